Context: an optimization exercise on an open-source flow, tuned for small area, a short achievable clock period and few clock cycles per item. The choices shown serve that exercise and are no tape-out recipe. RTL that was checked went through simulation tests only; none was proved equivalent to the original. Runs are listed by start time; runs that overlapped did not see each other's results, and the first one shown may already differ from the original design. Not every run is shown, and edits may drop behaviour that the tests do not exercise. For runs 1 to 4, 7 to 9 and 14 to 16, only the layout was checked, not whether the RTL still works.

==> design.v <==
package ascon_pkg;
    typedef logic [64-1:0] lane_t;
    typedef logic [2*64-1:0] block_t;
    typedef logic [5-1:0] slice_t;
    typedef logic [5*64-1:0] state_t;
    typedef enum logic [1:0]
    {
        INIT,
        ASSOC,
        TEXT,
        FINAL
    } phase_t;
endpackage
`timescale 1ns/1ps
module ascon_xnor2
(
    input  logic a,
    input  logic b,
    output logic y
);
    assign y = ~(a ^ b);
endmodule
module ascon_nand2
(
    input  logic a,
    input  logic b,
    output logic y
);
    assign y = ~(a & b);
endmodule
module ascon_nor2
(
    input  logic a,
    input  logic b,
    output logic y
);
    assign y = ~(a | b);
endmodule
module ascon_inv
(
    input  logic a,
    output logic y
);
    assign y = ~a;
endmodule
module ascon_sbox_column
(
    input  ascon_pkg::slice_t col_in,
    output ascon_pkg::slice_t col_out
);
    logic x0, x1, x2, x3, x4;
    logic x1n;
    logic m0, m2n, m4n;            
    logic u0, u1n, u2, u3n, u4;    
    logic c0, c1, c2n, c3, c4;     
    assign {x4, x3, x2, x1, x0} = col_in;
    ascon_xor2  u_m0  (.a (x0),  .b (x4),  .y (m0));
    ascon_xnor2 u_m2  (.a (x1),  .b (x2),  .y (m2n));
    ascon_xnor2 u_m4  (.a (x3),  .b (x4),  .y (m4n));
    ascon_nor2  u_u0  (.a (x1),  .b (m2n), .y (u0));
    ascon_nand2 u_u1  (.a (m2n), .b (x3),  .y (u1n));
    ascon_nor2  u_u2  (.a (x3),  .b (m4n), .y (u2));
    ascon_nand2 u_u3  (.a (m4n), .b (m0),  .y (u3n));
    ascon_inv   u_x1n (.a (x1),  .y (x1n));
    ascon_nor2  u_u4  (.a (m0),  .b (x1n), .y (u4));
    ascon_xor2  u_c0  (.a (m0),  .b (u0),  .y (c0));
    ascon_xnor2 u_c1  (.a (x1),  .b (u1n), .y (c1));
    ascon_xor2  u_c2  (.a (m2n), .b (u2),  .y (c2n));
    ascon_xnor2 u_c3  (.a (x3),  .b (u3n), .y (c3));
    ascon_xnor2 u_c4  (.a (m4n), .b (u4),  .y (c4));
    ascon_xor2  u_y0  (.a (c0),  .b (c4),  .y (col_out[0]));
    ascon_xor2  u_y1  (.a (c1),  .b (c0),  .y (col_out[1]));
    assign col_out[2] = c2n;
    ascon_xnor2 u_y3  (.a (c3),  .b (c2n), .y (col_out[3]));
    assign col_out[4] = c4;
endmodule
module ascon_a22o
(
    input  logic a1,
    input  logic a2,
    input  logic b1,
    input  logic b2,
    output logic y
);
    assign y = (a1 & a2) | (b1 & b2);
endmodule
module ascon_and2
(
    input  logic a,
    input  logic b,
    output logic y
);
    assign y = a & b;
endmodule
module ascon_or2
(
    input  logic a,
    input  logic b,
    output logic y
);
    assign y = a | b;
endmodule
`timescale 1ns/1ps
module ascon_xor2
(
    input  logic a,
    input  logic b,
    output logic y
);
    assign y = a ^ b;
endmodule
module ascon_linear_layer
(
    input  ascon_pkg::lane_t s0,
    input  ascon_pkg::lane_t s1,
    input  ascon_pkg::lane_t s2,
    input  ascon_pkg::lane_t s3,
    input  ascon_pkg::lane_t s4,
    output ascon_pkg::lane_t x0,
    output ascon_pkg::lane_t x1,
    output ascon_pkg::lane_t x2,
    output ascon_pkg::lane_t x3,
    output ascon_pkg::lane_t x4
);
    localparam int W = 64;
    logic [4:0][W-1:0] s;
    logic [4:0][W-1:0] h;
    logic [4:0][W-1:0] x;
    function automatic int ra(input int l);
        case (l)
            0: ra = 19;
            1: ra = 61;
            2: ra = 1;
            3: ra = 10;
            default: ra = 7;
        endcase
    endfunction
    function automatic int rb(input int l);
        case (l)
            0: rb = 28;
            1: rb = 39;
            2: rb = 6;
            3: rb = 17;
            default: rb = 41;
        endcase
    endfunction
    assign s[0] = s0;
    assign s[1] = s1;
    assign s[2] = s2;
    assign s[3] = s3;
    assign s[4] = s4;
    for (genvar l = 0; l < 5; l++)
    begin : g_lane
        for (genvar i = 0; i < W; i++)
        begin : g_bit
            ascon_xor2 u_a
            (
                .a (s[l][(i + ra(l)) % W]),
                .b (s[l][(i + rb(l)) % W]),
                .y (h[l][i])
            );
            ascon_xor2 u_b
            (
                .a (s[l][i]),
                .b (h[l][i]),
                .y (x[l][i])
            );
        end
    end
    assign x0 = x[0];
    assign x1 = x[1];
    assign x2 = x[2];
    assign x3 = x[3];
    assign x4 = x[4];
endmodule
`timescale 1ns/1ps
module ascon_sequencer
(
    input  ascon_pkg::state_t s_in,
    input  logic [7:0]        rc,
    output ascon_pkg::state_t s_out
);
    ascon_pkg::lane_t a0, a1, a2, a3, a4;
    ascon_pkg::lane_t b0, b1, b2, b3, b4;
    ascon_pkg::lane_t l0, l1, l2, l3, l4;
    assign {a0, a1, a2, a3, a4} = s_in;
    for (genvar b = 0; b < 64; b++)
    begin : g_col
        wire ascon_pkg::slice_t col_in;
        wire ascon_pkg::slice_t col_out;
        wire                    k;
        if (b < 8)
        begin : g_rc
            assign k = rc[b];
        end
        else
        begin : g_norc
            assign k = 1'b0;
        end
        assign col_in = {a4[b], a3[b], a2[b] ^ k, a1[b], a0[b]};
        ascon_sbox_column u_sbox
        (
            .col_in  (col_in),
            .col_out (col_out)
        );
        assign b0[b] = col_out[0];
        assign b1[b] = col_out[1];
        assign b2[b] = col_out[2];
        assign b3[b] = col_out[3];
        assign b4[b] = col_out[4];
    end
    ascon_linear_layer u_linear
    (
        .s0 (b0),
        .s1 (b1),
        .s2 (b2),
        .s3 (b3),
        .s4 (b4),
        .x0 (l0),
        .x1 (l1),
        .x2 (l2),
        .x3 (l3),
        .x4 (l4)
    );
    assign s_out = {l0, l1, l2, l3, l4};
endmodule
`timescale 1ns/1ps
module ascon_encrypt_1block
(
    input  logic              clk,
    input  logic              reset,
    input  logic              start,
    input  ascon_pkg::block_t key,
    input  ascon_pkg::block_t nonce,
    input  ascon_pkg::block_t ad,
    input  ascon_pkg::block_t pt,
    output ascon_pkg::block_t c,
    output ascon_pkg::block_t t,
    output logic              busy,
    output logic              done
);
    localparam int U      = 1;
    localparam int W      = 64;
    localparam int NCYC   = 12 / U;
    localparam int PB_CYC = (12 - 8) / U;
    ascon_pkg::phase_t phase;
    logic [3:0]        cyc;
    ascon_pkg::lane_t  x0, x1, x2, x3, x4;
    ascon_pkg::block_t key_q;
    ascon_pkg::block_t ad_q;
    ascon_pkg::block_t pc_q;       
    ascon_pkg::state_t chain [0:U];
    ascon_pkg::lane_t  r0, r1, r2, r3, r4;
    ascon_pkg::lane_t  n0, n1, n2, n3, n4;
    logic              accept;
    logic              last;
    assign accept = start && !busy;
    assign last   = (cyc == 4'(NCYC - 1));
    assign chain[0] = {x0, x1, x2, x3, x4};
    for (genvar u = 0; u < U; u++)
    begin : g_round
        logic [3:0] r;
        logic [7:0] rc;
        assign r  = 4'(cyc * U + u);
        assign rc = {~r, r};           
        ascon_sequencer u_round
        (
            .s_in  (chain[u]),
            .rc    (rc),
            .s_out (chain[u+1])
        );
    end
    assign {r0, r1, r2, r3, r4} = chain[U];
    logic inj_init, inj_assoc, inj_text, inj_key34;
    assign inj_init  = last && (phase == ascon_pkg::INIT);
    assign inj_assoc = last && (phase == ascon_pkg::ASSOC);
    assign inj_text  = last && (phase == ascon_pkg::TEXT);
    assign inj_key34 = last && ((phase == ascon_pkg::INIT) || (phase == ascon_pkg::FINAL));
    ascon_pkg::lane_t k0, k1, a0, a1, p0, p1;
    ascon_pkg::lane_t m0, m1, m2, m3, m4;         
    ascon_pkg::lane_t d0, d1, d2, d3, d4;         
    localparam ascon_pkg::lane_t IV = 64'h80800c0800000000;
    logic acc_n;
    assign acc_n = ~accept;
    assign {k0, k1} = key_q;
    assign {a0, a1} = ad_q;
    assign {p0, p1} = pc_q;
    for (genvar i = 0; i < W; i++)
    begin : g_bit
        ascon_a22o u_m0 (.a1 (inj_init), .a2 (a0[i]), .b1 (inj_assoc), .b2 (p0[i]), .y (m0[i]));
        ascon_a22o u_m1 (.a1 (inj_init), .a2 (a1[i]), .b1 (inj_assoc), .b2 (p1[i]), .y (m1[i]));
        ascon_and2 u_m2 (.a (inj_text), .b (k0[i]), .y (m2[i]));
        ascon_a22o u_m3 (.a1 (inj_key34), .a2 (k0[i]), .b1 (inj_text), .b2 (k1[i]), .y (m3[i]));
        if (i == 0)
        begin : g_dom
            ascon_a22o u_m4 (.a1 (inj_key34), .a2 (k1[i]), .b1 (inj_assoc), .b2 (1'b1), .y (m4[i]));
        end
        else
        begin : g_nodom
            ascon_and2 u_m4 (.a (inj_key34), .b (k1[i]), .y (m4[i]));
        end
        ascon_xor2 u_n0 (.a (r0[i]), .b (m0[i]), .y (n0[i]));
        ascon_xor2 u_n1 (.a (r1[i]), .b (m1[i]), .y (n1[i]));
        ascon_xor2 u_n2 (.a (r2[i]), .b (m2[i]), .y (n2[i]));
        ascon_xor2 u_n3 (.a (r3[i]), .b (m3[i]), .y (n3[i]));
        ascon_xor2 u_n4 (.a (r4[i]), .b (m4[i]), .y (n4[i]));
        if (IV[i])
        begin : g_iv1
            ascon_or2  u_d0 (.a (accept), .b (n0[i]), .y (d0[i]));
        end
        else
        begin : g_iv0
            ascon_and2 u_d0 (.a (acc_n), .b (n0[i]), .y (d0[i]));
        end
        ascon_a22o u_d1 (.a1 (accept), .a2 (key[W + i]),   .b1 (acc_n), .b2 (n1[i]), .y (d1[i]));
        ascon_a22o u_d2 (.a1 (accept), .a2 (key[i]),       .b1 (acc_n), .b2 (n2[i]), .y (d2[i]));
        ascon_a22o u_d3 (.a1 (accept), .a2 (nonce[W + i]), .b1 (acc_n), .b2 (n3[i]), .y (d3[i]));
        ascon_a22o u_d4 (.a1 (accept), .a2 (nonce[i]),     .b1 (acc_n), .b2 (n4[i]), .y (d4[i]));
    end
    always_ff @(posedge clk)
    begin
        x0 <= d0;
        x1 <= d1;
        x2 <= d2;
        x3 <= d3;
        x4 <= d4;
        if (accept)
        begin
            key_q <= key;
            ad_q  <= ad;
            pc_q  <= pt;
        end
        else if (inj_assoc)
        begin
            pc_q <= {n0, n1};
        end
    end
    always_ff @(posedge clk)
    begin
        if (reset)
        begin
            busy  <= 1'b0;
            done  <= 1'b0;
            phase <= ascon_pkg::INIT;
            cyc   <= '0;
        end
        else
        begin
            done <= 1'b0;
            if (!busy)
            begin
                if (start)
                begin
                    busy  <= 1'b1;
                    phase <= ascon_pkg::INIT;
                    cyc   <= '0;
                end
            end
            else if (!last)
            begin
                cyc <= cyc + 1'b1;
            end
            else
            begin
                case (phase)
                    ascon_pkg::INIT:
                    begin
                        phase <= ascon_pkg::ASSOC;
                        cyc   <= 4'(PB_CYC);
                    end
                    ascon_pkg::ASSOC:
                    begin
                        phase <= ascon_pkg::TEXT;
                        cyc   <= 4'(PB_CYC);
                    end
                    ascon_pkg::TEXT:
                    begin
                        phase <= ascon_pkg::FINAL;
                        cyc   <= '0;
                    end
                    default:
                    begin
                        busy <= 1'b0;
                        done <= 1'b1;
                        cyc  <= '0;
                    end
                endcase
            end
        end
    end
    assign c = pc_q;
    assign t = {x3, x4};
endmodule
==> run.sh <==
#!/bin/bash
# synth_recipe.tcl (not shown) runs the flow's synth.tcl, then flattens the netlist and writes it again
# the make line also repeats each setting of config.mk as NAME=value (left out here)
make -C /OpenROAD-flow-scripts/flow DESIGN_CONFIG=/design/flow/config.mk WORK_HOME=/design/flow/orfs CLKGATE_MAP_FILE= SYNTH_SCRIPT=/design/flow/synth_recipe.tcl finish
==> config.mk <==
export PLATFORM = sky130hd
export DESIGN_NAME = ascon_encrypt_1block
export DESIGN_NICKNAME = ascon_encrypt_1block
export VERILOG_FILES = /design/flow/design.v
export SDC_FILE = /design/flow/constraint.sdc
export NUM_CORES = 4
export LEC_CHECK = 0
export CAP_MARGIN = 20
export CORE_MARGIN = 2
export CORE_UTILIZATION = 40
export SLEW_MARGIN = 30
export SYNTH_HIERARCHICAL = 1
export SYNTH_MINIMUM_KEEP_SIZE = 0
==> constraint.sdc <==
create_clock -name core_clock -period 8.0 [get_ports {clk}]
set_input_delay 1.6000 -clock core_clock [delete_from_list [all_inputs] [get_ports {clk}]]
set_output_delay 1.6000 -clock core_clock [all_outputs]
set_load 0.01 [all_outputs]
==> results of run 1 <==
==> area by class of cell <==
class	count	area (µm²)
multi-input combinational	3060	22900
fill	10000	53200
timing repair buffer	819	8130
tap	1403	1760
antenna	18	45.0
sequential	712	18100
clock inverter	34	409
inverter	72	287
clock buffer	121	2430
==> worst max-delay path, delay by kind of cell <==
family	cells	cell delay, ns
buffers and inverters	3	1.72
and+or+nand+nor	2	1.23
==> Yosys stat by module (local to each module, per instance), excerpt <==
module             cell area, µm²  flip-flops and latches  cells inside
ascon_a22o                   8.76                       0             1
ascon_inv                    3.75                       0             1
ascon_nand2                  3.75                       0             1
ascon_nor2                   3.75                       0             1
ascon_sbox_column            15.0                       0             2
ascon_xnor2                  8.76                       0             1
ascon_xor2                   8.76                       0             1
==> logic make-up (layout without fill, tap and decap cells) <==
logic type | after synthesis | after routing | synth area share
adder cells (fa/ha/maj) | 6 | 6 | 0.00174
flip-flops | 712 | 712 | 0.419
XOR/XNOR | 1672 | 1672 | 0.339
AO/OA/AOI/OAI | 461 | 461 | 0.0926
AND/OR/NAND/NOR | 920 | 920 | 0.0922
other | 1 | 19 | 0.0000867
buffers and inverters | 359 | 1046 | 0.0561
==> flip-flops by register name, summed over array words and instances, names as in the netlist <==
name / count
x2: 64
x0: 64
done: 1
phase: 2
x3: 64
pc_q: 128
cyc: 4
x4: 64
ad_q: 128
busy: 1
x1: 64
key_q: 128
==> per-layer routing <==
metal / global-route usage / share of wire / vias to the layer above
met5: 0 / 0.00078 / -
met1: 0.404 / 0.41 / 16200
met2: 0.544 / 0.48 / 1337
met3: 0.0622 / 0.070 / 265
li1: - / - / 14800
met4: 0.126 / 0.041 / 20
==> layout by cell type (no fill, tap or decap), types with 3 or more instances in the layout <==
master	instances
clkdlybuf4s50_1	772
clkinv_1	4
buf_12	4
nand2_1	514
nor2_1	196
or2_1	5
clkbuf_8	10
clkbuf_1	23
edfxtp_1	384
diode_2	18
clkinvlp_4	3
xor2_1	1285
clkbuf_16	88
buf_4	42
xnor2_1	371
and2_4	3
xnor2_2	13
xor2_2	3
and2_1	186
dfxtp_1	328
a21oi_1	6
inv_1	71
a22o_1	449
clkinv_2	15
ha_1	6
bufinv_16	9
==> stage by stage <==
step / setup slack [ns] / cells / area, µm² / util
detailed placement: 2.71 / 6066 / 51100 / 0.477
CTS: 3.41 / 6221 / 53900 / 0.503
finish: 3.35 / 6239 / 54000 / 0.504
global route: 3.19 / 6235 / 54000 / 0.504
floorplan: 0.324 / 4131 / 43200 / -
global placement: 2.75 / 6066 / 51000 / 0.476
==> how the worst max path moves through the flow <==
stage / startpoint / endpoint / slack, ns / cells past startpoint
after global routing: start / pc_q[76]$_DFFE_PP_ / 3.19 / 5
after global placement: start / pc_q[7]$_DFFE_PP_ / 2.75 / 5
after floorplan: start / x1[0]$_DFF_P_ / 0.32 / 5
after detailed placement: start / pc_q[3]$_DFFE_PP_ / 2.71 / 5
after CTS: start / pc_q[16]$_DFFE_PP_ / 3.41 / 5
final: start / pc_q[3]$_DFFE_PP_ / 3.35 / 5
==> impl_metrics.toml, run 1 <==
[critical_path]
critPathCaptureType = "flop"
slowest_stage = "or2_4"
path_cells = "clkdlybuf4s50_1, nand2b_4, inv_16, or2_4, buf_4"
critPathKind = "input port to flop"
r2r_slack_ns = 4.06
max_stage_delay_ns = 0.76
reg2reg_to = "pc_q[124]$_DFFE_PP_"
rr_startpoint = "x4[24]$_DFF_P_"
start_kind = "input port"
critical_path_arrival_ns = 4.96
rr_worst_depth = 9
cp_max_fo = 166
cp.required_ns = 8.31

[floorplanning]
rows = 120
die_x_um = 333
die_h_um = 333
initial_utilization = 0.403
coreArea_mm2 = 0.107
die_area_mm2 = 0.111
ioPinCount = 773

[detailed_routing]
drt-pass1-iter-count = 5
routed_wirelength_um = 184000
via_count = 32500
first_iter_violations = 3020
viasPerCell = 5.22
drtAntennaViolNets = 0
drcViolationCount = 0
wire_per_inst_um = 29.5

[clock_network]
clock_sinks = 712
clkTransAtPathRegs_ns = 0.06
cts_made_buffers = 84
clock_latency_ns = 0.68
cts_buffer_depth = 3
h-tree-depth = 3
cts-root-buf = "clkbuf_16"
hold_buffers = 0
cts_tree = "built"
cts_resized = 0
cts_setup_buffers = 0

[timing]
rsz0062_at_grt = "false"
setup_viol = 0
clock_skew_ns = 0.0204
hold_viol_final = 0
slew_headroom = 0.217
worst_pin_slew_ns = 1.17
fmax_mhz = 215
post-route-min-period_ns = 4.65
fin_setup_tns_ns = 0
whs_ns = 0.534
drv_slew = 0
period_share = 0.581

[synthesis]
yosysMostFrequentCell = "xor2_1"
async_flop_share = 0
synth_warnings = 9
synthCells = 4131
synth_top_area_share = 0.267
ys.flop_type = "edfxtp_1"
synth_area_mm2 = 0.0432
syn-num-nets = 4652
ys_seq_elements = 712
synthTopCellsByArea = "edfxtp_1 (27%), xor2_1 (26%), dfxtp_1 (15%), a22o_1 (9.1%), xnor2_1 (7.8%)"
synth_edf_count = 384
ys_seq_area_frac = 0.419
avgSynthCellArea_um2 = 10.5
synth.top_cells.by_count = "xor2_1 (1288), nand2_1 (514), a22o_1 (449)"
ys_types = 33
synth_top_area_cell = "edfxtp_1"

[cells_and_area]
drive_above_1_share = 0.0411
syn_to_final_growth_pct = 24.9
final_nets = 5270

[hold_path]
hp-class = "flop to flop"
hold_end = "cyc[0]$_SDFFE_PP0P_"
hold_start = "cyc[0]$_SDFFE_PP0P_"
whs_path_depth = 2

[placement]
gp_congestion = 1.02
dp.final_hpwl_um = 150000
port-buffer-count = 772

[global_route]
grt_pass1_vias = 32400
grtUsageTotal = 0.322
grt_pass1_wl_um = 250000
grt_overflow = 0
grt_max_degree = 182
antenna_found_initial = 25

[flow_run]
maxCapViolCount = 0

[outcome]
outcome = "timing/DRC/antenna clean"
Power of run 1 is left out: the tool's default activity adds up to more than one toggle a clock period on the data nets, which glitch-free logic cannot reach.
==> run 2, diff against run 1 <==
==> flow/run.sh (new file) <==
#!/bin/bash
# Standard layout, with plain buf_1 cells as the port buffers instead of
# the delay buffer that buffer_ports picks by default.
set -euo pipefail
export BUFFER_PORTS_ARGS="-buffer_cell sky130_fd_sc_hd__buf_1"
bash standard.sh > standard.log 2>&1
==> standard.sh (new file) <==
#!/bin/bash
# synth_recipe.tcl (not shown) runs the flow's synth.tcl, then flattens the netlist and writes it again
# the make line also repeats each setting of config.mk as NAME=value (left out here)
make -C /OpenROAD-flow-scripts/flow DESIGN_CONFIG=/design/flow/config.mk WORK_HOME=/design/flow/orfs CLKGATE_MAP_FILE= SYNTH_SCRIPT=/design/flow/synth_recipe.tcl "${@:-finish}"
removed: run.sh
==> impl_metrics.toml, run 2 <==
[outcome]
outcome = "timing/DRC/antenna clean"

[clock_network]
cts_resized = 0
clock_sinks = 712
cts_made_buffers = 85
h-tree-depth = 3
cts_buffer_depth = 3
clkTransAtPathRegs_ns = 0.06
hold_buffers = 0
cts-root-buf = "clkbuf_16"
cts_tree = "built"
clock_latency_ns = 0.70
cts_setup_buffers = 0

[synthesis]
ys.flop_type = "edfxtp_1"
synthTopCellsByArea = "edfxtp_1 (27%), xor2_1 (26%), dfxtp_1 (15%), a22o_1 (9.1%), xnor2_1 (7.8%)"
ys_types = 33
synth.top_cells.by_count = "xor2_1 (1288), nand2_1 (514), a22o_1 (449)"
ys_seq_area_frac = 0.419
synthCells = 4131
synth_warnings = 9
synth_area_mm2 = 0.0432
yosysMostFrequentCell = "xor2_1"
synth_edf_count = 384
avgSynthCellArea_um2 = 10.5
synth_top_area_cell = "edfxtp_1"
ys_seq_elements = 712
async_flop_share = 0
synth_top_area_share = 0.267
syn-num-nets = 4652

[floorplanning]
rows = 120
die_h_um = 333
ioPinCount = 773
die_area_mm2 = 0.111
die_x_um = 333
initial_utilization = 0.403
coreArea_mm2 = 0.107

[global_route]
antenna_found_initial = 19
grtUsageTotal = 0.319
grt_pass1_vias = 32700
grt_max_degree = 196
grt_pass1_wl_um = 249000
grt_overflow = 0

[hold_path]
hp-class = "flop to flop"

[timing]
fin_setup_tns_ns = 0
period_share = 0.481
clock_skew_ns = 0.0403
setup_viol = 0
hold_viol_final = 0
fmax_mhz = 260
drv_slew = 0
worst_pin_slew_ns = 1.17
slew_headroom = 0.222
post-route-min-period_ns = 3.85
rsz0062_at_grt = "false"

[detailed_routing]
wire_per_inst_um = 29.2
viasPerCell = 5.23
drt-pass1-iter-count = 6
via_count = 32600
drtAntennaViolNets = 0
routed_wirelength_um = 182000
drcViolationCount = 0
first_iter_violations = 2792

[placement]
dp.final_hpwl_um = 148000
gp_congestion = 1.05
port-buffer-count = 772

[critical_path]
max_stage_delay_ns = 0.84
cp_max_fo = 4
slowest_stage = "xnor2_1"
critical_path_arrival_ns = 4.27
path_common_cell = "xor2_1"
path_cells = "xor2_1, nor2_1, xnor2_1, xor2_1, xor2_1, xor2_1, xor2_1, nand2_1, nand2_1"
start_kind = "flop"
critPathCaptureType = "flop"
cp.required_ns = 8.43
critPathKind = "flop to flop"

[cells_and_area]
drive_above_1_share = 0.0411
layout_commonest_cell = "xor2_1"
syn_to_final_growth_pct = 13.7
reg.largest.list = "ad_q: 128 flops, key_q: 128 flops, pc_q: 128 flops"
final_cell_mix = "xor2_1 (1286), buf_1 (772), nand2_1 (514)"
final_nets = 5266

[flow_run]
maxCapViolCount = 0
[run 2: changes by cell type in the layout (fill, tap and decap cells not counted), sizes merged, moves of 3 or more]
cell	change
clkdlybuf4s50	-772
buf	+767
clkbuf	-9
clkinv	+8
diode	-6
inv	+3
[run 2: path summary, 6_finish.rpt]
check / cells past startpoint / startpoint / slack (ns) / end
max: 9 / x4[23]$_DFF_P_ / 4.15 / pc_q[123]$_DFFE_PP_
max reg2reg: 9 / x4[23]$_DFF_P_ / 4.15 / pc_q[123]$_DFFE_PP_
min reg2reg: 2 / cyc[0]$_SDFFE_PP0P_ / 0.55 / cyc[0]$_SDFFE_PP0P_
min: 2 / cyc[0]$_SDFFE_PP0P_ / 0.55 / cyc[0]$_SDFFE_PP0P_
[run 2: cells by family (layout without fill, tap and decap cells)]
logic type | after synthesis | count (layout) | synth area share
buf+inv | 359 | 1044 | 0.0561
fa+ha+maj | 6 | 6 | 0.00174
flops | 712 | 712 | 0.419
compound gates | 461 | 461 | 0.0926
xor+xnor | 1672 | 1672 | 0.339
simple gates | 920 | 920 | 0.0922
other cells | 1 | 13 | 0.0000867
[run 2: modules after synthesis, one instance, submodules excluded, excerpt]
| module | cells inside | copies in the design |
|---|---|---|
| ascon_a22o | 1 | 449 |
| ascon_and2 | 1 | 186 |
| ascon_encrypt_1block | 1307 | 1 |
| ascon_inv | 1 | 64 |
| ascon_nand2 | 1 | 128 |
| ascon_nor2 | 1 | 192 |
| ascon_or2 | 1 | 5 |
| ascon_sbox_column | 2 | 64 |
| ascon_sequencer | 8 | 1 |
| ascon_xnor2 | 1 | 384 |
| ascon_xor2 | 1 | 1280 |
[run 2: per-stage QoR]
step | util | instance area, µm² | hold slack [ns] | instances | setup slack (ns)
finish | 0.458 | 49100 | 0.554 | 6231 | 4.15
global route | 0.458 | 49100 | 0.576 | 6228 | 4.09
CTS | 0.458 | 49100 | 0.562 | 6218 | 4.24
detailed placement | 0.432 | 46300 | 0.553 | 6060 | 3.89
global placement | 0.430 | 46100 | 0.541 | 6060 | 3.98
floorplan | - | 43200 | 0.485 | 4131 | 0.324
[run 2: critical path: cells and delay by family (launching register included)]
kind          cells  cell delay [ns]
xor+xnor          6             2.87
flops             1             0.45
simple gates      3             0.27
[run 2: layout make-up]
type | instances | area [µm²]
Inverter | 72 | 287
Tap cell | 1403 | 1760
Antenna cell | 12 | 30.0
Clock inverter | 46 | 468
Sequential cell | 712 | 18100
Multi-Input combinational cell | 3060 | 22900
Fill cell | 10600 | 58100
Clock buffer | 112 | 2340
Timing Repair Buffer | 814 | 3280
[run 2: routing by layer]
metal	wire length [µm]	share of wire	global-route usage	vias up
li1	-	-	-	14700
met1	74000	0.41	0.400	16200
met2	85600	0.47	0.527	1360
met3	13400	0.074	0.0658	322
met4	8940	0.049	0.143	18
met5	131	0.00072	0	-
Power of run 2 is left out for the same reason.
==> run 3, diff against run 2 <==
--- a/design.v
+++ b/design.v
@@ -253,7 +253,7 @@
     ascon_pkg::lane_t  r0, r1, r2, r3, r4;
     ascon_pkg::lane_t  n0, n1, n2, n3, n4;
-    logic              accept;
+    logic              ld;
+    logic              busy_nx;
     logic              last;
-    assign accept = start && !busy;
     assign last   = (cyc == 4'(NCYC - 1));
     assign chain[0] = {x0, x1, x2, x3, x4};
@@ -280,7 +280,8 @@
     ascon_pkg::lane_t m0, m1, m2, m3, m4;         
     ascon_pkg::lane_t d0, d1, d2, d3, d4;         
+    ascon_pkg::block_t dk, da, dp, hp;            
     localparam ascon_pkg::lane_t IV = 64'h80800c0800000000;
-    logic acc_n;
-    assign acc_n = ~accept;
+    logic inj_assoc_n;
+    assign inj_assoc_n = ~inj_assoc;
     assign {k0, k1} = key_q;
     assign {a0, a1} = ad_q;
@@ -307,38 +308,62 @@
         if (IV[i])
         begin : g_iv1
-            ascon_or2  u_d0 (.a (accept), .b (n0[i]), .y (d0[i]));
+            ascon_or2  u_d0 (.a (ld), .b (n0[i]), .y (d0[i]));
         end
         else
         begin : g_iv0
-            ascon_and2 u_d0 (.a (acc_n), .b (n0[i]), .y (d0[i]));
+            ascon_and2 u_d0 (.a (busy), .b (n0[i]), .y (d0[i]));
         end
-        ascon_a22o u_d1 (.a1 (accept), .a2 (key[W + i]),   .b1 (acc_n), .b2 (n1[i]), .y (d1[i]));
-        ascon_a22o u_d2 (.a1 (accept), .a2 (key[i]),       .b1 (acc_n), .b2 (n2[i]), .y (d2[i]));
-        ascon_a22o u_d3 (.a1 (accept), .a2 (nonce[W + i]), .b1 (acc_n), .b2 (n3[i]), .y (d3[i]));
-        ascon_a22o u_d4 (.a1 (accept), .a2 (nonce[i]),     .b1 (acc_n), .b2 (n4[i]), .y (d4[i]));
+        ascon_a22o u_d1 (.a1 (ld), .a2 (key[W + i]),   .b1 (busy), .b2 (n1[i]), .y (d1[i]));
+        ascon_a22o u_d2 (.a1 (ld), .a2 (key[i]),       .b1 (busy), .b2 (n2[i]), .y (d2[i]));
+        ascon_a22o u_d3 (.a1 (ld), .a2 (nonce[W + i]), .b1 (busy), .b2 (n3[i]), .y (d3[i]));
+        ascon_a22o u_d4 (.a1 (ld), .a2 (nonce[i]),     .b1 (busy), .b2 (n4[i]), .y (d4[i]));
+    end
+    for (genvar i = 0; i < 2 * W; i++)
+    begin : g_hold
+        ascon_a22o u_dk (.a1 (ld), .a2 (key[i]), .b1 (busy), .b2 (key_q[i]), .y (dk[i]));
+        ascon_a22o u_da (.a1 (ld), .a2 (ad[i]),  .b1 (busy), .b2 (ad_q[i]),  .y (da[i]));
+        if (i >= W)
+        begin : g_hi
+            ascon_a22o u_hp (.a1 (inj_assoc), .a2 (n0[i - W]), .b1 (inj_assoc_n), .b2 (pc_q[i]), .y (hp[i]));
+        end
+        else
+        begin : g_lo
+            ascon_a22o u_hp (.a1 (inj_assoc), .a2 (n1[i]), .b1 (inj_assoc_n), .b2 (pc_q[i]), .y (hp[i]));
+        end
+        ascon_a22o u_dp (.a1 (ld), .a2 (pt[i]),  .b1 (busy), .b2 (hp[i]),    .y (dp[i]));
     end
     always_ff @(posedge clk)
     begin
-        x0 <= d0;
-        x1 <= d1;
-        x2 <= d2;
-        x3 <= d3;
-        x4 <= d4;
-        if (accept)
+        x0    <= d0;
+        x1    <= d1;
+        x2    <= d2;
+        x3    <= d3;
+        x4    <= d4;
+        key_q <= dk;
+        ad_q  <= da;
+        pc_q  <= dp;
+    end
+    always_comb
+    begin
+        busy_nx = busy;
+        if (reset)
         begin
-            key_q <= key;
-            ad_q  <= ad;
-            pc_q  <= pt;
+            busy_nx = 1'b0;
         end
-        else if (inj_assoc)
+        else if (!busy)
         begin
-            pc_q <= {n0, n1};
+            busy_nx = start;
+        end
+        else if (last && (phase == ascon_pkg::FINAL))
+        begin
+            busy_nx = 1'b0;
         end
     end
     always_ff @(posedge clk)
     begin
+        busy <= busy_nx;
+        ld   <= ~busy_nx;
         if (reset)
         begin
-            busy  <= 1'b0;
             done  <= 1'b0;
             phase <= ascon_pkg::INIT;
@@ -350,10 +375,6 @@
             if (!busy)
             begin
-                if (start)
-                begin
-                    busy  <= 1'b1;
-                    phase <= ascon_pkg::INIT;
-                    cyc   <= '0;
-                end
+                phase <= ascon_pkg::INIT;
+                cyc   <= '0;
             end
             else if (!last)
@@ -381,7 +402,7 @@
                     default:
                     begin
-                        busy <= 1'b0;
-                        done <= 1'b1;
-                        cyc  <= '0;
+                        done  <= 1'b1;
+                        phase <= ascon_pkg::INIT;
+                        cyc   <= '0;
                     end
                 endcase
--- a/config.mk
+++ b/config.mk
@@ -9,4 +9,5 @@
 export CORE_MARGIN = 2
 export CORE_UTILIZATION = 40
+export SETUP_SLACK_MARGIN = 4.7
 export SLEW_MARGIN = 30
 export SYNTH_HIERARCHICAL = 1
==> impl_metrics.toml, run 3 <==
[critical_path]
critical_path_arrival_ns = 3.96
cp_max_fo = 48
rr_worst_depth = 7
cp.required_ns = 8.62
rr_startpoint = "cyc[0]$_SDFF_PP0_"
start_kind = "flop"
crit_start = "cyc[0]$_SDFF_PP0_"
critPathCaptureType = "flop"
critPathKind = "flop to flop"

[cells_and_area]
drive_above_1_share = 0.0671
nFillCells = 10200
final_nets = 5418
syn_to_final_growth_pct = 17.2
layout_commonest_cell = "xor2_1"
final-seq-area_mm2 = 0.0143
final_cell_mix = "xor2_1 (1217), a22o_1 (961), buf_1 (772)"
multiInputGateArea_mm2 = 0.0267
reg.largest.list = "ad_q: 128 flops, key_q: 128 flops, pc_q: 128 flops"

[synthesis]
synth_area_mm2 = 0.0422
synth_top_area_share = 0.338
synth_edf_count = 0
ys_types = 29
synthTopCellsByArea = "dfxtp_1 (34%), xor2_1 (27%), a22o_1 (20%), xnor2_1 (8.0%), buf_4 (4.6%)"
yosysMostFrequentCell = "xor2_1"
ys_seq_elements = 713
syn-num-nets = 4741
synth_top_area_cell = "dfxtp_1"
synthCells = 4220
synth_warnings = 9
synth.top_cells.by_count = "xor2_1 (1288), a22o_1 (961), dfxtp_1 (713)"
avgSynthCellArea_um2 = 10.0
ys_seq_area_frac = 0.338
async_flop_share = 0
ys.flop_type = "dfxtp_1"

[timing]
hold_viol_final = 0
drv_slew = 0
fin_setup_tns_ns = 0
setup_viol = 0
rsz0062_at_grt = "true"
whs_ns = 0.468
fmax_mhz = 299
clock_skew_ns = 0.0314
slew_headroom = 0.179
period_share = 0.418
post-route-min-period_ns = 3.34
worst_pin_slew_ns = 1.23

[detailed_routing]
drt-pass1-iter-count = 5
routed_wirelength_um = 192000
via_count = 35000
drcViolationCount = 0
wire_per_inst_um = 30.1
first_iter_violations = 3052
viasPerCell = 5.50
drtAntennaViolNets = 0

[clock_network]
clock_latency_ns = 0.69
clock_sinks = 713
cts_tree = "built"
cts-root-buf = "clkbuf_16"
h-tree-depth = 3
cts_made_buffers = 84
cts_buffer_depth = 3
hold_buffers = 0
clkTransAtPathRegs_ns = 0.06

[global_route]
grtUsageTotal = 0.338
grt_pass1_wl_um = 256000
grt_overflow = 0
grt_pass1_vias = 33400
antenna_found_initial = 26
grt_max_degree = 194

[hold_path]
whs_path_depth = 1
hp-class = "flop to flop"
hold_start = "ad_q[27]$_DFF_P_"

[outcome]
outcome = "timing/DRC/antenna clean"

[placement]
dp.final_hpwl_um = 149000
gp_congestion = 0.967
port-buffer-count = 772

[floorplanning]
die_area_mm2 = 0.108
initial_utilization = 0.402
ioPinCount = 773
die_x_um = 329
die_h_um = 329
rows = 119
coreArea_mm2 = 0.105

[flow_run]
maxCapViolCount = 0
[run 3: cell types whose count changed after synthesis, moves of 2 or more]
| cell | previous run | this run |
|---|---|---|
| a22o_1 | 449 | 961 |
| dfxtp_1 | 328 | 713 |
| edfxtp_1 | 384 | 0 |
| nand2_1 | 514 | 131 |
| buf_2 | 15 | 0 |
| buf_6 | 12 | 1 |
| a21oi_1 | 6 | 2 |
| and2_1 | 189 | 186 |
| and2_2 | 0 | 3 |
| buf_4 | 258 | 256 |
| nand3b_1 | 2 | 0 |
| o211ai_1 | 2 | 0 |
| o21ai_0 | 2 | 0 |
[run 3: modules after synthesis, one instance, submodules excluded, excerpt]
| module | cells | flip-flops and latches |
|---|---|---|
| ascon_inv | 1 | 0 |
| ascon_sbox_column | 2 | 0 |
| ascon_xor2 | 1 | 0 |
| ascon_sequencer | 8 | 0 |
| ascon_nand2 | 1 | 0 |
| ascon_and2 | 1 | 0 |
| ascon_or2 | 1 | 0 |
| ascon_nor2 | 1 | 0 |
[run 3: final timing paths]
kind / to / slack, ns
min: ad_q[27]$_DFF_P_ / 0.47
max reg2reg: x3[54]$_DFF_P_ / 4.66
min reg2reg: ad_q[27]$_DFF_P_ / 0.47
max: x3[54]$_DFF_P_ / 4.66
[run 3: area by class of cell]
class                      count  share of cell area
tap                         1391              0.0352
clock buffer                 113              0.0480
clock inverter                36             0.00775
multi-input combinational   3181               0.541
antenna                       13            0.000658
sequential                   713               0.289
timing repair buffer         846              0.0732
inverter                      71             0.00539
[run 3: kinds of logic after synthesis]
kind of cell / synth area share
xor gates and xnor gates: 0.347
AOI/OAI and AO/OA: 0.201
DFF: 0.338
and+or+nand+nor: 0.0599
buffers and inverters: 0.0521
adders and majority gates: 0.00178
other: 0.0000889
muxes: 0.000237
[run 3: metrics by stage]
step	instances	area, µm²	setup slack, ns	utilization
4_1_cts	6341	48700	4.62	0.464
3_5_place_dp	6190	45700	4.34	0.435
2_1_floorplan	4220	42200	2.81	-
5_1_grt	6358	49400	4.58	0.471
6_report	6364	49400	4.66	0.471
3_3_place_gp	6190	45500	4.27	0.433
[run 3: routing by layer]
metal | global-route usage | routed length [µm] | vias to the layer above
met5 | 0 | 182 | -
met4 | 0.151 | 9650 | 30
li1 | - | - | 15800
met3 | 0.0876 | 16400 | 368
met1 | 0.423 | 77800 | 17200
met2 | 0.543 | 87800 | 1642
[run 3: what timing repair did]
| item | CTS | global route |
|---|---|---|
| gates cloned | 2 | 1 |
| endpoints found under the setup margin | 144 | 73 |
| resized for setup | 38 | 70 |
| setup buffers | 0 | 7 |
| pin swaps | 2 | 7 |
[run 3: worst max-delay path, cell delays in order, from the launching register on]
cell     delay [ns]
dfxtp_1        0.44
ha_1           0.32
and3_2         0.43
and2_4         0.46
buf_4          0.63
a22o_1         0.25
xor2_1         0.49
a22o_1         0.20
Power of run 3 is left out for the same reason.
==> run 4, diff against run 3 <==
--- a/config.mk
+++ b/config.mk
@@ -9,5 +9,5 @@
 export CORE_MARGIN = 2
 export CORE_UTILIZATION = 40
-export SETUP_SLACK_MARGIN = 4.7
+export SETUP_SLACK_MARGIN = 5.0
 export SLEW_MARGIN = 30
 export SYNTH_HIERARCHICAL = 1
==> impl_metrics.toml, run 4 <==
[timing]
hold_viol_final = 0
worst_pin_slew_ns = 1.16
rsz0062_at_grt = "true"
period_share = 0.390
clock_skew_ns = 0.0300
drv_slew = 0
fmax_mhz = 320
setup_viol = 0
slew_headroom = 0.226
post-route-min-period_ns = 3.12
fin_setup_tns_ns = 0

[synthesis]
ys_seq_elements = 713
synth_top_area_cell = "dfxtp_1"
synth_warnings = 9
ys.flop_type = "dfxtp_1"
ys_seq_area_frac = 0.338
synthTopCellsByArea = "dfxtp_1 (34%), xor2_1 (27%), a22o_1 (20%), xnor2_1 (8.0%), buf_4 (4.6%)"
ys_types = 29
synth.top_cells.by_count = "xor2_1 (1288), a22o_1 (961), dfxtp_1 (713)"
avgSynthCellArea_um2 = 10.0
syn-num-nets = 4741
synth_area_mm2 = 0.0422
synth_top_area_share = 0.338
synthCells = 4220
yosysMostFrequentCell = "xor2_1"
synth_edf_count = 0
async_flop_share = 0

[placement]
dp.final_hpwl_um = 149000
gp_congestion = 0.967
port-buffer-count = 772

[critical_path]
reg2reg_to = "x3[59]$_DFF_P_"
r2r_slack_ns = 4.88
start_kind = "flop"
rr_worst_depth = 8
critical_path_arrival_ns = 3.68
cp.required_ns = 8.56
cp_max_fo = 5
max_stage_delay_ns = 0.76
critPathCaptureType = "flop"
slowest_stage = "xor2_1"
path_common_cell = "xor2_1"
path_delay_family = "XOR/XNOR gates"
rr_startpoint = "x3[12]$_DFF_P_"
critPathKind = "flop to flop"
critPathBufInv = 0
path_cells = "xnor2_1, nor2_1, xor2_1, xnor2_1, xor2_1, xor2_1, xor2_1, a22o_1"

[floorplanning]
die_h_um = 329
initial_utilization = 0.402
die_area_mm2 = 0.108
coreArea_mm2 = 0.105
ioPinCount = 773
die_x_um = 329
rows = 119

[cells_and_area]
drive_above_1_share = 0.139
nFillCells = 9840
final_cell_mix = "xor2_1 (1055), a22o_1 (961), buf_1 (738)"
reg.largest.list = "ad_q: 128 flops, key_q: 128 flops, pc_q: 128 flops"
syn_to_final_growth_pct = 24.5
final_nets = 5489
layout_commonest_cell = "xor2_1"

[global_route]
grt_max_degree = 194
antenna_found_initial = 23
grt_pass1_vias = 33900
grt_overflow = 0
grt_pass1_wl_um = 259000
grtUsageTotal = 0.343

[hold_path]
hold_end = "ad_q[27]$_DFF_P_"
hold_start = "ad_q[27]$_DFF_P_"
whs_path_depth = 1
hp-class = "flop to flop"

[detailed_routing]
drtAntennaViolNets = 0
wire_per_inst_um = 30.2
routed_wirelength_um = 195000
drcViolationCount = 0
drt-pass1-iter-count = 5
viasPerCell = 5.50
first_iter_violations = 3368
via_count = 35400

[clock_network]
cts-root-buf = "clkbuf_16"
h-tree-depth = 3
clkTransAtPathRegs_ns = 0.06
cts_tree = "built"
cts_made_buffers = 84
hold_buffers = 0
clock_sinks = 713
cts_buffer_depth = 3
clock_latency_ns = 0.69

[outcome]
outcome = "timing/DRC/antenna clean"

[flow_run]
maxCapViolCount = 0
==> run 4: cell count changes in the layout (fill, tap and decap cells not counted), moves of 17 or more <==
cell	delta
xnor2_1	-66
xnor2_2	+49
buf_1	-34
xor2_1	-162
dfxtp_1	-30
dfxtp_2	+29
xor2_2	+122
buf_2	+23
buf_4	+57
xnor2_4	+17
xor2_4	+40
==> run 4: worst max path at each step <==
stage | to | cells after the start | slack (ns) | startpoint
after floorplan | busy | 0 | 2.81 | busy$_DFF_P_
after global placement | pc_q[95]$_DFF_P_ | 9 | 4.27 | x4[50]$_DFF_P_
after detailed placement | pc_q[50]$_DFF_P_ | 8 | 4.34 | cyc[0]$_SDFF_PP0_
after CTS | pc_q[95]$_DFF_P_ | 9 | 4.72 | x4[50]$_DFF_P_
after global routing | x3[2]$_DFF_P_ | 8 | 4.81 | x3[12]$_DFF_P_
final | x3[59]$_DFF_P_ | 8 | 4.88 | x3[12]$_DFF_P_
==> run 4: cells by family after synthesis <==
group / count (synthesis) / synth area share
compound gates: 967 / 0.201
xor+xnor: 1672 / 0.347
fa+ha+maj: 6 / 0.00178
buf+inv: 328 / 0.0521
flops: 713 / 0.338
mux: 1 / 0.000237
other cells: 1 / 0.0000889
simple gates: 532 / 0.0599
==> run 4: worst register-to-register path, cell delays in order (launching register included) <==
cell and delay, ns:
dfxtp_1 0.38, xnor2_1 0.50, nor2_1 0.13, xor2_1 0.76, xnor2_1 0.41, xor2_1 0.27, xor2_1 0.21, xor2_1 0.17
a22o_1 0.18
==> run 4: layout make-up <==
cell class                 instances  area (µm²)  share of cell area
clock inverter                    36         383             0.00729
clock buffer                     113        2370              0.0452
timing repair buffer             915        4320              0.0822
tap                             1391        1740              0.0331
multi-input combinational       3183       29100               0.554
inverter                          71         269             0.00512
antenna                           12        30.0            0.000571
sequential                       713       14300               0.273
==> run 4: routing by layer <==
metal / GRT usage / share of wire / up-vias
met2: 0.553 / 0.46 / 1695
met5: 0 / 0.00077 / -
met3: 0.0902 / 0.086 / 375
met1: 0.429 / 0.40 / 17500
li1: - / - / 15800
met4: 0.153 / 0.053 / 24
==> run 4: Yosys stat by module, one instance, submodules excluded, excerpt <==
module / cell area (µm²) / cells inside / copies in the design
ascon_xor2: 8.76 / 1 / 1280
ascon_encrypt_1block: 15500 / 884 / 1
ascon_nand2: 3.75 / 1 / 128
ascon_xnor2: 8.76 / 1 / 384
ascon_or2: 6.26 / 1 / 5
ascon_a22o: 8.76 / 1 / 961
ascon_nor2: 3.75 / 1 / 192
ascon_inv: 3.75 / 1 / 64
ascon_sequencer: 70.1 / 8 / 1
ascon_and2: 6.26 / 1 / 186
==> run 4: per-stage QoR <==
stage / setup slack (ns) / hold slack, ns / cell area, µm² / util / std cells
after global placement: 4.27 / 0.454 / 45500 / 0.433 / 6190
after floorplan: 2.81 / 0.440 / 42200 / - / 4220
after detailed placement: 4.34 / 0.456 / 45700 / 0.435 / 6190
final: 4.88 / 0.472 / 52500 / 0.501 / 6434
after global routing: 4.81 / 0.479 / 52500 / 0.500 / 6429
after CTS: 4.72 / 0.472 / 50300 / 0.479 / 6364
==> run 4: what timing repair did <==
action | in CTS | in global routing
setup buffers | 21 | 55
pin swaps | 28 | 62
gates cloned | 4 | 1
gates resized for setup | 236 | 236
endpoints found under the setup margin | 321 | 245
Power of run 4 is left out for the same reason.
==> run 5, diff against run 4 <==
--- a/design.v
+++ b/design.v
@@ -117,4 +117,9 @@
     input  ascon_pkg::lane_t s3,
     input  ascon_pkg::lane_t s4,
+    input  ascon_pkg::lane_t k0,
+    input  ascon_pkg::lane_t k1,
+    input  ascon_pkg::lane_t k2,
+    input  ascon_pkg::lane_t k3,
+    input  ascon_pkg::lane_t k4,
     output ascon_pkg::lane_t x0,
     output ascon_pkg::lane_t x1,
@@ -125,4 +130,6 @@
     localparam int W = 64;
     logic [4:0][W-1:0] s;
+    logic [4:0][W-1:0] k;
+    logic [4:0][W-1:0] g;
     logic [4:0][W-1:0] h;
     logic [4:0][W-1:0] x;
@@ -150,4 +157,9 @@
     assign s[3] = s3;
     assign s[4] = s4;
+    assign k[0] = k0;
+    assign k[1] = k1;
+    assign k[2] = k2;
+    assign k[3] = k3;
+    assign k[4] = k4;
     for (genvar l = 0; l < 5; l++)
     begin : g_lane
@@ -160,7 +172,13 @@
                 .y (h[l][i])
             );
-            ascon_xor2 u_b
+            ascon_xor2 u_k
             (
                 .a (s[l][i]),
+                .b (k[l][i]),
+                .y (g[l][i])
+            );
+            ascon_xor2 u_b
+            (
+                .a (g[l][i]),
                 .b (h[l][i]),
                 .y (x[l][i])
@@ -178,5 +196,5 @@
 (
     input  ascon_pkg::state_t s_in,
-    input  logic [7:0]        rc,
+    input  ascon_pkg::state_t mask,
     output ascon_pkg::state_t s_out
 );
@@ -184,4 +202,6 @@
     ascon_pkg::lane_t b0, b1, b2, b3, b4;
     ascon_pkg::lane_t l0, l1, l2, l3, l4;
+    ascon_pkg::lane_t k0, k1, k2, k3, k4;
+    assign {k0, k1, k2, k3, k4} = mask;
     assign {a0, a1, a2, a3, a4} = s_in;
     for (genvar b = 0; b < 64; b++)
@@ -189,14 +209,5 @@
         wire ascon_pkg::slice_t col_in;
         wire ascon_pkg::slice_t col_out;
-        wire                    k;
-        if (b < 8)
-        begin : g_rc
-            assign k = rc[b];
-        end
-        else
-        begin : g_norc
-            assign k = 1'b0;
-        end
-        assign col_in = {a4[b], a3[b], a2[b] ^ k, a1[b], a0[b]};
+        assign col_in = {a4[b], a3[b], a2[b], a1[b], a0[b]};
         ascon_sbox_column u_sbox
         (
@@ -217,4 +228,9 @@
         .s3 (b3),
         .s4 (b4),
+        .k0 (k0),
+        .k1 (k1),
+        .k2 (k2),
+        .k3 (k3),
+        .k4 (k4),
         .x0 (l0),
         .x1 (l1),
@@ -240,56 +256,101 @@
     output logic              done
 );
-    localparam int U      = 1;
-    localparam int W      = 64;
-    localparam int NCYC   = 12 / U;
-    localparam int PB_CYC = (12 - 8) / U;
-    ascon_pkg::phase_t phase;
-    logic [3:0]        cyc;
+    localparam int W       = 64;
+    localparam int LAST    = 12 - 1;
+    localparam int PB_LOAD = 12 - 8;
+    ascon_pkg::phase_t phase, phase_nx;
+    logic [3:0]        cyc, cyc_nx;
     ascon_pkg::lane_t  x0, x1, x2, x3, x4;
     ascon_pkg::block_t key_q;
     ascon_pkg::block_t ad_q;
     ascon_pkg::block_t pc_q;       
-    ascon_pkg::state_t chain [0:U];
-    ascon_pkg::lane_t  r0, r1, r2, r3, r4;
     ascon_pkg::lane_t  n0, n1, n2, n3, n4;
     logic              ld;
     logic              busy_nx;
+    logic              done_nx;
     logic              last;
-    assign last   = (cyc == 4'(NCYC - 1));
-    assign chain[0] = {x0, x1, x2, x3, x4};
-    for (genvar u = 0; u < U; u++)
-    begin : g_round
-        logic [3:0] r;
-        logic [7:0] rc;
-        assign r  = 4'(cyc * U + u);
-        assign rc = {~r, r};           
-        ascon_sequencer u_round
-        (
-            .s_in  (chain[u]),
-            .rc    (rc),
-            .s_out (chain[u+1])
-        );
+    assign last = (cyc == 4'(LAST));
+    always_comb
+    begin
+        busy_nx  = busy;
+        done_nx  = 1'b0;
+        phase_nx = phase;
+        cyc_nx   = cyc + 1'b1;
+        if (reset || !busy)
+        begin
+            busy_nx  = !reset && start;
+            phase_nx = ascon_pkg::INIT;
+            cyc_nx   = '0;
+        end
+        else if (last)
+        begin
+            case (phase)
+                ascon_pkg::INIT:
+                begin
+                    phase_nx = ascon_pkg::ASSOC;
+                    cyc_nx   = 4'(PB_LOAD);
+                end
+                ascon_pkg::ASSOC:
+                begin
+                    phase_nx = ascon_pkg::TEXT;
+                    cyc_nx   = 4'(PB_LOAD);
+                end
+                ascon_pkg::TEXT:
+                begin
+                    phase_nx = ascon_pkg::FINAL;
+                    cyc_nx   = '0;
+                end
+                default:
+                begin
+                    busy_nx  = 1'b0;
+                    done_nx  = 1'b1;
+                    phase_nx = ascon_pkg::INIT;
+                    cyc_nx   = '0;
+                end
+            endcase
+        end
+    end
+    always_ff @(posedge clk)
+    begin
+        busy  <= busy_nx;
+        ld    <= ~busy_nx;
+        done  <= done_nx;
+        phase <= phase_nx;
+        cyc   <= cyc_nx;
     end
-    assign {r0, r1, r2, r3, r4} = chain[U];
     logic inj_init, inj_assoc, inj_text, inj_key34;
-    assign inj_init  = last && (phase == ascon_pkg::INIT);
-    assign inj_assoc = last && (phase == ascon_pkg::ASSOC);
-    assign inj_text  = last && (phase == ascon_pkg::TEXT);
-    assign inj_key34 = last && ((phase == ascon_pkg::INIT) || (phase == ascon_pkg::FINAL));
-    ascon_pkg::lane_t k0, k1, a0, a1, p0, p1;
-    ascon_pkg::lane_t m0, m1, m2, m3, m4;         
-    ascon_pkg::lane_t d0, d1, d2, d3, d4;         
-    ascon_pkg::block_t dk, da, dp, hp;            
-    localparam ascon_pkg::lane_t IV = 64'h80800c0800000000;
     logic inj_assoc_n;
+    logic [7:0] rc_nx;
+    assign inj_init    = last && (phase == ascon_pkg::INIT);
+    assign inj_assoc   = last && (phase == ascon_pkg::ASSOC);
+    assign inj_text    = last && (phase == ascon_pkg::TEXT);
+    assign inj_key34   = last && ((phase == ascon_pkg::INIT) || (phase == ascon_pkg::FINAL));
     assign inj_assoc_n = ~inj_assoc;
+    assign rc_nx = {~cyc_nx, cyc_nx};
+    ascon_pkg::lane_t k0, k1, a0, a1, p0, p1;
+    ascon_pkg::lane_t m0, m1, m2, m3, m4;
+    ascon_pkg::lane_t d0, d1, d2, d3, d4;
+    ascon_pkg::lane_t key_lo;
+    ascon_pkg::block_t dk, da, dp, hp;
+    localparam ascon_pkg::lane_t IV  = 64'h80800c0800000000;
+    localparam ascon_pkg::lane_t RC0 = 64'hf0;
     assign {k0, k1} = key_q;
     assign {a0, a1} = ad_q;
     assign {p0, p1} = pc_q;
+    assign key_lo   = key[W-1:0] ^ RC0;
     for (genvar i = 0; i < W; i++)
     begin : g_bit
         ascon_a22o u_m0 (.a1 (inj_init), .a2 (a0[i]), .b1 (inj_assoc), .b2 (p0[i]), .y (m0[i]));
         ascon_a22o u_m1 (.a1 (inj_init), .a2 (a1[i]), .b1 (inj_assoc), .b2 (p1[i]), .y (m1[i]));
-        ascon_and2 u_m2 (.a (inj_text), .b (k0[i]), .y (m2[i]));
+        if (i < 8)
+        begin : g_rc
+            logic kt;
+            ascon_and2 u_kt (.a (inj_text), .b (k0[i]), .y (kt));
+            ascon_xor2 u_m2 (.a (kt), .b (rc_nx[i]), .y (m2[i]));
+        end
+        else
+        begin : g_norc
+            ascon_and2 u_m2 (.a (inj_text), .b (k0[i]), .y (m2[i]));
+        end
         ascon_a22o u_m3 (.a1 (inj_key34), .a2 (k0[i]), .b1 (inj_text), .b2 (k1[i]), .y (m3[i]));
         if (i == 0)
@@ -301,9 +362,4 @@
             ascon_and2 u_m4 (.a (inj_key34), .b (k1[i]), .y (m4[i]));
         end
-        ascon_xor2 u_n0 (.a (r0[i]), .b (m0[i]), .y (n0[i]));
-        ascon_xor2 u_n1 (.a (r1[i]), .b (m1[i]), .y (n1[i]));
-        ascon_xor2 u_n2 (.a (r2[i]), .b (m2[i]), .y (n2[i]));
-        ascon_xor2 u_n3 (.a (r3[i]), .b (m3[i]), .y (n3[i]));
-        ascon_xor2 u_n4 (.a (r4[i]), .b (m4[i]), .y (n4[i]));
         if (IV[i])
         begin : g_iv1
@@ -315,8 +371,14 @@
         end
         ascon_a22o u_d1 (.a1 (ld), .a2 (key[W + i]),   .b1 (busy), .b2 (n1[i]), .y (d1[i]));
-        ascon_a22o u_d2 (.a1 (ld), .a2 (key[i]),       .b1 (busy), .b2 (n2[i]), .y (d2[i]));
+        ascon_a22o u_d2 (.a1 (ld), .a2 (key_lo[i]),    .b1 (busy), .b2 (n2[i]), .y (d2[i]));
         ascon_a22o u_d3 (.a1 (ld), .a2 (nonce[W + i]), .b1 (busy), .b2 (n3[i]), .y (d3[i]));
         ascon_a22o u_d4 (.a1 (ld), .a2 (nonce[i]),     .b1 (busy), .b2 (n4[i]), .y (d4[i]));
     end
+    ascon_sequencer u_round
+    (
+        .s_in  ({x0, x1, x2, x3, x4}),
+        .mask  ({m0, m1, m2, m3, m4}),
+        .s_out ({n0, n1, n2, n3, n4})
+    );
     for (genvar i = 0; i < 2 * W; i++)
     begin : g_hold
@@ -344,70 +406,4 @@
         pc_q  <= dp;
     end
-    always_comb
-    begin
-        busy_nx = busy;
-        if (reset)
-        begin
-            busy_nx = 1'b0;
-        end
-        else if (!busy)
-        begin
-            busy_nx = start;
-        end
-        else if (last && (phase == ascon_pkg::FINAL))
-        begin
-            busy_nx = 1'b0;
-        end
-    end
-    always_ff @(posedge clk)
-    begin
-        busy <= busy_nx;
-        ld   <= ~busy_nx;
-        if (reset)
-        begin
-            done  <= 1'b0;
-            phase <= ascon_pkg::INIT;
-            cyc   <= '0;
-        end
-        else
-        begin
-            done <= 1'b0;
-            if (!busy)
-            begin
-                phase <= ascon_pkg::INIT;
-                cyc   <= '0;
-            end
-            else if (!last)
-            begin
-                cyc <= cyc + 1'b1;
-            end
-            else
-            begin
-                case (phase)
-                    ascon_pkg::INIT:
-                    begin
-                        phase <= ascon_pkg::ASSOC;
-                        cyc   <= 4'(PB_CYC);
-                    end
-                    ascon_pkg::ASSOC:
-                    begin
-                        phase <= ascon_pkg::TEXT;
-                        cyc   <= 4'(PB_CYC);
-                    end
-                    ascon_pkg::TEXT:
-                    begin
-                        phase <= ascon_pkg::FINAL;
-                        cyc   <= '0;
-                    end
-                    default:
-                    begin
-                        done  <= 1'b1;
-                        phase <= ascon_pkg::INIT;
-                        cyc   <= '0;
-                    end
-                endcase
-            end
-        end
-    end
     assign c = pc_q;
     assign t = {x3, x4};
--- a/config.mk
+++ b/config.mk
@@ -8,5 +8,5 @@
 export CAP_MARGIN = 20
 export CORE_MARGIN = 2
-export CORE_UTILIZATION = 40
+export CORE_UTILIZATION = 60
 export SETUP_SLACK_MARGIN = 5.0
 export SLEW_MARGIN = 30
==> impl_metrics.toml, run 5 <==
[floorplanning]
initial_utilization = 0.604
die_x_um = 266
coreArea_mm2 = 0.0683
die_h_um = 266
rows = 96
die_area_mm2 = 0.0709
ioPinCount = 773

[cells_and_area]
syn_to_final_growth_pct = 17.7
final_cell_mix = "xor2_1 (1234), a22o_1 (961), buf_1 (761)"
final_cells = 5837
layout_commonest_cell = "xor2_1"
drive_above_1_share = 0.0623
reg.largest.list = "ad_q: 128 flops, key_q: 128 flops, pc_q: 128 flops"
final_nets = 5399

[synthesis]
synth_edf_count = 0
synth_warnings = 7
synthTopCellsByArea = "dfxtp_1 (35%), xor2_1 (27%), a22o_1 (20%), xnor2_1 (8.2%), and2_1 (2.9%)"
synth.top_cells.by_count = "xor2_1 (1288), a22o_1 (961), dfxtp_1 (713)"
synthCells = 4098
ys_seq_area_frac = 0.346
synth_top_area_cell = "dfxtp_1"
synth_top_area_share = 0.346
ys_types = 29
ys.flop_type = "dfxtp_1"
async_flop_share = 0
yosysMostFrequentCell = "xor2_1"
avgSynthCellArea_um2 = 10.1
syn-num-nets = 4619
synth_area_mm2 = 0.0412
ys_seq_elements = 713

[critical_path]
cp.required_ns = 8.53
crit_start = "x3[21]$_DFF_P_"
critPathKind = "flop to flop"
rr_worst_depth = 7
critical_path_arrival_ns = 3.60
rr_startpoint = "x3[21]$_DFF_P_"
start_kind = "flop"
critPathCaptureType = "flop"
cp_max_fo = 5

[hold_path]
hold_start = "ad_q[114]$_DFF_P_"
whs_path_depth = 1
hp-class = "flop to flop"

[global_route]
grtUsageMet2 = 0.703
grt_pass1_vias = 33300
grt_max_degree = 198
groute.layer.met3.usage = 0.0958
grt_overflow = 0
busiest_layer = "met2"
antenna_found_initial = 18
grt_pass1_wl_um = 235000
met1_usage = 0.611
grtUsageTotal = 0.464

[timing]
period_share = 0.383
clock_skew_ns = 0.0224
fmax_mhz = 326
worst_pin_slew_ns = 1.14
slew_headroom = 0.234
hold_viol_final = 0
drv_slew = 0
fin_setup_tns_ns = 0
post-route-min-period_ns = 3.07
rsz0062_at_grt = "true"
setup_viol = 0

[flow_run]
maxCapViolCount = 0

[detailed_routing]
drcViolationCount = 0
drt-pass1-iter-count = 6
first_iter_violations = 4767
viasPerCell = 6.25
via_count = 36500
drtAntennaViolNets = 0
wire_per_inst_um = 29.7
routed_wirelength_um = 173000

[placement]
dp.final_hpwl_um = 131000
port-buffer-count = 772
gp_congestion = 1.04
dp.cells = 5666

[clock_network]
cts_made_buffers = 79
cts_buffer_depth = 3
h-tree-depth = 3
cts_tree = "built"
hold_buffers = 0
cts-root-buf = "clkbuf_16"
clkTransAtPathRegs_ns = 0.06
clock_sinks = 713
clock_latency_ns = 0.65

[outcome]
outcome = "timing/DRC/antenna clean"
## run 5: cell types whose count changed after synthesis, moves of 3 or more
cell    change
buf_4     -128
and2_1      +3
inv_1       +3
and2_2      -3
## run 5: what timing repair did
item | in CTS | in global routing
pin swaps | 2 | 1
resized for setup | 72 | 60
endpoints found under the setup margin | 374 | 154
setup buffers | 7 | 0
gates cloned | 4 | 1
## run 5: kinds of logic (layout without fill, tap and decap cells)
logic type	count (synthesis)	in the layout	share of synthesized area
AO/OA/AOI/OAI	969	969	0.206
XOR/XNOR	1672	1672	0.355
adder cells (fa/ha/maj)	6	6	0.00182
buffers and inverters	202	1041	0.0302
flip-flops	713	713	0.346
multiplexers	1	1	0.000243
other	1	15	0.0000909
AND/OR/NAND/NOR	534	538	0.0610
## run 5: critical path, cell delays in order (launching register included)
cell and delay, ns:
dfxtp_1 0.37, xnor2_1 0.35, nor2_1 0.11, xor2_1 0.75
xnor2_1 0.45, xor2_1 0.54, xor2_1 0.18, a22o_1 0.20
## run 5: per-stage QoR
step / setup WS [ns] / cell area [µm²] / util / hold slack [ns]
final: 4.93 / 48500 / 0.710 / 0.473
after global routing: 4.98 / 48500 / 0.710 / 0.490
after CTS: 5.00 / 48000 / 0.703 / 0.472
after detailed placement: 4.27 / 44800 / 0.655 / 0.454
after global placement: 4.33 / 44700 / 0.654 / 0.453
after floorplan: 2.60 / 41300 / - / 0.440
## run 5: final cells by class
cell class                 count  area [µm²]
tap                          882        1100
sequential                   713       14300
clock inverter                28         363
clock buffer                 116        2350
inverter                      73         274
timing repair buffer         824        3550
fill                        5496       19800
multi-input combinational   3187       26600
antenna                       14        35.0
## run 5: metal layers
metal / share of wire / routed length [µm]
met5: 0.0013 / 217
met2: 0.43 / 75000
met3: 0.11 / 19500
met4: 0.069 / 11900
met1: 0.38 / 66600
## run 5: modules after synthesis, one instance, submodules excluded, excerpt
| module | area (µm²) | cells | flip-flops and latches |
|---|---|---|---|
| ascon_sbox_column | 15.0 | 2 | 0 |
| ascon_inv | 3.75 | 1 | 0 |
| ascon_a22o | 8.76 | 1 | 0 |
| ascon_nand2 | 3.75 | 1 | 0 |
| ascon_encrypt_1block | 14600 | 762 | 713 |
| ascon_or2 | 6.26 | 1 | 0 |
| ascon_nor2 | 3.75 | 1 | 0 |
| ascon_xor2 | 8.76 | 1 | 0 |
## run 5: worst paths after layout
kind | end | slack (ns)
setup / recovery | x3[11]$_DFF_P_ | 4.93
hold / removal | ad_q[114]$_DFF_P_ | 0.47
setup reg to reg | x3[11]$_DFF_P_ | 4.93
hold reg to reg | ad_q[114]$_DFF_P_ | 0.47
Testbench counts for the RTL of run 5, summed over its fixed seeds: cycles 10,504, items 256.
Power of run 5 is left out for the same reason.
==> run 6, diff against run 5 <==
--- a/config.mk
+++ b/config.mk
@@ -8,5 +8,5 @@
 export CAP_MARGIN = 20
 export CORE_MARGIN = 2
-export CORE_UTILIZATION = 60
+export CORE_UTILIZATION = 40
 export SETUP_SLACK_MARGIN = 5.0
 export SLEW_MARGIN = 30
==> impl_metrics.toml, run 6 <==
[synthesis]
synth_top_area_share = 0.346
synth_top_area_cell = "dfxtp_1"
ys.flop_type = "dfxtp_1"
async_flop_share = 0
ys_seq_elements = 713
synth.top_cells.by_count = "xor2_1 (1288), a22o_1 (961), dfxtp_1 (713)"
synthCells = 4098
synthTopCellsByArea = "dfxtp_1 (35%), xor2_1 (27%), a22o_1 (20%), xnor2_1 (8.2%), and2_1 (2.9%)"
ys_types = 29
ys_seq_area_frac = 0.346
avgSynthCellArea_um2 = 10.1
syn-num-nets = 4619
synth_warnings = 7
yosysMostFrequentCell = "xor2_1"
synth_area_mm2 = 0.0412
synth_edf_count = 0

[critical_path]
critPathCaptureType = "flop"
critical_path_arrival_ns = 3.68
cp_max_fo = 4
critPathKind = "flop to flop"
cp.required_ns = 8.56
start_kind = "flop"

[placement]
gp_congestion = 0.940
dp.final_hpwl_um = 150000
port-buffer-count = 772

[floorplanning]
ioPinCount = 773
rows = 117
coreArea_mm2 = 0.102
die_x_um = 325
die_h_um = 325
die_area_mm2 = 0.106
initial_utilization = 0.404

[cells_and_area]
final_nets = 5445
layout_commonest_cell = "xor2_1"
final_cell_mix = "xor2_1 (1213), a22o_1 (961), buf_1 (743)"
reg.largest.list = "ad_q: 128 flops, key_q: 128 flops, pc_q: 128 flops"
syn_to_final_growth_pct = 20.8
drive_above_1_share = 0.0824
nFillCells = 9834

[global_route]
grt_overflow = 0
grt_pass1_vias = 33600
grt_max_degree = 174
antenna_found_initial = 32
grt_pass1_wl_um = 260000
grtUsageTotal = 0.348

[timing]
post-route-min-period_ns = 3.12
slew_headroom = 0.229
clock_skew_ns = 0.0166
fin_setup_tns_ns = 0
period_share = 0.390
worst_pin_slew_ns = 1.16
hold_viol_final = 0
setup_viol = 0
drv_slew = 0
fmax_mhz = 321
rsz0062_at_grt = "true"

[hold_path]
hp-class = "flop to flop"

[detailed_routing]
drcViolationCount = 0
routed_wirelength_um = 193000
drtAntennaViolNets = 0
viasPerCell = 5.57
drt-pass1-iter-count = 5
first_iter_violations = 3247
wire_per_inst_um = 30.3
via_count = 35500

[clock_network]
clock_latency_ns = 0.67
cts_buffer_depth = 3
clock_sinks = 713
cts_made_buffers = 85
hold_buffers = 0
cts-root-buf = "clkbuf_16"
h-tree-depth = 3
cts_tree = "built"
clkTransAtPathRegs_ns = 0.06

[flow_run]
maxCapViolCount = 0

[outcome]
outcome = "timing/DRC/antenna clean"
==> run 6: cells by family (layout without fill, tap and decap cells) <==
group	after synthesis	in the layout	synth area share
AND/OR/NAND/NOR	534	539	0.0610
XOR/XNOR	1672	1672	0.355
other	1	12	0.0000909
AO/OA/AOI/OAI	969	969	0.206
buffers and inverters	202	1089	0.0302
multiplexers	1	1	0.000243
adder cells (fa/ha/maj)	6	6	0.00182
flip-flops	713	713	0.346
==> run 6: worst paths after layout <==
kind	to	cells after the start	startpoint	slack [ns]
setup / recovery	pc_q[114]$_DFF_P_	8	x4[5]$_DFF_P_	4.88
hold / removal	ad_q[28]$_DFF_P_	1	ad_q[28]$_DFF_P_	0.47
setup reg to reg	pc_q[114]$_DFF_P_	8	x4[5]$_DFF_P_	4.88
hold reg to reg	ad_q[28]$_DFF_P_	1	ad_q[28]$_DFF_P_	0.47
==> run 6: what timing repair did <==
item | in CTS | in global routing
setup endpoints to repair | 382 | 146
cloned | 5 | 1
resized for setup | 93 | 63
pin swaps | 3 | 1
setup buffers | 12 | 2
==> run 6: stage by stage <==
stage / hold slack (ns) / setup WS (ns) / std cells / instance area [µm²] / utilization
finish: 0.471 / 4.88 / 6369 / 49800 / 0.488
global route: 0.479 / 4.90 / 6364 / 49800 / 0.488
global placement: 0.453 / 4.19 / 6184 / 45600 / 0.447
detailed placement: 0.455 / 4.17 / 6185 / 45900 / 0.450
floorplan: 0.440 / 2.60 / 4098 / 41300 / -
CTS: 0.471 / 4.97 / 6355 / 49400 / 0.484
==> run 6: per-layer routing <==
metal | vias to the layer above | share of wire | GRT usage | routed length, µm
met5 | - | 0.0011 | 0 | 217
met4 | 36 | 0.052 | 0.152 | 9980
met3 | 335 | 0.084 | 0.0746 | 16200
met2 | 1609 | 0.45 | 0.560 | 87600
met1 | 17700 | 0.41 | 0.447 | 79300
li1 | 15800 | - | - | -
==> run 6: final cells by class <==
type                       count  area [µm²]  share of cell area
timing repair buffer         863        3820              0.0767
clock inverter                34         365             0.00733
multi-input combinational   3188       26800               0.538
tap                         1368        1710              0.0344
clock buffer                 119        2510              0.0504
inverter                      73         274             0.00550
sequential                   713       14300               0.287
antenna                       11        27.5            0.000553
==> run 6: per-module statistics from Yosys (local to each module, per instance), a selection <==
module	cells	flip-flops and latches	times used
ascon_and2	1	0	186
ascon_nor2	1	0	192
ascon_encrypt_1block	762	713	1
ascon_inv	1	0	64
ascon_nand2	1	0	128
ascon_a22o	1	0	961
ascon_xnor2	1	0	384
ascon_xor2	1	0	1288
ascon_sbox_column	2	0	64
ascon_or2	1	0	5
==> run 6: critical path, cell delays in order, from the launching register on <==
cell	delay, ns
dfxtp_1	0.39
xor2_1	0.28
nor2_1	0.11
xnor2_2	0.56
xor2_1	0.71
xor2_1	0.28
xor2_1	0.26
a22o_1	0.24
a22o_1	0.17
Power of run 6 is left out for the same reason.
==> run 7, diff against run 6 <==
--- a/design.v
+++ b/design.v
@@ -101,4 +101,13 @@
     assign y = a | b;
 endmodule
+module ascon_a21o
+(
+    input  logic a1,
+    input  logic a2,
+    input  logic b,
+    output logic y
+);
+    assign y = (a1 & a2) | b;
+endmodule
 `timescale 1ns/1ps
 module ascon_xor2
@@ -320,5 +329,5 @@
     end
     logic inj_init, inj_assoc, inj_text, inj_key34;
-    logic inj_assoc_n;
+    logic pc_hold;
     logic [7:0] rc_nx;
     assign inj_init    = last && (phase == ascon_pkg::INIT);
@@ -326,5 +335,5 @@
     assign inj_text    = last && (phase == ascon_pkg::TEXT);
     assign inj_key34   = last && ((phase == ascon_pkg::INIT) || (phase == ascon_pkg::FINAL));
-    assign inj_assoc_n = ~inj_assoc;
+    assign pc_hold     = busy && !inj_assoc;
     assign rc_nx = {~cyc_nx, cyc_nx};
     ascon_pkg::lane_t k0, k1, a0, a1, p0, p1;
@@ -332,5 +341,5 @@
     ascon_pkg::lane_t d0, d1, d2, d3, d4;
     ascon_pkg::lane_t key_lo;
-    ascon_pkg::block_t dk, da, dp, hp;
+    ascon_pkg::block_t dk, da, dp;
     localparam ascon_pkg::lane_t IV  = 64'h80800c0800000000;
     localparam ascon_pkg::lane_t RC0 = 64'hf0;
@@ -383,15 +392,16 @@
     for (genvar i = 0; i < 2 * W; i++)
     begin : g_hold
-        ascon_a22o u_dk (.a1 (ld), .a2 (key[i]), .b1 (busy), .b2 (key_q[i]), .y (dk[i]));
-        ascon_a22o u_da (.a1 (ld), .a2 (ad[i]),  .b1 (busy), .b2 (ad_q[i]),  .y (da[i]));
+        logic hp;
+        ascon_a22o u_dk (.a1 (ld), .a2 (key[i]), .b1 (busy),    .b2 (key_q[i]), .y (dk[i]));
+        ascon_a22o u_da (.a1 (ld), .a2 (ad[i]),  .b1 (busy),    .b2 (ad_q[i]),  .y (da[i]));
+        ascon_a22o u_hp (.a1 (ld), .a2 (pt[i]),  .b1 (pc_hold), .b2 (pc_q[i]),  .y (hp));
         if (i >= W)
         begin : g_hi
-            ascon_a22o u_hp (.a1 (inj_assoc), .a2 (n0[i - W]), .b1 (inj_assoc_n), .b2 (pc_q[i]), .y (hp[i]));
+            ascon_a21o u_dp (.a1 (inj_assoc), .a2 (n0[i - W]), .b (hp), .y (dp[i]));
         end
         else
         begin : g_lo
-            ascon_a22o u_hp (.a1 (inj_assoc), .a2 (n1[i]), .b1 (inj_assoc_n), .b2 (pc_q[i]), .y (hp[i]));
+            ascon_a21o u_dp (.a1 (inj_assoc), .a2 (n1[i]),     .b (hp), .y (dp[i]));
         end
-        ascon_a22o u_dp (.a1 (ld), .a2 (pt[i]),  .b1 (busy), .b2 (hp[i]),    .y (dp[i]));
     end
     always_ff @(posedge clk)
--- a/config.mk
+++ b/config.mk
@@ -9,4 +9,6 @@
 export CORE_MARGIN = 2
 export CORE_UTILIZATION = 40
+export CTS_CLUSTER_DIAMETER = 80
+export CTS_CLUSTER_SIZE = 20
 export SETUP_SLACK_MARGIN = 5.0
 export SLEW_MARGIN = 30
==> impl_metrics.toml, run 7 <==
[outcome]
outcome = "timing/DRC/antenna clean"

[floorplanning]
rows = 117
die_x_um = 324
initial_utilization = 0.404
die_area_mm2 = 0.105
coreArea_mm2 = 0.102
ioPinCount = 773
die_h_um = 324

[synthesis]
ys_seq_elements = 713
avgSynthCellArea_um2 = 10.0
synthCells = 4098
synthTopCellsByArea = "dfxtp_1 (35%), xor2_1 (27%), a22o_1 (18%), xnor2_1 (8.2%), and2_1 (2.9%)"
synth_comb_area_leader = "XOR/XNOR gates"
synth_warnings = 7
ys_seq_area_frac = 0.348
synth_edf_count = 0
synth_top_area_share = 0.348
synth-compound-area-share = 0.202
synth_top_area_cell = "dfxtp_1"
synth_xor_area_frac = 0.357
yosysMostFrequentCell = "xor2_1"
syn-num-nets = 4619
synth_mux_area_frac = 0
synth_adder_area_share = 0.00183
async_flop_share = 0
synth.top_cells.by_count = "xor2_1 (1288), a22o_1 (833), dfxtp_1 (713)"
ys.flop_type = "dfxtp_1"
synth_area_mm2 = 0.0411
synth-simple-area-share = 0.0614
ys_types = 28

[timing]
post-route-min-period_ns = 3.04
drv_slew = 0
worst_pin_slew_ns = 1.10
rsz0062_at_grt = "true"
fin_setup_tns_ns = 0
fmax_mhz = 329
clock_skew_ns = 0.0390
period_share = 0.380
setup_viol = 0
slew_headroom = 0.266
hold_viol_final = 0

[placement]
gp_congestion = 0.949
dp.final_hpwl_um = 150000
port-buffer-count = 772

[global_route]
grt_overflow = 0
grt_pass1_wl_um = 257000
grt_max_degree = 200
antenna_found_initial = 27
grtUsageTotal = 0.345
grt_pass1_vias = 32700

[detailed_routing]
via_count = 34700
drcViolationCount = 0
wl_met3_um = 13800
m1WireLength_um = 79800
wire_per_inst_um = 30.2
first_iter_violations = 2885
drtAntennaViolNets = 0
wl_met2_um = 87600
drt-pass1-iter-count = 5
top_layer = "met5"
viasPerCell = 5.51
routed_wirelength_um = 190000

[critical_path]
critPathBufInv = 0
cp_max_fo = 5
path_delay_family = "XOR/XNOR gates"
path_cells = "xnor2_1, nor2_1, xor2_1, xnor2_1, xor2_1, xor2_1, a22o_1"
path_common_cell = "xor2_1"
max_stage_delay_ns = 0.77
critPathCaptureType = "flop"
critical_path_arrival_ns = 3.67
critPathKind = "flop to flop"
cp.required_ns = 8.63
slowest_stage = "xor2_1"
start_kind = "flop"

[clock_network]
clkTransAtPathRegs_ns = 0.08
h-tree-depth = 2
cts_buffer_depth = 3
clock_latency_ns = 0.69
cts-root-buf = "clkbuf_16"
cts_made_buffers = 50
clock_sinks = 713
cts_tree = "built"

[cells_and_area]
drive_above_1_share = 0.0683
final-seq-area_mm2 = 0.0143
nFillCells = 9927
final_cell_mix = "xor2_1 (1239), a22o_1 (833), buf_1 (731)"
final_nets = 5411
syn_to_final_growth_pct = 17.0
reg.largest.list = "ad_q: 128 flops, key_q: 128 flops, pc_q: 128 flops"
layout_commonest_cell = "xor2_1"
multiInputGateArea_mm2 = 0.0263

[flow_run]
maxCapViolCount = 0

[hold_path]
hp-class = "flop to flop"
[run 7: cell families after synthesis]
group | count (synthesis)
other cells | 1
buf+inv | 203
compound gates | 969
fa+ha+maj | 6
simple gates | 534
flops | 713
xor+xnor | 1672
[run 7: worst paths after layout]
path / cells after the start / to / slack [ns] / startpoint
max: 7 / x3[1]$_DFF_P_ / 4.96 / x3[18]$_DFF_P_
min: 1 / ad_q[45]$_DFF_P_ / 0.48 / ad_q[45]$_DFF_P_
max reg2reg: 7 / x3[1]$_DFF_P_ / 4.96 / x3[18]$_DFF_P_
min reg2reg: 1 / ad_q[45]$_DFF_P_ / 0.48 / ad_q[45]$_DFF_P_
[run 7: layout make-up]
| class | count | share of cell area |
|---|---|---|
| Multi-Input combinational cell | 3185 | 0.546 |
| Tap cell | 1368 | 0.0356 |
| Antenna cell | 15 | 0.000781 |
| Inverter | 75 | 0.00586 |
| Timing Repair Buffer | 865 | 0.0800 |
| Clock inverter | 24 | 0.00484 |
| Clock buffer | 55 | 0.0284 |
| Sequential cell | 713 | 0.298 |
[run 7: per-module statistics from Yosys, one instance, submodules excluded, a selection]
module	cells	area (µm²)	flip-flops and latches
ascon_xnor2	1	8.76	0
ascon_or2	1	6.26	0
ascon_sbox_column	2	15.0	0
ascon_inv	1	3.75	0
ascon_nor2	1	3.75	0
ascon_a21o	1	7.51	0
ascon_and2	1	6.26	0
ascon_encrypt_1block	762	14600	713
ascon_nand2	1	3.75	0
ascon_xor2	1	8.76	0
ascon_a22o	1	8.76	0
[run 7: metal layers]
metal	global-route usage	vias up
li1	-	15700
met1	0.449	17300
met2	0.561	1457
met3	0.0596	265
met4	0.146	22
met5	0	-
[run 7: per-stage QoR]
| step | util | cell area [µm²] | std cells | hold WS [ns] | setup slack [ns] |
|---|---|---|---|---|---|
| global placement | 0.447 | 45400 | 6190 | 0.453 | 4.53 |
| detailed placement | 0.449 | 45700 | 6190 | 0.456 | 4.55 |
| global route | 0.472 | 48000 | 6296 | 0.488 | 4.93 |
| floorplan | - | 41100 | 4098 | 0.440 | 0.135 |
| CTS | 0.468 | 47600 | 6283 | 0.480 | 4.95 |
| finish | 0.472 | 48000 | 6300 | 0.478 | 4.96 |
[run 7: what timing repair did]
item | CTS | global route
hold buffers | 0 | 0
pin swaps | 3 | 0
endpoints found under the setup margin | 292 | 109
setup buffers | 11 | 0
endpoints found under the hold margin | 0 | 0
gates resized for setup | 76 | 50
gates cloned | 3 | 0
Power of run 7 is left out for the same reason.
==> run 8, diff against run 7 <==
==> flow/run.sh (replaced) <==
#!/bin/bash
# Standard layout, with plain buf_1 cells as the port buffers instead of
# the delay buffer that buffer_ports picks by default, and timing repair
# aimed at a 2.7 ns period (the clock constraint stays at the design's).
set -euo pipefail
export BUFFER_PORTS_ARGS="-buffer_cell sky130_fd_sc_hd__buf_1"
export SETUP_SLACK_MARGIN=5.3
bash standard.sh > standard.log 2>&1
--- a/config.mk
+++ b/config.mk
@@ -11,5 +11,4 @@
 export CTS_CLUSTER_DIAMETER = 80
 export CTS_CLUSTER_SIZE = 20
-export SETUP_SLACK_MARGIN = 5.0
 export SLEW_MARGIN = 30
 export SYNTH_HIERARCHICAL = 1
==> impl_metrics.toml, run 8 <==
[cells_and_area]
nFillCells = 9322
final_cells = 6583
final_cell_mix = "xor2_1 (1127), a22o_1 (832), buf_1 (514)"
final_nets = 5693
final-seq-area_mm2 = 0.0149
design_area_mm2 = 0.0549
syn_to_final_growth_pct = 33.7
drive_above_1_share = 0.239
layout_commonest_cell = "xor2_1"
multiInputGateArea_mm2 = 0.0283
reg.largest.list = "ad_q: 128 flops, key_q: 128 flops, pc_q: 128 flops"

[outcome]
outcome = "timing/DRC/antenna clean"

[critical_path]
slowest_stage = "dfxtp_4"
critPathKind = "flop to primary output"
start_kind = "flop"
critPathCaptureType = "primary output"
max_stage_delay_ns = 0.45
critPathBufInv = 1
path_delay_family = "flip-flops"
r2r_slack_ns = 5.16
cp.required_ns = 6.40
path_cells = "buf_6"
critical_path_arrival_ns = 1.25
cp_max_fo = 2

[global_route]
grt_max_degree = 200
groute.layer.met3.usage = 0.0673
grt_pass1_vias = 35100
antenna_found_initial = 31
grt_pass1_wl_um = 270000
grtUsageMet2 = 0.589
busiest_layer = "met2"
grtUsageTotal = 0.363
met1_usage = 0.463
grt_overflow = 0

[timing]
post-route-min-period_ns = 2.85
fin_setup_tns_ns = 0
setup_viol = 0
rsz0062_at_grt = "true"
clock_skew_ns = 0.0379
slew_headroom = 0.364
period_share = 0.356
worst_slack_ns = 5.15
hold_viol_final = 0
fmax_mhz = 351
drv_slew = 0
worst_pin_slew_ns = 0.947

[placement]
port-buffer-count = 772
dp.cells = 6190
post_dp_cell_area_mm2 = 0.0457
pre_cts_ws_ns = 4.55
dp.final_hpwl_um = 150000
gp_congestion = 0.949

[synthesis]
yosysMostFrequentCell = "xor2_1"
ys.flop_type = "dfxtp_1"
synth-compound-area-share = 0.202
synth_xor_area_frac = 0.357
avgSynthCellArea_um2 = 10.0
ys_seq_elements = 713
synth_area_mm2 = 0.0411
synth.top_cells.by_count = "xor2_1 (1288), a22o_1 (833), dfxtp_1 (713)"
ys_seq_area_frac = 0.348
synth_edf_count = 0
synth_top_area_share = 0.348
async_flop_share = 0
syn-num-nets = 4619
synth_top_area_cell = "dfxtp_1"
synthCells = 4098
synth_warnings = 7
synth_comb_area_leader = "XOR/XNOR gates"
synth-simple-area-share = 0.0614
synth_adder_area_share = 0.00183
synthTopCellsByArea = "dfxtp_1 (35%), xor2_1 (27%), a22o_1 (18%), xnor2_1 (8.2%), and2_1 (2.9%)"
synth_mux_area_frac = 0
ys_types = 28

[flow_run]
maxCapViolCount = 0

[clock_network]
clock_sinks = 713
h-tree-depth = 2
clock_latency_ns = 0.70
cts_made_buffers = 50
cts_tree = "built"
clkTransAtPathRegs_ns = 0.07
cts_buffer_depth = 3
cts-root-buf = "clkbuf_16"

[detailed_routing]
drcViolationCount = 0
first_iter_violations = 3338
drt-pass1-iter-count = 5
via_count = 36500
viasPerCell = 5.55
drtAntennaViolNets = 0
wire_per_inst_um = 30.8
routed_wirelength_um = 203000

[floorplanning]
die_x_um = 324
initial_utilization = 0.404
rows = 117
die_area_mm2 = 0.105
coreArea_mm2 = 0.102
ioPinCount = 773
die_h_um = 324

[hold_path]
hp-class = "flop to flop"
[run 8: cell types whose count changed in the layout (fill, tap and decap cells not counted), sizes merged]
cell / delta
buf: +278
bufbuf: +3
and2: +1
diode: +1
[run 8: metal layers]
| metal | wire length (µm) | vias up | share of wire |
|---|---|---|---|
| li1 | - | 16100 | - |
| met2 | 93200 | 1712 | 0.46 |
| met4 | 11200 | 30 | 0.055 |
| met3 | 16000 | 377 | 0.079 |
| met5 | 175 | - | 0.00086 |
| met1 | 82400 | 18300 | 0.41 |
[run 8: metrics by stage]
step | hold slack (ns) | util
floorplan | 0.440 | -
global placement | 0.453 | 0.447
detailed placement | 0.456 | 0.449
CTS | 0.480 | 0.522
global route | 0.492 | 0.540
finish | 0.478 | 0.540
[run 8: cell families after synthesis]
| logic type | after synthesis |
|---|---|
| buf+inv | 203 |
| xor+xnor | 1672 |
| fa+ha+maj | 6 |
| other cells | 1 |
| flops | 713 |
| compound gates | 969 |
| simple gates | 534 |
[run 8: path summary, 6_finish.rpt]
path | start | end | cells past startpoint
max reg2reg | x4[26]$_DFF_P_ | pc_q[71]$_DFF_P_ | 8
max | busy$_DFF_P_ | busy | 1
min | ad_q[45]$_DFF_P_ | ad_q[45]$_DFF_P_ | 1
min reg2reg | ad_q[45]$_DFF_P_ | ad_q[45]$_DFF_P_ | 1
[run 8: modules after synthesis, one instance, submodules excluded, a selection]
module | cell area [µm²] | times used
ascon_encrypt_1block | 14600 | 1
ascon_xnor2 | 8.76 | 384
ascon_a21o | 7.51 | 128
ascon_or2 | 6.26 | 5
ascon_inv | 3.75 | 64
ascon_nand2 | 3.75 | 128
ascon_nor2 | 3.75 | 192
[run 8: layout make-up]
type | count | area share
Antenna cell | 16 | 0.000729
Clock buffer | 55 | 0.0249
Clock inverter | 24 | 0.00424
Inverter | 75 | 0.00513
Multi-Input combinational cell | 3186 | 0.515
Sequential cell | 713 | 0.271
Tap cell | 1368 | 0.0312
Timing Repair Buffer | 1146 | 0.148
[run 8: timing repair]
action | in CTS | in global routing
hold buffers | 0 | 0
setup buffers | 251 | 34
gates resized for setup | 1119 | 159
gates cloned | 8 | 4
endpoints found under the setup margin | 623 | 467
pin swaps | 6 | 21
Power of run 8 is left out for the same reason.
==> run 9, diff against run 8 <==
==> flow/run.sh (replaced) <==
#!/bin/bash
# Standard layout, with plain buf_1 cells as the port buffers instead of
# the delay buffer that buffer_ports picks by default.
set -euo pipefail
export BUFFER_PORTS_ARGS="-buffer_cell sky130_fd_sc_hd__buf_1"
bash standard.sh > standard.log 2>&1
--- a/config.mk
+++ b/config.mk
@@ -8,7 +8,8 @@
 export CAP_MARGIN = 20
 export CORE_MARGIN = 2
-export CORE_UTILIZATION = 40
+export CORE_UTILIZATION = 55
 export CTS_CLUSTER_DIAMETER = 80
 export CTS_CLUSTER_SIZE = 20
+export SETUP_SLACK_MARGIN = 5.0
 export SLEW_MARGIN = 30
 export SYNTH_HIERARCHICAL = 1
==> impl_metrics.toml, run 9 <==
[synthesis]
yosysMostFrequentCell = "xor2_1"
synth.top_cells.by_count = "xor2_1 (1288), a22o_1 (833), dfxtp_1 (713)"
syn-num-nets = 4619
synth_area_mm2 = 0.0411
synth_edf_count = 0
synth_mux_area_frac = 0
synth_xor_area_frac = 0.357
ys.flop_type = "dfxtp_1"
synth_top_area_share = 0.348
synth_top_area_cell = "dfxtp_1"
ys_types = 28
synth_comb_area_leader = "XOR/XNOR gates"
synthCells = 4098
ys_seq_elements = 713
avgSynthCellArea_um2 = 10.0
synth_warnings = 7
synthTopCellsByArea = "dfxtp_1 (35%), xor2_1 (27%), a22o_1 (18%), xnor2_1 (8.2%), and2_1 (2.9%)"
async_flop_share = 0
synth_adder_area_share = 0.00183
synth-simple-area-share = 0.0614
ys_seq_area_frac = 0.348
synth-compound-area-share = 0.202

[flow_run]
maxCapViolCount = 0

[detailed_routing]
drcViolationCount = 0
routed_wirelength_um = 176000
drtAntennaViolNets = 0
drt-pass1-iter-count = 5
via_count = 35100
wire_per_inst_um = 29.9
first_iter_violations = 3731
viasPerCell = 5.98

[floorplanning]
die_x_um = 277
ioPinCount = 773
initial_utilization = 0.554
die_h_um = 277
die_area_mm2 = 0.0769
coreArea_mm2 = 0.0742
rows = 100

[timing]
post-route-min-period_ns = 3.06
setup_viol = 0
fin_setup_tns_ns = 0
clock_skew_ns = 0.0348
fmax_mhz = 327
slew_headroom = 0.204
worst_pin_slew_ns = 1.19
hold_viol_final = 0
period_share = 0.382
drv_slew = 0
rsz0062_at_grt = "true"

[clock_network]
cts_made_buffers = 45
cts_tree = "built"
cts-root-buf = "clkbuf_16"
clkTransAtPathRegs_ns = 0.09
cts_buffer_depth = 3
clock_latency_ns = 0.64
clock_sinks = 713
h-tree-depth = 2

[global_route]
grt_max_degree = 213
grt_overflow = 0
grt_pass1_vias = 32500
grtUsageTotal = 0.437
grt_pass1_wl_um = 240000
antenna_found_initial = 27

[cells_and_area]
drive_above_1_share = 0.0450
nFillCells = 6647
syn_to_final_growth_pct = 14.2
layout_commonest_cell = "xor2_1"
final_nets = 5384
reg.largest.list = "ad_q: 128 flops, key_q: 128 flops, pc_q: 128 flops"
final-seq-area_mm2 = 0.0143
final_cell_mix = "xor2_1 (1251), a22o_1 (833), buf_1 (764)"
multiInputGateArea_mm2 = 0.0261

[critical_path]
start_kind = "flop"
critPathCaptureType = "flop"
critical_path_arrival_ns = 3.58
critPathKind = "flop to flop"
cp.required_ns = 8.52
cp_max_fo = 5

[outcome]
outcome = "timing/DRC/antenna clean"

[hold_path]
hp-class = "flop to flop"

[placement]
dp.final_hpwl_um = 134000
gp_congestion = 0.998
port-buffer-count = 772
==> run 9: cell types whose count changed in the layout (fill, tap and decap cells not counted), sizes merged, moves of 2 or more <==
| cell | change |
|---|---|
| inv | -6 |
| diode | +4 |
| and2 | +2 |
| clkbuf | -2 |
| buf | -305 |
| bufinv | +2 |
| clkinv | -4 |
==> run 9: critical path, cell delays in order, from the launching register on <==
cell,delay [ns]
dfxtp_1,0.37
xnor2_1,0.34
nor2_1,0.11
xor2_1,0.79
xnor2_1,0.50
xor2_1,0.50
xor2_1,0.15
a22o_1,0.19
==> run 9: area by class of cell <==
type	count	area share
Antenna cell	20	0.00107
Inverter	75	0.00600
Sequential cell	713	0.305
Tap cell	969	0.0259
Clock inverter	15	0.00350
Multi-Input combinational cell	3188	0.556
Timing Repair Buffer	840	0.0771
Clock buffer	53	0.0258
==> run 9: worst paths after layout <==
check	slack, ns	from	cells past startpoint	endpoint
max	4.94	x3[22]$_DFF_P_	7	x3[12]$_DFF_P_
min	0.47	ad_q[74]$_DFF_P_	1	ad_q[74]$_DFF_P_
max reg2reg	4.94	x3[22]$_DFF_P_	7	x3[12]$_DFF_P_
min reg2reg	0.47	ad_q[74]$_DFF_P_	1	ad_q[74]$_DFF_P_
==> run 9: per-layer routing <==
layer | track usage | vias to the layer above | wire, µm
li1 | - | 15600 | -
met1 | 0.561 | 17300 | 68500
met2 | 0.683 | 1852 | 78100
met3 | 0.107 | 399 | 18500
met4 | 0.223 | 16 | 10400
met5 | 0 | - | 101
==> run 9: cells by family (layout without fill, tap and decap cells) <==
logic type | Yosys count | after routing
DFF | 713 | 713
AOI/OAI and AO/OA | 969 | 969
buffers and inverters | 203 | 983
xor gates and xnor gates | 1672 | 1672
adders and majority gates | 6 | 6
and+or+nand+nor | 534 | 540
other | 1 | 21
==> run 9: through the flow <==
| step | std cells | setup slack (ns) | cell area [µm²] | hold WS, ns | utilization |
|---|---|---|---|---|---|
| 2_1_floorplan | 4098 | 0.135 | 41100 | 0.440 | - |
| 3_3_place_gp | 5767 | 4.33 | 44700 | 0.454 | 0.603 |
| 3_5_place_dp | 5767 | 4.35 | 44900 | 0.454 | 0.605 |
| 4_1_cts | 5852 | 5.00 | 46600 | 0.478 | 0.628 |
| 5_1_grt | 5866 | 4.98 | 46900 | 0.491 | 0.632 |
| 6_report | 5873 | 4.94 | 46900 | 0.473 | 0.632 |
==> run 9: per-module statistics from Yosys, one instance, submodules excluded, excerpt <==
module                cells  cell area (µm²)
ascon_a22o                1             8.76
ascon_nand2               1             3.75
ascon_inv                 1             3.75
ascon_xor2                1             8.76
ascon_encrypt_1block    762            14600
ascon_or2                 1             6.26
ascon_xnor2               1             8.76
ascon_nor2                1             3.75
ascon_and2                1             6.26
ascon_a21o                1             7.51
ascon_sbox_column         2             15.0
==> run 9: repair_timing <==
item / 4_1_cts / 5_1_grt
resized for setup: 26 / 40
setup endpoints to repair: 336 / 224
pin swaps: 3 / 0
hold buffers: 0 / 0
cloned: 8 / 0
setup buffers: 9 / 0
Power of run 9 is left out for the same reason.
==> run 10, diff against run 9 <==
--- a/design.v
+++ b/design.v
@@ -49,22 +49,21 @@
     output ascon_pkg::slice_t col_out
 );
-    logic x0, x1, x2, x3, x4;
-    logic x1n;
-    logic m0, m2n, m4n;            
-    logic u0, u1n, u2, u3n, u4;    
+    logic x0n, x1n, x2n, x3, x4;
+    logic m0, m2, m2n, m4n;        
+    logic u0n, u1n, u2, u3n, u4;   
     logic c0, c1, c2n, c3, c4;     
-    assign {x4, x3, x2, x1, x0} = col_in;
-    ascon_xor2  u_m0  (.a (x0),  .b (x4),  .y (m0));
-    ascon_xnor2 u_m2  (.a (x1),  .b (x2),  .y (m2n));
+    assign {x4, x3, x2n, x1n, x0n} = col_in;
+    ascon_xnor2 u_m0  (.a (x0n), .b (x4),  .y (m0));
+    ascon_xor2  u_m2  (.a (x1n), .b (x2n), .y (m2));
+    ascon_inv   u_m2n (.a (m2),  .y (m2n));
     ascon_xnor2 u_m4  (.a (x3),  .b (x4),  .y (m4n));
-    ascon_nor2  u_u0  (.a (x1),  .b (m2n), .y (u0));
+    ascon_nand2 u_u0  (.a (x1n), .b (m2),  .y (u0n));
     ascon_nand2 u_u1  (.a (m2n), .b (x3),  .y (u1n));
     ascon_nor2  u_u2  (.a (x3),  .b (m4n), .y (u2));
     ascon_nand2 u_u3  (.a (m4n), .b (m0),  .y (u3n));
-    ascon_inv   u_x1n (.a (x1),  .y (x1n));
     ascon_nor2  u_u4  (.a (m0),  .b (x1n), .y (u4));
-    ascon_xor2  u_c0  (.a (m0),  .b (u0),  .y (c0));
-    ascon_xnor2 u_c1  (.a (x1),  .b (u1n), .y (c1));
-    ascon_xor2  u_c2  (.a (m2n), .b (u2),  .y (c2n));
+    ascon_xnor2 u_c0  (.a (m0),  .b (u0n), .y (c0));
+    ascon_xor2  u_c1  (.a (x1n), .b (u1n), .y (c1));
+    ascon_xnor2 u_c2  (.a (m2),  .b (u2),  .y (c2n));
     ascon_xnor2 u_c3  (.a (x3),  .b (u3n), .y (c3));
     ascon_xnor2 u_c4  (.a (m4n), .b (u4),  .y (c4));
@@ -110,4 +109,23 @@
     assign y = (a1 & a2) | b;
 endmodule
+module ascon_o22ai
+(
+    input  logic a1,
+    input  logic a2,
+    input  logic b1,
+    input  logic b2,
+    output logic y
+);
+    assign y = ~((a1 | a2) & (b1 | b2));
+endmodule
+module ascon_a21oi
+(
+    input  logic a1,
+    input  logic a2,
+    input  logic b,
+    output logic y
+);
+    assign y = ~((a1 & a2) | b);
+endmodule
 `timescale 1ns/1ps
 module ascon_xor2
@@ -181,10 +199,22 @@
                 .y (h[l][i])
             );
-            ascon_xor2 u_k
-            (
-                .a (s[l][i]),
-                .b (k[l][i]),
-                .y (g[l][i])
-            );
+            if (l == 2 || l == 4)
+            begin : g_kn
+                ascon_xnor2 u_k
+                (
+                    .a (s[l][i]),
+                    .b (k[l][i]),
+                    .y (g[l][i])
+                );
+            end
+            else
+            begin : g_kp
+                ascon_xor2 u_k
+                (
+                    .a (s[l][i]),
+                    .b (k[l][i]),
+                    .y (g[l][i])
+                );
+            end
             ascon_xor2 u_b
             (
@@ -270,5 +300,6 @@
     ascon_pkg::phase_t phase, phase_nx;
     logic [3:0]        cyc, cyc_nx;
-    ascon_pkg::lane_t  x0, x1, x2, x3, x4;
+    ascon_pkg::lane_t  x0n, x1n, x2n;    
+    ascon_pkg::lane_t  x3, x4;
     ascon_pkg::block_t key_q;
     ascon_pkg::block_t ad_q;
@@ -338,5 +369,5 @@
     assign rc_nx = {~cyc_nx, cyc_nx};
     ascon_pkg::lane_t k0, k1, a0, a1, p0, p1;
-    ascon_pkg::lane_t m0, m1, m2, m3, m4;
+    ascon_pkg::lane_t m0, m1, m2n, m3, m4n;       
     ascon_pkg::lane_t d0, d1, d2, d3, d4;
     ascon_pkg::lane_t key_lo;
@@ -356,29 +387,29 @@
             logic kt;
             ascon_and2 u_kt (.a (inj_text), .b (k0[i]), .y (kt));
-            ascon_xor2 u_m2 (.a (kt), .b (rc_nx[i]), .y (m2[i]));
+            ascon_xnor2 u_m2 (.a (kt), .b (rc_nx[i]), .y (m2n[i]));
         end
         else
         begin : g_norc
-            ascon_and2 u_m2 (.a (inj_text), .b (k0[i]), .y (m2[i]));
+            ascon_nand2 u_m2 (.a (inj_text), .b (k0[i]), .y (m2n[i]));
         end
         ascon_a22o u_m3 (.a1 (inj_key34), .a2 (k0[i]), .b1 (inj_text), .b2 (k1[i]), .y (m3[i]));
         if (i == 0)
         begin : g_dom
-            ascon_a22o u_m4 (.a1 (inj_key34), .a2 (k1[i]), .b1 (inj_assoc), .b2 (1'b1), .y (m4[i]));
+            ascon_a21oi u_m4 (.a1 (inj_key34), .a2 (k1[i]), .b (inj_assoc), .y (m4n[i]));
         end
         else
         begin : g_nodom
-            ascon_and2 u_m4 (.a (inj_key34), .b (k1[i]), .y (m4[i]));
+            ascon_nand2 u_m4 (.a (inj_key34), .b (k1[i]), .y (m4n[i]));
         end
         if (IV[i])
         begin : g_iv1
-            ascon_or2  u_d0 (.a (ld), .b (n0[i]), .y (d0[i]));
+            ascon_nor2  u_d0 (.a (ld), .b (n0[i]), .y (d0[i]));
         end
         else
         begin : g_iv0
-            ascon_and2 u_d0 (.a (busy), .b (n0[i]), .y (d0[i]));
+            ascon_nand2 u_d0 (.a (busy), .b (n0[i]), .y (d0[i]));
         end
-        ascon_a22o u_d1 (.a1 (ld), .a2 (key[W + i]),   .b1 (busy), .b2 (n1[i]), .y (d1[i]));
-        ascon_a22o u_d2 (.a1 (ld), .a2 (key_lo[i]),    .b1 (busy), .b2 (n2[i]), .y (d2[i]));
+        ascon_o22ai u_d1 (.a1 (busy), .a2 (key[W + i]), .b1 (ld), .b2 (n1[i]), .y (d1[i]));
+        ascon_o22ai u_d2 (.a1 (busy), .a2 (key_lo[i]),  .b1 (ld), .b2 (n2[i]), .y (d2[i]));
         ascon_a22o u_d3 (.a1 (ld), .a2 (nonce[W + i]), .b1 (busy), .b2 (n3[i]), .y (d3[i]));
         ascon_a22o u_d4 (.a1 (ld), .a2 (nonce[i]),     .b1 (busy), .b2 (n4[i]), .y (d4[i]));
@@ -386,6 +417,6 @@
     ascon_sequencer u_round
     (
-        .s_in  ({x0, x1, x2, x3, x4}),
-        .mask  ({m0, m1, m2, m3, m4}),
+        .s_in  ({x0n, x1n, x2n, x3, x4}),
+        .mask  ({m0, m1, m2n, m3, m4n}),
         .s_out ({n0, n1, n2, n3, n4})
     );
@@ -407,7 +438,7 @@
     always_ff @(posedge clk)
     begin
-        x0    <= d0;
-        x1    <= d1;
-        x2    <= d2;
+        x0n   <= d0;
+        x1n   <= d1;
+        x2n   <= d2;
         x3    <= d3;
         x4    <= d4;
--- a/config.mk
+++ b/config.mk
@@ -11,5 +11,5 @@
 export CTS_CLUSTER_DIAMETER = 80
 export CTS_CLUSTER_SIZE = 20
-export SETUP_SLACK_MARGIN = 5.0
+export SETUP_SLACK_MARGIN = 4.8
 export SLEW_MARGIN = 30
 export SYNTH_HIERARCHICAL = 1
==> impl_metrics.toml, run 10 <==
[flow_run]
maxCapViolCount = 0

[critical_path]
start_kind = "flop"
cp_max_fo = 4
critical_path_arrival_ns = 3.85
critPathCaptureType = "flop"
cp.required_ns = 8.57
critPathKind = "flop to flop"

[detailed_routing]
routed_wirelength_um = 171000
drcViolationCount = 0
viasPerCell = 5.96
drt-pass1-iter-count = 6
first_iter_violations = 3615
drtAntennaViolNets = 0
via_count = 34900
wire_per_inst_um = 29.2

[clock_network]
clock_latency_ns = 0.64
cts_tree = "built"
cts_made_buffers = 44
hold_buffers = 0
cts_setup_buffers = 0
clkTransAtPathRegs_ns = 0.08
h-tree-depth = 2
cts_buffer_depth = 3
clock_sinks = 713
cts-root-buf = "clkbuf_16"

[timing]
clock_skew_ns = 0.0305
period_share = 0.409
fmax_mhz = 305
worst_pin_slew_ns = 1.17
setup_viol = 0
drv_slew = 0
post-route-min-period_ns = 3.28
rsz0062_at_grt = "true"
slew_headroom = 0.215
fin_setup_tns_ns = 0
hold_viol_final = 0

[hold_path]
hp-class = "flop to flop"

[synthesis]
synth.top_cells.by_count = "xor2_1 (1088), dfxtp_1 (713), a22o_1 (704)"
ys_seq_area_frac = 0.354
yosysMostFrequentCell = "xor2_1"
ys_types = 28
ys.flop_type = "dfxtp_1"
synth_area_mm2 = 0.0403
async_flop_share = 0
synth_top_area_share = 0.354
syn-num-nets = 4618
ys_seq_elements = 713
synth_warnings = 7
synthTopCellsByArea = "dfxtp_1 (35%), xor2_1 (24%), a22o_1 (15%), xnor2_1 (13%), nand2_1 (3.5%)"
synth_edf_count = 0
synthCells = 4097
avgSynthCellArea_um2 = 9.83
synth_top_area_cell = "dfxtp_1"

[global_route]
grtUsageTotal = 0.432
antenna_found_initial = 23
grt_max_degree = 199
grt_pass1_wl_um = 231000
grt_pass1_vias = 31700
grt_overflow = 0

[placement]
port-buffer-count = 772
dp.final_hpwl_um = 134000
gp_congestion = 1.04

[floorplanning]
die_h_um = 275
initial_utilization = 0.554
ioPinCount = 773
die_x_um = 275
rows = 99
coreArea_mm2 = 0.0727
die_area_mm2 = 0.0754

[cells_and_area]
drive_above_1_share = 0.0327
multiInputGateArea_mm2 = 0.0250
final_nets = 5368
final-seq-area_mm2 = 0.0143
syn_to_final_growth_pct = 13.2
layout_commonest_cell = "xor2_1"
reg.largest.list = "ad_q: 128 flops, key_q: 128 flops, pc_q: 128 flops"
final_cell_mix = "xor2_1 (1080), buf_1 (772), dfxtp_1 (711)"
nFillCells = 6727

[outcome]
outcome = "timing/DRC/antenna clean"
==> run 10: cell types whose count changed after synthesis, moves of 128 or more <==
cell and delta:
nand2_1 +242, xnor2_1 +200, xor2_1 -200, and2_1 -178
a22o_1 -129, o22ai_1 +128
==> run 10: path summary, 6_finish.rpt <==
path	start	end	slack, ns	cells past startpoint
max reg2reg	x0n[35]$_DFF_P_	pc_q[71]$_DFF_P_	4.72	7
max	x0n[35]$_DFF_P_	pc_q[71]$_DFF_P_	4.72	7
min	ad_q[55]$_DFF_P_	ad_q[55]$_DFF_P_	0.48	1
min reg2reg	ad_q[55]$_DFF_P_	ad_q[55]$_DFF_P_	0.48	1
==> run 10: critical path: stages, from the launching register on <==
cell     delay, ns
dfxtp_1       0.50
xnor2_1       0.23
nor2_1        0.09
xnor2_1       0.49
xor2_1        0.90
xor2_1        0.51
xor2_1        0.34
a21o_1        0.15
==> run 10: final cells by class <==
cell class,count,area share
Antenna cell,19,0.00104
Clock inverter,14,0.00318
Clock buffer,52,0.0261
Multi-Input combinational cell,3183,0.548
Tap cell,959,0.0263
Inverter,75,0.00617
Timing Repair Buffer,830,0.0757
Sequential cell,713,0.313
==> run 10: per-stage QoR <==
step                      setup slack (ns)   util  instance area [µm²]  cells  hold slack, ns
final                                 4.72  0.627                45600   5845           0.477
after floorplan                     0.0347      -                40300   4097           0.440
after CTS                             4.74  0.626                45500   5826           0.479
after global routing                  4.79  0.627                45600   5839           0.490
after global placement                4.66  0.605                44000   5758           0.453
after detailed placement              4.70  0.607                44100   5758           0.453
==> run 10: per-module statistics from Yosys, one instance, submodules excluded, excerpt <==
module,area [µm²],times used,cells,flip-flops and latches
ascon_a21o,7.51,128,1,0
ascon_a21oi,8.76,1,1,0
ascon_a22o,8.76,704,1,0
ascon_and2,6.26,8,1,0
ascon_encrypt_1block,14600,1,761,713
ascon_inv,3.75,64,1,0
ascon_nand2,3.75,370,1,0
ascon_nor2,3.75,133,1,0
ascon_o22ai,6.26,128,1,0
ascon_sbox_column,15.0,64,2,0
ascon_xnor2,8.76,584,1,0
ascon_xor2,8.76,1088,1,0
==> run 10: logic make-up after synthesis <==
| family | count (synthesis) | share of synthesized area |
|---|---|---|
| XOR/XNOR | 1672 | 0.363 |
| flip-flops | 713 | 0.354 |
| AO/OA/AOI/OAI | 969 | 0.198 |
| adder cells (fa/ha/maj) | 6 | 0.00186 |
| buffers and inverters | 203 | 0.0308 |
| AND/OR/NAND/NOR | 534 | 0.0512 |
==> run 10: metal layers <==
metal / GRT usage / part of all wire / vias to the layer above
li1: - / - / 15600
met1: 0.566 / 0.40 / 17100
met2: 0.666 / 0.44 / 1777
met3: 0.0793 / 0.094 / 369
met4: 0.252 / 0.066 / 12
met5: 0 / 0.00049 / -
==> run 10: timing repair <==
item                                    4_1_cts  5_1_grt
endpoints found under the setup margin       25       51
pin swaps                                     1        0
cloned                                        2        0
gates resized for setup                       7       12
Testbench counts for the RTL of run 10, summed over its fixed seeds: cycles 10,504, items 256.
Power of run 10 is left out for the same reason.
==> run 11, diff against run 10 <==
--- a/config.mk
+++ b/config.mk
@@ -11,5 +11,5 @@
 export CTS_CLUSTER_DIAMETER = 80
 export CTS_CLUSTER_SIZE = 20
-export SETUP_SLACK_MARGIN = 4.8
+export SETUP_SLACK_MARGIN = 5.0
 export SLEW_MARGIN = 30
 export SYNTH_HIERARCHICAL = 1
==> impl_metrics.toml, run 11 <==
[synthesis]
ys.flop_type = "dfxtp_1"
synth_edf_count = 0
synthCells = 4097
synth_area_mm2 = 0.0403
synth_top_area_share = 0.354
syn-num-nets = 4618
yosysMostFrequentCell = "xor2_1"
synth.top_cells.by_count = "xor2_1 (1088), dfxtp_1 (713), a22o_1 (704)"
ys_types = 28
synth_warnings = 7
ys_seq_elements = 713
async_flop_share = 0
avgSynthCellArea_um2 = 9.83
synthTopCellsByArea = "dfxtp_1 (35%), xor2_1 (24%), a22o_1 (15%), xnor2_1 (13%), nand2_1 (3.5%)"
ys_seq_area_frac = 0.354
synth_top_area_cell = "dfxtp_1"

[cells_and_area]
drive_above_1_share = 0.0467
layout_commonest_cell = "xor2_1"
nFillCells = 6665
final_cell_mix = "xor2_1 (1060), buf_1 (761), dfxtp_1 (707)"
final_nets = 5383
syn_to_final_growth_pct = 14.4
reg.largest.list = "ad_q: 128 flops, key_q: 128 flops, pc_q: 128 flops"
multiInputGateArea_mm2 = 0.0253
final_core_util = 0.634
final-seq-area_mm2 = 0.0143

[floorplanning]
die_x_um = 275
ioPinCount = 773
rows = 99
coreArea_mm2 = 0.0727
die_h_um = 275
initial_utilization = 0.554
die_area_mm2 = 0.0754

[timing]
worst_pin_slew_ns = 1.21
rsz0062_at_grt = "false"
slew_headroom = 0.194
hold_viol_final = 0
period_share = 0.381
fmax_mhz = 328
fin_setup_tns_ns = 0
drv_slew = 0
post-route-min-period_ns = 3.05
clock_skew_ns = 0.0296
setup_viol = 0

[clock_network]
clock_sinks = 713
clock_latency_ns = 0.64
cts_made_buffers = 44
cts_tree = "built"
cts_buffer_depth = 3
clkTransAtPathRegs_ns = 0.08
h-tree-depth = 2
cts-root-buf = "clkbuf_16"

[placement]
gp_congestion = 1.04
port-buffer-count = 772
dp.final_hpwl_um = 134000

[global_route]
grt_overflow = 0
antenna_found_initial = 21
grt_max_degree = 199
grt_pass1_vias = 31700
grtUsageTotal = 0.432
grt_pass1_wl_um = 232000

[detailed_routing]
drcViolationCount = 0
first_iter_violations = 3758
via_count = 35000
wire_per_inst_um = 29.3
drtAntennaViolNets = 0
viasPerCell = 5.98
routed_wirelength_um = 172000
drt-pass1-iter-count = 6

[critical_path]
critPathKind = "flop to flop"
critPathCaptureType = "flop"
start_kind = "flop"
cp.required_ns = 8.42
cp_max_fo = 4
critical_path_arrival_ns = 3.46

[outcome]
outcome = "timing/DRC/antenna clean"

[flow_run]
maxCapViolCount = 0

[hold_path]
hp-class = "flop to flop"
## run 11: cell types whose count changed in the layout (fill, tap and decap cells not counted), moves of 4 or more
cell	previous run	this run
xor2_1	1080	1060
xnor2_1	568	549
xnor2_2	16	35
xor2_2	8	25
buf_1	772	761
buf_4	44	54
buf_2	0	8
dfxtp_1	711	707
dfxtp_2	0	4
## run 11: layout make-up
cell class,count,area share
well taps,959,0.0260
repair buffers,843,0.0785
inverters,75,0.00611
multi-input cells,3185,0.550
flip-flops and latches,713,0.310
clock buffers,52,0.0259
clock inverters,14,0.00315
diodes,16,0.000868
## run 11: kinds of logic (layout without fill, tap and decap cells)
kind of cell / Yosys count / count (layout) / synth area share
compound gates: 969 / 969 / 0.198
simple gates: 534 / 538 / 0.0512
fa+ha+maj: 6 / 6 / 0.00186
other cells: 0 / 16 / 0
buf+inv: 203 / 984 / 0.0308
xor+xnor: 1672 / 1672 / 0.363
flops: 713 / 713 / 0.354
## run 11: routing by layer
layer  vias up  track usage  wire [µm]
met5         -            0         90
met4        12        0.265      11900
met3       376       0.0777      17100
met2      1920        0.662      75400
met1     17100        0.567      67100
li1      15600            -          -
## run 11: worst max-delay path: stages, from the launching register on
cell	delay, ns
dfxtp_1	0.37
xnor2_1	0.37
nor2_1	0.13
xnor2_2	0.58
xor2_4	0.41
xor2_1	0.39
xor2_1	0.32
nand2_1	0.23
## run 11: stage by stage
| stage | setup WS, ns | hold slack [ns] | instances | instance area [µm²] |
|---|---|---|---|---|
| 4_1_cts | 4.87 | 0.479 | 5828 | 45600 |
| 5_1_grt | 5.00 | 0.490 | 5854 | 46100 |
| 6_report | 4.95 | 0.477 | 5857 | 46100 |
| 3_5_place_dp | 4.70 | 0.453 | 5758 | 44100 |
| 3_3_place_gp | 4.66 | 0.453 | 5758 | 44000 |
| 2_1_floorplan | 0.0347 | 0.440 | 4097 | 40300 |
## run 11: repair_timing
action / in CTS / in global routing
resized for setup: 38 / 44
pin swaps: 2 / 4
setup buffers: 1 / 11
gates cloned: 3 / 2
endpoints found under the setup margin: 157 / 139
hold buffers: 0 / 0
## run 11: worst paths after layout
kind | startpoint | endpoint | slack, ns | depth (start not counted)
worst max-delay path | x4[55]$_DFF_P_ | x0n[36]$_DFF_P_ | 4.95 | 7
worst min-delay path | ad_q[76]$_DFF_P_ | ad_q[76]$_DFF_P_ | 0.48 | 1
worst max register to register | x4[55]$_DFF_P_ | x0n[36]$_DFF_P_ | 4.95 | 7
worst min register to register | ad_q[76]$_DFF_P_ | ad_q[76]$_DFF_P_ | 0.48 | 1
## run 11: modules after synthesis (local to each module, per instance), a selection
module,cells,cell area (µm²),flip-flops and latches
ascon_xnor2,1,8.76,0
ascon_a21oi,1,8.76,0
ascon_xor2,1,8.76,0
ascon_nand2,1,3.75,0
ascon_nor2,1,3.75,0
ascon_encrypt_1block,761,14600,713
ascon_a21o,1,7.51,0
Power of run 11 is left out for the same reason.
==> run 12, diff against run 11 <==
--- a/config.mk
+++ b/config.mk
@@ -11,4 +11,5 @@
 export CTS_CLUSTER_DIAMETER = 80
 export CTS_CLUSTER_SIZE = 20
+export PLACE_DENSITY = 0.75
 export SETUP_SLACK_MARGIN = 5.0
 export SLEW_MARGIN = 30
==> impl_metrics.toml, run 12 <==
[floorplanning]
die_area_mm2 = 0.0754
ioPinCount = 773
rows = 99
die_h_um = 275
coreArea_mm2 = 0.0727
initial_utilization = 0.554
die_x_um = 275

[synthesis]
ys_seq_area_frac = 0.354
synth.top_cells.by_count = "xor2_1 (1088), dfxtp_1 (713), a22o_1 (704)"
yosysMostFrequentCell = "xor2_1"
synth_edf_count = 0
synth_warnings = 7
ys_seq_elements = 713
ys_types = 28
syn-num-nets = 4618
synthTopCellsByArea = "dfxtp_1 (35%), xor2_1 (24%), a22o_1 (15%), xnor2_1 (13%), nand2_1 (3.5%)"
synth_top_area_share = 0.354
avgSynthCellArea_um2 = 9.83
synth_top_area_cell = "dfxtp_1"
ys.flop_type = "dfxtp_1"
synth_area_mm2 = 0.0403
synthCells = 4097
async_flop_share = 0

[placement]
gp_congestion = 1.03
port-buffer-count = 772
dp.final_hpwl_um = 134000

[timing]
fin_setup_tns_ns = 0
period_share = 0.389
drv_slew = 0
post-route-min-period_ns = 3.11
clock_skew_ns = 0.0567
rsz0062_at_grt = "true"
slew_headroom = 0.186
hold_viol_final = 0
fmax_mhz = 321
setup_viol = 0
worst_pin_slew_ns = 1.22

[detailed_routing]
first_iter_violations = 4096
via_count = 35800
drt-pass1-iter-count = 5
wire_per_inst_um = 29.6
drcViolationCount = 0
viasPerCell = 6.13
drtAntennaViolNets = 0
routed_wirelength_um = 173000

[cells_and_area]
reg.largest.list = "ad_q: 128 flops, key_q: 128 flops, pc_q: 128 flops"
final_cell_mix = "xor2_1 (1053), buf_1 (759), a22o_1 (704), dfxtp_1 (704), xnor2_1 (532)"
drive_above_1_share = 0.0503
layout_commonest_cell = "xor2_1"
syn_to_final_growth_pct = 14.7
final_nets = 5375

[clock_network]
clkTransAtPathRegs_ns = 0.09
cts_buffer_depth = 3
clock_sinks = 713
clock_latency_ns = 0.65
cts_tree = "built"
h-tree-depth = 2
hold_buffers = 0
cts-root-buf = "clkbuf_16"
cts_made_buffers = 45

[global_route]
antenna_found_initial = 15
grtUsageTotal = 0.432
grt_pass1_vias = 33000
grt_pass1_wl_um = 233000
grt_overflow = 0
grt_max_degree = 219

[critical_path]
critPathKind = "flop to flop"
slowest_stage = "xnor2_1"
max_stage_delay_ns = 0.84
start_kind = "flop"
path_cells = "xnor2_1, nor2_1, xnor2_1, xor2_2, xor2_1, xor2_1, nand2_1"
cp.required_ns = 8.45
critical_path_arrival_ns = 3.56
cp_max_fo = 4
critPathCaptureType = "flop"

[flow_run]
maxCapViolCount = 0

[outcome]
outcome = "timing/DRC/antenna clean"

[hold_path]
hp-class = "flop to flop"
[run 12: Yosys stat by module (local to each module, per instance), a selection]
module                cells inside  cell area [µm²]  times used  flip-flops and latches
ascon_a21o                       1             7.51         128                       0
ascon_a21oi                      1             8.76           1                       0
ascon_a22o                       1             8.76         704                       0
ascon_and2                       1             6.26           8                       0
ascon_encrypt_1block           761            14600           1                     713
ascon_inv                        1             3.75          64                       0
ascon_nand2                      1             3.75         370                       0
ascon_nor2                       1             3.75         133                       0
ascon_o22ai                      1             6.26         128                       0
ascon_sbox_column                2             15.0          64                       0
ascon_xnor2                      1             8.76         584                       0
ascon_xor2                       1             8.76        1088                       0
[run 12: worst max-delay path, delay by kind of cell, from the launching register on]
kind | cells | cell delay [ns]
flip-flops | 1 | 0.35
AND/OR/NAND/NOR | 2 | 0.29
XOR/XNOR | 5 | 2.29
[run 12: cell families (layout without fill, tap and decap cells)]
kind of cell    Yosys count  in the layout  share of synthesized area
xor+xnor               1672           1672                      0.363
compound gates          969            969                      0.198
flops                   713            713                      0.354
simple gates            534            538                     0.0512
buf+inv                 203            970                     0.0308
fa+ha+maj                 6              6                    0.00186
other cells               0             17                          0
[run 12: area by class of cell]
cell class | instances | area [µm²]
repair buffers | 834 | 3570
fillers | 6311 | 26500
well taps | 959 | 1200
multi-input cells | 3185 | 25500
clock buffers | 47 | 1140
flip-flops and latches | 713 | 14300
inverters | 75 | 282
diodes | 17 | 42.5
clock inverters | 14 | 199
[run 12: per-layer routing]
metal  vias up  global-route usage  routed length (µm)
li1      15600                   -                   -
met1     17500               0.549               65500
met2      2253               0.665               75300
met3       493              0.0812               18400
met4         2               0.302               14000
met5         -                   0                  14
[run 12: worst paths after layout]
kind | depth (start not counted) | from | slack, ns | end
max | 7 | x4[51]$_DFF_P_ | 4.89 | x0n[51]$_DFF_P_
min | 1 | ad_q[63]$_DFF_P_ | 0.48 | ad_q[63]$_DFF_P_
max reg2reg | 7 | x4[51]$_DFF_P_ | 4.89 | x0n[51]$_DFF_P_
min reg2reg | 1 | ad_q[63]$_DFF_P_ | 0.48 | ad_q[63]$_DFF_P_
[run 12: metrics by stage]
step	setup WS (ns)	hold slack (ns)	util	cells	instance area [µm²]
after floorplan	0.0347	0.440	-	4097	40300
after global placement	4.55	0.453	0.604	5752	43900
after detailed placement	4.52	0.456	0.607	5752	44200
after CTS	4.90	0.478	0.630	5821	45800
after global routing	4.93	0.487	0.635	5837	46200
final	4.89	0.475	0.636	5844	46200
[run 12: timing repair]
item	in CTS	in global routing
endpoints found under the setup margin	243	143
setup buffers	5	2
gates cloned	3	3
pin swaps	2	1
gates resized for setup	48	44
Power of run 12 is left out for the same reason.
==> run 13, diff against run 12 <==
==> flow/run.sh (replaced) <==
#!/bin/bash
# Standard layout, with plain buf_1 cells as the port buffers instead of
# the delay buffer that buffer_ports picks by default, and timing repair
# aimed at a 2.8 ns period (the clock constraint stays at the design's).
set -euo pipefail
export BUFFER_PORTS_ARGS="-buffer_cell sky130_fd_sc_hd__buf_1"
export SETUP_SLACK_MARGIN=5.2
bash standard.sh > standard.log 2>&1
--- a/config.mk
+++ b/config.mk
@@ -11,6 +11,4 @@
 export CTS_CLUSTER_DIAMETER = 80
 export CTS_CLUSTER_SIZE = 20
-export PLACE_DENSITY = 0.75
-export SETUP_SLACK_MARGIN = 5.0
 export SLEW_MARGIN = 30
 export SYNTH_HIERARCHICAL = 1
==> impl_metrics.toml, run 13 <==
[timing]
post-route-min-period_ns = 3.01
hold_viol_final = 0
worst_pin_slew_ns = 1.22
period_share = 0.376
rsz0062_at_grt = "true"
fmax_mhz = 333
setup_viol = 0
fin_setup_tns_ns = 0
clock_skew_ns = 0.0322
slew_headroom = 0.188
drv_slew = 0

[cells_and_area]
final_nets = 5407
drive_above_1_share = 0.134
layout_commonest_cell = "xor2_1"
reg.largest.list = "ad_q: 128 flops, key_q: 128 flops, pc_q: 128 flops"
nFillCells = 6419
final-seq-area_mm2 = 0.0146
syn_to_final_growth_pct = 18.9
final_cell_mix = "xor2_1 (1010), a22o_1 (704), buf_1 (591)"
multiInputGateArea_mm2 = 0.0262

[detailed_routing]
drt-pass1-iter-count = 6
routed_wirelength_um = 175000
drcViolationCount = 0
wire_per_inst_um = 29.8
viasPerCell = 6.04
first_iter_violations = 3824
drtAntennaViolNets = 0
via_count = 35600

[synthesis]
synth_area_mm2 = 0.0403
ys_seq_elements = 713
synthTopCellsByArea = "dfxtp_1 (35%), xor2_1 (24%), a22o_1 (15%), xnor2_1 (13%), nand2_1 (3.5%)"
avgSynthCellArea_um2 = 9.83
ys.flop_type = "dfxtp_1"
synthCells = 4097
synth_warnings = 7
synth_top_area_cell = "dfxtp_1"
synth_edf_count = 0
ys_seq_area_frac = 0.354
async_flop_share = 0
syn-num-nets = 4618
synth.top_cells.by_count = "xor2_1 (1088), dfxtp_1 (713), a22o_1 (704)"
ys_types = 28
yosysMostFrequentCell = "xor2_1"
synth_top_area_share = 0.354

[global_route]
grt_pass1_wl_um = 234000
grtUsageTotal = 0.437
grt_max_degree = 199
grt_overflow = 0
grt_pass1_vias = 32000
antenna_found_initial = 21

[floorplanning]
die_x_um = 275
initial_utilization = 0.554
rows = 99
die_area_mm2 = 0.0754
die_h_um = 275
coreArea_mm2 = 0.0727
ioPinCount = 773

[critical_path]
cp_max_fo = 4
critPathKind = "flop to flop"
critPathCaptureType = "flop"
start_kind = "flop"
critical_path_arrival_ns = 3.42
cp.required_ns = 8.41

[placement]
port-buffer-count = 772
dp.final_hpwl_um = 134000
gp_congestion = 1.04

[clock_network]
cts-root-buf = "clkbuf_16"
cts_tree = "built"
clkTransAtPathRegs_ns = 0.08
cts_buffer_depth = 3
hold_buffers = 0
clock_latency_ns = 0.64
cts_made_buffers = 44
h-tree-depth = 2
clock_sinks = 713

[outcome]
outcome = "timing/DRC/antenna clean"

[hold_path]
hp-class = "flop to flop"

[flow_run]
maxCapViolCount = 0
## run 13: cell counts after synthesis
Identical to the previous run, type by type.
## run 13: layout make-up
cell class	count	area share
Clock buffer	52	0.0249
Timing Repair Buffer	866	0.0886
Inverter	75	0.00588
Sequential cell	713	0.305
Clock inverter	14	0.00303
Antenna cell	18	0.000940
Tap cell	959	0.0250
Multi-Input combinational cell	3186	0.547
## run 13: Yosys stat by module, one instance, submodules excluded, a selection
| module | times used | flops+latches | cell area (µm²) |
|---|---|---|---|
| ascon_encrypt_1block | 1 | 713 | 14600 |
| ascon_sbox_column | 64 | 0 | 15.0 |
| ascon_and2 | 8 | 0 | 6.26 |
| ascon_xnor2 | 584 | 0 | 8.76 |
| ascon_inv | 64 | 0 | 3.75 |
| ascon_nor2 | 133 | 0 | 3.75 |
## run 13: worst max-delay path, cell delays in order (launching register included)
cell and delay, ns:
dfxtp_2 0.36, xnor2_1 0.36, nor2_1 0.13, xnor2_2 0.56
xor2_4 0.41, xor2_1 0.40, xor2_1 0.33, nand2_1 0.23
## run 13: metal layers
layer	routed length, µm	share of wire	GRT usage	vias to the layer above
li1	-	-	-	15600
met2	76800	0.44	0.674	2000
met1	68000	0.39	0.563	17500
met5	91	0.00052	0	-
met3	18300	0.10	0.0923	416
met4	12300	0.070	0.260	12
## run 13: repair_timing
item	CTS	global route
setup buffers	15	18
gates resized for setup	449	155
setup endpoints to repair	452	268
cloned	4	4
pin swaps	6	18
## run 13: stage by stage
| stage | cell area [µm²] | std cells | util | hold slack [ns] | setup WS (ns) |
|---|---|---|---|---|---|
| floorplan | 40300 | 4097 | - | 0.440 | 0.0347 |
| global placement | 44000 | 5758 | 0.605 | 0.453 | 4.66 |
| detailed placement | 44100 | 5758 | 0.607 | 0.453 | 4.70 |
| CTS | 46800 | 5843 | 0.644 | 0.479 | 5.06 |
| global route | 47900 | 5876 | 0.659 | 0.490 | 5.08 |
| finish | 47900 | 5883 | 0.659 | 0.478 | 4.99 |
## run 13: cell families after synthesis
logic type / count (synthesis) / share of synthesized area
AO/OA/AOI/OAI: 969 / 0.198
XOR/XNOR: 1672 / 0.363
adder cells (fa/ha/maj): 6 / 0.00186
buffers and inverters: 203 / 0.0308
flip-flops: 713 / 0.354
AND/OR/NAND/NOR: 534 / 0.0512
## run 13: final timing paths
| check | from | to | slack [ns] | cells after the start |
|---|---|---|---|---|
| setup / recovery | x4[55]$_DFF_P_ | x0n[36]$_DFF_P_ | 4.99 | 7 |
| hold reg to reg | ad_q[121]$_DFF_P_ | ad_q[121]$_DFF_P_ | 0.48 | 1 |
| hold / removal | ad_q[121]$_DFF_P_ | ad_q[121]$_DFF_P_ | 0.48 | 1 |
| setup reg to reg | x4[55]$_DFF_P_ | x0n[36]$_DFF_P_ | 4.99 | 7 |
Power of run 13 is left out for the same reason.
==> run 14, diff against run 13 <==
--- a/design.v
+++ b/design.v
@@ -50,27 +50,25 @@
 );
     logic x0n, x1n, x2n, x3, x4;
-    logic m0, m2, m2n, m4n;        
-    logic u0n, u1n, u2, u3n, u4;   
-    logic c0, c1, c2n, c3, c4;     
+    logic m0n, m2, m4, m4n;
+    logic p0, q1, q3;              
+    logic z0n, z1n, z3;            
+    logic u2;
     assign {x4, x3, x2n, x1n, x0n} = col_in;
-    ascon_xnor2 u_m0  (.a (x0n), .b (x4),  .y (m0));
+    ascon_xor2  u_m0  (.a (x0n), .b (x4),  .y (m0n));
     ascon_xor2  u_m2  (.a (x1n), .b (x2n), .y (m2));
-    ascon_inv   u_m2n (.a (m2),  .y (m2n));
-    ascon_xnor2 u_m4  (.a (x3),  .b (x4),  .y (m4n));
-    ascon_nand2 u_u0  (.a (x1n), .b (m2),  .y (u0n));
-    ascon_nand2 u_u1  (.a (m2n), .b (x3),  .y (u1n));
+    ascon_xor2  u_m4  (.a (x3),  .b (x4),  .y (m4));
+    ascon_xnor2 u_m4n (.a (x3),  .b (x4),  .y (m4n));
+    ascon_xnor2 u_p0  (.a (x0n), .b (x3),  .y (p0));
+    ascon_xor2  u_q1  (.a (x1n), .b (m0n), .y (q1));
+    ascon_xor2  u_q3  (.a (x3),  .b (m2),  .y (q3));
+    ascon_mux2i u_z0  (.s (x1n), .a (m0n), .b (m2),  .y (z0n));
+    ascon_mux2i u_z1  (.s (m2),  .a (x3),  .b (x1n), .y (z1n));
+    ascon_mux2i u_z3  (.s (m4),  .a (m0n), .b (x3),  .y (z3));
     ascon_nor2  u_u2  (.a (x3),  .b (m4n), .y (u2));
-    ascon_nand2 u_u3  (.a (m4n), .b (m0),  .y (u3n));
-    ascon_nor2  u_u4  (.a (m0),  .b (x1n), .y (u4));
-    ascon_xnor2 u_c0  (.a (m0),  .b (u0n), .y (c0));
-    ascon_xor2  u_c1  (.a (x1n), .b (u1n), .y (c1));
-    ascon_xnor2 u_c2  (.a (m2),  .b (u2),  .y (c2n));
-    ascon_xnor2 u_c3  (.a (x3),  .b (u3n), .y (c3));
-    ascon_xnor2 u_c4  (.a (m4n), .b (u4),  .y (c4));
-    ascon_xor2  u_y0  (.a (c0),  .b (c4),  .y (col_out[0]));
-    ascon_xor2  u_y1  (.a (c1),  .b (c0),  .y (col_out[1]));
-    assign col_out[2] = c2n;
-    ascon_xnor2 u_y3  (.a (c3),  .b (c2n), .y (col_out[3]));
-    assign col_out[4] = c4;
+    ascon_xnor2 u_y0  (.a (p0),  .b (z0n), .y (col_out[0]));
+    ascon_xnor2 u_y1  (.a (q1),  .b (z1n), .y (col_out[1]));
+    ascon_xnor2 u_y2  (.a (m2),  .b (u2),  .y (col_out[2]));
+    ascon_xor2  u_y3  (.a (q3),  .b (z3),  .y (col_out[3]));
+    ascon_mux2i u_y4  (.s (x1n), .a (p0),  .b (m4n), .y (col_out[4]));
 endmodule
 module ascon_a22o
@@ -128,4 +126,13 @@
     assign y = ~((a1 & a2) | b);
 endmodule
+module ascon_mux2i
+(
+    input  logic s,
+    input  logic a,
+    input  logic b,
+    output logic y
+);
+    assign y = ~(s ? b : a);
+endmodule
 `timescale 1ns/1ps
 module ascon_xor2
==> flow/run.sh (replaced) <==
#!/bin/bash
# Standard layout, with plain buf_1 cells as the port buffers instead of
# the delay buffer that buffer_ports picks by default.
set -euo pipefail
export BUFFER_PORTS_ARGS="-buffer_cell sky130_fd_sc_hd__buf_1"
bash standard.sh > standard.log 2>&1
--- a/config.mk
+++ b/config.mk
@@ -8,7 +8,8 @@
 export CAP_MARGIN = 20
 export CORE_MARGIN = 2
-export CORE_UTILIZATION = 55
+export CORE_UTILIZATION = 45
 export CTS_CLUSTER_DIAMETER = 80
 export CTS_CLUSTER_SIZE = 20
+export SETUP_SLACK_MARGIN = 5.0
 export SLEW_MARGIN = 30
 export SYNTH_HIERARCHICAL = 1
==> impl_metrics.toml, run 14 <==
[clock_network]
cts_made_buffers = 48
h-tree-depth = 2
hold_buffers = 0
cts-root-buf = "clkbuf_16"
cts_buffer_depth = 3
clock_latency_ns = 0.64
cts_tree = "built"
clkTransAtPathRegs_ns = 0.09
clock_sinks = 713

[critical_path]
r2r_slack_ns = 5.03
rr_worst_depth = 6
cp.required_ns = 6.40
cp_max_fo = 8
reg2reg_to = "x1n[38]$_DFF_P_"
path_cells = "buf_1"
critical_path_arrival_ns = 1.41
start_kind = "flop"
rr_startpoint = "x1n[35]$_DFF_P_"
max_stage_delay_ns = 0.46
path_delay_family = "flip-flops"
critPathCaptureType = "primary output"
slowest_stage = "dfxtp_2"
critPathKind = "flop to primary output"
critPathBufInv = 1

[global_route]
grt_pass1_vias = 33600
grt_pass1_wl_um = 253000
grt_max_degree = 192
grtUsageTotal = 0.381
grt_overflow = 0
antenna_found_initial = 23

[timing]
clock_skew_ns = 0.0241
hold_viol_final = 0
setup_viol = 0
rsz0062_at_grt = "false"
drv_slew = 0
fmax_mhz = 332
slew_headroom = 0.219
worst_pin_slew_ns = 1.15
post-route-min-period_ns = 3.01
period_share = 0.376
fin_setup_tns_ns = 0

[placement]
gp_congestion = 0.966
post_dp_cell_area_mm2 = 0.0460
dp.final_hpwl_um = 145000
port-buffer-count = 772

[synthesis]
synth-simple-area-share = 0.0271
syn-num-nets = 4426
synth_comb_area_leader = "XOR/XNOR gates"
avgSynthCellArea_um2 = 10.4
synth_adder_area_share = 0.00184
synthCells = 3905
synth_edf_count = 0
async_flop_share = 0
yosysMostFrequentCell = "xor2_1"
ys_types = 28
synthTopCellsByArea = "dfxtp_1 (35%), xor2_1 (26%), a22o_1 (15%), xnor2_1 (9.8%), mux2i_1 (6.3%)"
synth_warnings = 7
synth_top_area_share = 0.351
synth.top_cells.by_count = "xor2_1 (1216), dfxtp_1 (713), a22o_1 (704)"
ys_seq_elements = 713
synth_xor_area_frac = 0.360
ys_seq_area_frac = 0.351
synth_mux_area_frac = 0.0630
synth_area_mm2 = 0.0407
synth_top_area_cell = "dfxtp_1"
synth-compound-area-share = 0.196
ys.flop_type = "dfxtp_1"

[flow_run]
maxCapViolCount = 0

[floorplanning]
die_x_um = 305
coreArea_mm2 = 0.0899
ioPinCount = 773
die_area_mm2 = 0.0928
die_h_um = 305
initial_utilization = 0.453
rows = 110

[detailed_routing]
viasPerCell = 5.89
wire_per_inst_um = 30.8
drtAntennaViolNets = 0
routed_wirelength_um = 186000
via_count = 35500
drcViolationCount = 0
first_iter_violations = 3660
drt-pass1-iter-count = 5

[hold_path]
hp-class = "flop to flop"
hold_start = "ad_q[51]$_DFF_P_"
hold_end = "ad_q[51]$_DFF_P_"
whs_path_depth = 1

[cells_and_area]
layout_commonest_cell = "xor2_1"
final_cell_mix = "xor2_1 (1208), buf_1 (756), a22o_1 (704)"
nFillCells = 8607
drive_above_1_share = 0.0628
final_nets = 5334
syn_to_final_growth_pct = 17.8
reg.largest.list = "ad_q: 128 flops, key_q: 128 flops, pc_q: 128 flops"
design_area_mm2 = 0.0479

[outcome]
outcome = "timing/DRC/antenna clean"
-- run 14: Yosys stat by module (local to each module, per instance), a selection --
| module | copies in the design | flip-flops and latches |
|---|---|---|
| ascon_and2 | 8 | 0 |
| ascon_encrypt_1block | 1 | 713 |
| ascon_a21o | 128 | 0 |
| ascon_nand2 | 178 | 0 |
| ascon_xnor2 | 456 | 0 |
| ascon_mux2i | 256 | 0 |
| ascon_nor2 | 69 | 0 |
| ascon_a21oi | 1 | 0 |
| ascon_a22o | 704 | 0 |
| ascon_o22ai | 128 | 0 |
| ascon_xor2 | 1216 | 0 |
-- run 14: metrics by stage --
stage	hold slack, ns	worst slack (ns)	cells	utilization
after floorplan	0.440	0.0347	3905	-
after global placement	0.455	4.55	5927	0.509
after detailed placement	0.457	4.46	5927	0.512
after CTS	0.480	5.00	6015	0.531
after global routing	0.495	5.00	6025	0.533
final	0.476	4.99	6027	0.533
-- run 14: area by class of cell --
cell class / instances / area, µm² / area share
repair buffers: 852 / 3650 / 0.0761
diodes: 12 / 30.0 / 0.000627
flip-flops and latches: 713 / 14400 / 0.300
clock inverters: 20 / 226 / 0.00473
multi-input cells: 3187 / 26800 / 0.560
well taps: 1176 / 1470 / 0.0307
clock buffers: 56 / 1300 / 0.0272
inverters: 11 / 41.3 / 0.000862
-- run 14: worst max path at each step --
| stage | start | end | slack (ns) | depth (start not counted) |
|---|---|---|---|---|
| 6_report | x3[2]$_DFF_P_ | t[66] | 4.99 | 1 |
| 5_1_grt | cyc[0]$_DFF_P_ | x1n[47]$_DFF_P_ | 5.00 | 9 |
| 3_3_place_gp | cyc[0]$_DFF_P_ | x1n[14]$_DFF_P_ | 4.55 | 9 |
| 2_1_floorplan | busy$_DFF_P_ | pc_q[0]$_DFF_P_ | 0.03 | 3 |
| 4_1_cts | cyc[0]$_DFF_P_ | x1n[31]$_DFF_P_ | 5.00 | 8 |
| 3_5_place_dp | cyc[0]$_DFF_P_ | x1n[14]$_DFF_P_ | 4.46 | 9 |
-- run 14: logic make-up after synthesis --
family	count (synthesis)
XOR/XNOR	1672
buffers and inverters	11
AND/OR/NAND/NOR	278
multiplexers	256
AO/OA/AOI/OAI	969
adder cells (fa/ha/maj)	6
flip-flops	713
-- run 14: metal layers --
metal / vias to the layer above / part of all wire / GRT usage
li1: 15800 / - / -
met1: 17800 / 0.41 / 0.492
met2: 1620 / 0.46 / 0.615
met3: 330 / 0.079 / 0.0729
met4: 18 / 0.051 / 0.174
met5: - / 0.00061 / 0
-- run 14: repair_timing --
action,in CTS,in global routing
endpoints found under the setup margin,401,162
pin swaps,3,0
gates cloned,6,0
gates resized for setup,80,25
setup buffers,6,0
Power of run 14 is left out for the same reason.
==> run 15, diff against run 14 <==
==> flow/run.sh (replaced) <==
#!/bin/bash
# Standard layout, with plain buf_1 cells as the port buffers instead of
# the delay buffer that buffer_ports picks by default, and timing repair
# aimed at a 2.9 ns period (the clock constraint stays at the design's).
set -euo pipefail
export BUFFER_PORTS_ARGS="-buffer_cell sky130_fd_sc_hd__buf_1"
export SETUP_SLACK_MARGIN=5.1
bash standard.sh > standard.log 2>&1
--- a/config.mk
+++ b/config.mk
@@ -11,5 +11,4 @@
 export CTS_CLUSTER_DIAMETER = 80
 export CTS_CLUSTER_SIZE = 20
-export SETUP_SLACK_MARGIN = 5.0
 export SLEW_MARGIN = 30
 export SYNTH_HIERARCHICAL = 1
==> impl_metrics.toml, run 15 <==
[outcome]
outcome = "timing/DRC/antenna clean"

[timing]
hold_viol_final = 0
clock_skew_ns = 0.0251
slew_headroom = 0.234
fmax_mhz = 342
fin_setup_tns_ns = 0
period_share = 0.366
post-route-min-period_ns = 2.93
drv_slew = 0
setup_viol = 0
worst_pin_slew_ns = 1.13
rsz0062_at_grt = "true"

[global_route]
grt_pass1_vias = 33600
grt_pass1_wl_um = 253000
grt_max_degree = 192
grt_overflow = 0
grtUsageTotal = 0.381
antenna_found_initial = 21

[synthesis]
yosysMostFrequentCell = "xor2_1"
synth.top_cells.by_count = "xor2_1 (1216), dfxtp_1 (713), a22o_1 (704)"
synth_top_area_cell = "dfxtp_1"
ys_seq_elements = 713
syn-num-nets = 4426
ys_seq_area_frac = 0.351
synth_edf_count = 0
ys_types = 28
avgSynthCellArea_um2 = 10.4
ys.flop_type = "dfxtp_1"
synthCells = 3905
synth_area_mm2 = 0.0407
synth_top_area_share = 0.351
synth_warnings = 7
async_flop_share = 0
synthTopCellsByArea = "dfxtp_1 (35%), xor2_1 (26%), a22o_1 (15%), xnor2_1 (9.8%), mux2i_1 (6.3%)"

[clock_network]
clock_sinks = 713
clock_latency_ns = 0.64
cts_buffer_depth = 3
cts_tree = "built"
clkTransAtPathRegs_ns = 0.09
h-tree-depth = 2
cts-root-buf = "clkbuf_16"
cts_made_buffers = 48
hold_buffers = 0

[detailed_routing]
first_iter_violations = 3708
drt-pass1-iter-count = 7
routed_wirelength_um = 187000
drtAntennaViolNets = 0
via_count = 35600
drcViolationCount = 0
wire_per_inst_um = 31.0
viasPerCell = 5.90

[cells_and_area]
nFillCells = 8547
drive_above_1_share = 0.0853
final_nets = 5337
layout_commonest_cell = "xor2_1"
reg.largest.list = "ad_q: 128 flops, key_q: 128 flops, pc_q: 128 flops"
syn_to_final_growth_pct = 18.7
final_cell_mix = "xor2_1 (1206), a22o_1 (704), buf_1 (700)"

[critical_path]
max_stage_delay_ns = 0.51
start_kind = "flop"
path_delay_family = "flip-flops"
critical_path_arrival_ns = 1.33
cp_max_fo = 3
slowest_stage = "dfxtp_4"
cp.required_ns = 6.40
path_cells = "buf_6"
critPathBufInv = 1
critPathCaptureType = "primary output"
critPathKind = "flop to primary output"

[floorplanning]
ioPinCount = 773
die_area_mm2 = 0.0928
die_x_um = 305
initial_utilization = 0.453
rows = 110
die_h_um = 305
coreArea_mm2 = 0.0899

[hold_path]
hp-class = "flop to flop"

[flow_run]
maxCapViolCount = 0

[placement]
gp_congestion = 0.966
dp.final_hpwl_um = 145000
port-buffer-count = 772
[run 15: cell counts after synthesis]
Identical to the previous run, type by type.
[run 15: logic make-up after synthesis]
logic type | Yosys count | share of synthesized area
xor+xnor | 1672 | 0.360
compound gates | 969 | 0.196
flops | 713 | 0.351
simple gates | 278 | 0.0271
mux | 256 | 0.0630
buf+inv | 11 | 0.00101
fa+ha+maj | 6 | 0.00184
[run 15: stage by stage]
| step | setup WS [ns] | hold slack, ns | area (µm²) | instances | util |
|---|---|---|---|---|---|
| 2_1_floorplan | 0.0347 | 0.440 | 40700 | 3905 | - |
| 3_5_place_dp | 4.46 | 0.457 | 46000 | 5927 | 0.512 |
| 6_report | 5.07 | 0.480 | 48300 | 6029 | 0.538 |
| 5_1_grt | 5.08 | 0.495 | 48300 | 6026 | 0.537 |
| 3_3_place_gp | 4.55 | 0.455 | 45800 | 5927 | 0.509 |
| 4_1_cts | 5.04 | 0.480 | 48000 | 6015 | 0.534 |
[run 15: area by class of cell]
class / count / area [µm²] / share of cell area
clock buffers: 56 / 1300 / 0.0270
inverters: 11 / 41.3 / 0.000855
diodes: 11 / 27.5 / 0.000570
well taps: 1176 / 1470 / 0.0305
clock inverters: 20 / 226 / 0.00469
flip-flops and latches: 713 / 14500 / 0.300
repair buffers: 855 / 3820 / 0.0791
multi-input cells: 3187 / 26900 / 0.557
[run 15: worst paths after layout]
path               startpoint  slack [ns]  cells past startpoint          endpoint
max              busy$_DFF_P_        5.07                      1              busy
min          ad_q[51]$_DFF_P_        0.48                      1  ad_q[51]$_DFF_P_
max reg2reg   x1n[26]$_DFF_P_        5.07                      6  pc_q[71]$_DFF_P_
min reg2reg  ad_q[51]$_DFF_P_        0.48                      1  ad_q[51]$_DFF_P_
[run 15: per-module statistics from Yosys (local to each module, per instance), a selection]
module | cells | cell area (µm²) | flip-flops and latches
ascon_a21o | 1 | 7.51 | 0
ascon_a21oi | 1 | 8.76 | 0
ascon_a22o | 1 | 8.76 | 0
ascon_and2 | 1 | 6.26 | 0
ascon_encrypt_1block | 761 | 14600 | 713
ascon_mux2i | 1 | 10.0 | 0
ascon_nand2 | 1 | 3.75 | 0
ascon_nor2 | 1 | 3.75 | 0
ascon_o22ai | 1 | 6.26 | 0
ascon_xnor2 | 1 | 8.76 | 0
ascon_xor2 | 1 | 8.76 | 0
[run 15: repair_timing]
item,CTS,global route
gates cloned,6,2
resized for setup,217,49
setup buffers,6,1
setup endpoints to repair,465,245
hold endpoints to repair,0,0
pin swaps,3,0
[run 15: metal layers]
layer  vias to the layer above  wire (µm)  share of wire  global-route usage
li1                      15800          -              -                   -
met1                     17800      75800           0.41               0.493
met2                      1675      84900           0.45               0.617
met3                       346      16200          0.086              0.0702
met4                        16      10100          0.054               0.174
met5                         -        106        0.00057                   0
Power of run 15 is left out for the same reason.
==> run 16, diff against run 15 <==
==> flow/run.sh (replaced) <==
#!/bin/bash
# Standard layout, with plain buf_1 cells as the port buffers instead of
# the delay buffer that buffer_ports picks by default, and timing repair
# aimed at a 2.8 ns period (the clock constraint stays at the design's).
set -euo pipefail
export BUFFER_PORTS_ARGS="-buffer_cell sky130_fd_sc_hd__buf_1"
export SETUP_SLACK_MARGIN=5.2
bash standard.sh > standard.log 2>&1
==> impl_metrics.toml, run 16 <==
[placement]
dp.final_hpwl_um = 145000
port-buffer-count = 772
gp_congestion = 0.966
dp.cells = 5927

[detailed_routing]
first_iter_violations = 3671
viasPerCell = 5.87
wire_per_inst_um = 30.8
drtAntennaViolNets = 0
via_count = 35900
drt-pass1-iter-count = 5
routed_wirelength_um = 189000
drcViolationCount = 0

[synthesis]
ys_seq_area_frac = 0.351
async_flop_share = 0
ys_seq_elements = 713
synth.top_cells.by_count = "xor2_1 (1216), dfxtp_1 (713), a22o_1 (704)"
synth_top_area_cell = "dfxtp_1"
synth_area_mm2 = 0.0407
synthCells = 3905
yosysMostFrequentCell = "xor2_1"
synthTopCellsByArea = "dfxtp_1 (35%), xor2_1 (26%), a22o_1 (15%), xnor2_1 (9.8%), mux2i_1 (6.3%)"
synth_top_area_share = 0.351
ys.flop_type = "dfxtp_1"
synth_warnings = 7
syn-num-nets = 4426
avgSynthCellArea_um2 = 10.4
synth_edf_count = 0
ys_types = 28

[critical_path]
path_cells = "buf_6"
max_stage_delay_ns = 0.51
slowest_stage = "dfxtp_4"
start_kind = "flop"
critPathBufInv = 1
path_delay_family = "flip-flops"
critPathCaptureType = "primary output"
critPathKind = "flop to primary output"
cp_max_fo = 3
critical_path_arrival_ns = 1.33
cp.required_ns = 6.40

[timing]
slew_headroom = 0.263
setup_viol = 0
post-route-min-period_ns = 2.93
hold_viol_final = 0
period_share = 0.366
worst_pin_slew_ns = 1.08
clock_skew_ns = 0.0249
fin_setup_tns_ns = 0
rsz0062_at_grt = "true"
drv_slew = 0
fmax_mhz = 341

[flow_run]
maxCapViolCount = 0

[global_route]
grt_pass1_wl_um = 257000
grtUsageTotal = 0.387
grt_pass1_vias = 34300
antenna_found_initial = 24
grt_max_degree = 192
grt_overflow = 0

[floorplanning]
ioPinCount = 773
rows = 110
die_h_um = 305
coreArea_mm2 = 0.0899
die_area_mm2 = 0.0928
die_x_um = 305
initial_utilization = 0.453

[clock_network]
hold_buffers = 0
cts-root-buf = "clkbuf_16"
clock_latency_ns = 0.64
h-tree-depth = 2
clkTransAtPathRegs_ns = 0.09
cts_made_buffers = 48
cts_tree = "built"
cts_buffer_depth = 3
clock_sinks = 713

[cells_and_area]
final_cell_mix = "xor2_1 (1202), a22o_1 (704), buf_1 (566)"
final_nets = 5423
final_cells = 6116
reg.largest.list = "ad_q: 128 flops, key_q: 128 flops, pc_q: 128 flops"
syn_to_final_growth_pct = 22.1
nFillCells = 8406
drive_above_1_share = 0.144
layout_commonest_cell = "xor2_1"

[outcome]
outcome = "timing/DRC/antenna clean"

[hold_path]
hp-class = "flop to flop"
-- run 16: cell counts after synthesis --
Identical to the previous run, type by type.
-- run 16: area by class of cell --
cell class	count	area, µm²	share of cell area
Antenna cell	12	30.0	0.000604
Clock buffer	56	1300	0.0262
Multi-Input combinational cell	3187	27000	0.544
Sequential cell	713	14800	0.298
Inverter	11	41.3	0.000831
Tap cell	1176	1470	0.0296
Timing Repair Buffer	941	4790	0.0963
Clock inverter	20	226	0.00456
-- run 16: per-layer routing --
metal | share of wire | GRT usage
met1 | 0.40 | 0.492
met2 | 0.45 | 0.625
met3 | 0.086 | 0.0794
met4 | 0.056 | 0.188
met5 | 0.00081 | 0
-- run 16: worst paths after layout --
check,startpoint,end,slack (ns),cells after the start
worst min register to register,ad_q[51]$_DFF_P_,ad_q[51]$_DFF_P_,0.48,1
worst max register to register,x1n[7]$_DFF_P_,x1n[10]$_DFF_P_,5.14,7
worst max-delay path,busy$_DFF_P_,busy,5.07,1
worst min-delay path,ad_q[51]$_DFF_P_,ad_q[51]$_DFF_P_,0.48,1
-- run 16: through the flow --
stage,cell area [µm²],util,hold WS (ns),worst slack (ns)
after detailed placement,46000,0.512,0.457,4.46
after floorplan,40700,-,0.440,0.0347
after global placement,45800,0.509,0.455,4.55
final,49700,0.553,0.478,5.07
after CTS,49300,0.548,0.480,5.04
after global routing,49700,0.553,0.498,5.08
-- run 16: modules after synthesis, one instance, submodules excluded, a selection --
module	copies in the design	area (µm²)	flip-flops and latches
ascon_o22ai	128	6.26	0
ascon_nand2	178	3.75	0
ascon_nor2	69	3.75	0
ascon_xor2	1216	8.76	0
ascon_a21oi	1	8.76	0
ascon_a21o	128	7.51	0
ascon_and2	8	6.26	0
ascon_a22o	704	8.76	0
ascon_xnor2	456	8.76	0
ascon_encrypt_1block	1	14600	713
ascon_mux2i	256	10.0	0
-- run 16: logic make-up after synthesis --
logic type,count (synthesis),share of synthesized area
XOR/XNOR,1672,0.360
AO/OA/AOI/OAI,969,0.196
flip-flops,713,0.351
AND/OR/NAND/NOR,278,0.0271
multiplexers,256,0.0630
buffers and inverters,11,0.00101
adder cells (fa/ha/maj),6,0.00184
-- run 16: worst register-to-register path, delay by kind of cell, from the launching register on --
family	cells	cell delay, ns
buf+inv	1	0.18
mux	1	0.30
compound gates	1	0.14
xor+xnor	4	1.63
flops	1	0.48
-- run 16: what timing repair did --
item,4_1_cts,5_1_grt
pin swaps,3,7
endpoints found under the setup margin,555,192
resized for setup,529,79
gates cloned,8,0
setup buffers,83,10
Power of run 16 is left out for the same reason.
==> run 17, diff against run 16 <==
--- a/design.v
+++ b/design.v
@@ -50,25 +50,27 @@
 );
     logic x0n, x1n, x2n, x3, x4;
-    logic m0n, m2, m4, m4n;
-    logic p0, q1, q3;              
-    logic z0n, z1n, z3;            
-    logic u2;
+    logic m0, m2, m2n, m4n;        
+    logic u0n, u1n, u2, u3n, u4;   
+    logic c0, c1, c2n, c3, c4;     
     assign {x4, x3, x2n, x1n, x0n} = col_in;
-    ascon_xor2  u_m0  (.a (x0n), .b (x4),  .y (m0n));
+    ascon_xnor2 u_m0  (.a (x0n), .b (x4),  .y (m0));
     ascon_xor2  u_m2  (.a (x1n), .b (x2n), .y (m2));
-    ascon_xor2  u_m4  (.a (x3),  .b (x4),  .y (m4));
-    ascon_xnor2 u_m4n (.a (x3),  .b (x4),  .y (m4n));
-    ascon_xnor2 u_p0  (.a (x0n), .b (x3),  .y (p0));
-    ascon_xor2  u_q1  (.a (x1n), .b (m0n), .y (q1));
-    ascon_xor2  u_q3  (.a (x3),  .b (m2),  .y (q3));
-    ascon_mux2i u_z0  (.s (x1n), .a (m0n), .b (m2),  .y (z0n));
-    ascon_mux2i u_z1  (.s (m2),  .a (x3),  .b (x1n), .y (z1n));
-    ascon_mux2i u_z3  (.s (m4),  .a (m0n), .b (x3),  .y (z3));
+    ascon_inv   u_m2n (.a (m2),  .y (m2n));
+    ascon_xnor2 u_m4  (.a (x3),  .b (x4),  .y (m4n));
+    ascon_nand2 u_u0  (.a (x1n), .b (m2),  .y (u0n));
+    ascon_nand2 u_u1  (.a (m2n), .b (x3),  .y (u1n));
     ascon_nor2  u_u2  (.a (x3),  .b (m4n), .y (u2));
-    ascon_xnor2 u_y0  (.a (p0),  .b (z0n), .y (col_out[0]));
-    ascon_xnor2 u_y1  (.a (q1),  .b (z1n), .y (col_out[1]));
-    ascon_xnor2 u_y2  (.a (m2),  .b (u2),  .y (col_out[2]));
-    ascon_xor2  u_y3  (.a (q3),  .b (z3),  .y (col_out[3]));
-    ascon_mux2i u_y4  (.s (x1n), .a (p0),  .b (m4n), .y (col_out[4]));
+    ascon_nand2 u_u3  (.a (m4n), .b (m0),  .y (u3n));
+    ascon_nor2  u_u4  (.a (m0),  .b (x1n), .y (u4));
+    ascon_xnor2 u_c0  (.a (m0),  .b (u0n), .y (c0));
+    ascon_xor2  u_c1  (.a (x1n), .b (u1n), .y (c1));
+    ascon_xnor2 u_c2  (.a (m2),  .b (u2),  .y (c2n));
+    ascon_xnor2 u_c3  (.a (x3),  .b (u3n), .y (c3));
+    ascon_xnor2 u_c4  (.a (m4n), .b (u4),  .y (c4));
+    ascon_xor2  u_y0  (.a (c0),  .b (c4),  .y (col_out[0]));
+    ascon_xor2  u_y1  (.a (c1),  .b (c0),  .y (col_out[1]));
+    assign col_out[2] = c2n;
+    ascon_xnor2 u_y3  (.a (c3),  .b (c2n), .y (col_out[3]));
+    assign col_out[4] = c4;
 endmodule
 module ascon_a22o
@@ -126,13 +128,4 @@
     assign y = ~((a1 & a2) | b);
 endmodule
-module ascon_mux2i
-(
-    input  logic s,
-    input  logic a,
-    input  logic b,
-    output logic y
-);
-    assign y = ~(s ? b : a);
-endmodule
 `timescale 1ns/1ps
 module ascon_xor2
==> flow/run.sh (replaced) <==
#!/bin/bash
# Standard layout, with plain buf_1 cells as the port buffers instead of
# the delay buffer that buffer_ports picks by default, and timing repair
# aimed at a 2.9 ns period (the clock constraint stays at the design's).
set -euo pipefail
export BUFFER_PORTS_ARGS="-buffer_cell sky130_fd_sc_hd__buf_1"
export SETUP_SLACK_MARGIN=5.1
bash standard.sh > standard.log 2>&1
--- a/config.mk
+++ b/config.mk
@@ -8,5 +8,5 @@
 export CAP_MARGIN = 20
 export CORE_MARGIN = 2
-export CORE_UTILIZATION = 45
+export CORE_UTILIZATION = 55
 export CTS_CLUSTER_DIAMETER = 80
 export CTS_CLUSTER_SIZE = 20
==> impl_metrics.toml, run 17 <==
[outcome]
outcome = "timing/DRC/antenna clean"

[synthesis]
synth.top_cells.by_count = "xor2_1 (1088), dfxtp_1 (713), a22o_1 (704)"
synth-compound-area-share = 0.198
avgSynthCellArea_um2 = 9.83
synth_top_area_share = 0.354
ys_seq_area_frac = 0.354
synth_top_area_cell = "dfxtp_1"
synth-simple-area-share = 0.0512
synth_area_mm2 = 0.0403
synth_adder_area_share = 0.00186
async_flop_share = 0
synthCells = 4097
ys_types = 28
synth_xor_area_frac = 0.363
synth_comb_area_leader = "XOR/XNOR gates"
yosysMostFrequentCell = "xor2_1"
ys.flop_type = "dfxtp_1"
synthTopCellsByArea = "dfxtp_1 (35%), xor2_1 (24%), a22o_1 (15%), xnor2_1 (13%), nand2_1 (3.5%)"
synth_edf_count = 0
syn-num-nets = 4618
synth_warnings = 7
synth_mux_area_frac = 0
ys_seq_elements = 713

[detailed_routing]
routed_wirelength_um = 173000
wire_per_inst_um = 29.6
drcViolationCount = 0
drtAntennaViolNets = 0
first_iter_violations = 3965
via_count = 35200
viasPerCell = 6.01
drt-pass1-iter-count = 5

[floorplanning]
ioPinCount = 773
die_h_um = 275
initial_utilization = 0.554
coreArea_mm2 = 0.0727
die_x_um = 275
rows = 99
die_area_mm2 = 0.0754

[flow_run]
maxCapViolCount = 0

[timing]
clock_skew_ns = 0.0287
fin_setup_tns_ns = 0
worst_pin_slew_ns = 1.13
fmax_mhz = 335
post-route-min-period_ns = 2.98
slew_headroom = 0.238
period_share = 0.373
worst_slack_ns = 5.02
drv_slew = 0
rsz0062_at_grt = "true"
setup_viol = 0
hold_viol_final = 0

[global_route]
grtUsageTotal = 0.435
grt_pass1_wl_um = 233000
grt_overflow = 0
grt_pass1_vias = 31800
grt_max_degree = 199
antenna_found_initial = 22

[critical_path]
start_kind = "flop"
cp.required_ns = 8.49
rr_worst_depth = 7
r2r_slack_ns = 5.02
cp_max_fo = 4
critical_path_arrival_ns = 3.47
critPathKind = "flop to flop"
critPathCaptureType = "flop"

[clock_network]
clock_latency_ns = 0.64
cts_made_buffers = 44
cts-root-buf = "clkbuf_16"
cts_tree = "built"
cts_buffer_depth = 3
hold_buffers = 0
clkTransAtPathRegs_ns = 0.09
clock_sinks = 713
h-tree-depth = 2

[cells_and_area]
reg.largest.list = "ad_q: 128 flops, key_q: 128 flops, pc_q: 128 flops"
final_nets = 5384
final_cell_mix = "xor2_1 (1040), buf_1 (732), a22o_1 (704)"
layout_commonest_cell = "xor2_1"
syn_to_final_growth_pct = 15.7
drive_above_1_share = 0.0739

[hold_path]
hp-class = "flop to flop"
whs_path_depth = 1

[placement]
pre_cts_ws_ns = 4.70
dp.final_hpwl_um = 134000
port-buffer-count = 772
gp_congestion = 1.04
## run 17: changes by cell type after synthesis
cell / delta
nand2_1: +192
inv_1: +64
buf_4: +128
xor2_1: -128
nor2_1: +64
xnor2_1: +128
mux2i_1: -256
## run 17: logic make-up after synthesis
family	count (synthesis)
AND/OR/NAND/NOR	534
flip-flops	713
AO/OA/AOI/OAI	969
adder cells (fa/ha/maj)	6
buffers and inverters	203
XOR/XNOR	1672
## run 17: modules after synthesis, one instance, submodules excluded, a selection
module,cells,times used,flip-flops and latches,cell area (µm²)
ascon_a21o,1,128,0,7.51
ascon_a21oi,1,1,0,8.76
ascon_a22o,1,704,0,8.76
ascon_and2,1,8,0,6.26
ascon_encrypt_1block,761,1,713,14600
ascon_inv,1,64,0,3.75
ascon_nand2,1,370,0,3.75
ascon_nor2,1,133,0,3.75
ascon_o22ai,1,128,0,6.26
ascon_sbox_column,2,64,0,15.0
ascon_xnor2,1,584,0,8.76
ascon_xor2,1,1088,0,8.76
## run 17: repair_timing
item,4_1_cts,5_1_grt
endpoints found under the setup margin,317,202
resized for setup,128,98
setup buffers,6,7
gates cloned,4,1
pin swaps,4,8
## run 17: metal layers
| layer | up-vias | global-route usage | routed length (µm) |
|---|---|---|---|
| met5 | - | 0 | 98 |
| met4 | 14 | 0.253 | 11600 |
| met3 | 380 | 0.0827 | 17100 |
| met2 | 1934 | 0.674 | 76500 |
| met1 | 17300 | 0.567 | 67800 |
| li1 | 15600 | - | - |
## run 17: stage by stage
stage,area [µm²],util,hold WS (ns),cells
2_1_floorplan,40300,-,0.440,4097
3_3_place_gp,44000,0.605,0.453,5758
3_5_place_dp,44100,0.607,0.453,5758
4_1_cts,45900,0.631,0.479,5834
5_1_grt,46600,0.641,0.490,5854
6_report,46600,0.641,0.478,5857
## run 17: cell type report
type                            instances  area, µm²
Clock inverter                         14        145
Timing Repair Buffer                  844       3680
Tap cell                              959       1200
Clock buffer                           52       1190
Fill cell                            6588      26100
Sequential cell                       713      14400
Inverter                               75        282
Antenna cell                           15       37.5
Multi-Input combinational cell       3185      25700
## run 17: worst paths after layout
check,startpoint,end
setup reg to reg,x1n[5]$_DFF_P_,x1n[8]$_DFF_P_
hold / removal,ad_q[76]$_DFF_P_,ad_q[76]$_DFF_P_
setup / recovery,x1n[5]$_DFF_P_,x1n[8]$_DFF_P_
hold reg to reg,ad_q[76]$_DFF_P_,ad_q[76]$_DFF_P_
## run 17: critical path, cell delays in order (launching register included)
cell and delay, ns:
dfxtp_1 0.44, xor2_1 0.28, nand2_1 0.10, xnor2_1 0.33, xor2_1 0.68, xor2_1 0.26, xor2_1 0.55, o22ai_1 0.18
Testbench counts for the RTL of run 17, summed over its fixed seeds: cycles 10,504, items 256.
Power of run 17 is left out for the same reason.
==> run 18, diff against run 17 <==
--- a/config.mk
+++ b/config.mk
@@ -11,4 +11,5 @@
 export CTS_CLUSTER_DIAMETER = 80
 export CTS_CLUSTER_SIZE = 20
+export GPL_ROUTABILITY_DRIVEN = 0
 export SLEW_MARGIN = 30
 export SYNTH_HIERARCHICAL = 1
==> impl_metrics.toml, run 18 <==
[critical_path]
path_delay_family = "XOR/XNOR gates"
max_stage_delay_ns = 0.63
cp.required_ns = 8.38
path_cells = "xnor2_1, nor2_1, xnor2_2, xor2_2, xor2_1, xor2_1, nand2_1"
critPathBufInv = 0
slowest_stage = "xnor2_2"
critPathKind = "flop to flop"
rr_startpoint = "x0n[6]$_DFF_P_"
critPathCaptureType = "flop"
critical_path_arrival_ns = 3.42
start_kind = "flop"
path_common_cell = "xor2_1"
crit_start = "x0n[6]$_DFF_P_"
cp_max_fo = 4

[flow_run]
maxCapViolCount = 0

[synthesis]
synthTopCellsByArea = "dfxtp_1 (35%), xor2_1 (24%), a22o_1 (15%), xnor2_1 (13%), nand2_1 (3.5%)"
synth_xor_area_frac = 0.363
synthCells = 4097
synth_top_area_cell = "dfxtp_1"
synth.top_cells.by_count = "xor2_1 (1088), dfxtp_1 (713), a22o_1 (704)"
ys_seq_area_frac = 0.354
synth_top_area_share = 0.354
ys_types = 28
synth_comb_area_leader = "XOR/XNOR gates"
synth_adder_area_share = 0.00186
synth_warnings = 7
synth_edf_count = 0
avgSynthCellArea_um2 = 9.83
ys_seq_elements = 713
yosysMostFrequentCell = "xor2_1"
synth-compound-area-share = 0.198
synth_area_mm2 = 0.0403
synth-simple-area-share = 0.0512
synth_mux_area_frac = 0
syn-num-nets = 4618
ys.flop_type = "dfxtp_1"
async_flop_share = 0

[floorplanning]
initial_utilization = 0.554
coreArea_mm2 = 0.0727
die_h_um = 275
ioPinCount = 773
die_x_um = 275
die_area_mm2 = 0.0754
rows = 99

[clock_network]
cts_made_buffers = 44
clkTransAtPathRegs_ns = 0.08
clock_latency_ns = 0.62
h-tree-depth = 2
clock_sinks = 713
hold_buffers = 0
cts_tree = "built"
cts-root-buf = "clkbuf_16"
cts_buffer_depth = 3

[cells_and_area]
syn_to_final_growth_pct = 15.9
reg.largest.list = "ad_q: 128 flops, key_q: 128 flops, pc_q: 128 flops"
final_nets = 5390
layout_commonest_cell = "xor2_1"
drive_above_1_share = 0.0732
final_cell_mix = "xor2_1 (1039), buf_1 (733), a22o_1 (704)"

[detailed_routing]
routed_wirelength_um = 174000
drt-pass1-iter-count = 5
wire_per_inst_um = 29.7
drtAntennaViolNets = 0
drcViolationCount = 0
viasPerCell = 6.05
via_count = 35500
first_iter_violations = 3979

[timing]
post-route-min-period_ns = 3.04
period_share = 0.380
slew_headroom = 0.240
rsz0062_at_grt = "true"
worst_pin_slew_ns = 1.14
drv_slew = 0
clock_skew_ns = 0.0206
fin_setup_tns_ns = 0
fmax_mhz = 329
hold_viol_final = 0
setup_viol = 0

[global_route]
grt_pass1_wl_um = 234000
grt_pass1_vias = 32300
grt_max_degree = 194
grtUsageTotal = 0.437
grt_overflow = 0
antenna_found_initial = 19

[placement]
dp.final_hpwl_um = 134000
port-buffer-count = 772

[hold_path]
hold_start = "ad_q[63]$_DFF_P_"
hp-class = "flop to flop"

[outcome]
outcome = "timing/DRC/antenna clean"
[run 18: cell counts after synthesis]
No cell type changed its count.
[run 18: repair_timing]
item | 4_1_cts | 5_1_grt
pin swaps | 4 | 6
resized for setup | 114 | 98
cloned | 5 | 2
setup endpoints to repair | 423 | 163
hold endpoints to repair | 0 | 0
setup buffers | 7 | 15
[run 18: layout make-up]
class                           count  area, µm²
Multi-Input combinational cell   3186      25800
Sequential cell                   713      14300
Clock inverter                      9       71.3
Clock buffer                       59       1240
Inverter                           75        282
Timing Repair Buffer              849       3760
Tap cell                          959       1200
Fill cell                        6501      26000
Antenna cell                       11       27.5
[run 18: cell families after synthesis]
family | count (synthesis)
xor+xnor | 1672
compound gates | 969
flops | 713
simple gates | 534
buf+inv | 203
fa+ha+maj | 6
[run 18: per-module statistics from Yosys, one instance, submodules excluded, excerpt]
module                cell area [µm²]  copies in the design  flops+latches
ascon_encrypt_1block            14600                     1            713
ascon_a22o                       8.76                   704              0
ascon_a21oi                      8.76                     1              0
ascon_sbox_column                15.0                    64              0
ascon_nand2                      3.75                   370              0
ascon_nor2                       3.75                   133              0
ascon_o22ai                      6.26                   128              0
ascon_and2                       6.26                     8              0
[run 18: path summary, 6_finish.rpt]
path	endpoint	slack, ns	depth (start not counted)
setup reg to reg	x0n[51]$_DFF_P_	4.96	7
hold / removal	ad_q[63]$_DFF_P_	0.48	1
setup / recovery	x0n[51]$_DFF_P_	4.96	7
hold reg to reg	ad_q[63]$_DFF_P_	0.48	1
[run 18: through the flow]
stage / setup slack [ns] / cells / instance area [µm²] / hold WS, ns / util
after CTS: 4.97 / 5833 / 45900 / 0.479 / 0.632
after global routing: 5.00 / 5857 / 46700 / 0.489 / 0.642
after global placement: 4.53 / 5753 / 43900 / 0.452 / 0.604
after detailed placement: 4.53 / 5753 / 44100 / 0.456 / 0.606
final: 4.96 / 5861 / 46700 / 0.478 / 0.642
after floorplan: 0.0347 / 4097 / 40300 / 0.440 / -
[run 18: routing by layer]
metal	vias up	GRT usage	wire length, µm
met5	-	0	138
met4	22	0.257	12100
met3	437	0.0905	18600
met2	1996	0.675	76300
met1	17400	0.565	66900
li1	15600	-	-
Power of run 18 is left out for the same reason.

re-timing with driven ports:
How much do the figures lean on ideal ports? The routed layouts below were timed once more, with nothing changed but the port constraints.
Step 1 assumes that a clkbuf_16 drives the clock port and a buf_2 every other input.
Step 2 adds t to the input delays and takes it off the output delays; t is the mean of the earliest and latest rising clock arrival at the registers after step 1. Input paths then give back, and output paths get back, about the clock's delay inside the block.
a / b / c = no drivers / after step 1 / after step 2; a / b = the first two.
| run | shift t [ns] | setup WS [ns] | clock arrival spread, ns | slew at the worst register clock pin (ns) | worst data-port slew with drivers (ns) |
|---|---|---|---|---|---|
| run 1 | 0.744 | 3.348 / 3.390 / 2.646 | 0.021 / 0.021 | 0.06 / 0.06 | 0.14 |
| run 2 | 0.758 | 4.152 / 4.152 / 3.921 | 0.041 / 0.041 | 0.07 / 0.07 | 0.13 |
| run 3 | 0.754 | 4.656 / 4.656 / 4.656 | 0.033 / 0.033 | 0.07 / 0.07 | 0.18 |
| run 4 | 0.754 | 4.877 / 4.877 / 4.877 | 0.033 / 0.033 | 0.07 / 0.07 | 0.19 |
| run 5 | 0.710 | 4.935 / 4.913 / 4.686 | 0.024 / 0.024 | 0.06 / 0.06 | 0.20 |
| run 6 | 0.740 | 4.882 / 4.882 / 4.656 | 0.020 / 0.020 | 0.07 / 0.07 | 0.17 |
| run 7 | 0.748 | 4.960 / 4.951 / 4.738 | 0.039 / 0.039 | 0.09 / 0.09 | 0.15 |
| run 8 | 0.761 | 5.149 / 5.070 / 4.753 | 0.038 / 0.038 | 0.10 / 0.10 | 0.15 |
| run 9 | 0.695 | 4.944 / 4.930 / 4.710 | 0.035 / 0.035 | 0.10 / 0.10 | 0.17 |
| run 10 | 0.697 | 4.725 / 4.725 / 4.725 | 0.032 / 0.033 | 0.10 / 0.10 | 0.17 |
| run 11 | 0.698 | 4.953 / 4.920 / 4.761 | 0.031 / 0.031 | 0.10 / 0.10 | 0.18 |
| run 12 | 0.689 | 4.888 / 4.888 / 4.710 | 0.059 / 0.058 | 0.10 / 0.10 | 0.16 |
| run 13 | 0.698 | 4.994 / 4.994 / 4.787 | 0.035 / 0.035 | 0.10 / 0.10 | 0.18 |
| run 14 | 0.704 | 4.988 / 4.913 / 4.713 | 0.024 / 0.024 | 0.09 / 0.09 | 0.14 |
| run 15 | 0.704 | 5.073 / 5.000 / 4.707 | 0.025 / 0.025 | 0.10 / 0.10 | 0.15 |
| run 16 | 0.708 | 5.069 / 4.994 / 4.703 | 0.026 / 0.025 | 0.09 / 0.09 | 0.15 |
| run 17 | 0.697 | 5.019 / 5.019 / 4.783 | 0.031 / 0.030 | 0.10 / 0.10 | 0.17 |
| run 18 | 0.681 | 4.964 / 4.964 / 4.786 | 0.023 / 0.023 | 0.09 / 0.09 | 0.15 |
After both steps every run listed still meets setup and hold. The setup slack of run 1, which loses most, moves by +0.042 ns with the drivers and by -0.702 ns with both steps.
